Source: an optimization exercise on an open RTL-to-GDS flow (aim: small area and few clock cycles). Production flows keep margins and buffers that such runs may drop. In this exercise RTL edits were held to simulation tests only and were not proved equivalent to the original. The runs stand in the order in which they began. Some may have run side by side, so a run need not build on the results above it, and the first need not be the original design. The series may have gaps, and a smaller design here may also do less where the tests do not look. Power figures rest on the tool's default switching activity, not on a simulated workload.

$ cat flow/run.sh
#!/bin/bash
# synth_recipe.tcl (not shown) runs the flow's synth.tcl, then flattens the netlist and writes it again
# the make line also repeats each setting of config.mk as NAME=value (left out here)
make -C /OpenROAD-flow-scripts/flow DESIGN_CONFIG=/design/flow/config.mk WORK_HOME=/design/flow/orfs CLKGATE_MAP_FILE= SYNTH_SCRIPT=/design/flow/synth_recipe.tcl finish
$ cat flow/config.mk
export PLATFORM = sky130hd
export DESIGN_NAME = html_markup_text_extractor
export DESIGN_NICKNAME = html_markup_text_extractor
export VERILOG_FILES = /design/flow/design.v
export SDC_FILE = /design/flow/constraint.sdc
export NUM_CORES = 4
export LEC_CHECK = 0
export CAP_MARGIN = 20
export CORE_MARGIN = 2
export CORE_UTILIZATION = 40
export SLEW_MARGIN = 20
$ cat flow/constraint.sdc
create_clock -name core_clock -period 7.0 [get_ports {clk}]
set_input_delay 1.4000 -clock core_clock [delete_from_list [all_inputs] [get_ports {clk}]]
set_output_delay 1.4000 -clock core_clock [all_outputs]
set_load 0.01 [all_outputs]
$ cat flow/design.v
module html_markup_text_extractor #(
	parameter int unsigned NEST_DEPTH = 16
) (
	input  logic        clk,
	input  logic        arst_n,
	input  logic        in_valid,
	output logic        in_ready,
	input  logic [7:0]  in_byte,
	input  logic        doc_last,
	output logic        out_valid,
	input  logic        out_ready,
	output logic [7:0]  out_char,
	output logic [19:0] src_offset,
	output logic        run_last,
	output logic        nest_overflow
);
	localparam int unsigned TagKeep  = 8;
	localparam int unsigned EntKeep  = 6;
	localparam int unsigned OutDepth = 4;
	localparam logic [2:0]  EntLong  = 3'd7;
	localparam logic [7:0] ChLt      = 8'h3C;
	localparam logic [7:0] ChGt      = 8'h3E;
	localparam logic [7:0] ChAmp     = 8'h26;
	localparam logic [7:0] ChSemi    = 8'h3B;
	localparam logic [7:0] ChSpace   = 8'h20;
	localparam logic [7:0] ChNewline = 8'h0A;
	localparam logic [3:0] MODE_NORMAL = 4'b0001;
	localparam logic [3:0] MODE_TAG    = 4'b0010;
	localparam logic [3:0] MODE_ENTITY = 4'b0100;
	localparam logic [3:0] MODE_SPACES = 4'b1000;
	localparam int unsigned ResW = 30;
	function automatic logic is_ws(input logic [7:0] c);
		is_ws = (c == 8'h20) || (c >= 8'h09 && c <= 8'h0D);
	endfunction
	function automatic logic is_alnum(input logic [7:0] c);
		is_alnum = (c >= 8'h30 && c <= 8'h39) || (c >= 8'h61 && c <= 8'h7A) ||
			(c >= 8'h41 && c <= 8'h5A);
	endfunction
	function automatic logic [7:0] fold(input logic [7:0] c);
		fold = (c >= 8'h61 && c <= 8'h7A) ? (c - 8'd32) : c;
	endfunction
	function automatic logic tag_is(input logic [63:0] tc, input logic [3:0] cnt,
		input logic [55:0] pat, input int len);
		logic ok;
		int   idx;
		ok = (cnt >= 4'(len));
		for (int j = 0; j < 7; j++) begin
			idx = (j < len) ? 8 * (len - 1 - j) : 0;
			if (j < len && fold(tc[8*j +: 8]) != pat[idx +: 8])
				ok = 1'b0;
		end
		tag_is = ok && ((cnt == 4'(len)) || is_ws(tc[8*len +: 8]));
	endfunction
	function automatic logic block_tag_hit(input logic [63:0] tc, input logic [3:0] cnt);
		block_tag_hit = tag_is(tc, cnt, "LI", 2)     | tag_is(tc, cnt, "/LI", 3)    |
			tag_is(tc, cnt, "UL", 2)     | tag_is(tc, cnt, "/UL", 3)    |
			tag_is(tc, cnt, "DL", 2)     | tag_is(tc, cnt, "/DL", 3)    |
			tag_is(tc, cnt, "DT", 2)     | tag_is(tc, cnt, "/DT", 3)    |
			tag_is(tc, cnt, "/P", 2)     | tag_is(tc, cnt, "TITLE", 5)  |
			tag_is(tc, cnt, "/TITLE", 6) | tag_is(tc, cnt, "TABLE", 5)  |
			tag_is(tc, cnt, "/TABLE", 6) | tag_is(tc, cnt, "TR", 2)     |
			tag_is(tc, cnt, "/TR", 3)    | tag_is(tc, cnt, "TD", 2)     |
			tag_is(tc, cnt, "/TD", 3)    | tag_is(tc, cnt, "H1", 2)     |
			tag_is(tc, cnt, "/H1", 3)    | tag_is(tc, cnt, "H2", 2)     |
			tag_is(tc, cnt, "/H2", 3)    | tag_is(tc, cnt, "H3", 2)     |
			tag_is(tc, cnt, "/H3", 3);
	endfunction
	function automatic logic ent_is(input logic [47:0] ec, input logic [2:0] cnt,
		input logic [47:0] pat, input int len);
		logic ok;
		int   idx;
		ok = (cnt == 3'(len));
		for (int j = 0; j < 6; j++) begin
			idx = (j < len) ? 8 * (len - 1 - j) : 0;
			if (j < len && ec[8*j +: 8] != pat[idx +: 8])
				ok = 1'b0;
		end
		ent_is = ok;
	endfunction
	function automatic logic [8:0] ent_decode(input logic [47:0] ec, input logic [2:0] cnt);
		logic [8:0] r;
		r = '0;
		if (ent_is(ec, cnt, "amp", 3))         r = {1'b1, 8'h26};
		else if (ent_is(ec, cnt, "lt", 2))     r = {1'b1, 8'h3C};
		else if (ent_is(ec, cnt, "gt", 2))     r = {1'b1, 8'h3E};
		else if (ent_is(ec, cnt, "nbsp", 4))   r = {1'b1, 8'h20};
		else if (ent_is(ec, cnt, "ouml", 4))   r = {1'b1, 8'hF6};
		else if (ent_is(ec, cnt, "auml", 4))   r = {1'b1, 8'hE4};
		else if (ent_is(ec, cnt, "uuml", 4))   r = {1'b1, 8'hFC};
		else if (ent_is(ec, cnt, "Ouml", 4))   r = {1'b1, 8'hD6};
		else if (ent_is(ec, cnt, "Auml", 4))   r = {1'b1, 8'hC4};
		else if (ent_is(ec, cnt, "Uuml", 4))   r = {1'b1, 8'hDC};
		else if (ent_is(ec, cnt, "szlig", 5))  r = {1'b1, 8'hDF};
		else if (ent_is(ec, cnt, "agrave", 6)) r = {1'b1, 8'hE0};
		else if (ent_is(ec, cnt, "egrave", 6)) r = {1'b1, 8'hE8};
		else if (ent_is(ec, cnt, "eacute", 6)) r = {1'b1, 8'hE9};
		ent_decode = r;
	endfunction
	localparam int unsigned DepW = $clog2(NEST_DEPTH + 1);
	localparam int unsigned IdxW = (NEST_DEPTH > 1) ? $clog2(NEST_DEPTH) : 1;
	logic       v_s1;
	logic [7:0] byte_s1;
	logic       last_s1;
	logic       go;
	logic [3:0]     mode_q, mode_d;
	logic [63:0]    tchars_q, tchars_d;
	logic [3:0]     tcnt_q, tcnt_d;
	logic           tlead_q, tlead_d;
	logic [47:0]    echars_q, echars_d;
	logic [2:0]     ecnt_q, ecnt_d;
	logic [DepW-1:0] depth_q, depth_d;
	logic [19:0]    bpos_q, mstart_q, mstart_d;
	logic           ovf_q;
	logic           top_q;
	logic stack_mem [NEST_DEPTH];
	logic [ResW-1:0] q_mem [OutDepth];
	logic [1:0] wp_q, rp_q;
	logic [2:0] cnt_q;
	logic       pop_o;
	logic       ws_c, depth_zero;
	logic       nrm_emit, nrm_tag, nrm_ent;
	logic [7:0] nrm_char;
	logic [3:0] nrm_mode;
	logic       br_hit, xml_hit, script_hit, close_hit, blk_hit;
	logic [8:0] ent_res;
	logic       push, push_kind, push_ok, pop, ovf_set, again;
	logic [1:0] n_res;
	logic [7:0] rc [2];
	logic [19:0] ro [2];
	logic [DepW-1:0] dm1;
	logic [ResW-1:0] r0, r1;
	assign go       = v_s1 && (cnt_q <= 3'd2);
	assign in_ready = !v_s1 || go;
	always_ff @(posedge clk or negedge arst_n) begin
		if (!arst_n) begin
			v_s1 <= 1'b0;
		end else if (in_valid && in_ready) begin
			v_s1 <= 1'b1;
		end else if (go) begin
			v_s1 <= 1'b0;
		end
	end
	always_ff @(posedge clk) begin
		if (in_valid && in_ready) begin
			byte_s1 <= in_byte;
			last_s1 <= doc_last;
		end
	end
	assign ws_c       = is_ws(byte_s1);
	assign depth_zero = (depth_q == '0);
	assign br_hit     = tag_is(tchars_q, tcnt_q, "BR", 2);
	assign xml_hit    = tag_is(tchars_q, tcnt_q, "XML", 3);
	assign script_hit = tag_is(tchars_q, tcnt_q, "SCRIPT", 6);
	assign close_hit  = top_q ? tag_is(tchars_q, tcnt_q, "/SCRIPT", 7)
		: tag_is(tchars_q, tcnt_q, "/XML", 4);
	assign blk_hit    = block_tag_hit(tchars_q, tcnt_q);
	assign ent_res    = ent_decode(echars_q, ecnt_q);
	always_comb begin
		nrm_emit = 1'b0;
		nrm_char = byte_s1;
		nrm_mode = MODE_NORMAL;
		nrm_tag  = 1'b0;
		nrm_ent  = 1'b0;
		if (ws_c) begin
			nrm_emit = depth_zero;
			nrm_char = ChSpace;
			nrm_mode = MODE_SPACES;
		end else if (byte_s1 == ChLt) begin
			nrm_mode = MODE_TAG;
			nrm_tag  = 1'b1;
		end else if (byte_s1 == ChAmp) begin
			nrm_mode = MODE_ENTITY;
			nrm_ent  = 1'b1;
		end else begin
			nrm_emit = depth_zero;
		end
	end
	always_comb begin
		mode_d    = mode_q;
		tchars_d  = tchars_q;
		tcnt_d    = tcnt_q;
		tlead_d   = tlead_q;
		echars_d  = echars_q;
		ecnt_d    = ecnt_q;
		mstart_d  = mstart_q;
		push      = 1'b0;
		push_kind = 1'b0;
		pop       = 1'b0;
		again     = 1'b0;
		n_res     = 2'd0;
		rc[0]     = '0;
		rc[1]     = '0;
		ro[0]     = '0;
		ro[1]     = '0;
		case (mode_q)
			MODE_NORMAL: begin
				if (nrm_emit) begin
					rc[0] = nrm_char;
					ro[0] = bpos_q;
					n_res = 2'd1;
				end
				mode_d = nrm_mode;
				if (nrm_tag) begin
					mstart_d = bpos_q;
					tcnt_d   = '0;
					tlead_d  = 1'b0;
				end
				if (nrm_ent) begin
					mstart_d = bpos_q;
					ecnt_d   = '0;
				end
			end
			MODE_TAG: begin
				if (byte_s1 == ChGt) begin
					mode_d = MODE_NORMAL;
					if (br_hit) begin
						if (depth_zero) begin
							rc[0] = ChNewline;
							ro[0] = mstart_q;
							n_res = 2'd1;
						end
						mode_d = MODE_SPACES;
					end else if (xml_hit) begin
						push = 1'b1;
					end else if (script_hit) begin
						push      = 1'b1;
						push_kind = 1'b1;
					end else if (!depth_zero && close_hit) begin
						pop = 1'b1;
					end else if (blk_hit) begin
						if (depth_zero) begin
							rc[0] = ChNewline;
							ro[0] = mstart_q;
							rc[1] = ChNewline;
							ro[1] = bpos_q;
							n_res = 2'd2;
						end
						mode_d = MODE_SPACES;
					end
				end else if (tlead_q || !ws_c) begin
					tlead_d = 1'b1;
					if (tcnt_q < 4'(TagKeep)) begin
						tchars_d[8*tcnt_q[2:0] +: 8] = byte_s1;
						tcnt_d = tcnt_q + 4'd1;
					end
				end
			end
			MODE_ENTITY: begin
				if (is_alnum(byte_s1)) begin
					if (ecnt_q < 3'(EntKeep))
						echars_d[8*ecnt_q +: 8] = byte_s1;
					if (ecnt_q < EntLong)
						ecnt_d = ecnt_q + 3'd1;
				end else begin
					again  = (byte_s1 != ChSemi);
					mode_d = MODE_NORMAL;
					if (depth_zero && ent_res[8]) begin
						rc[0] = ent_res[7:0];
						ro[0] = mstart_q;
						n_res = 2'd1;
					end
				end
			end
			MODE_SPACES: begin
				if (!ws_c) begin
					mode_d = MODE_NORMAL;
					again  = 1'b1;
				end
			end
			default: begin
				mode_d = MODE_NORMAL;
			end
		endcase
		if (again && !last_s1) begin
			if (nrm_emit) begin
				rc[n_res[0]] = nrm_char;
				ro[n_res[0]] = bpos_q;
				n_res = n_res + 2'd1;
			end
			mode_d = nrm_mode;
			if (nrm_tag) begin
				mstart_d = bpos_q;
				tcnt_d   = '0;
				tlead_d  = 1'b0;
			end
			if (nrm_ent) begin
				mstart_d = bpos_q;
				ecnt_d   = '0;
			end
		end
	end
	assign push_ok = push && (depth_q != DepW'(NEST_DEPTH));
	assign ovf_set = push && !push_ok;
	assign depth_d = push_ok ? depth_q + 1'b1 : (pop ? depth_q - 1'b1 : depth_q);
	assign dm1     = depth_d - 1'b1;
	always_ff @(posedge clk or negedge arst_n) begin
		if (!arst_n) begin
			mode_q   <= MODE_NORMAL;
			tcnt_q   <= '0;
			tlead_q  <= 1'b0;
			ecnt_q   <= '0;
			depth_q  <= '0;
			bpos_q   <= '0;
			mstart_q <= '0;
			ovf_q    <= 1'b0;
		end else if (go) begin
			if (last_s1) begin
				mode_q   <= MODE_NORMAL;
				tcnt_q   <= '0;
				tlead_q  <= 1'b0;
				ecnt_q   <= '0;
				depth_q  <= '0;
				bpos_q   <= '0;
				mstart_q <= '0;
				ovf_q    <= 1'b0;
			end else begin
				mode_q   <= mode_d;
				tcnt_q   <= tcnt_d;
				tlead_q  <= tlead_d;
				ecnt_q   <= ecnt_d;
				depth_q  <= depth_d;
				bpos_q   <= bpos_q + 20'd1;
				mstart_q <= mstart_d;
				ovf_q    <= ovf_q | ovf_set;
			end
		end
	end
	always_ff @(posedge clk) begin
		if (go) begin
			tchars_q <= tchars_d;
			echars_q <= echars_d;
		end
	end
	always_ff @(posedge clk) begin
		if (go) begin
			if (push_ok)
				stack_mem[depth_q[IdxW-1:0]] <= push_kind;
			if (push_ok)
				top_q <= push_kind;
			else
				top_q <= stack_mem[dm1[IdxW-1:0]];
		end
	end
	always_comb begin
		r0 = {rc[0], ro[0], n_res == 2'd1, ovf_q | ovf_set};
		r1 = {rc[1], ro[1], 1'b1, ovf_q | ovf_set};
	end
	assign out_valid = (cnt_q != 3'd0);
	assign pop_o     = out_valid && out_ready;
	always_ff @(posedge clk) begin
		if (go && n_res != 2'd0)
			q_mem[wp_q] <= r0;
		if (go && n_res == 2'd2)
			q_mem[wp_q + 2'd1] <= r1;
	end
	always_ff @(posedge clk or negedge arst_n) begin
		if (!arst_n) begin
			wp_q  <= '0;
			rp_q  <= '0;
			cnt_q <= '0;
		end else begin
			wp_q  <= wp_q + (go ? n_res : 2'd0);
			rp_q  <= rp_q + {1'b0, pop_o};
			cnt_q <= cnt_q + (go ? {1'b0, n_res} : 3'd0) - {2'b0, pop_o};
		end
	end
	assign out_char      = q_mem[rp_q][29:22];
	assign src_offset    = q_mem[rp_q][21:2];
	assign run_last      = q_mem[rp_q][1];
	assign nest_overflow = q_mem[rp_q][0];
endmodule
==> flow_summary.yaml, run 1 <==
cts:
  clkTransAtPathRegs_ps: 60
  cts_max_level: 2
  clock-sinks: 324
  hold_buffers: 0
  cts_resized: 0
  clock_path_buffers: 3
  clock-root-buffer: "clkbuf_16"
  post-cts-setup-buffers: 0
  cts_made_buffers: 38
  clock_latency_ps: 570
  cts_tree: "done"
worst_setup_path:
  worst_setup_path_start_kind: "flop"
  worstPathRequired_ps: 7240
  path_max_fanout: 15
  crit_start: "ecnt_q[0]"
  critPathKind: "reg2reg"
  r2r-start: "ecnt_q[0]"
  cp-end-kind: "flop"
  ff2ff_path_depth: 15
  critPathArrivalTime_ps: 5310
pwr:
  ir_drop_uv: 203
  netSwitchingFraction_pct: 31.7
  p_comb_share_pct: 25.8
  power_mw: 6.08
  p_clk_share_pct: 32.5
  p_per_area_nw_per_um2: 293
  p_leak_nw: 7.01
  power_switching_mw: 1.93
  p_int_mw: 4.15
  seq_power_share_pct: 41.8
yosys:
  yosysMostFrequentCell: "edfxtp_1"
  synthCells: 1741
  synth_cell_type_count: 101
  ys_warn_count: 3
  synth_top_area_share_pct: 41.1
  syn_nets: 1799
  synth_ff_type: "edfxtp_1"
  synth_edf_count: 254
  synth_top_area_cell: "edfxtp_1"
  netlist_top_cells_area: "edfxtp_1, dfrtp_1, a22o_1"
  syn_area_um2: 18500
  ys_ff_latch: 324
  async_flop_share_pct: 20.4
  ys_seq_area_share_pct: 50.5
  syn_avg_cell_area_um2: 10.6
  yosys-top-cells-count: "edfxtp_1, nand2_1, nor2_1"
sta:
  drv_slew: 0
  clock_skew_ps: 28.9
  slew_headroom_pct: 27.9
  rsz0062_at_grt: "false"
  period_needed_ps: 5070
  timing.setup.tns_ps: 0
  hold_violations: 0
  fin_crit_sh_pct: 72.4
  setup_viol: 0
  timing.fmax_ghz: 0.197
  tightest_slew_ps: 1080
  worst_slack_ps: 1930
die:
  die_h_um: 219
  ios: 45
  initial_utilization_pct: 40.7
  die_w_um: 219
  num_rows: 78
  core_area_um2: 45600
  dieArea_um2: 48100
global_routing:
  grt_start_max_net_pins: 67
  globalRoute.totalOverflow: 0
  grt_pass1_vias: 14400
  grt_pass1_wl_mm: 83.8
  grt_use_total_pct: 22.2
  grt_antenna_before_repair: 0
routing:
  drt_wl_total_mm: 53.0
  wl_met3_mm: 4.35
  post_drt_wl_per_cell_um: 22.3
  drt_pre_antenna_iters: 5
  drt_iter0_markers: 1668
  detail_route.vias_per_cell: 6.22
  dr_wl_met2_mm: 23.6
  top_layer_used: "met4"
  ant_nets: 0
  met1_length_mm: 23.8
  vias: 14800
  drc: 0
layout:
  drive_above_1_share_pct: 8.90
  fin_cells: 2376
  nNetsFinal: 1804
  syn_to_final_growth_pct: 12.0
  final_cell_area_um2: 20800
  diodes: 0
placed_design:
  dp.cells: 2306
  numPortBuffers: 44
  placed_cell_area_um2: 19500
  dp_hpwl_mm: 36.2
  dp_slack_ps: 1950
  place.gp.congestion: 0.938
hold_path:
  whs_path_depth: 2
  worstHoldStart: "q_mem[3][1]"
  min_path_type: "reg2reg"
status:
  outcome: "timing/DRC/antenna clean"
run:
  cap_violations: 0
[metal layers]
metal  GRT usage [%]  vias up
met5               0        -
met4            6.42        0
met3            4.12       76
met2            33.9      648
met1            32.3     7270
li1                -     6796
[critical path, cell delays in order, from the launching register on]
cell and delay [ps]:
dfrtp_1 610, inv_1 170, ha_1 260, ha_1 180, nor3b_1 160, and4_1 210
o2111ai_1 110, a21oi_2 110, o311ai_2 480, nor3b_1 580, nor4_2 160, or2_2 370
nor2_1 140, o21ai_1 160, nor2_2 680, buf_4 380
[placed cells by master, fill, tap and decap left out, drive strengths merged, types with 12 or more instances in the layout]
cell type,count
inv,58
a21oi,44
nand2,196
or3,12
buf,26
nor3,43
mux4,34
edfxtp,254
o21ai,95
nand3b,17
nor4,22
nand3,55
o22ai,96
nand2b,17
nand4,42
nor2b,16
a22o,87
clkdlybuf4s50,43
and2,16
clkinv,13
clkbuf,55
and3,12
xor2,16
a31oi,12
a22oi,53
nor4bb,13
nor2,138
ha,44
dfrtp,65
nor4b,13
[metrics by stage]
step           util, %  hold WS [ps]
2_1_floorplan        -           426
3_3_place_gp      42.8           442
3_5_place_dp      42.8           448
4_1_cts           45.5           456
5_1_grt           45.5           482
6_report          45.5           463
[power by group through the flow]
stage | clock (mW) | combinational, mW | sequential [mW]
floorplan | 0 | 1.04 | 2.43
global placement | 0 | 1.56 | 2.57
detailed placement | 0 | 1.57 | 2.58
CTS | 2.01 | 1.58 | 2.54
global route | 2.08 | 1.69 | 2.56
finish | 1.97 | 1.57 | 2.54
[flip-flops by register name, summed over array words and instances (netlist names), 4 cells and up]
signal	count
tcnt_q	4
bpos_q	20
depth_q	5
echars_q	48
byte_s1	8
mode_q	4
tchars_q	64
mstart_q	20
q_mem	120
stack_mem	16
[final timing paths]
check / to / slack [ps]
max in group asynchronous: rp_q[0] / 5350
setup / recovery: q_mem[3][23] / 1930
hold / removal: q_mem[3][1] / 460
min in group asynchronous: mstart_q[15] / 1020
setup reg to reg: q_mem[3][23] / 1930
hold reg to reg: q_mem[3][1] / 460
[cells by family (layout without fill, tap and decap cells)]
family	Yosys count	in the layout	synth area share, %
AO/OA/AOI/OAI	471	471	18.0
XOR/XNOR	25	25	1.22
adder cells (fa/ha/maj)	45	45	3.08
buffers and inverters	162	197	3.53
flip-flops	324	324	50.5
multiplexers	42	42	4.60
AND/OR/NAND/NOR	672	672	19.1
[cell type report]
type,count,area [µm²]
Fill cell,4202,24800
Clock inverter,15,168
Clock buffer,55,1080
Timing Repair Buffer,69,623
Tap cell,600,751
Sequential cell,324,9360
Multi-Input combinational cell,1255,8560
Inverter,58,218
Testbench counts, summed over its fixed seeds: cycles 25,287.
==> inputs of run 2 (changes only) <==
==> flow/design.v (replaced) <==
module html_markup_text_extractor (
	input  logic        clk,
	input  logic        arst_n,
	input  logic        in_valid,
	output logic        in_ready,
	input  logic [7:0]  in_byte,
	input  logic        doc_last,
	output logic        out_valid,
	input  logic        out_ready,
	output logic [7:0]  out_char,
	output logic [19:0] src_offset,
	output logic        run_last,
	output logic        nest_overflow
);
	localparam logic [1:0] M_NORMAL = 2'd0;
	localparam logic [1:0] M_SPACES = 2'd1;
	localparam logic [1:0] M_TAG    = 2'd2;
	localparam logic [1:0] M_ENT    = 2'd3;
	localparam logic [5:0] T_ROOT = 6'd0,  T_B = 6'd1,  T_BR = 6'd2,
		T_X = 6'd3,  T_XM = 6'd4,  T_XML = 6'd5,
		T_S = 6'd6,  T_SC = 6'd7,  T_SCR = 6'd8,  T_SCRI = 6'd9,  T_SCRIP = 6'd10,
		T_SCRIPT = 6'd11,
		T_SL = 6'd12, T_SLX = 6'd13, T_SLXM = 6'd14, T_SLXML = 6'd15,
		T_SLS = 6'd16, T_SLSC = 6'd17, T_SLSCR = 6'd18, T_SLSCRI = 6'd19,
		T_SLSCRIP = 6'd20, T_SLSCRIPT = 6'd21,
		T_L = 6'd22, T_U = 6'd23, T_D = 6'd24, T_T = 6'd25, T_TI = 6'd26,
		T_TA = 6'd27, T_TIT = 6'd28, T_TITL = 6'd29, T_H = 6'd30, T_BLK = 6'd31,
		T_DEAD = 6'd32;
	localparam logic [5:0] E_ROOT = 6'd0,
		E_A = 6'd1, E_AM = 6'd2, E_AMP = 6'd3,
		E_AU = 6'd4, E_AUM = 6'd5, E_AUML = 6'd6,
		E_AG = 6'd7, E_AGR = 6'd8, E_AGRA = 6'd9, E_AGRAV = 6'd10, E_AGRAVE = 6'd11,
		E_E = 6'd12, E_EG = 6'd13, E_EGR = 6'd14, E_EGRA = 6'd15, E_EGRAV = 6'd16,
		E_EGRAVE = 6'd17,
		E_EA = 6'd18, E_EAC = 6'd19, E_EACU = 6'd20, E_EACUT = 6'd21, E_EACUTE = 6'd22,
		E_L = 6'd23, E_LT = 6'd24, E_G = 6'd25, E_GT = 6'd26,
		E_N = 6'd27, E_NB = 6'd28, E_NBS = 6'd29, E_NBSP = 6'd30,
		E_S = 6'd31, E_SZ = 6'd32, E_SZL = 6'd33, E_SZLI = 6'd34, E_SZLIG = 6'd35,
		E_O = 6'd36, E_OU = 6'd37, E_OUM = 6'd38, E_OUML = 6'd39,
		E_U = 6'd40, E_UU = 6'd41, E_UUM = 6'd42, E_UUML = 6'd43,
		E_CO = 6'd44, E_COU = 6'd45, E_COUM = 6'd46, E_COUML = 6'd47,
		E_CA = 6'd48, E_CAU = 6'd49, E_CAUM = 6'd50, E_CAUML = 6'd51,
		E_CU = 6'd52, E_CUU = 6'd53, E_CUUM = 6'd54, E_CUUML = 6'd55,
		E_DEAD = 6'd63;
	localparam logic [2:0] C_NONE = 3'd0, C_BR = 3'd1, C_OX = 3'd2, C_OS = 3'd3,
		C_CX = 3'd4, C_CS = 3'd5, C_BLK = 3'd6;
	logic        first_q;
	logic [1:0]  mode_q;
	logic [5:0]  sub_q;
	logic [16:0] stk_q;    
	logic [19:0] pos_q;
	logic [19:0] mark_q;
	logic        ovf_q;
	logic        v1_q, v2_q;
	logic [7:0]  c1_q, c2_q;
	logic [19:0] o1_q;
	logic        l1_q, f1_q;
	logic [7:0] b;
	logic       ws, is_lt, is_gt, is_amp, is_semi, is_slash;
	logic       letter, digit, alnum, lower;
	logic [4:0] li;
	assign b        = in_byte;
	assign ws       = (b == 8'h20) || (b >= 8'h09 && b <= 8'h0D);
	assign is_lt    = (b == 8'h3C);
	assign is_gt    = (b == 8'h3E);
	assign is_amp   = (b == 8'h26);
	assign is_semi  = (b == 8'h3B);
	assign is_slash = (b == 8'h2F);
	assign li       = b[4:0];
	assign lower    = b[5];
	assign letter   = (b[7:6] == 2'b01) && (li != 5'd0) && (li <= 5'd26);
	assign digit    = (b[7:4] == 4'h3) && (b[3:0] <= 4'd9);
	assign alnum    = letter || digit;
	function automatic logic fl(input logic [7:0] c);
		fl = letter && (li == c[4:0]);
	endfunction
	function automatic logic el(input logic [7:0] c);
		el = letter && (li == c[4:0]) && (lower == c[5]);
	endfunction
	logic [5:0] tag_nx, ent_nx;
	logic [2:0] tcls;
	logic       tleaf;
	logic [8:0] edec;
	always_comb begin
		tag_nx = T_DEAD;
		if (sub_q[5]) begin
			tag_nx = sub_q;
		end else if (tleaf) begin
			tag_nx = ws ? {1'b1, sub_q[4:0]} : T_DEAD;
		end else begin
			case (sub_q)
				T_ROOT: begin
					if (ws)              tag_nx = T_ROOT;
					else if (fl("B"))    tag_nx = T_B;
					else if (fl("X"))    tag_nx = T_X;
					else if (fl("S"))    tag_nx = T_S;
					else if (fl("L"))    tag_nx = T_L;
					else if (fl("U"))    tag_nx = T_U;
					else if (fl("D"))    tag_nx = T_D;
					else if (fl("T"))    tag_nx = T_T;
					else if (fl("H"))    tag_nx = T_H;
					else if (is_slash)   tag_nx = T_SL;
				end
				T_B:       if (fl("R")) tag_nx = T_BR;
				T_X:       if (fl("M")) tag_nx = T_XM;
				T_XM:      if (fl("L")) tag_nx = T_XML;
				T_S:       if (fl("C")) tag_nx = T_SC;
				T_SC:      if (fl("R")) tag_nx = T_SCR;
				T_SCR:     if (fl("I")) tag_nx = T_SCRI;
				T_SCRI:    if (fl("P")) tag_nx = T_SCRIP;
				T_SCRIP:   if (fl("T")) tag_nx = T_SCRIPT;
				T_SL: begin
					if (fl("S"))         tag_nx = T_SLS;
					else if (fl("X"))    tag_nx = T_SLX;
					else if (fl("L"))    tag_nx = T_L;
					else if (fl("U"))    tag_nx = T_U;
					else if (fl("D"))    tag_nx = T_D;
					else if (fl("T"))    tag_nx = T_T;
					else if (fl("H"))    tag_nx = T_H;
					else if (fl("P"))    tag_nx = T_BLK;
				end
				T_SLX:     if (fl("M")) tag_nx = T_SLXM;
				T_SLXM:    if (fl("L")) tag_nx = T_SLXML;
				T_SLS:     if (fl("C")) tag_nx = T_SLSC;
				T_SLSC:    if (fl("R")) tag_nx = T_SLSCR;
				T_SLSCR:   if (fl("I")) tag_nx = T_SLSCRI;
				T_SLSCRI:  if (fl("P")) tag_nx = T_SLSCRIP;
				T_SLSCRIP: if (fl("T")) tag_nx = T_SLSCRIPT;
				T_L:       if (fl("I")) tag_nx = T_BLK;
				T_U:       if (fl("L")) tag_nx = T_BLK;
				T_D:       if (fl("L") || fl("T")) tag_nx = T_BLK;
				T_T: begin
					if (fl("I"))         tag_nx = T_TI;
					else if (fl("A"))    tag_nx = T_TA;
					else if (fl("R") || fl("D")) tag_nx = T_BLK;
				end
				T_TI:      if (fl("T")) tag_nx = T_TIT;
				T_TA:      if (fl("B")) tag_nx = T_TIT;
				T_TIT:     if (fl("L")) tag_nx = T_TITL;
				T_TITL:    if (fl("E")) tag_nx = T_BLK;
				T_H:       if (b == "1" || b == "2" || b == "3") tag_nx = T_BLK;
				default:   tag_nx = T_DEAD;
			endcase
		end
	end
	always_comb begin
		case (sub_q[4:0])
			T_BR[4:0]:       tcls = C_BR;
			T_XML[4:0]:      tcls = C_OX;
			T_SCRIPT[4:0]:   tcls = C_OS;
			T_SLXML[4:0]:    tcls = C_CX;
			T_SLSCRIPT[4:0]: tcls = C_CS;
			T_BLK[4:0]:      tcls = C_BLK;
			default:         tcls = C_NONE;
		endcase
		tleaf = (tcls != C_NONE);
	end
	always_comb begin
		ent_nx = E_DEAD;
		case (sub_q)
			E_ROOT: begin
				if (el("a"))      ent_nx = E_A;
				else if (el("e")) ent_nx = E_E;
				else if (el("l")) ent_nx = E_L;
				else if (el("g")) ent_nx = E_G;
				else if (el("n")) ent_nx = E_N;
				else if (el("s")) ent_nx = E_S;
				else if (el("o")) ent_nx = E_O;
				else if (el("u")) ent_nx = E_U;
				else if (el("O")) ent_nx = E_CO;
				else if (el("A")) ent_nx = E_CA;
				else if (el("U")) ent_nx = E_CU;
			end
			E_A: begin
				if (el("m"))      ent_nx = E_AM;
				else if (el("u")) ent_nx = E_AU;
				else if (el("g")) ent_nx = E_AG;
			end
			E_AM:     if (el("p")) ent_nx = E_AMP;
			E_AU:     if (el("m")) ent_nx = E_AUM;
			E_AUM:    if (el("l")) ent_nx = E_AUML;
			E_AG:     if (el("r")) ent_nx = E_AGR;
			E_AGR:    if (el("a")) ent_nx = E_AGRA;
			E_AGRA:   if (el("v")) ent_nx = E_AGRAV;
			E_AGRAV:  if (el("e")) ent_nx = E_AGRAVE;
			E_E: begin
				if (el("g"))      ent_nx = E_EG;
				else if (el("a")) ent_nx = E_EA;
			end
			E_EG:     if (el("r")) ent_nx = E_EGR;
			E_EGR:    if (el("a")) ent_nx = E_EGRA;
			E_EGRA:   if (el("v")) ent_nx = E_EGRAV;
			E_EGRAV:  if (el("e")) ent_nx = E_EGRAVE;
			E_EA:     if (el("c")) ent_nx = E_EAC;
			E_EAC:    if (el("u")) ent_nx = E_EACU;
			E_EACU:   if (el("t")) ent_nx = E_EACUT;
			E_EACUT:  if (el("e")) ent_nx = E_EACUTE;
			E_L:      if (el("t")) ent_nx = E_LT;
			E_G:      if (el("t")) ent_nx = E_GT;
			E_N:      if (el("b")) ent_nx = E_NB;
			E_NB:     if (el("s")) ent_nx = E_NBS;
			E_NBS:    if (el("p")) ent_nx = E_NBSP;
			E_S:      if (el("z")) ent_nx = E_SZ;
			E_SZ:     if (el("l")) ent_nx = E_SZL;
			E_SZL:    if (el("i")) ent_nx = E_SZLI;
			E_SZLI:   if (el("g")) ent_nx = E_SZLIG;
			E_O:      if (el("u")) ent_nx = E_OU;
			E_OU:     if (el("m")) ent_nx = E_OUM;
			E_OUM:    if (el("l")) ent_nx = E_OUML;
			E_U:      if (el("u")) ent_nx = E_UU;
			E_UU:     if (el("m")) ent_nx = E_UUM;
			E_UUM:    if (el("l")) ent_nx = E_UUML;
			E_CO:     if (el("u")) ent_nx = E_COU;
			E_COU:    if (el("m")) ent_nx = E_COUM;
			E_COUM:   if (el("l")) ent_nx = E_COUML;
			E_CA:     if (el("u")) ent_nx = E_CAU;
			E_CAU:    if (el("m")) ent_nx = E_CAUM;
			E_CAUM:   if (el("l")) ent_nx = E_CAUML;
			E_CU:     if (el("u")) ent_nx = E_CUU;
			E_CUU:    if (el("m")) ent_nx = E_CUUM;
			E_CUUM:   if (el("l")) ent_nx = E_CUUML;
			default:  ent_nx = E_DEAD;
		endcase
	end
	always_comb begin
		case (sub_q)
			E_AMP:    edec = {1'b1, 8'h26};
			E_LT:     edec = {1'b1, 8'h3C};
			E_GT:     edec = {1'b1, 8'h3E};
			E_NBSP:   edec = {1'b1, 8'h20};
			E_OUML:   edec = {1'b1, 8'hF6};
			E_AUML:   edec = {1'b1, 8'hE4};
			E_UUML:   edec = {1'b1, 8'hFC};
			E_COUML:  edec = {1'b1, 8'hD6};
			E_CAUML:  edec = {1'b1, 8'hC4};
			E_CUUML:  edec = {1'b1, 8'hDC};
			E_SZLIG:  edec = {1'b1, 8'hDF};
			E_AGRAVE: edec = {1'b1, 8'hE0};
			E_EGRAVE: edec = {1'b1, 8'hE8};
			E_EACUTE: edec = {1'b1, 8'hE9};
			default:  edec = 9'd0;
		endcase
	end
	logic [1:0]  mode;
	logic        d0, full, top;
	logic [19:0] off;
	logic        ovf_in;
	assign mode   = first_q ? M_NORMAL : mode_q;
	assign d0     = first_q || (stk_q[16:1] == 16'd0);
	assign full   = !first_q && stk_q[16];
	assign top    = stk_q[0];
	assign off    = first_q ? 20'd0 : pos_q + 20'd1;
	assign ovf_in = !first_q && ovf_q;
	logic       n_emit;
	logic [7:0] n_char;
	logic [1:0] n_mode;
	assign n_emit = d0 && !is_lt && !is_amp;
	assign n_char = ws ? 8'h20 : b;
	assign n_mode = ws ? M_SPACES : is_lt ? M_TAG : is_amp ? M_ENT : M_NORMAL;
	logic [1:0]  mode_d;
	logic [5:0]  sub_d;
	logic        set_mark, push, pop, ovf_set;
	logic        a_v, b_v;      
	logic [7:0]  a_c, b_c;
	logic        a_mark;        
	logic        renorm;
	always_comb begin
		mode_d   = mode;
		sub_d    = sub_q;
		push     = 1'b0;
		pop      = 1'b0;
		ovf_set  = 1'b0;
		a_v      = 1'b0;
		b_v      = 1'b0;
		a_c      = n_char;
		b_c      = n_char;
		a_mark   = 1'b0;
		renorm   = 1'b0;
		case (mode)
			M_NORMAL: renorm = 1'b1;
			M_SPACES: renorm = !ws && !doc_last;
			M_TAG: begin
				if (is_gt) begin
					mode_d = M_NORMAL;
					case (tcls)
						C_BR: begin
							a_v    = d0;
							a_c    = 8'h0A;
							a_mark = 1'b1;
							mode_d = M_SPACES;
						end
						C_OX, C_OS: begin
							push    = !full;
							ovf_set = full;
						end
						C_CX: pop = !d0 && !top;
						C_CS: pop = !d0 && top;
						C_BLK: begin
							a_v    = d0;
							a_c    = 8'h0A;
							a_mark = 1'b1;
							b_v    = d0;
							b_c    = 8'h0A;
							mode_d = M_SPACES;
						end
						default: ;
					endcase
				end else begin
					sub_d = tag_nx;
				end
			end
			M_ENT: begin
				if (alnum) begin
					sub_d = ent_nx;
				end else begin
					mode_d = M_NORMAL;
					a_v    = d0 && edec[8];
					a_c    = edec[7:0];
					a_mark = 1'b1;
					renorm = !is_semi && !doc_last;
				end
			end
		endcase
		if (renorm) begin
			mode_d = n_mode;
			sub_d  = 6'd0;
			if (a_v) begin
				b_v = n_emit;
			end else begin
				a_v    = n_emit;
				a_c    = n_char;
				a_mark = 1'b0;
			end
		end
	end
	assign set_mark = renorm && (is_lt || is_amp);
	logic two, pop_o, take;
	assign two = (mode == M_TAG && (tcls == C_BR || tcls == C_BLK)) ||
		(mode == M_ENT && edec[8]);
	assign pop_o     = v1_q && out_ready;
	assign in_ready  = !v1_q || (!v2_q && (pop_o || !two)) || (pop_o && !two);
	assign take      = in_valid && in_ready;
	always_ff @(posedge clk or negedge arst_n) begin
		if (!arst_n) begin
			first_q <= 1'b1;
		end else if (take) begin
			first_q <= doc_last;
		end
	end
	always_ff @(posedge clk) begin
		if (take) begin
			mode_q <= mode_d;
			sub_q  <= sub_d;
			pos_q  <= off;
			ovf_q  <= ovf_in || ovf_set;
			if (set_mark)
				mark_q <= off;
			if (push)
				stk_q <= {first_q ? 16'd1 : stk_q[15:0], tcls == C_OS};
			else if (pop)
				stk_q <= {1'b0, stk_q[16:1]};
			else if (first_q)
				stk_q <= 17'd1;
		end
	end
	logic n1, n2;     
	logic ld1_a, ld1_2, ld2_a, ld2_b;
	assign n1 = take && a_v && !b_v;
	assign n2 = take && b_v;
	always_comb begin
		ld1_a = 1'b0;
		ld1_2 = 1'b0;
		ld2_a = 1'b0;
		ld2_b = 1'b0;
		if (v2_q) begin
			if (pop_o) begin
				ld1_2 = 1'b1;
				ld2_a = n1;
			end
		end else if (!v1_q || pop_o) begin
			ld1_a = n1 || n2;
			ld2_b = n2;
		end else begin
			ld2_a = n1;
		end
	end
	always_ff @(posedge clk or negedge arst_n) begin
		if (!arst_n) begin
			v1_q <= 1'b0;
			v2_q <= 1'b0;
		end else begin
			v1_q <= (v1_q && !pop_o) || ld1_2 || ld1_a;
			v2_q <= (v2_q && !pop_o) || ld2_a || ld2_b;
		end
	end
	always_ff @(posedge clk) begin
		if (ld1_2) begin
			c1_q <= c2_q;
			o1_q <= pos_q;
			l1_q <= 1'b1;
			f1_q <= ovf_q;
		end else if (ld1_a) begin
			c1_q <= a_c;
			o1_q <= a_mark ? mark_q : off;
			l1_q <= !n2;
			f1_q <= ovf_in || ovf_set;
		end
		if (ld2_a)
			c2_q <= a_c;
		else if (ld2_b)
			c2_q <= b_c;
	end
	assign out_valid     = v1_q;
	assign out_char      = c1_q;
	assign src_offset    = o1_q;
	assign run_last      = l1_q;
	assign nest_overflow = f1_q;
endmodule
==> run 2 against run 1 <==
Register-to-register slack gained 820 ps. Sequential power shrank 63%. Worst hold slack improved by 80 ps. Power decreased by 62%. Still clean on timing, DRC and antenna. Non-clock buffer count decreased by 6. Critical path depth decreased by 7. Highest routed layer unchanged. Synthesized cell count shrank 44%. Sequential share of layout area decreased by 11 points. Critical endpoint is now c1_q[0]. Final cell count fell by 48%. Clock power shrank 74%. Via count decreased by 44%.
==> flow_summary.yaml, run 2 <==
status:
  outcome: "timing/DRC/antenna clean"
yosys:
  synth_edf_count: 103
  synthCells: 967
  syn_avg_cell_area_um2: 8.75
  synth_top_area_cell: "edfxtp_1"
  yosysMostFrequentCell: "edfxtp_1"
  async_flop_share_pct: 2.80
  synth_ff_type: "edfxtp_1"
  synth_top_area_share_pct: 36.6
  synth_comb_area_leader: "simple AND/OR/NAND/NOR gates"
  syn_nets: 981
  synth_compound_area_share_pct: 24.3
  muxShareOfSynthArea_pct: 3.46
  ys_ff_latch: 107
  syn_area_um2: 8460
  netlist_top_cells_area: "edfxtp_1, nor2_1, nand2_1"
  yosys-top-cells-count: "edfxtp_1, nor2_1, nand2_1"
  synthAdderAreaFrac_pct: 0.148
  ys_seq_area_share_pct: 37.7
  ys_warn_count: 1
  yosys.area_share.simple_pct: 26.8
  synth_xor_area_share_pct: 1.86
  synth_cell_type_count: 99
worst_setup_path:
  r2r-start: "sub_q[0]"
  r2r_end: "c1_q[0]"
  critPathKind: "in2reg"
  reg2reg_slack_ps: 2750
  path_max_fanout: 29
  worstPathRequired_ps: 6990
  cp-end-kind: "flop"
  worst_setup_path_start_kind: "primary input"
  crit_start: "in_byte[1]"
  crit_path_end: "c1_q[0]"
  ff2ff_path_depth: 8
  critPathArrivalTime_ps: 4850
layout:
  reg_top3: "mark_q (20), o1_q (20), pos_q (20)"
  most-common-layout-cells: "edfxtp_1, nor2_1, nand2_1"
  nNetsFinal: 974
  syn_to_final_growth_pct: 9.64
  diodes: 0
  drive_above_1_share_pct: 7.25
  final_cell_area_um2: 9280
  final_common_cell: "edfxtp_1"
  fin_cells: 1240
sta:
  timing.setup.tns_ps: 0
  rsz0062_at_grt: "false"
  clock_skew_ps: 10.3
  hold_violations: 0
  drv_slew: 0
  fin_crit_sh_pct: 69.5
  timing.fmax_ghz: 0.206
  setup_viol: 0
  worst_slack_ps: 2130
  period_needed_ps: 4870
  tightest_slew_ps: 995
  slew_headroom_pct: 33.4
cts:
  hold_buffers: 0
  clock-sinks: 107
  clock_path_buffers: 2
  clkTransAtPathRegs_ps: 80
  cts_max_level: 3
  clock-root-buffer: "clkbuf_16"
  cts_made_buffers: 9
  post-cts-setup-buffers: 0
  clock_latency_ps: 360
  cts_tree: "done"
  cts_resized: 0
run:
  cap_violations: 0
global_routing:
  grt_start_max_net_pins: 44
  globalRoute.totalOverflow: 0
  grt_pass1_wl_mm: 45.1
  grt_pass1_vias: 7544
  grt_use_total_pct: 26.3
  grt_antenna_before_repair: 0
die:
  dieArea_um2: 22300
  num_rows: 53
  die_w_um: 149
  die_h_um: 149
  core_area_um2: 20900
  initial_utilization_pct: 40.5
  ios: 45
routing:
  drt_iter0_markers: 1381
  post_drt_wl_per_cell_um: 23.8
  vias: 8209
  drc: 0
  ant_nets: 0
  drt_pre_antenna_iters: 6
  drt_wl_total_mm: 29.5
  detail_route.vias_per_cell: 6.62
pwr:
  p_clk_share_pct: 22.3
  seq_power_share_pct: 41.4
  power_switching_uw: 874
  p_per_area_nw_per_um2: 247
  p_int_mw: 1.41
  p_comb_share_pct: 36.3
  p_leak_nw: 3.08
  ir_drop_uv: 120
  netSwitchingFraction_pct: 38.2
placed_design:
  numPortBuffers: 44
  placed_cell_area_um2: 8970
  dp.cells: 1224
  place.gp.congestion: 1.04
  dp_slack_ps: 1480
  dp_hpwl_mm: 21.6
hold_path:
  min_path_type: "reg2reg"
  worstHoldStart: "c2_q[4]"
-- run 2: cell types whose count changed in the layout (fill, tap and decap cells not counted), moves of 61 or more --
| cell | before | now |
|---|---|---|
| edfxtp_1 | 254 | 103 |
| nand2_1 | 193 | 86 |
| o22ai_1 | 96 | 15 |
| a22o_1 | 86 | 16 |
| dfrtp_1 | 63 | 2 |
-- run 2: logic make-up (layout without fill, tap and decap cells) --
logic type,count (synthesis),count (layout)
compound gates,290,290
xor+xnor,18,18
fa+ha+maj,1,1
buf+inv,98,96
flops,107,107
mux,29,29
simple gates,424,424
-- run 2: metrics by stage --
| step | utilization [%] | total power, mW | hold slack [ps] |
|---|---|---|---|
| after floorplan | - | 1.46 | 492 |
| after global placement | 43.0 | 1.77 | 518 |
| after detailed placement | 43.0 | 1.77 | 520 |
| after CTS | 44.4 | 2.29 | 540 |
| after global routing | 44.4 | 2.40 | 571 |
| final | 44.4 | 2.29 | 543 |
-- run 2: power groups by stage --
stage	Sequential, mW	Combinational [mW]	Clock (mW)
floorplan	0.948	0.512	0
global placement	0.961	0.814	0
detailed placement	0.961	0.812	0
CTS	0.948	0.814	0.525
global route	0.963	0.890	0.548
finish	0.948	0.831	0.510
-- run 2: critical path, cell delays in order --
cell and delay, ps:
clkdlybuf4s50_1 860, nor2b_1 600, and3_1 310, nand3_1 140, o22a_4 310, a21oi_1 280
o21ai_1 170, a21oi_4 750
-- run 2: worst min-delay path by stage --
stage | slack [ps] | depth (start not counted) | to
floorplan | 490 | 2 | l1_q
global placement | 520 | 2 | c1_q[4]
detailed placement | 520 | 2 | c1_q[4]
CTS | 540 | 2 | c1_q[4]
global route | 570 | 2 | c1_q[4]
finish | 540 | 2 | c1_q[4]
-- run 2: cell type report --
type                       instances  area [µm²]
fill                            2126       11600
multi-input combinational        762        4790
sequential                       107        3190
timing repair buffer              63         578
tap                              275         344
clock buffer                       9         225
clock inverter                     7        80.1
inverter                          17        63.8
-- run 2: metal layers --
layer  GRT usage, %  share of wire [%]  vias up
li1               -                  -     3742
met4           8.38                3.0        0
met5              0                  0        -
met3           6.01                9.6       83
met2           40.4                 45      475
met1           36.7                 43     3909
Testbench counts for the RTL of run 2, summed over its fixed seeds: cycles 25,285.
==> inputs of run 3 (changes only) <==
--- a/flow/design.v
+++ b/flow/design.v
@@ -53,8 +53,8 @@
 	logic        ovf_q;
 	logic        v1_q, v2_q;
 	logic [7:0]  c1_q, c2_q;
-	logic [19:0] o1_q;
-	logic        l1_q, f1_q;
+	logic        sel1_q;    
+	logic        mpend_q;   
 	logic [7:0] b;
 	logic       ws, is_lt, is_gt, is_amp, is_semi, is_slash;
 	logic       letter, digit, alnum, lower;
@@ -81,6 +81,34 @@
 	logic [2:0] tcls;
 	logic       tleaf;
 	logic [8:0] edec;
+	logic [4:0] t_exp, t_tgt;
+	always_comb begin
+		t_tgt = sub_q[4:0] + 5'd1;
+		case (sub_q[4:0])
+			T_B[4:0]:         t_exp = "R";
+			T_X[4:0]:         t_exp = "M";
+			T_XM[4:0]:        t_exp = "L";
+			T_S[4:0]:         t_exp = "C";
+			T_SC[4:0]:        t_exp = "R";
+			T_SCR[4:0]:       t_exp = "I";
+			T_SCRI[4:0]:      t_exp = "P";
+			T_SCRIP[4:0]:     t_exp = "T";
+			T_SLX[4:0]:       t_exp = "M";
+			T_SLXM[4:0]:      t_exp = "L";
+			T_SLS[4:0]:       t_exp = "C";
+			T_SLSC[4:0]:      t_exp = "R";
+			T_SLSCR[4:0]:     t_exp = "I";
+			T_SLSCRI[4:0]:    t_exp = "P";
+			T_SLSCRIP[4:0]:   t_exp = "T";
+			T_L[4:0]:       begin t_exp = "I"; t_tgt = T_BLK[4:0]; end
+			T_U[4:0]:       begin t_exp = "L"; t_tgt = T_BLK[4:0]; end
+			T_TI[4:0]:      begin t_exp = "T"; t_tgt = T_TIT[4:0]; end
+			T_TA[4:0]:      begin t_exp = "B"; t_tgt = T_TIT[4:0]; end
+			T_TIT[4:0]:      t_exp = "L";
+			T_TITL[4:0]:    begin t_exp = "E"; t_tgt = T_BLK[4:0]; end
+			default:          t_exp = 5'd0;
+		endcase
+	end
 	always_comb begin
 		tag_nx = T_DEAD;
 		if (sub_q[5]) begin
@@ -101,14 +129,6 @@
 					else if (fl("H"))    tag_nx = T_H;
 					else if (is_slash)   tag_nx = T_SL;
 				end
-				T_B:       if (fl("R")) tag_nx = T_BR;
-				T_X:       if (fl("M")) tag_nx = T_XM;
-				T_XM:      if (fl("L")) tag_nx = T_XML;
-				T_S:       if (fl("C")) tag_nx = T_SC;
-				T_SC:      if (fl("R")) tag_nx = T_SCR;
-				T_SCR:     if (fl("I")) tag_nx = T_SCRI;
-				T_SCRI:    if (fl("P")) tag_nx = T_SCRIP;
-				T_SCRIP:   if (fl("T")) tag_nx = T_SCRIPT;
 				T_SL: begin
 					if (fl("S"))         tag_nx = T_SLS;
 					else if (fl("X"))    tag_nx = T_SLX;
@@ -119,27 +139,14 @@
 					else if (fl("H"))    tag_nx = T_H;
 					else if (fl("P"))    tag_nx = T_BLK;
 				end
-				T_SLX:     if (fl("M")) tag_nx = T_SLXM;
-				T_SLXM:    if (fl("L")) tag_nx = T_SLXML;
-				T_SLS:     if (fl("C")) tag_nx = T_SLSC;
-				T_SLSC:    if (fl("R")) tag_nx = T_SLSCR;
-				T_SLSCR:   if (fl("I")) tag_nx = T_SLSCRI;
-				T_SLSCRI:  if (fl("P")) tag_nx = T_SLSCRIP;
-				T_SLSCRIP: if (fl("T")) tag_nx = T_SLSCRIPT;
-				T_L:       if (fl("I")) tag_nx = T_BLK;
-				T_U:       if (fl("L")) tag_nx = T_BLK;
 				T_D:       if (fl("L") || fl("T")) tag_nx = T_BLK;
 				T_T: begin
 					if (fl("I"))         tag_nx = T_TI;
 					else if (fl("A"))    tag_nx = T_TA;
 					else if (fl("R") || fl("D")) tag_nx = T_BLK;
 				end
-				T_TI:      if (fl("T")) tag_nx = T_TIT;
-				T_TA:      if (fl("B")) tag_nx = T_TIT;
-				T_TIT:     if (fl("L")) tag_nx = T_TITL;
-				T_TITL:    if (fl("E")) tag_nx = T_BLK;
 				T_H:       if (b == "1" || b == "2" || b == "3") tag_nx = T_BLK;
-				default:   tag_nx = T_DEAD;
+				default:   if (t_exp != 5'd0 && letter && li == t_exp) tag_nx = {1'b0, t_tgt};
 			endcase
 		end
 	end
@@ -155,6 +162,39 @@
 		endcase
 		tleaf = (tcls != C_NONE);
 	end
+	logic [4:0] e_exp;
+	always_comb begin
+		case (sub_q)
+			E_AM: e_exp = "p";
+			E_AU: e_exp = "m";
+			E_AUM: e_exp = "l";
+			E_AG: e_exp = "r";
+			E_AGR: e_exp = "a";
+			E_AGRA: e_exp = "v";
+			E_AGRAV: e_exp = "e";
+			E_EG: e_exp = "r";
+			E_EGR: e_exp = "a";
+			E_EGRA: e_exp = "v";
+			E_EGRAV: e_exp = "e";
+			E_EA: e_exp = "c";
+			E_EAC: e_exp = "u";
+			E_EACU: e_exp = "t";
+			E_EACUT: e_exp = "e";
+			E_L: e_exp = "t";
+			E_G: e_exp = "t";
+			E_N: e_exp = "b";
+			E_NB: e_exp = "s";
+			E_NBS: e_exp = "p";
+			E_S: e_exp = "z";
+			E_SZ: e_exp = "l";
+			E_SZL: e_exp = "i";
+			E_SZLI: e_exp = "g";
+			E_O, E_U, E_CO, E_CA, E_CU: e_exp = "u";
+			E_OU, E_UU, E_COU, E_CAU, E_CUU: e_exp = "m";
+			E_OUM, E_UUM, E_COUM, E_CAUM, E_CUUM: e_exp = "l";
+			default: e_exp = 5'd0;
+		endcase
+	end
 	always_comb begin
 		ent_nx = E_DEAD;
 		case (sub_q)
@@ -176,50 +216,11 @@
 				else if (el("u")) ent_nx = E_AU;
 				else if (el("g")) ent_nx = E_AG;
 			end
-			E_AM:     if (el("p")) ent_nx = E_AMP;
-			E_AU:     if (el("m")) ent_nx = E_AUM;
-			E_AUM:    if (el("l")) ent_nx = E_AUML;
-			E_AG:     if (el("r")) ent_nx = E_AGR;
-			E_AGR:    if (el("a")) ent_nx = E_AGRA;
-			E_AGRA:   if (el("v")) ent_nx = E_AGRAV;
-			E_AGRAV:  if (el("e")) ent_nx = E_AGRAVE;
 			E_E: begin
 				if (el("g"))      ent_nx = E_EG;
 				else if (el("a")) ent_nx = E_EA;
 			end
-			E_EG:     if (el("r")) ent_nx = E_EGR;
-			E_EGR:    if (el("a")) ent_nx = E_EGRA;
-			E_EGRA:   if (el("v")) ent_nx = E_EGRAV;
-			E_EGRAV:  if (el("e")) ent_nx = E_EGRAVE;
-			E_EA:     if (el("c")) ent_nx = E_EAC;
-			E_EAC:    if (el("u")) ent_nx = E_EACU;
-			E_EACU:   if (el("t")) ent_nx = E_EACUT;
-			E_EACUT:  if (el("e")) ent_nx = E_EACUTE;
-			E_L:      if (el("t")) ent_nx = E_LT;
-			E_G:      if (el("t")) ent_nx = E_GT;
-			E_N:      if (el("b")) ent_nx = E_NB;
-			E_NB:     if (el("s")) ent_nx = E_NBS;
-			E_NBS:    if (el("p")) ent_nx = E_NBSP;
-			E_S:      if (el("z")) ent_nx = E_SZ;
-			E_SZ:     if (el("l")) ent_nx = E_SZL;
-			E_SZL:    if (el("i")) ent_nx = E_SZLI;
-			E_SZLI:   if (el("g")) ent_nx = E_SZLIG;
-			E_O:      if (el("u")) ent_nx = E_OU;
-			E_OU:     if (el("m")) ent_nx = E_OUM;
-			E_OUM:    if (el("l")) ent_nx = E_OUML;
-			E_U:      if (el("u")) ent_nx = E_UU;
-			E_UU:     if (el("m")) ent_nx = E_UUM;
-			E_UUM:    if (el("l")) ent_nx = E_UUML;
-			E_CO:     if (el("u")) ent_nx = E_COU;
-			E_COU:    if (el("m")) ent_nx = E_COUM;
-			E_COUM:   if (el("l")) ent_nx = E_COUML;
-			E_CA:     if (el("u")) ent_nx = E_CAU;
-			E_CAU:    if (el("m")) ent_nx = E_CAUM;
-			E_CAUM:   if (el("l")) ent_nx = E_CAUML;
-			E_CU:     if (el("u")) ent_nx = E_CUU;
-			E_CUU:    if (el("m")) ent_nx = E_CUUM;
-			E_CUUM:   if (el("l")) ent_nx = E_CUUML;
-			default:  ent_nx = E_DEAD;
+			default: if (e_exp != 5'd0 && letter && lower && li == e_exp) ent_nx = sub_q + 6'd1;
 		endcase
 	end
 	always_comb begin
@@ -334,12 +335,10 @@
 		end
 	end
 	assign set_mark = renorm && (is_lt || is_amp);
-	logic two, pop_o, take;
-	assign two = (mode == M_TAG && (tcls == C_BR || tcls == C_BLK)) ||
-		(mode == M_ENT && edec[8]);
-	assign pop_o     = v1_q && out_ready;
-	assign in_ready  = !v1_q || (!v2_q && (pop_o || !two)) || (pop_o && !two);
-	assign take      = in_valid && in_ready;
+	logic pop_o, take;
+	assign pop_o    = v1_q && out_ready;
+	assign in_ready = !v2_q && (!v1_q || out_ready);
+	assign take     = in_valid && in_ready;
 	always_ff @(posedge clk or negedge arst_n) begin
 		if (!arst_n) begin
 			first_q <= 1'b1;
@@ -353,8 +352,9 @@
 			sub_q  <= sub_d;
 			pos_q  <= off;
 			ovf_q  <= ovf_in || ovf_set;
-			if (set_mark)
-				mark_q <= off;
+			mpend_q <= set_mark;
+			if (mpend_q)
+				mark_q <= pos_q;
 			if (push)
 				stk_q <= {first_q ? 16'd1 : stk_q[15:0], tcls == C_OS};
 			else if (pop)
@@ -363,56 +363,31 @@
 				stk_q <= 17'd1;
 		end
 	end
-	logic n1, n2;     
-	logic ld1_a, ld1_2, ld2_a, ld2_b;
-	assign n1 = take && a_v && !b_v;
-	assign n2 = take && b_v;
-	always_comb begin
-		ld1_a = 1'b0;
-		ld1_2 = 1'b0;
-		ld2_a = 1'b0;
-		ld2_b = 1'b0;
-		if (v2_q) begin
-			if (pop_o) begin
-				ld1_2 = 1'b1;
-				ld2_a = n1;
-			end
-		end else if (!v1_q || pop_o) begin
-			ld1_a = n1 || n2;
-			ld2_b = n2;
-		end else begin
-			ld2_a = n1;
-		end
-	end
 	always_ff @(posedge clk or negedge arst_n) begin
 		if (!arst_n) begin
 			v1_q <= 1'b0;
 			v2_q <= 1'b0;
 		end else begin
-			v1_q <= (v1_q && !pop_o) || ld1_2 || ld1_a;
-			v2_q <= (v2_q && !pop_o) || ld2_a || ld2_b;
+			v1_q <= (v1_q && !out_ready) || v2_q || (take && a_v);
+			v2_q <= (v2_q && !out_ready) || (take && b_v);
 		end
 	end
 	always_ff @(posedge clk) begin
-		if (ld1_2) begin
-			c1_q <= c2_q;
-			o1_q <= pos_q;
-			l1_q <= 1'b1;
-			f1_q <= ovf_q;
-		end else if (ld1_a) begin
-			c1_q <= a_c;
-			o1_q <= a_mark ? mark_q : off;
-			l1_q <= !n2;
-			f1_q <= ovf_in || ovf_set;
+		if (v2_q) begin
+			if (out_ready) begin
+				c1_q  <= c2_q;
+				sel1_q <= 1'b0;
+			end
+		end else if (take && a_v) begin
+			c1_q  <= a_c;
+			sel1_q <= a_mark;
 		end
-		if (ld2_a)
-			c2_q <= a_c;
-		else if (ld2_b)
+		if (take && b_v)
 			c2_q <= b_c;
 	end
 	assign out_valid     = v1_q;
 	assign out_char      = c1_q;
-	assign src_offset    = o1_q;
-	assign run_last      = l1_q;
-	assign nest_overflow = f1_q;
+	assign src_offset    = sel1_q ? mark_q : pos_q;
+	assign run_last      = !v2_q;
+	assign nest_overflow = ovf_q;
 endmodule
==> run 3 against run 2 <==
Critical path depth grew 1. Sequential share of layout area shrank 0.67 points. Via count shrank 23%. Largest power group unchanged. Register-to-register slack lost 20 ps. Still clean. Fmax shrank 2.9%.
==> flow_summary.yaml, run 3 <==
routing:
  drt_wl_total_mm: 20.1
  detail_route.vias_per_cell: 6.26
  ant_nets: 0
  drc: 0
  post_drt_wl_per_cell_um: 19.9
  drt_iter0_markers: 670
  vias: 6325
  drt_pre_antenna_iters: 5
cts:
  clock-root-buffer: "clkbuf_16"
  clkTransAtPathRegs_ps: 70
  cts_resized: 0
  clock_path_buffers: 2
  cts_tree: "done"
  post-cts-setup-buffers: 0
  clock-sinks: 87
  cts_max_level: 3
  hold_buffers: 0
  cts_made_buffers: 9
  clock_latency_ps: 340
sta:
  hold_violations: 0
  fin_crit_sh_pct: 71.6
  setup_viol: 0
  drv_slew: 0
  timing.fmax_ghz: 0.200
  rsz0062_at_grt: "false"
  slew_headroom_pct: 27.2
  clock_skew_ps: 9.32
  tightest_slew_ps: 1090
  period_needed_ps: 5010
  timing.setup.tns_ps: 0
yosys:
  syn_avg_cell_area_um2: 8.94
  yosysMostFrequentCell: "edfxtp_1"
  ys_warn_count: 1
  synth_top_area_cell: "edfxtp_1"
  synth_cell_type_count: 92
  synth_ff_type: "edfxtp_1"
  syn_area_um2: 6910
  synth_top_area_share_pct: 36.5
  synthCells: 773
  async_flop_share_pct: 3.45
  netlist_top_cells_area: "edfxtp_1, nor2_1, mux2_2"
  yosys-top-cells-count: "edfxtp_1, nor2_1, nand2_1"
  syn_nets: 798
  ys_ff_latch: 87
  synth_edf_count: 84
  ys_seq_area_share_pct: 37.6
pwr:
  ir_drop_uv: 114
  p_comb_share_pct: 28.6
  seq_power_share_pct: 43.0
  netSwitchingFraction_pct: 34.2
  p_per_area_nw_per_um2: 207
  p_leak_nw: 2.56
  p_clk_share_pct: 28.4
  power_switching_uw: 547
  p_int_mw: 1.05
layout:
  reg_top3: "mark_q (20), pos_q (20), stk_q (17)"
  multi_input_area_um2: 3960
  nNetsFinal: 805
  syn_to_final_growth_pct: 11.5
  nFillCells: 1677
  final_util_pct: 45.0
  diodes: 0
  area.sequential_um2: 2600
  most-common-layout-cells: "edfxtp_1, nor2_1, nand2_1"
  final_common_cell: "edfxtp_1"
  drive_above_1_share_pct: 9.17
status:
  outcome: "timing/DRC/antenna clean"
worst_setup_path:
  path_max_fanout: 25
  worstPathRequired_ps: 6970
  worst_setup_path_start_kind: "primary input"
  critPathArrivalTime_ps: 4980
  critPathKind: "in2reg"
  cp-end-kind: "flop"
die:
  ios: 45
  die_h_um: 135
  initial_utilization_pct: 40.4
  dieArea_um2: 18300
  num_rows: 48
  die_w_um: 135
  core_area_um2: 17100
global_routing:
  grt_start_max_net_pins: 55
  grt_pass1_wl_mm: 32.1
  grt_antenna_before_repair: 0
  grt_use_total_pct: 22.1
  grt_pass1_vias: 5988
  globalRoute.totalOverflow: 0
placed_design:
  dp_hpwl_mm: 14.5
  numPortBuffers: 44
  place.gp.congestion: 0.941
run:
  cap_violations: 0
hold_path:
  min_path_type: "reg2reg"
==> run 3: cell count changes after synthesis, sizes merged, moves of 9 or more <==
cell    before  now
nor2b       22   12
nand3       48   29
mux2         2   23
edfxtp     103   84
nor2        97   80
mux2i       27   10
nand2       86   67
o21ai       67   44
a22oi       11    2
ha           1   12
buf         47   23
==> run 3: routing by layer <==
| layer | wire length [µm] | track usage [%] |
|---|---|---|
| met2 | 9710 | 37.3 |
| met3 | 1070 | 3.07 |
| met1 | 8490 | 27.9 |
| met5 | 0 | 0 |
| met4 | 825 | 10.6 |
==> run 3: worst max-delay path: stages <==
cell             delay, ps
clkdlybuf4s50_1        980
or2_1                  590
o221ai_1               550
nand2_1                150
o221a_4                390
nand2b_1               180
o21ai_0                190
nand2_1                110
o21ai_1                440
==> run 3: metrics by stage <==
step | power [mW] | hold slack [ps] | std cells | setup WS (ps) | cell area, µm²
after detailed placement | 1.14 | 498 | 994 | 1460 | 7420
after global routing | 1.67 | 536 | 1010 | 1780 | 7710
after CTS | 1.60 | 515 | 1010 | 1810 | 7700
after floorplan | 1.00 | 424 | 773 | 2770 | 6910
final | 1.60 | 518 | 1010 | 1990 | 7710
after global placement | 1.14 | 492 | 994 | 1560 | 7420
==> run 3: cell families (layout without fill, tap and decap cells) <==
group                      count (synthesis)  in the layout  share of synthesized area, %
muxes                                     34             34                          5.52
AOI/OAI and AO/OA                        206            206                          21.2
xor gates and xnor gates                  29             29                          3.67
buffers and inverters                     79             91                          5.25
adders and majority gates                 12             12                          2.17
DFF                                       87             87                          37.6
and+or+nand+nor                          326            326                          24.6
==> run 3: power groups by stage <==
stage / clock network [mW] / logic [mW] / registers [mW]
after detailed placement: 0 / 0.447 / 0.697
after CTS: 0.462 / 0.450 / 0.686
final: 0.455 / 0.457 / 0.687
after floorplan: 0 / 0.336 / 0.667
after global routing: 0.481 / 0.495 / 0.695
after global placement: 0 / 0.443 / 0.695
==> run 3: final timing paths <==
check / end / from / slack (ps) / cells past startpoint
setup / recovery: c1_q[0] / in_byte[4] / 1990 / 9
hold / removal: mark_q[19] / pos_q[19] / 520 / 0
setup reg to reg: stk_q[9] / sub_q[0] / 2730 / 12
hold reg to reg: mark_q[19] / pos_q[19] / 520 / 0
max in group asynchronous: first_q / arst_n / 5530 / 1
min in group asynchronous: v1_q / arst_n / 1240 / 1
==> run 3: area by class of cell <==
cell class	count	area share, %
Clock buffer	9	2.92
Clock inverter	7	0.731
Inverter	22	1.07
Multi-Input combinational cell	607	51.3
Sequential cell	87	33.7
Tap cell	225	3.65
Timing Repair Buffer	53	6.59
Testbench counts for the RTL of run 3, summed over its fixed seeds: cycles 25,771.
==> inputs of run 4 (changes only) <==
--- a/flow/config.mk
+++ b/flow/config.mk
@@ -5,6 +5,7 @@
 export SDC_FILE = /design/flow/constraint.sdc
 export NUM_CORES = 4
 export LEC_CHECK = 0
+export ABC_AREA = 1
 export CAP_MARGIN = 20
 export CORE_MARGIN = 2
 export CORE_UTILIZATION = 40
==> run 4 against run 3 <==
Worst hold slack got worse by 69 ps. Core utilization grew 1.8 points. Non-clock buffer count is 4 lower. Via count shrank 1.5%. First-iteration DRC count rose by 7.2%. Highest routed layer unchanged. Setup slack better by 460 ps. Final cell count rose by 15%. Global-route usage decreased by 1.1 points. Area after synthesis decreased by 4.8%. Register-to-register slack gained 640 ps. Largest cell class unchanged. Sequential power fell by 2%.
==> flow_summary.yaml, run 4 <==
status:
  outcome: "timing/DRC/antenna clean"
placed_design:
  numPortBuffers: 44
  dp_slack_ps: 2150
  dp_hpwl_mm: 14.0
  place.gp.congestion: 0.982
sta:
  timing.fmax_ghz: 0.220
  drv_slew: 0
  setup_viol: 0
  timing.setup.tns_ps: 0
  hold_violations: 0
  clock_skew_ps: 6.25
  tightest_slew_ps: 863
  worst_slack_ps: 2450
  fin_crit_sh_pct: 65.0
  period_needed_ps: 4550
  slew_headroom_pct: 42.5
  rsz0062_at_grt: "false"
cts:
  clock-root-buffer: "clkbuf_16"
  clock_path_buffers: 2
  cts_made_buffers: 9
  hold_buffers: 0
  clock_latency_ps: 340
  cts_max_level: 3
  clock-sinks: 87
  post-cts-setup-buffers: 0
  cts_resized: 0
  cts_tree: "done"
  clkTransAtPathRegs_ps: 60
die:
  die_h_um: 132
  num_rows: 46
  initial_utilization_pct: 41.1
  core_area_um2: 16000
  dieArea_um2: 17500
  die_w_um: 132
  ios: 45
routing:
  drt_iter0_markers: 718
  ant_nets: 0
  drt_wl_total_mm: 18.2
  drc: 0
  post_drt_wl_per_cell_um: 15.7
  drt_pre_antenna_iters: 6
  detail_route.vias_per_cell: 5.36
  vias: 6230
global_routing:
  grt_pass1_wl_mm: 29.8
  globalRoute.totalOverflow: 0
  grt_use_total_pct: 21.0
  grt_start_max_net_pins: 39
  grt_antenna_before_repair: 0
  grt_pass1_vias: 5778
yosys:
  syn_avg_cell_area_um2: 7.24
  ys_ff_latch: 87
  syn_area_um2: 6580
  synth_top_area_cell: "edfxtp_1"
  synth_edf_count: 84
  synth_cell_type_count: 48
  synthCells: 909
  synth_top_area_share_pct: 38.3
  syn_nets: 934
  yosys-top-cells-count: "nand2_1, nor2_1, inv_1"
  netlist_top_cells_area: "edfxtp_1, nand2_1, nor2_1"
  synth_ff_type: "edfxtp_1"
  ys_warn_count: 1
  ys_seq_area_share_pct: 39.5
  yosysMostFrequentCell: "nand2_1"
  async_flop_share_pct: 3.45
worst_setup_path:
  cp-end-kind: "flop"
  path_max_fanout: 13
  worst_setup_path_start_kind: "primary input"
  worstPathRequired_ps: 6970
  critPathKind: "in2reg"
  critPathArrivalTime_ps: 4520
  ff2ff_path_depth: 12
run:
  cap_violations: 0
pwr:
  ir_drop_uv: 158
  p_per_area_nw_per_um2: 213
  p_leak_nw: 3.19
layout:
  reg_top3: "mark_q (20), pos_q (20), stk_q (17)"
  drive_above_1_share_pct: 10.3
  diodes: 0
  syn_to_final_growth_pct: 14.0
  nFillCells: 1686
  most-common-layout-cells: "nand2_1, nor2_1, inv_1"
  nNetsFinal: 967
  final_common_cell: "nand2_1"
hold_path:
  whs_path_depth: 0
  min_path_type: "reg2reg"
run 4: logic make-up (layout without fill, tap and decap cells):
group,Yosys count,in the layout,share of synthesized area [%]
AO/OA/AOI/OAI,141,141,11.9
XOR/XNOR,6,6,0.799
adder cells (fa/ha/maj),12,12,2.28
buffers and inverters,151,189,9.36
flip-flops,87,87,39.5
multiplexers,2,2,0.342
AND/OR/NAND/NOR,510,510,35.8
run 4: layout make-up:
type / instances / area [µm²] / share of cell area (%)
Clock inverter: 7 / 71.3 / 0.951
Tap cell: 216 / 270 / 3.60
Inverter: 124 / 470 / 6.27
Sequential cell: 87 / 2600 / 34.7
Clock buffer: 9 / 225 / 3.00
Multi-Input combinational cell: 671 / 3370 / 44.9
Timing Repair Buffer: 49 / 498 / 6.64
run 4: worst max-delay path: stages:
cell             delay, ps
clkdlybuf4s50_1        750
clkinv_1               400
nand2_1                250
nor3_1                  80
nand2_1                 60
nand2_1                130
o21ai_0                180
nand2_1                 60
nand2_1                340
nand4_1                150
a21oi_1                690
run 4: metrics by stage:
stage	power, mW	hold slack [ps]	instances	cell area, µm²	utilization [%]
after detailed placement	1.12	438	1146	7180	44.8
after global routing	1.68	448	1163	7500	46.9
final	1.60	449	1163	7500	46.9
after global placement	1.12	435	1146	7180	44.8
after CTS	1.60	447	1162	7470	46.7
after floorplan	0.982	426	909	6580	-
run 4: per-layer routing:
| metal | vias to the layer above | routed length (µm) | global-route usage (%) |
|---|---|---|---|
| met5 | - | 0 | 0 |
| li1 | 3109 | - | - |
| met4 | 0 | 545 | 6.45 |
| met2 | 246 | 8460 | 34.8 |
| met3 | 43 | 1150 | 3.50 |
| met1 | 2832 | 8090 | 28.4 |
run 4: final timing paths:
| kind | startpoint | to | slack [ps] |
|---|---|---|---|
| setup reg to reg | sub_q[0] | stk_q[9] | 3370 |
| hold / removal | pos_q[6] | mark_q[6] | 450 |
| setup / recovery | in_byte[4] | c2_q[0] | 2450 |
| hold reg to reg | pos_q[6] | mark_q[6] | 450 |
| min in group asynchronous | arst_n | v2_q | 1240 |
| max in group asynchronous | arst_n | first_q | 5530 |
run 4: power by group:
part           switching, mW  internal [mW]  leakage (nW)
combinational          0.296          0.150          2.21
clock                  0.201          0.278         0.147
sequential            0.0438          0.630         0.838
==> inputs of run 5 (changes only) <==
--- a/flow/design.v
+++ b/flow/design.v
@@ -16,16 +16,13 @@
 	localparam logic [1:0] M_SPACES = 2'd1;
 	localparam logic [1:0] M_TAG    = 2'd2;
 	localparam logic [1:0] M_ENT    = 2'd3;
-	localparam logic [5:0] T_ROOT = 6'd0,  T_B = 6'd1,  T_BR = 6'd2,
-		T_X = 6'd3,  T_XM = 6'd4,  T_XML = 6'd5,
-		T_S = 6'd6,  T_SC = 6'd7,  T_SCR = 6'd8,  T_SCRI = 6'd9,  T_SCRIP = 6'd10,
-		T_SCRIPT = 6'd11,
-		T_SL = 6'd12, T_SLX = 6'd13, T_SLXM = 6'd14, T_SLXML = 6'd15,
-		T_SLS = 6'd16, T_SLSC = 6'd17, T_SLSCR = 6'd18, T_SLSCRI = 6'd19,
-		T_SLSCRIP = 6'd20, T_SLSCRIPT = 6'd21,
-		T_L = 6'd22, T_U = 6'd23, T_D = 6'd24, T_T = 6'd25, T_TI = 6'd26,
-		T_TA = 6'd27, T_TIT = 6'd28, T_TITL = 6'd29, T_H = 6'd30, T_BLK = 6'd31,
-		T_DEAD = 6'd32;
+	localparam logic [4:0] T_ROOT = 5'd0,  T_B = 5'd1,  T_BR = 5'd2,
+		T_X = 5'd3,  T_XM = 5'd4,  T_XML = 5'd5,
+		T_S = 5'd6,  T_SC = 5'd7,  T_SCR = 5'd8,  T_SCRI = 5'd9,  T_SCRIP = 5'd10,
+		T_SCRIPT = 5'd11, T_SL = 5'd12,
+		T_L = 5'd13, T_U = 5'd14, T_D = 5'd15, T_T = 5'd16, T_TI = 5'd17,
+		T_TA = 5'd18, T_TIT = 5'd19, T_TITL = 5'd22, T_H = 5'd21, T_BLK = 5'd20,
+		T_DEAD = 5'd24;
 	localparam logic [5:0] E_ROOT = 6'd0,
 		E_A = 6'd1, E_AM = 6'd2, E_AMP = 6'd3,
 		E_AU = 6'd4, E_AUM = 6'd5, E_AUML = 6'd6,
@@ -52,7 +49,7 @@
 	logic [19:0] mark_q;
 	logic        ovf_q;
 	logic        v1_q, v2_q;
-	logic [7:0]  c1_q, c2_q;
+	logic [7:0]  c1_q;
 	logic        sel1_q;    
 	logic        mpend_q;   
 	logic [7:0] b;
@@ -82,118 +79,109 @@
 	logic       tleaf;
 	logic [8:0] edec;
 	logic [4:0] t_exp, t_tgt;
+	logic [4:0] ts;
+	logic       tsl;
+	assign ts  = sub_q[4:0];
+	assign tsl = sub_q[5];
 	always_comb begin
-		t_tgt = sub_q[4:0] + 5'd1;
-		case (sub_q[4:0])
-			T_B[4:0]:         t_exp = "R";
-			T_X[4:0]:         t_exp = "M";
-			T_XM[4:0]:        t_exp = "L";
-			T_S[4:0]:         t_exp = "C";
-			T_SC[4:0]:        t_exp = "R";
-			T_SCR[4:0]:       t_exp = "I";
-			T_SCRI[4:0]:      t_exp = "P";
-			T_SCRIP[4:0]:     t_exp = "T";
-			T_SLX[4:0]:       t_exp = "M";
-			T_SLXM[4:0]:      t_exp = "L";
-			T_SLS[4:0]:       t_exp = "C";
-			T_SLSC[4:0]:      t_exp = "R";
-			T_SLSCR[4:0]:     t_exp = "I";
-			T_SLSCRI[4:0]:    t_exp = "P";
-			T_SLSCRIP[4:0]:   t_exp = "T";
-			T_L[4:0]:       begin t_exp = "I"; t_tgt = T_BLK[4:0]; end
-			T_U[4:0]:       begin t_exp = "L"; t_tgt = T_BLK[4:0]; end
-			T_TI[4:0]:      begin t_exp = "T"; t_tgt = T_TIT[4:0]; end
-			T_TA[4:0]:      begin t_exp = "B"; t_tgt = T_TIT[4:0]; end
-			T_TIT[4:0]:      t_exp = "L";
-			T_TITL[4:0]:    begin t_exp = "E"; t_tgt = T_BLK[4:0]; end
-			default:          t_exp = 5'd0;
-		endcase
+		t_tgt = ts + 5'd1;
+		if (ts == T_B) t_exp = "R";
+		else if (ts == T_X) t_exp = "M";
+		else if (ts == T_XM) t_exp = "L";
+		else if (ts == T_S) t_exp = "C";
+		else if (ts == T_SC) t_exp = "R";
+		else if (ts == T_SCR) t_exp = "I";
+		else if (ts == T_SCRI) t_exp = "P";
+		else if (ts == T_SCRIP) t_exp = "T";
+		else if (ts == T_L) begin t_exp = "I"; t_tgt = T_BLK; end
+		else if (ts == T_U) begin t_exp = "L"; t_tgt = T_BLK; end
+		else if (ts == T_TI) begin t_exp = "T"; t_tgt = T_TIT; end
+		else if (ts == T_TA) begin t_exp = "B"; t_tgt = T_TIT; end
+		else if (ts == T_TIT) begin t_exp = "L"; t_tgt = T_TITL; end
+		else if (ts == T_TITL) begin t_exp = "E"; t_tgt = T_BLK; end
+		else t_exp = 5'd0;
 	end
+	logic [4:0] t_nx;
 	always_comb begin
-		tag_nx = T_DEAD;
-		if (sub_q[5]) begin
-			tag_nx = sub_q;
+		t_nx = T_DEAD;
+		if (ts[4:3] == 2'b11) begin
+			t_nx = ts;
 		end else if (tleaf) begin
-			tag_nx = ws ? {1'b1, sub_q[4:0]} : T_DEAD;
+			t_nx = ws ? (ts | 5'd24) : T_DEAD;
 		end else begin
-			case (sub_q)
+			case (ts)
 				T_ROOT: begin
-					if (ws)              tag_nx = T_ROOT;
-					else if (fl("B"))    tag_nx = T_B;
-					else if (fl("X"))    tag_nx = T_X;
-					else if (fl("S"))    tag_nx = T_S;
-					else if (fl("L"))    tag_nx = T_L;
-					else if (fl("U"))    tag_nx = T_U;
-					else if (fl("D"))    tag_nx = T_D;
-					else if (fl("T"))    tag_nx = T_T;
-					else if (fl("H"))    tag_nx = T_H;
-					else if (is_slash)   tag_nx = T_SL;
+					if (ws)              t_nx = T_ROOT;
+					else if (fl("B"))    t_nx = T_B;
+					else if (fl("X"))    t_nx = T_X;
+					else if (fl("S"))    t_nx = T_S;
+					else if (fl("L"))    t_nx = T_L;
+					else if (fl("U"))    t_nx = T_U;
+					else if (fl("D"))    t_nx = T_D;
+					else if (fl("T"))    t_nx = T_T;
+					else if (fl("H"))    t_nx = T_H;
+					else if (is_slash)   t_nx = T_SL;
 				end
 				T_SL: begin
-					if (fl("S"))         tag_nx = T_SLS;
-					else if (fl("X"))    tag_nx = T_SLX;
-					else if (fl("L"))    tag_nx = T_L;
-					else if (fl("U"))    tag_nx = T_U;
-					else if (fl("D"))    tag_nx = T_D;
-					else if (fl("T"))    tag_nx = T_T;
-					else if (fl("H"))    tag_nx = T_H;
-					else if (fl("P"))    tag_nx = T_BLK;
+					if (fl("S"))         t_nx = T_S;
+					else if (fl("X"))    t_nx = T_X;
+					else if (fl("L"))    t_nx = T_L;
+					else if (fl("U"))    t_nx = T_U;
+					else if (fl("D"))    t_nx = T_D;
+					else if (fl("T"))    t_nx = T_T;
+					else if (fl("H"))    t_nx = T_H;
+					else if (fl("P"))    t_nx = T_BLK;
 				end
-				T_D:       if (fl("L") || fl("T")) tag_nx = T_BLK;
+				T_D:       if (fl("L") || fl("T")) t_nx = T_BLK;
 				T_T: begin
-					if (fl("I"))         tag_nx = T_TI;
-					else if (fl("A"))    tag_nx = T_TA;
-					else if (fl("R") || fl("D")) tag_nx = T_BLK;
+					if (fl("I"))         t_nx = T_TI;
+					else if (fl("A"))    t_nx = T_TA;
+					else if (fl("R") || fl("D")) t_nx = T_BLK;
 				end
-				T_H:       if (b == "1" || b == "2" || b == "3") tag_nx = T_BLK;
-				default:   if (t_exp != 5'd0 && letter && li == t_exp) tag_nx = {1'b0, t_tgt};
+				T_H:       if (b == "1" || b == "2" || b == "3") t_nx = T_BLK;
+				default:   if (t_exp != 5'd0 && letter && li == t_exp) t_nx = t_tgt;
 			endcase
 		end
 	end
+	assign tag_nx = {tsl || (ts == T_ROOT && is_slash), t_nx};
 	always_comb begin
-		case (sub_q[4:0])
-			T_BR[4:0]:       tcls = C_BR;
-			T_XML[4:0]:      tcls = C_OX;
-			T_SCRIPT[4:0]:   tcls = C_OS;
-			T_SLXML[4:0]:    tcls = C_CX;
-			T_SLSCRIPT[4:0]: tcls = C_CS;
-			T_BLK[4:0]:      tcls = C_BLK;
-			default:         tcls = C_NONE;
-		endcase
+		if (ts == T_BR || ts == (T_BR | 5'd24)) tcls = C_BR;
+		else if (ts == T_XML || ts == (T_XML | 5'd24)) tcls = tsl ? C_CX : C_OX;
+		else if (ts == T_SCRIPT || ts == (T_SCRIPT | 5'd24)) tcls = tsl ? C_CS : C_OS;
+		else if (ts == T_BLK || ts == (T_BLK | 5'd24)) tcls = C_BLK;
+		else tcls = C_NONE;
 		tleaf = (tcls != C_NONE);
 	end
 	logic [4:0] e_exp;
 	always_comb begin
-		case (sub_q)
-			E_AM: e_exp = "p";
-			E_AU: e_exp = "m";
-			E_AUM: e_exp = "l";
-			E_AG: e_exp = "r";
-			E_AGR: e_exp = "a";
-			E_AGRA: e_exp = "v";
-			E_AGRAV: e_exp = "e";
-			E_EG: e_exp = "r";
-			E_EGR: e_exp = "a";
-			E_EGRA: e_exp = "v";
-			E_EGRAV: e_exp = "e";
-			E_EA: e_exp = "c";
-			E_EAC: e_exp = "u";
-			E_EACU: e_exp = "t";
-			E_EACUT: e_exp = "e";
-			E_L: e_exp = "t";
-			E_G: e_exp = "t";
-			E_N: e_exp = "b";
-			E_NB: e_exp = "s";
-			E_NBS: e_exp = "p";
-			E_S: e_exp = "z";
-			E_SZ: e_exp = "l";
-			E_SZL: e_exp = "i";
-			E_SZLI: e_exp = "g";
-			E_O, E_U, E_CO, E_CA, E_CU: e_exp = "u";
-			E_OU, E_UU, E_COU, E_CAU, E_CUU: e_exp = "m";
-			E_OUM, E_UUM, E_COUM, E_CAUM, E_CUUM: e_exp = "l";
-			default: e_exp = 5'd0;
-		endcase
+		if (sub_q == E_AM) e_exp = "p";
+		else if (sub_q == E_AU) e_exp = "m";
+		else if (sub_q == E_AUM) e_exp = "l";
+		else if (sub_q == E_AG) e_exp = "r";
+		else if (sub_q == E_AGR) e_exp = "a";
+		else if (sub_q == E_AGRA) e_exp = "v";
+		else if (sub_q == E_AGRAV) e_exp = "e";
+		else if (sub_q == E_EG) e_exp = "r";
+		else if (sub_q == E_EGR) e_exp = "a";
+		else if (sub_q == E_EGRA) e_exp = "v";
+		else if (sub_q == E_EGRAV) e_exp = "e";
+		else if (sub_q == E_EA) e_exp = "c";
+		else if (sub_q == E_EAC) e_exp = "u";
+		else if (sub_q == E_EACU) e_exp = "t";
+		else if (sub_q == E_EACUT) e_exp = "e";
+		else if (sub_q == E_L) e_exp = "t";
+		else if (sub_q == E_G) e_exp = "t";
+		else if (sub_q == E_N) e_exp = "b";
+		else if (sub_q == E_NB) e_exp = "s";
+		else if (sub_q == E_NBS) e_exp = "p";
+		else if (sub_q == E_S) e_exp = "z";
+		else if (sub_q == E_SZ) e_exp = "l";
+		else if (sub_q == E_SZL) e_exp = "i";
+		else if (sub_q == E_SZLI) e_exp = "g";
+		else if (sub_q == E_O || sub_q == E_U || sub_q == E_CO || sub_q == E_CA || sub_q == E_CU) e_exp = "u";
+		else if (sub_q == E_OU || sub_q == E_UU || sub_q == E_COU || sub_q == E_CAU || sub_q == E_CUU) e_exp = "m";
+		else if (sub_q == E_OUM || sub_q == E_UUM || sub_q == E_COUM || sub_q == E_CAUM || sub_q == E_CUUM) e_exp = "l";
+		else e_exp = 5'd0;
 	end
 	always_comb begin
 		ent_nx = E_DEAD;
@@ -224,23 +212,21 @@
 		endcase
 	end
 	always_comb begin
-		case (sub_q)
-			E_AMP:    edec = {1'b1, 8'h26};
-			E_LT:     edec = {1'b1, 8'h3C};
-			E_GT:     edec = {1'b1, 8'h3E};
-			E_NBSP:   edec = {1'b1, 8'h20};
-			E_OUML:   edec = {1'b1, 8'hF6};
-			E_AUML:   edec = {1'b1, 8'hE4};
-			E_UUML:   edec = {1'b1, 8'hFC};
-			E_COUML:  edec = {1'b1, 8'hD6};
-			E_CAUML:  edec = {1'b1, 8'hC4};
-			E_CUUML:  edec = {1'b1, 8'hDC};
-			E_SZLIG:  edec = {1'b1, 8'hDF};
-			E_AGRAVE: edec = {1'b1, 8'hE0};
-			E_EGRAVE: edec = {1'b1, 8'hE8};
-			E_EACUTE: edec = {1'b1, 8'hE9};
-			default:  edec = 9'd0;
-		endcase
+		if (sub_q == E_AMP) edec = {1'b1, 8'h26};
+		else if (sub_q == E_LT) edec = {1'b1, 8'h3C};
+		else if (sub_q == E_GT) edec = {1'b1, 8'h3E};
+		else if (sub_q == E_NBSP) edec = {1'b1, 8'h20};
+		else if (sub_q == E_OUML) edec = {1'b1, 8'hF6};
+		else if (sub_q == E_AUML) edec = {1'b1, 8'hE4};
+		else if (sub_q == E_UUML) edec = {1'b1, 8'hFC};
+		else if (sub_q == E_COUML) edec = {1'b1, 8'hD6};
+		else if (sub_q == E_CAUML) edec = {1'b1, 8'hC4};
+		else if (sub_q == E_CUUML) edec = {1'b1, 8'hDC};
+		else if (sub_q == E_SZLIG) edec = {1'b1, 8'hDF};
+		else if (sub_q == E_AGRAVE) edec = {1'b1, 8'hE0};
+		else if (sub_q == E_EGRAVE) edec = {1'b1, 8'hE8};
+		else if (sub_q == E_EACUTE) edec = {1'b1, 8'hE9};
+		else edec = 9'd0;
 	end
 	logic [1:0]  mode;
 	logic        d0, full, top;
@@ -324,7 +310,8 @@
 		endcase
 		if (renorm) begin
 			mode_d = n_mode;
-			sub_d  = 6'd0;
+			if (is_lt || is_amp)
+				sub_d = 6'd0;
 			if (a_v) begin
 				b_v = n_emit;
 			end else begin
@@ -374,19 +361,15 @@
 	end
 	always_ff @(posedge clk) begin
 		if (v2_q) begin
-			if (out_ready) begin
-				c1_q  <= c2_q;
+			if (out_ready)
 				sel1_q <= 1'b0;
-			end
 		end else if (take && a_v) begin
-			c1_q  <= a_c;
+			c1_q   <= b_v ? b_c : a_c;
 			sel1_q <= a_mark;
 		end
-		if (take && b_v)
-			c2_q <= b_c;
 	end
 	assign out_valid     = v1_q;
-	assign out_char      = c1_q;
+	assign out_char      = !v2_q ? c1_q : edec[8] ? edec[7:0] : 8'h0A;
 	assign src_offset    = sel1_q ? mark_q : pos_q;
 	assign run_last      = !v2_q;
 	assign nest_overflow = ovf_q;
--- a/flow/config.mk
+++ b/flow/config.mk
@@ -8,5 +8,5 @@
 export ABC_AREA = 1
 export CAP_MARGIN = 20
 export CORE_MARGIN = 2
-export CORE_UTILIZATION = 40
+export CORE_UTILIZATION = 60
 export SLEW_MARGIN = 20
==> run 5 against run 4 <==
Still clean. Flip-flop and latch count down 8. Fmax decreased by 13%. Non-clock buffer count decreased by 1. Clock skew up 6.8 ps. Global-route usage increased by 15 points. Critical path depth unchanged. Routed wire length up 14%. Sequential share of layout area is 3.1 points lower. First-iteration DRC count is 28% higher. Highest routed layer unchanged.
==> flow_summary.yaml, run 5 <==
sta:
  fin_crit_sh_pct: 74.8
  slew_headroom_pct: 29.7
  timing.fmax_ghz: 0.191
  rsz0062_at_grt: "false"
  timing.setup.tns_ps: 0
  setup_viol: 0
  drv_slew: 0
  hold_violations: 0
  holdWs_ps: 458
  clock_skew_ps: 13.0
  tightest_slew_ps: 1050
  period_needed_ps: 5240
  worst_slack_ps: 1760
layout:
  final_util_pct: 68.7
  diodes: 0
  multi_input_area_um2: 3700
  final_cell_area_um2: 7470
  fin_cells: 1166
  nFillCells: 979
  most-common-layout-cells: "nand2_1, nor2_1, inv_1"
  drive_above_1_share_pct: 11.3
  reg_top3: "mark_q (20), pos_q (20), stk_q (17)"
  nNetsFinal: 1040
  syn_to_final_growth_pct: 11.3
  final_common_cell: "nand2_1"
  area.sequential_um2: 2360
yosys:
  muxShareOfSynthArea_pct: 0.168
  yosys-top-cells-count: "nand2_1, nor2_1, inv_1"
  synth_top_area_share_pct: 34.0
  yosysMostFrequentCell: "nand2_1"
  synth_top_area_cell: "edfxtp_1"
  synth_cell_type_count: 49
  synthAdderAreaFrac_pct: 1.12
  ys_ff_latch: 79
  synthCells: 986
  synth_comb_area_leader: "simple AND/OR/NAND/NOR gates"
  ys_warn_count: 1
  async_flop_share_pct: 3.80
  syn_nets: 1005
  ys_seq_area_share_pct: 35.1
  synth_ff_type: "edfxtp_1"
  syn_avg_cell_area_um2: 6.81
  netlist_top_cells_area: "edfxtp_1, nand2_1, nor2_1"
  yosys.area_share.simple_pct: 37.6
  synth_compound_area_share_pct: 15.4
  synth_edf_count: 76
  syn_area_um2: 6720
  synth_xor_area_share_pct: 0.782
die:
  die_h_um: 110
  dieArea_um2: 12100
  initial_utilization_pct: 61.7
  ios: 45
  num_rows: 38
  die_w_um: 110
  core_area_um2: 10900
cts:
  post-cts-setup-buffers: 0
  cts_max_level: 3
  clock_latency_ps: 380
  clkTransAtPathRegs_ps: 100
  clock-root-buffer: "clkbuf_8"
  cts_made_buffers: 9
  clock-sinks: 79
  hold_buffers: 0
  cts_resized: 0
  clock_path_buffers: 2
  cts_tree: "done"
run:
  cap_violations: 0
worst_setup_path:
  worstPathRequired_ps: 5600
  cp-end-kind: "primary output"
  critPathArrivalTime_ps: 3840
  critPathKind: "reg2out"
  crit_path_end: "out_char[5]"
  crit_start: "sub_q[4]"
  r2r-start: "sub_q[4]"
  critPathMaxStageDelay_ps: 830
  r2r_end: "sel1_q"
  reg2reg_slack_ps: 2780
  ff2ff_path_depth: 14
  crit_chain: "inv_2, nor2_1, inv_1, nor2_1, nor2_1, o21ai_1, a31oi_1, inv_1, nor3_1, o21ai_0, clkdlybuf4s50_1"
  slowest_stage: "edfxtp_1"
  worst_path_most_repeated_cell: "nor2_1"
  path_max_fanout: 21
  worst_setup_path_start_kind: "flop"
placed_design:
  placed_cell_area_um2: 7240
  dp_hpwl_mm: 16.0
  dp.cells: 1150
  numPortBuffers: 44
  place.gp.congestion: 1.03
  dp_slack_ps: 2250
routing:
  drt_iter0_markers: 919
  drt_wl_total_mm: 20.7
  post_drt_wl_per_cell_um: 17.8
  vias: 7064
  ant_nets: 0
  drc: 0
  drt_pre_antenna_iters: 5
  detail_route.vias_per_cell: 6.06
global_routing:
  grt_use_total_pct: 35.9
  globalRoute.totalOverflow: 0
  grt_start_max_net_pins: 40
  grt_pass1_wl_mm: 32.9
  grt_pass1_vias: 6386
  grt_antenna_before_repair: 0
hold_path:
  min_path_type: "reg2reg"
status:
  outcome: "timing/DRC/antenna clean"
pwr:
  ir_drop_uv: 119
  p_leak_nw: 3.19
  p_per_area_nw_per_um2: 211
  power_mw: 1.57
==> run 5: cell types whose count changed after synthesis, sizes merged, moves of 8 or more <==
cell    previous run  this run
o31ai              0         8
o22ai             15         4
edfxtp            84        76
inv              122       143
nand2            234       255
nand3             82        63
o21ai             63        93
nor2             132       163
nor4               2        11
==> run 5: critical path, delay by kind of cell, from the launching register on <==
kind	cells	cell delay, ps
AOI/OAI and AO/OA	3	340
buffers and inverters	4	1220
DFF	1	830
and+or+nand+nor	4	1050
==> run 5: logic make-up (layout without fill, tap and decap cells) <==
logic type | Yosys count | count (layout)
compound gates | 178 | 178
xor+xnor | 6 | 6
fa+ha+maj | 6 | 6
buf+inv | 167 | 207
flops | 79 | 79
mux | 1 | 1
simple gates | 549 | 549
==> run 5: layer usage <==
layer	share of wire, %	GRT usage [%]	up-vias	wire length [µm]
li1	-	-	3384	-
met1	41	47.5	3180	8400
met2	45	56.6	434	9430
met3	9.7	7.11	66	2010
met4	4.3	16.1	0	884
met5	0	0	-	0
==> run 5: final cells by class <==
cell class                 instances  area share [%]
timing repair buffer              48            6.29
clock inverter                     7            1.46
clock buffer                       9            1.66
multi-input combinational        740            49.5
tap                              140            2.34
inverter                         143            7.18
sequential                        79            31.6
==> run 5: worst min-delay path by stage <==
stage / end / cells after the start / slack, ps / start
after floorplan: mark_q[3] / 0 / 430 / pos_q[3]
after global placement: mark_q[9] / 0 / 430 / pos_q[9]
after detailed placement: mark_q[3] / 0 / 440 / pos_q[3]
after CTS: mark_q[3] / 0 / 460 / pos_q[3]
after global routing: mark_q[3] / 0 / 470 / pos_q[3]
final: mark_q[3] / 0 / 460 / pos_q[3]
==> run 5: power by group <==
group | switching [mW] | leakage [nW] | internal (mW)
clock | 0.207 | 0.118 | 0.209
sequential | 0.0530 | 0.766 | 0.577
combinational | 0.358 | 2.31 | 0.170
total | 0.618 | 3.19 | 0.957
Testbench counts for the RTL of run 5, summed over its fixed seeds: cycles 25,771.
==> inputs of run 6 (changes only) <==
==> flow/flow/run.sh (new file) <==
#!/bin/bash
# standard layout, with the port buffers made from the smallest buffer cell
set -euo pipefail
export BUFFER_PORTS_ARGS="-buffer_cell sky130_fd_sc_hd__buf_1"
bash standard.sh > layout.log 2>&1
==> flow/standard.sh (new file) <==
#!/bin/bash
# synth_recipe.tcl (not shown) runs the flow's synth.tcl, then flattens the netlist and writes it again
# the make line also repeats each setting of config.mk as NAME=value (left out here)
make -C /OpenROAD-flow-scripts/flow DESIGN_CONFIG=/design/flow/config.mk WORK_HOME=/design/flow/orfs CLKGATE_MAP_FILE= SYNTH_SCRIPT=/design/flow/synth_recipe.tcl "${@:-finish}"
removed: flow/run.sh
==> run 6 against run 5 <==
Flip-flop and latch count unchanged. Largest power group unchanged. Setup slack improved by 780 ps. Still clean on timing, DRC and antenna. Critical path depth increased by 2. Area after synthesis unchanged. Via count decreased by 1.6%. Non-clock buffer count increased by 2.
==> flow_summary.yaml, run 6 <==
yosys:
  syn_area_um2: 6720
  ys_seq_area_share_pct: 35.1
  synth_top_area_cell: "edfxtp_1"
  synth_comb_area_leader: "simple AND/OR/NAND/NOR gates"
  yosys-top-cells-count: "nand2_1, nor2_1, inv_1"
  synthAdderAreaFrac_pct: 1.12
  synth_cell_type_count: 49
  synth_xor_area_share_pct: 0.782
  synth_edf_count: 76
  async_flop_share_pct: 3.80
  ys_ff_latch: 79
  yosys.area_share.simple_pct: 37.6
  synth_compound_area_share_pct: 15.4
  yosysMostFrequentCell: "nand2_1"
  synth_ff_type: "edfxtp_1"
  muxShareOfSynthArea_pct: 0.168
  synthCells: 986
  netlist_top_cells_area: "edfxtp_1, nand2_1, nor2_1"
  ys_warn_count: 1
  synth_top_area_share_pct: 34.0
  syn_nets: 1005
  syn_avg_cell_area_um2: 6.81
layout:
  nNetsFinal: 1042
  syn_to_final_growth_pct: 6.97
  diodes: 0
  area.sequential_um2: 2360
  reg_top3: "mark_q (20), pos_q (20), stk_q (17)"
  final_cell_area_um2: 7180
  nFillCells: 1014
  drive_above_1_share_pct: 11.3
  most-common-layout-cells: "nand2_1, nor2_1, inv_1"
  multi_input_area_um2: 3700
  final_common_cell: "nand2_1"
cts:
  hold_buffers: 0
  clock_path_buffers: 2
  post-cts-setup-buffers: 0
  clkTransAtPathRegs_ps: 90
  cts_tree: "done"
  cts_max_level: 3
  clock_latency_ps: 360
  clock-root-buffer: "clkbuf_8"
  cts_resized: 0
  cts_made_buffers: 9
  clock-sinks: 79
pwr:
  power_mw: 1.48
  ir_drop_uv: 108
  netSwitchingFraction_pct: 40.0
  p_clk_share_pct: 23.8
  p_per_area_nw_per_um2: 206
  power_switching_uw: 593
  p_comb_share_pct: 34.4
  p_int_uw: 890
  seq_power_share_pct: 41.9
  p_leak_nw: 3.06
sta:
  clock_skew_ps: 6.07
  fin_crit_sh_pct: 63.7
  timing.fmax_ghz: 0.224
  setup_viol: 0
  rsz0062_at_grt: "false"
  period_needed_ps: 4460
  tightest_slew_ps: 882
  hold_violations: 0
  timing.setup.tns_ps: 0
  drv_slew: 0
  slew_headroom_pct: 41.2
die:
  die_h_um: 110
  num_rows: 38
  initial_utilization_pct: 61.7
  ios: 45
  core_area_um2: 10900
  die_w_um: 110
  dieArea_um2: 12100
worst_setup_path:
  critPathMaxStageDelay_ps: 600
  worst_setup_path_start_kind: "flop"
  crit_chain: "buf_4, inv_2, nor2_1, inv_1, nor2_1, nor2_1, o21ai_1, a31oi_1, inv_1, nor2_2, nor2_1, a21oi_1, buf_1"
  r2r-start: "sub_q[4]"
  cp-end-kind: "primary output"
  ff2ff_path_depth: 15
  worstPathRequired_ps: 5600
  path_max_fanout: 21
  crit_path_end: "out_char[1]"
  crit_start: "sub_q[4]"
  worst_path_most_repeated_cell: "nor2_1"
  slowest_stage: "nor2_1"
  r2r_end: "sel1_q"
  critPathKind: "reg2out"
  critPathArrivalTime_ps: 3060
  reg2reg_slack_ps: 3140
routing:
  vias: 6952
  ant_nets: 0
  drt_iter0_markers: 878
  post_drt_wl_per_cell_um: 17.0
  drt_wl_total_mm: 19.9
  drt_pre_antenna_iters: 6
  detail_route.vias_per_cell: 5.95
  drc: 0
status:
  outcome: "timing/DRC/antenna clean"
global_routing:
  grt_use_total_pct: 34.1
  globalRoute.totalOverflow: 0
  grt_antenna_before_repair: 0
  grt_pass1_vias: 6142
  grt_pass1_wl_mm: 31.3
  grt_start_max_net_pins: 40
run:
  cap_violations: 0
placed_design:
  numPortBuffers: 44
  place.gp.congestion: 1.05
  placed_cell_area_um2: 6970
  dp_hpwl_mm: 15.4
hold_path:
  min_path_type: "reg2reg"
## run 6: area by class of cell
type / count / share of cell area [%]
clock buffer: 10 / 1.78
sequential: 79 / 32.8
multi-input combinational: 740 / 51.5
timing repair buffer: 50 / 3.03
tap: 140 / 2.44
inverter: 143 / 7.47
clock inverter: 6 / 0.940
## run 6: cells by family after synthesis
logic type / count (synthesis)
AOI/OAI and AO/OA: 178
xor gates and xnor gates: 6
adders and majority gates: 6
buffers and inverters: 167
DFF: 79
muxes: 1
and+or+nand+nor: 549
## run 6: worst max-delay path, delay by kind of cell, from the launching register on
family,cells,cell delay [ps]
and+or+nand+nor,5,1090
buffers and inverters,5,970
DFF,1,330
AOI/OAI and AO/OA,3,280
## run 6: routing by layer
layer | global-route usage (%) | vias to the layer above | part of all wire, %
met3 | 6.70 | 71 | 9.2
met5 | 0 | - | 0
met4 | 14.6 | 0 | 4.2
met1 | 47.5 | 3131 | 43
li1 | - | 3367 | -
met2 | 51.4 | 383 | 44
## run 6: power groups by stage
stage	Sequential [mW]	Combinational (mW)	Clock, mW
global route	0.628	0.566	0.372
CTS	0.623	0.490	0.353
floorplan	0.610	0.376	0
detailed placement	0.633	0.488	0
global placement	0.631	0.487	0
finish	0.621	0.510	0.353
## run 6: how the worst min path moves through the flow
stage	startpoint	to	slack [ps]	depth (start not counted)
2_1_floorplan	pos_q[3]	mark_q[3]	430	0
3_3_place_gp	pos_q[3]	mark_q[3]	430	0
3_5_place_dp	pos_q[9]	mark_q[9]	450	0
4_1_cts	pos_q[9]	mark_q[9]	470	0
5_1_grt	pos_q[3]	mark_q[3]	490	0
6_report	pos_q[9]	mark_q[9]	470	0
## run 6: per-stage QoR
stage	utilization, %	cells	setup WS (ps)	hold WS [ps]
after global placement	64.1	1151	2690	429
after detailed placement	64.1	1151	2600	454
after CTS	65.8	1167	2640	469
after global routing	66.0	1168	2280	491
final	66.0	1168	2540	467
after floorplan	-	986	2910	426
==> inputs of run 7 (changes only) <==
==> flow/flow/run.sh (replaced) <==
#!/bin/bash
# The standard layout (standard.sh), with two changes:
#  - synthesis maps the logic with flow/abc_area.script, an area-oriented ABC script, in
#    place of ORFS's; everything else in the synthesis is the standard one (synth_recipe.tcl
#    and ORFS's synth.tcl, with only the ABC script swapped), so the registers are the same
#  - the port buffers are the smallest buffer cell
# every tool's output goes to the ORFS logs under orfs/logs, and make's to layout.log
set -euo pipefail
W=$PWD
# ORFS's synth.tcl with the ABC script swapped, right after the preamble sets it
sed '/source $::env(SCRIPTS_DIR)\/synth_preamble.tcl/a set abc_args [lreplace $abc_args 1 1 '"$W"'/flow/abc_area.script]' \
	"$FLOW_HOME/scripts/synth.tcl" > "$W/own_synth.tcl"
grep -q "abc_area.script\]" "$W/own_synth.tcl"
# The standard flow's synthesis script, sourcing that copy
sed 's#source $::env(SCRIPTS_DIR)/synth.tcl#source '"$W"'/own_synth.tcl#' "$W/synth_recipe.tcl" > "$W/own_synth_recipe.tcl"
grep -q own_synth.tcl "$W/own_synth_recipe.tcl"
# standard.sh, with that synthesis script
sed 's#SYNTH_SCRIPT=[^ ]*#SYNTH_SCRIPT='"$W"'/own_synth_recipe.tcl#' "$W/standard.sh" > "$W/own_standard.sh"
grep -q own_synth_recipe.tcl "$W/own_standard.sh"
export BUFFER_PORTS_ARGS="-buffer_cell sky130_fd_sc_hd__buf_1"
bash "$W/own_standard.sh" > "$W/layout.log" 2>&1
==> flow/flow/abc_area.script (new file) <==
strash
&get -n
&fraig -x
&put
scorr
dc2
strash
&get -n
&dch -f
&nf -R 1000
&put
buffer -c
topo
stime -c
upsize -c
dnsize -c
==> run 7 against run 6 <==
Routed wire length is 12% lower. Critical endpoint is now sub_q[2]. Final area is 11% lower. Highest routed layer unchanged. First-iteration DRC count is 16% lower. Via count is 12% lower. Largest cell class unchanged. Register-to-register slack worse by 1100 ps. Power is 3.9% higher.
==> flow_summary.yaml, run 7 <==
routing:
  drt_wl_total_mm: 17.4
  ant_nets: 0
  vias: 6085
  drc: 0
  drt_iter0_markers: 738
  detail_route.vias_per_cell: 6.91
  post_drt_wl_per_cell_um: 19.7
  drt_pre_antenna_iters: 8
die:
  ios: 45
  core_area_um2: 9770
  num_rows: 36
  initial_utilization_pct: 61.9
  die_h_um: 104
  die_w_um: 104
  dieArea_um2: 10900
placed_design:
  numPortBuffers: 44
  dp_slack_ps: 1920
  dp_hpwl_mm: 12.6
  dp.cells: 865
  place.gp.congestion: 1.04
sta:
  timing.fmax_ghz: 0.203
  drv_slew: 0
  rsz0062_at_grt: "false"
  holdWs_ps: 465
  fin_crit_sh_pct: 70.3
  clock_skew_ps: 13.4
  setup_viol: 0
  timing.setup.tns_ps: 0
  hold_violations: 0
  period_needed_ps: 4920
  slew_headroom_pct: 32.0
  worst_slack_ps: 2080
  tightest_slew_ps: 1020
worst_setup_path:
  reg2reg_slack_ps: 2080
  worstPathRequired_ps: 7100
  r2r-start: "sub_q[0]"
  critPathArrivalTime_ps: 5020
  crit_start: "sub_q[0]"
  worst_setup_path_start_kind: "flop"
  ff2ff_path_depth: 16
  cp-end-kind: "flop"
  critPathKind: "reg2reg"
  path_max_fanout: 15
pwr:
  p_per_area_nw_per_um2: 240
  p_leak_nw: 2.29
  ir_drop_uv: 144
  power_mw: 1.54
cts:
  clock-sinks: 79
  clock-root-buffer: "clkbuf_8"
  post-cts-setup-buffers: 0
  clock_latency_ps: 360
  cts_made_buffers: 9
  cts_max_level: 3
  cts_tree: "done"
  hold_buffers: 0
  clock_path_buffers: 2
  cts_resized: 0
  clkTransAtPathRegs_ps: 80
yosys:
  synth_top_area_share_pct: 37.7
  syn_avg_cell_area_um2: 8.34
  yosysMostFrequentCell: "nand2_1"
  ys_ff_latch: 79
  synthCells: 726
  ys_warn_count: 1
  syn_area_um2: 6050
  synth_cell_type_count: 74
  synth_top_area_cell: "edfxtp_1"
  synth_ff_type: "edfxtp_1"
  synth_edf_count: 76
  syn_nets: 745
  yosys-top-cells-count: "nand2_1, edfxtp_1, nor2_1"
  async_flop_share_pct: 3.80
  ys_seq_area_share_pct: 39.0
  netlist_top_cells_area: "edfxtp_1, a21oi_1, nand2_1"
layout:
  final_common_cell: "nand2_1"
  nNetsFinal: 762
  reg_top3: "mark_q (20), pos_q (20), stk_q (17)"
  fin_cells: 881
  most-common-layout-cells: "nand2_1, edfxtp_1, nor2_1"
  syn_to_final_growth_pct: 5.85
  diodes: 0
  drive_above_1_share_pct: 7.62
status:
  outcome: "timing/DRC/antenna clean"
global_routing:
  grt_pass1_wl_mm: 28.2
  grt_antenna_before_repair: 0
  globalRoute.totalOverflow: 0
  grt_use_total_pct: 32.2
  grt_start_max_net_pins: 44
  met2_usage_pct: 46.4
  grt.busiest_layer: "met2"
  met1_usage_pct: 46.3
  globalRouteMet3Util_pct: 9.84
  grt_pass1_vias: 5514
hold_path:
  worstHoldStart: "pos_q[19]"
  min_path_type: "reg2reg"
  whs_path_depth: 0
run:
  cap_violations: 0
[run 7: cell count changes after synthesis, sizes merged, moves of 17 or more]
cell | before | now
nor2 | 163 | 77
a21oi | 40 | 73
clkbuf | 11 | 29
and3 | 0 | 22
nand3 | 63 | 46
nand2 | 255 | 82
inv | 143 | 17
o21ai | 93 | 47
[run 7: path summary, 6_finish.rpt]
path	end
worst max register to register	sub_q[2]
max in group asynchronous	first_q
worst min-delay path	mark_q[19]
min in group asynchronous	v2_q
worst min register to register	mark_q[19]
worst max-delay path	sub_q[2]
[run 7: kinds of logic (layout without fill, tap and decap cells)]
kind of cell               count (synthesis)  after routing  synth area share (%)
and+or+nand+nor                          330            330                  26.9
AOI/OAI and AO/OA                        221            221                  23.3
buffers and inverters                     62             84                  4.84
xor gates and xnor gates                   9              9                  1.30
DFF                                       79             79                  39.0
adders and majority gates                  6              6                  1.24
muxes                                     19             19                  3.49
[run 7: where the power goes]
group | internal (mW) | leakage, nW | switching [mW] | total [mW]
Sequential | 0.596 | 0.769 | 0.0695 | 0.665
Clock | 0.167 | 0.0944 | 0.176 | 0.343
Combinational | 0.179 | 1.42 | 0.353 | 0.532
Total | 0.942 | 2.29 | 0.598 | 1.54
[run 7: worst max-delay path: stages, from the launching register on]
cell and delay [ps]:
edfxtp_1 560, inv_1 150, ha_1 550, and3_1 500, nand2_1 130, nand2_1 80, nor2_1 50, a31oi_1 190
o32ai_1 100, o21a_1 140, o21ai_1 350, xor2_1 120, or4_4 570, a2111oi_4 600, a31oi_1 160, a221oi_1 330
nor2_1 60
[run 7: final cells by class]
type / count / area [µm²]
Timing Repair Buffer: 50 / 210
Tap cell: 133 / 166
Multi-Input combinational cell: 585 / 3400
Clock buffer: 10 / 128
Sequential cell: 79 / 2360
Fill cell: 845 / 3370
Inverter: 18 / 70.1
Clock inverter: 6 / 70.1
[run 7: routing by layer]
layer	up-vias	routed length (µm)
li1	2778	-
met1	2876	7510
met2	380	7440
met3	51	1950
met4	0	468
met5	-	0
[run 7: through the flow]
stage | instance area [µm²] | utilization [%]
2_1_floorplan | 6050 | -
3_3_place_gp | 6210 | 63.5
3_5_place_dp | 6210 | 63.5
4_1_cts | 6410 | 65.5
5_1_grt | 6410 | 65.5
6_report | 6410 | 65.5
==> inputs of run 8 (changes only) <==
==> flow/flow/abc_area.script (replaced) <==
strash
&get -n
&fraig -x
&put
scorr
dc2
strash
&get -n
&dch -f
&nf -R 1000 -p
&put
mfs2
strash
&get -n
&dch -f
&nf -R 1000 -p
&put
==> run 8 against run 7 <==
Setup slack worse by 480 ps. Critical endpoint is now c1_q[7]. Still clean. Register-to-register slack better by 140 ps. Die area is 6.5% lower. First-iteration DRC count is 1.8% higher. Final area is 3.6% lower.
==> flow_summary.yaml, run 8 <==
status:
  outcome: "timing/DRC/antenna clean"
sta:
  clock_skew_ps: 22.7
  timing.fmax_ghz: 0.185
  slew_headroom_pct: 21.1
  rsz0062_at_grt: "false"
  worst_slack_ps: 1600
  holdWs_ps: 528
  hold_violations: 0
  fin_crit_sh_pct: 77.1
  setup_viol: 0
  timing.setup.tns_ps: 0
  tightest_slew_ps: 1180
  drv_slew: 0
  period_needed_ps: 5400
yosys:
  ys_ff_latch: 79
  synth_top_area_share_pct: 40.4
  synth_top_area_cell: "edfxtp_1"
  synth_edf_count: 76
  ys_seq_area_share_pct: 41.8
  syn_nets: 664
  syn_area_um2: 5640
  async_flop_share_pct: 3.80
  synth_cell_type_count: 56
  syn_avg_cell_area_um2: 8.75
  synth_ff_type: "edfxtp_1"
  yosys-top-cells-count: "edfxtp_1, nand2_1, a21oi_1"
  netlist_top_cells_area: "edfxtp_1, a21oi_1, nand2_1"
  ys_warn_count: 1
  synthCells: 645
placed_design:
  dp_hpwl_mm: 12.9
  place.gp.congestion: 1.06
  dp.cells: 803
  numPortBuffers: 44
  dp_slack_ps: 1390
global_routing:
  globalRoute.totalOverflow: 0
  grt_antenna_before_repair: 0
  grt_pass1_vias: 5288
  grt_pass1_wl_mm: 27.7
  grt_start_max_net_pins: 41
  grt_use_total_pct: 35.1
worst_setup_path:
  worst_setup_path_start_kind: "primary input"
  path_max_fanout: 17
  critPathKind: "in2reg"
  crit_chain: "buf_1, or2_0, or3_1, nand3b_1, a31oi_1, or2_0, nor2_1, o21ai_0, a32oi_1, and3_1, a31oi_1, nand2_1, nor2_1, mux2_1"
  critPathArrivalTime_ps: 5500
  critPathMaxStageDelay_ps: 540
  slowest_stage: "buf_1"
  worstPathRequired_ps: 7100
  cp-end-kind: "flop"
pwr:
  ir_drop_uv: 98.8
  p_comb_share_pct: 32.2
  p_int_uw: 937
  power_switching_uw: 587
  p_leak_nw: 2.10
  netSwitchingFraction_pct: 38.5
  p_clk_share_pct: 22.4
  seq_power_share_pct: 45.4
  p_per_area_nw_per_um2: 247
layout:
  drive_above_1_share_pct: 2.97
  diodes: 0
  fin_cells: 819
  final_util_pct: 67.1
  nNetsFinal: 722
  nFillCells: 725
  reg_top3: "mark_q (20), pos_q (20), stk_q (17)"
  most-common-layout-cells: "nand2_1, edfxtp_1, a21oi_1"
  syn_to_final_growth_pct: 9.40
routing:
  ant_nets: 0
  drt_pre_antenna_iters: 6
  detail_route.vias_per_cell: 7.07
  vias: 5790
  drc: 0
  post_drt_wl_per_cell_um: 21.5
  drt_wl_total_mm: 17.6
  drt_iter0_markers: 751
cts:
  clock-sinks: 79
  clock-root-buffer: "clkbuf_8"
  hold_buffers: 0
  cts_max_level: 3
  post-cts-setup-buffers: 0
  cts_resized: 0
  clock_path_buffers: 2
  cts_tree: "done"
  clock_latency_ps: 360
  clkTransAtPathRegs_ps: 100
  cts_made_buffers: 9
die:
  num_rows: 35
  die_h_um: 101
  ios: 45
  dieArea_um2: 10200
  die_w_um: 101
  initial_utilization_pct: 61.4
  core_area_um2: 9200
run:
  cap_violations: 0
hold_path:
  min_path_type: "reg2reg"
run 8: cell types whose count changed after synthesis, sizes merged, moves of 5 or more:
| cell | change |
|---|---|
| buf | -15 |
| clkinv | +12 |
| inv | -17 |
| o211ai | +7 |
| a31oi | -6 |
| clkbuf | -29 |
| nor2 | -14 |
| mux2 | +5 |
| nand4 | -5 |
| nand3 | -19 |
| nand2 | -6 |
run 8: metrics by stage:
stage | total power [mW] | area (µm²)
2_1_floorplan | 1.00 | 5640
3_3_place_gp | 1.15 | 5970
3_5_place_dp | 1.17 | 5970
4_1_cts | 1.50 | 6160
5_1_grt | 1.59 | 6170
6_report | 1.52 | 6170
run 8: path summary, 6_finish.rpt:
path / start / endpoint / slack [ps] / cells past startpoint
hold / removal: pos_q[3] / mark_q[3] / 530 / 0
setup reg to reg: sub_q[4] / sub_q[0] / 2220 / 16
min in group asynchronous: arst_n / v1_q / 850 / 1
hold reg to reg: pos_q[3] / mark_q[3] / 530 / 0
max in group asynchronous: arst_n / first_q / 5910 / 1
setup / recovery: in_byte[3] / c1_q[7] / 1600 / 14
run 8: critical path, delay by kind of cell:
kind	cells	cell delay, ps
compound gates	4	1180
mux	1	380
buf+inv	1	540
simple gates	8	2000
run 8: final cells by class:
cell class / count / area, µm² / area share [%]
clock inverters: 6 / 67.6 / 1.09
well taps: 111 / 139 / 2.25
multi-input cells: 553 / 3240 / 52.6
repair buffers: 47 / 188 / 3.04
flip-flops and latches: 79 / 2360 / 38.2
inverters: 13 / 48.8 / 0.790
clock buffers: 10 / 128 / 2.07
run 8: power by group through the flow:
stage,registers [mW],logic (mW),clock network [mW]
after CTS,0.688,0.475,0.341
after floorplan,0.672,0.328,0
after global placement,0.688,0.463,0
final,0.692,0.490,0.341
after detailed placement,0.696,0.473,0
after global routing,0.702,0.532,0.358
run 8: logic make-up (layout without fill, tap and decap cells):
group,after synthesis,after routing,share of synthesized area [%]
flops,79,79,41.8
compound gates,216,216,23.7
xor+xnor,11,11,1.71
buf+inv,13,76,0.865
fa+ha+maj,6,6,1.33
mux,22,22,4.39
simple gates,298,298,26.2
run 8: routing by layer:
metal	vias to the layer above	track usage [%]	part of all wire, %
met5	-	0	0
met4	0	15.3	4.4
met3	64	4.58	8.5
met2	385	59.1	48
met1	2718	45.5	39
li1	2623	-	-
==> inputs of run 9 (changes only) <==
--- a/flow/design.v
+++ b/flow/design.v
@@ -16,29 +16,27 @@
 	localparam logic [1:0] M_SPACES = 2'd1;
 	localparam logic [1:0] M_TAG    = 2'd2;
 	localparam logic [1:0] M_ENT    = 2'd3;
-	localparam logic [4:0] T_ROOT = 5'd0,  T_B = 5'd1,  T_BR = 5'd2,
-		T_X = 5'd3,  T_XM = 5'd4,  T_XML = 5'd5,
-		T_S = 5'd6,  T_SC = 5'd7,  T_SCR = 5'd8,  T_SCRI = 5'd9,  T_SCRIP = 5'd10,
-		T_SCRIPT = 5'd11, T_SL = 5'd12,
-		T_L = 5'd13, T_U = 5'd14, T_D = 5'd15, T_T = 5'd16, T_TI = 5'd17,
-		T_TA = 5'd18, T_TIT = 5'd19, T_TITL = 5'd22, T_H = 5'd21, T_BLK = 5'd20,
-		T_DEAD = 5'd24;
+	localparam logic [4:0] T_ROOT = 5'd0, T_BR = 5'd1, T_B = 5'd2, T_XM = 5'd3,
+		T_D = 5'd4, T_XML = 5'd5, T_SC = 5'd6, T_SCR = 5'd7, T_H = 5'd8, T_SCRI = 5'd9,
+		T_SCRIP = 5'd10, T_SCRIPT = 5'd11, T_L = 5'd12, T_SL = 5'd13, T_TI = 5'd14,
+		T_TA = 5'd15, T_TIT = 5'd16, T_TITL = 5'd17, T_BLK = 5'd18, T_S = 5'd19,
+		T_T = 5'd20, T_U = 5'd21, T_MBR = 5'd22, T_MXML = 5'd23, T_X = 5'd24,
+		T_MSCRIPT = 5'd25, T_DEAD = 5'd27, T_MBLK = 5'd28;
 	localparam logic [5:0] E_ROOT = 6'd0,
-		E_A = 6'd1, E_AM = 6'd2, E_AMP = 6'd3,
-		E_AU = 6'd4, E_AUM = 6'd5, E_AUML = 6'd6,
-		E_AG = 6'd7, E_AGR = 6'd8, E_AGRA = 6'd9, E_AGRAV = 6'd10, E_AGRAVE = 6'd11,
-		E_E = 6'd12, E_EG = 6'd13, E_EGR = 6'd14, E_EGRA = 6'd15, E_EGRAV = 6'd16,
-		E_EGRAVE = 6'd17,
-		E_EA = 6'd18, E_EAC = 6'd19, E_EACU = 6'd20, E_EACUT = 6'd21, E_EACUTE = 6'd22,
-		E_L = 6'd23, E_LT = 6'd24, E_G = 6'd25, E_GT = 6'd26,
-		E_N = 6'd27, E_NB = 6'd28, E_NBS = 6'd29, E_NBSP = 6'd30,
-		E_S = 6'd31, E_SZ = 6'd32, E_SZL = 6'd33, E_SZLI = 6'd34, E_SZLIG = 6'd35,
-		E_O = 6'd36, E_OU = 6'd37, E_OUM = 6'd38, E_OUML = 6'd39,
-		E_U = 6'd40, E_UU = 6'd41, E_UUM = 6'd42, E_UUML = 6'd43,
-		E_CO = 6'd44, E_COU = 6'd45, E_COUM = 6'd46, E_COUML = 6'd47,
-		E_CA = 6'd48, E_CAU = 6'd49, E_CAUM = 6'd50, E_CAUML = 6'd51,
-		E_CU = 6'd52, E_CUU = 6'd53, E_CUUM = 6'd54, E_CUUML = 6'd55,
-		E_DEAD = 6'd63;
+		E_A = 6'd33, E_L = 6'd44, E_G = 6'd39, E_N = 6'd46,
+		E_O = 6'd47, E_U = 6'd53, E_CO = 6'd15, E_CA = 6'd1,
+		E_CU = 6'd21, E_S = 6'd51, E_E = 6'd37, E_AM = 6'd2,
+		E_AMP = 6'd3, E_LT = 6'd4, E_GT = 6'd5, E_NB = 6'd6,
+		E_NBS = 6'd7, E_NBSP = 6'd8, E_OU = 6'd9, E_OUM = 6'd10,
+		E_OUML = 6'd11, E_AU = 6'd12, E_AUM = 6'd13, E_AUML = 6'd14,
+		E_UU = 6'd16, E_UUM = 6'd17, E_UUML = 6'd19, E_COU = 6'd18,
+		E_COUM = 6'd20, E_COUML = 6'd22, E_CAU = 6'd23, E_CAUM = 6'd24,
+		E_CAUML = 6'd25, E_CUU = 6'd26, E_CUUM = 6'd27, E_CUUML = 6'd29,
+		E_SZ = 6'd28, E_SZL = 6'd30, E_SZLI = 6'd31, E_SZLIG = 6'd32,
+		E_AG = 6'd34, E_AGR = 6'd35, E_AGRA = 6'd36, E_AGRAV = 6'd38,
+		E_AGRAVE = 6'd40, E_EG = 6'd41, E_EGR = 6'd42, E_EGRA = 6'd43,
+		E_EGRAV = 6'd45, E_EGRAVE = 6'd48, E_EA = 6'd49, E_EAC = 6'd50,
+		E_EACU = 6'd52, E_EACUT = 6'd54, E_EACUTE = 6'd55, E_DEAD = 6'd56;
 	localparam logic [2:0] C_NONE = 3'd0, C_BR = 3'd1, C_OX = 3'd2, C_OS = 3'd3,
 		C_CX = 3'd4, C_CS = 3'd5, C_BLK = 3'd6;
 	logic        first_q;
@@ -84,131 +82,121 @@
 	assign ts  = sub_q[4:0];
 	assign tsl = sub_q[5];
 	always_comb begin
-		t_tgt = ts + 5'd1;
-		if (ts == T_B) t_exp = "R";
-		else if (ts == T_X) t_exp = "M";
-		else if (ts == T_XM) t_exp = "L";
-		else if (ts == T_S) t_exp = "C";
-		else if (ts == T_SC) t_exp = "R";
-		else if (ts == T_SCR) t_exp = "I";
-		else if (ts == T_SCRI) t_exp = "P";
-		else if (ts == T_SCRIP) t_exp = "T";
-		else if (ts == T_L) begin t_exp = "I"; t_tgt = T_BLK; end
-		else if (ts == T_U) begin t_exp = "L"; t_tgt = T_BLK; end
+		t_tgt = T_BLK;
+		if (ts == T_B) begin t_exp = "R"; t_tgt = T_BR; end
+		else if (ts == T_X) begin t_exp = "M"; t_tgt = T_XM; end
+		else if (ts == T_XM) begin t_exp = "L"; t_tgt = T_XML; end
+		else if (ts == T_S) begin t_exp = "C"; t_tgt = T_SC; end
+		else if (ts == T_SC) begin t_exp = "R"; t_tgt = T_SCR; end
+		else if (ts == T_SCR) begin t_exp = "I"; t_tgt = T_SCRI; end
+		else if (ts == T_SCRI) begin t_exp = "P"; t_tgt = T_SCRIP; end
+		else if (ts == T_SCRIP) begin t_exp = "T"; t_tgt = T_SCRIPT; end
+		else if (ts == T_L) t_exp = "I";
+		else if (ts == T_U) t_exp = "L";
 		else if (ts == T_TI) begin t_exp = "T"; t_tgt = T_TIT; end
 		else if (ts == T_TA) begin t_exp = "B"; t_tgt = T_TIT; end
 		else if (ts == T_TIT) begin t_exp = "L"; t_tgt = T_TITL; end
-		else if (ts == T_TITL) begin t_exp = "E"; t_tgt = T_BLK; end
+		else if (ts == T_TITL) t_exp = "E";
 		else t_exp = 5'd0;
 	end
+	logic t_first;
+	assign t_first = letter && (li == 5'd4 || li == 5'd8 || li == 5'd12 || li == 5'd19 ||
+		li == 5'd20 || li == 5'd21 || li == 5'd24 || (li == 5'd2 && !tsl));
 	logic [4:0] t_nx;
 	always_comb begin
 		t_nx = T_DEAD;
-		if (ts[4:3] == 2'b11) begin
-			t_nx = ts;
-		end else if (tleaf) begin
-			t_nx = ws ? (ts | 5'd24) : T_DEAD;
-		end else begin
-			case (ts)
-				T_ROOT: begin
-					if (ws)              t_nx = T_ROOT;
-					else if (fl("B"))    t_nx = T_B;
-					else if (fl("X"))    t_nx = T_X;
-					else if (fl("S"))    t_nx = T_S;
-					else if (fl("L"))    t_nx = T_L;
-					else if (fl("U"))    t_nx = T_U;
-					else if (fl("D"))    t_nx = T_D;
-					else if (fl("T"))    t_nx = T_T;
-					else if (fl("H"))    t_nx = T_H;
-					else if (is_slash)   t_nx = T_SL;
-				end
-				T_SL: begin
-					if (fl("S"))         t_nx = T_S;
-					else if (fl("X"))    t_nx = T_X;
-					else if (fl("L"))    t_nx = T_L;
-					else if (fl("U"))    t_nx = T_U;
-					else if (fl("D"))    t_nx = T_D;
-					else if (fl("T"))    t_nx = T_T;
-					else if (fl("H"))    t_nx = T_H;
-					else if (fl("P"))    t_nx = T_BLK;
-				end
-				T_D:       if (fl("L") || fl("T")) t_nx = T_BLK;
-				T_T: begin
-					if (fl("I"))         t_nx = T_TI;
-					else if (fl("A"))    t_nx = T_TA;
-					else if (fl("R") || fl("D")) t_nx = T_BLK;
-				end
-				T_H:       if (b == "1" || b == "2" || b == "3") t_nx = T_BLK;
-				default:   if (t_exp != 5'd0 && letter && li == t_exp) t_nx = t_tgt;
-			endcase
-		end
+		case (ts)
+			T_ROOT, T_SL: begin
+				if (ts == T_ROOT && ws)          t_nx = T_ROOT;
+				else if (ts == T_ROOT && is_slash) t_nx = T_SL;
+				else if (t_first)               t_nx = li;
+				else if (ts == T_SL && fl("P")) t_nx = T_BLK;
+			end
+			T_D:       if (fl("L") || fl("T")) t_nx = T_BLK;
+			T_T: begin
+				if (fl("I"))         t_nx = T_TI;
+				else if (fl("A"))    t_nx = T_TA;
+				else if (fl("R") || fl("D")) t_nx = T_BLK;
+			end
+			T_H:       if (b == "1" || b == "2" || b == "3") t_nx = T_BLK;
+			T_BR:      if (ws) t_nx = T_MBR;
+			T_XML:     if (ws) t_nx = T_MXML;
+			T_SCRIPT:  if (ws) t_nx = T_MSCRIPT;
+			T_BLK:     if (ws) t_nx = T_MBLK;
+			T_MBR, T_MXML, T_MSCRIPT, T_MBLK: t_nx = ts;
+			default:   if (t_exp != 5'd0 && letter && li == t_exp) t_nx = t_tgt;
+		endcase
 	end
 	assign tag_nx = {tsl || (ts == T_ROOT && is_slash), t_nx};
 	always_comb begin
-		if (ts == T_BR || ts == (T_BR | 5'd24)) tcls = C_BR;
-		else if (ts == T_XML || ts == (T_XML | 5'd24)) tcls = tsl ? C_CX : C_OX;
-		else if (ts == T_SCRIPT || ts == (T_SCRIPT | 5'd24)) tcls = tsl ? C_CS : C_OS;
-		else if (ts == T_BLK || ts == (T_BLK | 5'd24)) tcls = C_BLK;
+		if (ts == T_BR || ts == T_MBR) tcls = C_BR;
+		else if (ts == T_XML || ts == T_MXML) tcls = tsl ? C_CX : C_OX;
+		else if (ts == T_SCRIPT || ts == T_MSCRIPT) tcls = tsl ? C_CS : C_OS;
+		else if (ts == T_BLK || ts == T_MBLK) tcls = C_BLK;
 		else tcls = C_NONE;
 		tleaf = (tcls != C_NONE);
 	end
 	logic [4:0] e_exp;
+	logic [5:0] e_tgt;
 	always_comb begin
-		if (sub_q == E_AM) e_exp = "p";
-		else if (sub_q == E_AU) e_exp = "m";
-		else if (sub_q == E_AUM) e_exp = "l";
-		else if (sub_q == E_AG) e_exp = "r";
-		else if (sub_q == E_AGR) e_exp = "a";
-		else if (sub_q == E_AGRA) e_exp = "v";
-		else if (sub_q == E_AGRAV) e_exp = "e";
-		else if (sub_q == E_EG) e_exp = "r";
-		else if (sub_q == E_EGR) e_exp = "a";
-		else if (sub_q == E_EGRA) e_exp = "v";
-		else if (sub_q == E_EGRAV) e_exp = "e";
-		else if (sub_q == E_EA) e_exp = "c";
-		else if (sub_q == E_EAC) e_exp = "u";
-		else if (sub_q == E_EACU) e_exp = "t";
-		else if (sub_q == E_EACUT) e_exp = "e";
-		else if (sub_q == E_L) e_exp = "t";
-		else if (sub_q == E_G) e_exp = "t";
-		else if (sub_q == E_N) e_exp = "b";
-		else if (sub_q == E_NB) e_exp = "s";
-		else if (sub_q == E_NBS) e_exp = "p";
-		else if (sub_q == E_S) e_exp = "z";
-		else if (sub_q == E_SZ) e_exp = "l";
-		else if (sub_q == E_SZL) e_exp = "i";
-		else if (sub_q == E_SZLI) e_exp = "g";
-		else if (sub_q == E_O || sub_q == E_U || sub_q == E_CO || sub_q == E_CA || sub_q == E_CU) e_exp = "u";
-		else if (sub_q == E_OU || sub_q == E_UU || sub_q == E_COU || sub_q == E_CAU || sub_q == E_CUU) e_exp = "m";
-		else if (sub_q == E_OUM || sub_q == E_UUM || sub_q == E_COUM || sub_q == E_CAUM || sub_q == E_CUUM) e_exp = "l";
+		e_tgt = E_DEAD;
+		if (sub_q == E_L) begin e_exp = "t"; e_tgt = E_LT; end
+		else if (sub_q == E_G) begin e_exp = "t"; e_tgt = E_GT; end
+		else if (sub_q == E_N) begin e_exp = "b"; e_tgt = E_NB; end
+		else if (sub_q == E_O) begin e_exp = "u"; e_tgt = E_OU; end
+		else if (sub_q == E_U) begin e_exp = "u"; e_tgt = E_UU; end
+		else if (sub_q == E_CO) begin e_exp = "u"; e_tgt = E_COU; end
+		else if (sub_q == E_CA) begin e_exp = "u"; e_tgt = E_CAU; end
+		else if (sub_q == E_CU) begin e_exp = "u"; e_tgt = E_CUU; end
+		else if (sub_q == E_S) begin e_exp = "z"; e_tgt = E_SZ; end
+		else if (sub_q == E_AM) begin e_exp = "p"; e_tgt = E_AMP; end
+		else if (sub_q == E_NB) begin e_exp = "s"; e_tgt = E_NBS; end
+		else if (sub_q == E_NBS) begin e_exp = "p"; e_tgt = E_NBSP; end
+		else if (sub_q == E_OU) begin e_exp = "m"; e_tgt = E_OUM; end
+		else if (sub_q == E_OUM) begin e_exp = "l"; e_tgt = E_OUML; end
+		else if (sub_q == E_AU) begin e_exp = "m"; e_tgt = E_AUM; end
+		else if (sub_q == E_AUM) begin e_exp = "l"; e_tgt = E_AUML; end
+		else if (sub_q == E_UU) begin e_exp = "m"; e_tgt = E_UUM; end
+		else if (sub_q == E_UUM) begin e_exp = "l"; e_tgt = E_UUML; end
+		else if (sub_q == E_COU) begin e_exp = "m"; e_tgt = E_COUM; end
+		else if (sub_q == E_COUM) begin e_exp = "l"; e_tgt = E_COUML; end
+		else if (sub_q == E_CAU) begin e_exp = "m"; e_tgt = E_CAUM; end
+		else if (sub_q == E_CAUM) begin e_exp = "l"; e_tgt = E_CAUML; end
+		else if (sub_q == E_CUU) begin e_exp = "m"; e_tgt = E_CUUM; end
+		else if (sub_q == E_CUUM) begin e_exp = "l"; e_tgt = E_CUUML; end
+		else if (sub_q == E_SZ) begin e_exp = "l"; e_tgt = E_SZL; end
+		else if (sub_q == E_SZL) begin e_exp = "i"; e_tgt = E_SZLI; end
+		else if (sub_q == E_SZLI) begin e_exp = "g"; e_tgt = E_SZLIG; end
+		else if (sub_q == E_AG) begin e_exp = "r"; e_tgt = E_AGR; end
+		else if (sub_q == E_AGR) begin e_exp = "a"; e_tgt = E_AGRA; end
+		else if (sub_q == E_AGRA) begin e_exp = "v"; e_tgt = E_AGRAV; end
+		else if (sub_q == E_AGRAV) begin e_exp = "e"; e_tgt = E_AGRAVE; end
+		else if (sub_q == E_EG) begin e_exp = "r"; e_tgt = E_EGR; end
+		else if (sub_q == E_EGR) begin e_exp = "a"; e_tgt = E_EGRA; end
+		else if (sub_q == E_EGRA) begin e_exp = "v"; e_tgt = E_EGRAV; end
+		else if (sub_q == E_EGRAV) begin e_exp = "e"; e_tgt = E_EGRAVE; end
+		else if (sub_q == E_EA) begin e_exp = "c"; e_tgt = E_EAC; end
+		else if (sub_q == E_EAC) begin e_exp = "u"; e_tgt = E_EACU; end
+		else if (sub_q == E_EACU) begin e_exp = "t"; e_tgt = E_EACUT; end
+		else if (sub_q == E_EACUT) begin e_exp = "e"; e_tgt = E_EACUTE; end
 		else e_exp = 5'd0;
 	end
+	logic e_first;
+	assign e_first = el("a") || el("l") || el("g") || el("n") || el("o") || el("u") || el("O") || el("A") || el("U") || el("s") || el("e");
 	always_comb begin
 		ent_nx = E_DEAD;
 		case (sub_q)
-			E_ROOT: begin
-				if (el("a"))      ent_nx = E_A;
-				else if (el("e")) ent_nx = E_E;
-				else if (el("l")) ent_nx = E_L;
-				else if (el("g")) ent_nx = E_G;
-				else if (el("n")) ent_nx = E_N;
-				else if (el("s")) ent_nx = E_S;
-				else if (el("o")) ent_nx = E_O;
-				else if (el("u")) ent_nx = E_U;
-				else if (el("O")) ent_nx = E_CO;
-				else if (el("A")) ent_nx = E_CA;
-				else if (el("U")) ent_nx = E_CU;
-			end
+			E_ROOT: if (e_first) ent_nx = {lower, li};
 			E_A: begin
-				if (el("m"))      ent_nx = E_AM;
+				if (el("m")) ent_nx = E_AM;
 				else if (el("u")) ent_nx = E_AU;
 				else if (el("g")) ent_nx = E_AG;
 			end
 			E_E: begin
-				if (el("g"))      ent_nx = E_EG;
+				if (el("g")) ent_nx = E_EG;
 				else if (el("a")) ent_nx = E_EA;
 			end
-			default: if (e_exp != 5'd0 && letter && lower && li == e_exp) ent_nx = sub_q + 6'd1;
+			default: if (e_exp != 5'd0 && letter && lower && li == e_exp) ent_nx = e_tgt;
 		endcase
 	end
 	always_comb begin
==> run 9 against run 8 <==
Non-clock buffer count increased by 2. Core utilization about the same. Register-to-register slack improved by 320 ps. Global-route usage is 2.3 points higher. Sequential share of layout area rose by 0.39 points. Power fell by 4.2%. Via count rose by 5.5%. Die area down 1.3%. Clock skew is 13 ps lower. Final area is 1.0% lower. Area after synthesis shrank 1.4%. Final cell count grew 1.3%. Critical endpoint is now c1_q[2]. Largest cell class unchanged.
==> flow_summary.yaml, run 9 <==
sta:
  setup_viol: 0
  fin_crit_sh_pct: 68.0
  clock_skew_ps: 9.76
  period_needed_ps: 4760
  timing.setup.tns_ps: 0
  slew_headroom_pct: 30.1
  tightest_slew_ps: 1040
  drv_slew: 0
  rsz0062_at_grt: "false"
  worst_slack_ps: 2240
  hold_violations: 0
  timing.fmax_ghz: 0.210
yosys:
  netlist_top_cells_area: "edfxtp_1, nor2_1, a21oi_1"
  syn_nets: 668
  async_flop_share_pct: 3.80
  synth_comb_area_leader: "simple AND/OR/NAND/NOR gates"
  muxShareOfSynthArea_pct: 5.04
  yosysMostFrequentCell: "nor2_1"
  yosys-top-cells-count: "nor2_1, edfxtp_1, nand2_1"
  synth_top_area_share_pct: 41.0
  ys_ff_latch: 79
  yosys.area_share.simple_pct: 30.4
  ys_seq_area_share_pct: 42.4
  synth_edf_count: 76
  synth_top_area_cell: "edfxtp_1"
  synth_compound_area_share_pct: 19.9
  syn_avg_cell_area_um2: 8.51
  synthAdderAreaFrac_pct: 0.225
  syn_area_um2: 5570
  synth_ff_type: "edfxtp_1"
  synth_xor_area_share_pct: 1.57
  ys_warn_count: 1
  synth_cell_type_count: 49
  synthCells: 654
die:
  dieArea_um2: 10100
  core_area_um2: 9110
  die_h_um: 100
  num_rows: 35
  die_w_um: 100
  initial_utilization_pct: 61.1
  ios: 45
layout:
  most-common-layout-cells: "nor2_1, edfxtp_1, nand2_1"
  nNetsFinal: 728
  reg_top3: "mark_q (20), pos_q (20), stk_q (17)"
  final_common_cell: "nor2_1"
  diodes: 0
  drive_above_1_share_pct: 3.20
  syn_to_final_growth_pct: 9.80
placed_design:
  dp_hpwl_mm: 13.3
  numPortBuffers: 44
  place.gp.congestion: 1.06
  dp_slack_ps: 2020
worst_setup_path:
  worst_setup_path_start_kind: "primary input"
  ff2ff_path_depth: 13
  critPathArrivalTime_ps: 4960
  critPathKind: "in2reg"
  path_max_fanout: 17
  r2r_end: "sub_q[3]"
  r2r-start: "sub_q[1]"
  worstPathRequired_ps: 7200
  reg2reg_slack_ps: 2540
  cp-end-kind: "flop"
cts:
  cts_made_buffers: 9
  clkTransAtPathRegs_ps: 80
  clock_path_buffers: 2
  post-cts-setup-buffers: 0
  clock_latency_ps: 360
  clock-sinks: 79
  cts_tree: "done"
  cts_resized: 0
  cts_max_level: 3
  clock-root-buffer: "clkbuf_8"
  hold_buffers: 0
pwr:
  p_leak_nw: 2.11
  ir_drop_uv: 140
  p_per_area_nw_per_um2: 239
global_routing:
  grt_start_max_net_pins: 52
  grt_antenna_before_repair: 0
  grt_pass1_wl_mm: 29.3
  globalRoute.totalOverflow: 0
  grt_pass1_vias: 5554
  grt_use_total_pct: 37.4
routing:
  post_drt_wl_per_cell_um: 22.9
  drt_iter0_markers: 1005
  drt_wl_total_mm: 19.0
  drc: 0
  drt_pre_antenna_iters: 9
  detail_route.vias_per_cell: 7.36
  ant_nets: 0
  vias: 6109
hold_path:
  worstHoldStart: "pos_q[1]"
  min_path_type: "reg2reg"
  whs_path_depth: 0
  holdPathEnd: "mark_q[1]"
status:
  outcome: "timing/DRC/antenna clean"
run:
  cap_violations: 0
==> run 9: kinds of logic after synthesis <==
kind of cell | count (synthesis)
multiplexers | 25
AO/OA/AOI/OAI | 183
buffers and inverters | 7
AND/OR/NAND/NOR | 349
adder cells (fa/ha/maj) | 1
XOR/XNOR | 10
flip-flops | 79
==> run 9: worst max path at each step <==
stage	start	to	slack (ps)	depth (start not counted)
finish	in_byte[2]	c1_q[2]	2240	14
global route	in_byte[4]	c1_q[2]	1980	13
CTS	in_byte[4]	c1_q[7]	2380	13
detailed placement	in_byte[4]	c1_q[7]	2020	13
global placement	in_byte[4]	c1_q[7]	2220	13
floorplan	in_byte[7]	stk_q[0]	2150	7
==> run 9: metrics by stage <==
step	total power [mW]	cell area (µm²)	hold WS, ps	instances	utilization [%]
2_1_floorplan	0.933	5570	466	654	-
3_3_place_gp	1.08	5910	488	814	64.9
3_5_place_dp	1.10	5910	510	814	64.9
4_1_cts	1.43	6110	531	830	67.1
5_1_grt	1.51	6110	546	830	67.1
6_report	1.46	6110	532	830	67.1
==> run 9: layout make-up <==
type	instances	area, µm²
multi-input cells	568	3190
fillers	693	3000
clock inverters	6	70.1
repair buffers	49	203
flip-flops and latches	79	2360
clock buffers	10	128
inverters	7	26.3
well taps	111	139
==> run 9: metal layers <==
layer,vias up,routed length (µm),GRT usage (%)
li1,2648,-,-
met5,-,0,0
met4,0,1170,18.4
met1,2774,6670,47.0
met2,566,8850,62.3
met3,121,2280,6.62
==> run 9: worst max-delay path: stages <==
cell,delay [ps]
buf_1,590
nand2_1,280
nand2_1,180
o211ai_1,140
and2_0,390
nor2_1,230
nand2_1,100
o32a_1,430
or2_0,320
nor3b_1,190
o211ai_1,240
nor2b_1,250
nand3_1,100
o21ai_0,120
==> run 9: report_power, final <==
part | total, mW | switching, mW | internal (mW)
Combinational | 0.450 | 0.309 | 0.141
Sequential | 0.669 | 0.0779 | 0.591
Clock | 0.341 | 0.175 | 0.167
Testbench counts for the RTL of run 9, summed over its fixed seeds: cycles 25,771.
==> inputs of run 10 (changes only) <==
--- a/flow/config.mk
+++ b/flow/config.mk
@@ -8,5 +8,7 @@
 export ABC_AREA = 1
 export CAP_MARGIN = 20
 export CORE_MARGIN = 2
-export CORE_UTILIZATION = 60
+export CORE_UTILIZATION = 75
+export CTS_CLUSTER_DIAMETER = 100
+export CTS_CLUSTER_SIZE = 40
 export SLEW_MARGIN = 20
==> run 10 against run 9 <==
Still clean. Flip-flop and latch count stayed put. Fmax is 5.5% lower. Core utilization is 17 points higher. Non-clock buffer count is 2 lower. Sequential share of layout area is 0.071 points higher. Die area is 19% lower. Combinational power is 6.0% lower. Via count is 1.9% higher. Register-to-register slack worse by 130 ps. First-iteration DRC count is 62% higher. Critical endpoint is now out_char[6]. Largest cell class unchanged. Highest routed layer unchanged.
==> flow_summary.yaml, run 10 <==
layout:
  drive_above_1_share_pct: 3.21
  syn_to_final_growth_pct: 9.60
  final_common_cell: "nor2_1"
  most-common-layout-cells: "nor2_1, edfxtp_1, nand2_1"
  diodes: 0
  fin_cells: 816
  reg_top3: "mark_q (20), pos_q (20), stk_q (17)"
  final_util_pct: 84.5
  nNetsFinal: 726
sta:
  drv_slew: 0
  clock_skew_ps: 26.9
  hold_violations: 0
  timing.setup.tns_ps: 0
  period_needed_ps: 5030
  setup_viol: 0
  rsz0062_at_grt: "false"
  fin_crit_sh_pct: 71.9
  tightest_slew_ps: 1000
  timing.fmax_ghz: 0.199
  slew_headroom_pct: 33.2
hold_path:
  worstHoldStart: "pos_q[1]"
  holdPathEnd: "mark_q[1]"
  min_path_type: "reg2reg"
  whs_path_depth: 0
routing:
  drc: 0
  ant_nets: 0
  drt_wl_total_mm: 18.3
  vias: 6227
  drt_pre_antenna_iters: 17
  post_drt_wl_per_cell_um: 22.4
  drt_iter0_markers: 1633
  detail_route.vias_per_cell: 7.63
worst_setup_path:
  critPathBufInv: 2
  critPathKind: "reg2out"
  slowest_stage: "edfxtp_1"
  r2r-start: "sub_q[4]"
  reg2reg_slack_ps: 2410
  path_max_fanout: 28
  worst_path_most_repeated_cell: "o21ai_0"
  critPathMaxStageDelay_ps: 1020
  r2r_end: "sub_q[3]"
  ff2ff_path_depth: 12
  critPathArrivalTime_ps: 3630
  path_delay_family: "simple AND/OR/NAND/NOR gates"
  crit_chain: "buf_4, nor2b_1, a21oi_1, o21ai_0, or2_0, nand2_1, o21ai_0, buf_1"
  cp-end-kind: "primary output"
  worstPathRequired_ps: 5600
  worst_setup_path_start_kind: "flop"
yosys:
  async_flop_share_pct: 3.80
  ys_ff_latch: 79
  synth_ff_type: "edfxtp_1"
  yosys-top-cells-count: "nor2_1, edfxtp_1, nand2_1"
  synth_cell_type_count: 49
  synth_top_area_cell: "edfxtp_1"
  yosysMostFrequentCell: "nor2_1"
  netlist_top_cells_area: "edfxtp_1, nor2_1, a21oi_1"
  synth_edf_count: 76
  syn_nets: 668
  synth_top_area_share_pct: 41.0
  synthCells: 654
  syn_avg_cell_area_um2: 8.51
  ys_seq_area_share_pct: 42.4
  ys_warn_count: 1
  syn_area_um2: 5570
cts:
  hold_buffers: 0
  cts_tree: "done"
  cts_made_buffers: 9
  clock-sinks: 79
  clock_latency_ps: 390
  post-cts-setup-buffers: 0
  cts_resized: 0
  clock-root-buffer: "clkbuf_8"
  clkTransAtPathRegs_ps: 90
  cts_max_level: 3
  clock_path_buffers: 2
pwr:
  p_leak_nw: 2.11
  p_per_area_nw_per_um2: 241
  ir_drop_uv: 162
die:
  core_area_um2: 7210
  die_w_um: 90.1
  ios: 45
  initial_utilization_pct: 77.1
  dieArea_um2: 8130
  num_rows: 31
  die_h_um: 90.1
status:
  outcome: "timing/DRC/antenna clean"
placed_design:
  place.gp.congestion: 1.17
  dp.cells: 800
  dp_hpwl_mm: 12.1
  numPortBuffers: 44
global_routing:
  grt_pass1_vias: 5764
  globalRoute.totalOverflow: 0
  grt_pass1_wl_mm: 29.7
  grt_start_max_net_pins: 31
  grt_antenna_before_repair: 0
  grt_use_total_pct: 46.0
run:
  cap_violations: 0
==> run 10: changes by cell type in the layout (fill, tap and decap cells not counted), sizes merged <==
cell	previous run	this run
inv	2	4
buf	49	47
clkbuf	10	9
clkinvlp	3	2
==> run 10: worst reg2reg max path, stage by stage, from the launching register on <==
cell	delay, ps
edfxtp_1	1020
buf_4	400
nor2_1	260
nand2_1	280
o21ai_0	160
nor3_1	290
nand3_1	120
nor4b_1	500
xnor2_1	130
nor4_1	710
a21oi_1	170
a22oi_1	210
a21oi_1	90
==> run 10: cell type report <==
cell class | count | area [µm²]
clock buffer | 9 | 124
clock inverter | 7 | 87.6
fill | 434 | 1110
inverter | 7 | 26.3
multi-input combinational | 568 | 3190
sequential | 79 | 2360
tap | 99 | 124
timing repair buffer | 47 | 188
==> run 10: through the flow <==
step	worst slack [ps]	cell area, µm²	hold slack [ps]	power [mW]
2_1_floorplan	2150	5570	466	0.933
4_1_cts	2160	6090	531	1.44
3_3_place_gp	2310	5880	487	1.06
5_1_grt	1820	6100	548	1.52
3_5_place_dp	2060	5880	515	1.08
6_report	1970	6100	542	1.47
==> run 10: metal layers <==
layer  GRT usage (%)  up-vias  part of all wire, %
met3            12.2      181                   15
met5               0        -                    0
met4            19.2        0                  6.6
li1                -     2636                    -
met1            60.0     2724                   34
met2            73.1      686                   44
==> run 10: kinds of logic (layout without fill, tap and decap cells) <==
family	after synthesis	after routing	share of synthesized area [%]
XOR/XNOR	10	10	1.57
multiplexers	25	25	5.04
buffers and inverters	7	70	0.472
AO/OA/AOI/OAI	183	183	19.9
adder cells (fa/ha/maj)	1	1	0.225
AND/OR/NAND/NOR	349	349	30.4
flip-flops	79	79	42.4
==> run 10: where the power goes <==
| group | switching (mW) | internal, mW |
|---|---|---|
| Combinational | 0.284 | 0.139 |
| Clock | 0.197 | 0.171 |
| Sequential | 0.0900 | 0.591 |
==> run 10: worst max path at each step <==
| stage | start | to | slack [ps] | depth (start not counted) |
|---|---|---|---|---|
| 3_3_place_gp | in_byte[4] | c1_q[7] | 2310 | 13 |
| 2_1_floorplan | in_byte[7] | stk_q[0] | 2150 | 7 |
| 3_5_place_dp | in_byte[4] | c1_q[7] | 2060 | 13 |
| 4_1_cts | sub_q[4] | out_char[6] | 2160 | 8 |
| 5_1_grt | sub_q[4] | out_char[7] | 1820 | 8 |
| 6_report | sub_q[4] | out_char[6] | 1970 | 8 |
==> inputs of run 11 (changes only) <==
--- a/flow/flow/run.sh
+++ b/flow/flow/run.sh
@@ -4,6 +4,7 @@
 #    place of ORFS's; everything else in the synthesis is the standard one (synth_recipe.tcl
 #    and ORFS's synth.tcl, with only the ABC script swapped), so the registers are the same
 #  - the port buffers are the smallest buffer cell
+#  - clock tree synthesis adds no dummy loads
 # every tool's output goes to the ORFS logs under orfs/logs, and make's to layout.log
 set -euo pipefail
 W=$PWD
@@ -18,4 +19,5 @@
 sed 's#SYNTH_SCRIPT=[^ ]*#SYNTH_SCRIPT='"$W"'/own_synth_recipe.tcl#' "$W/standard.sh" > "$W/own_standard.sh"
 grep -q own_synth_recipe.tcl "$W/own_standard.sh"
 export BUFFER_PORTS_ARGS="-buffer_cell sky130_fd_sc_hd__buf_1"
+export CTS_ARGS="-sink_clustering_enable -repair_clock_nets -dont_use_dummy_load"
 bash "$W/own_standard.sh" > "$W/layout.log" 2>&1
==> flow/flow/abc_area.script (replaced) <==
strash
&get -n
&fraig -x
&put
scorr
dc2
strash
&get -n
&dch -f
&nf -R 1000 -p
&put
mfs2
strash
&get -n
&dch -f
&nf -R 1000 -p
&put
mfs2
strash
&get -n
&dch -f
&nf -R 1000 -p
&put
mfs2
strash
&get -n
&dch -f
&nf -R 1000 -p
&put
mfs2
strash
&get -n
&dch -f
&nf -R 1000 -p
&put
mfs2
strash
&get -n
&dch -f
&nf -R 1000 -p
&put
mfs2
strash
&get -n
&dch -f
&nf -R 1000 -p
&put
mfs2
strash
&get -n
&dch -f
&nf -R 1000 -p
&put
mfs2
strash
&get -n
&dch -f
&nf -R 1000 -p
&put
mfs2
strash
&get -n
&dch -f
&nf -R 1000 -p
&put
mfs2
strash
&get -n
&dch -f
&nf -R 1000 -p
&put
mfs2
strash
&get -n
&dch -f
&nf -R 1000 -p
&put
mfs2
strash
&get -n
&dch -f
&nf -R 1000 -p
&put
mfs2
strash
&get -n
&dch -f
&nf -R 1000 -p
&put
mfs2
strash
&get -n
&dch -f
&nf -R 1000 -p
&put
mfs2
strash
&get -n
&dch -f
&nf -R 1000 -p
&put
mfs2
strash
&get -n
&dch -f
&nf -R 1000 -p
&put
mfs2
strash
&get -n
&dch -f
&nf -R 1000 -p
&put
mfs2
strash
&get -n
&dch -f
&nf -R 1000 -p
&put
mfs2
strash
&get -n
&dch -f
&nf -R 1000 -p
&put
mfs2
strash
&get -n
&dch -f
&nf -R 1000 -p
&put
--- a/flow/config.mk
+++ b/flow/config.mk
@@ -8,7 +8,5 @@
 export ABC_AREA = 1
 export CAP_MARGIN = 20
 export CORE_MARGIN = 2
-export CORE_UTILIZATION = 75
-export CTS_CLUSTER_DIAMETER = 100
-export CTS_CLUSTER_SIZE = 40
+export CORE_UTILIZATION = 60
 export SLEW_MARGIN = 20
==> run 11 against run 10 <==
Global-route usage is 11 points lower. Register-to-register slack improved by 170 ps. Routed wire length down 6.8%. Count of clock-buffer cells in the layout is the same.
==> flow_summary.yaml, run 11 <==
pwr:
  p_leak_nw: 1.97
  ir_drop_uv: 102
  p_per_area_nw_per_um2: 224
routing:
  detail_route.vias_per_cell: 7.35
  vias: 5680
  drt_pre_antenna_iters: 6
  drc: 0
  drt_wl_total_mm: 17.0
  post_drt_wl_per_cell_um: 22.1
  ant_nets: 0
  drt_iter0_markers: 1028
cts:
  clock_path_buffers: 2
  clock-sinks: 79
  cts_max_level: 3
  clock-root-buffer: "clkbuf_8"
  clock_latency_ps: 370
  clkTransAtPathRegs_ps: 100
  hold_buffers: 0
  cts_resized: 0
  cts_made_buffers: 9
  post-cts-setup-buffers: 0
  cts_tree: "done"
worst_setup_path:
  worst_setup_path_start_kind: "primary input"
  critPathBufInv: 1
  critPathKind: "in2reg"
  crit_chain: "buf_1, nor2_1, nand2_1, nor3_1, or3b_1, nor2_1, a21oi_1, and2_0, a21o_1, o311ai_0, a21o_1, and3_1, nor2_1, a32o_1"
  worstPathRequired_ps: 7110
  reg2reg_slack_ps: 2580
  slowest_stage: "buf_1"
  path_delay_family: "simple AND/OR/NAND/NOR gates"
  worst_path_most_repeated_cell: "nor2_1"
  critPathArrivalTime_ps: 5040
  cp-end-kind: "flop"
  path_max_fanout: 12
  critPathMaxStageDelay_ps: 510
layout:
  syn_to_final_growth_pct: 9.39
  final_cell_area_um2: 5820
  nFillCells: 701
  reg_top3: "mark_q (20), pos_q (20), stk_q (17)"
  most-common-layout-cells: "nor2_1, edfxtp_1, a21oi_1"
  area.sequential_um2: 2360
  nNetsFinal: 681
  diodes: 0
  final_util_pct: 67.3
  drive_above_1_share_pct: 3.31
  final_common_cell: "nor2_1"
  multi_input_area_um2: 2930
die:
  initial_utilization_pct: 61.6
  core_area_um2: 8640
  num_rows: 34
  ios: 45
  die_h_um: 98.1
  dieArea_um2: 9630
  die_w_um: 98.1
global_routing:
  grt_pass1_wl_mm: 27.2
  grt_antenna_before_repair: 0
  globalRoute.totalOverflow: 0
  grt_use_total_pct: 35.2
  grt_start_max_net_pins: 31
  grt_pass1_vias: 5325
yosys:
  ys_seq_area_share_pct: 44.4
  synth_top_area_share_pct: 42.9
  synth_ff_type: "edfxtp_1"
  syn_avg_cell_area_um2: 8.80
  ys_warn_count: 1
  synth_edf_count: 76
  ys_ff_latch: 79
  synth_cell_type_count: 48
  yosysMostFrequentCell: "nor2_1"
  syn_nets: 618
  synth_top_area_cell: "edfxtp_1"
  yosys-top-cells-count: "nor2_1, edfxtp_1, a21oi_1"
  synthCells: 604
  syn_area_um2: 5320
  netlist_top_cells_area: "edfxtp_1, a21oi_1, nor2_1"
  async_flop_share_pct: 3.80
sta:
  worst_slack_ps: 2070
  clock_skew_ps: 44.7
  setup_viol: 0
  tightest_slew_ps: 989
  timing.fmax_ghz: 0.203
  period_needed_ps: 4930
  holdWs_ps: 542
  drv_slew: 0
  rsz0062_at_grt: "false"
  timing.setup.tns_ps: 0
  fin_crit_sh_pct: 70.4
  hold_violations: 0
  slew_headroom_pct: 33.8
status:
  outcome: "timing/DRC/antenna clean"
placed_design:
  place.gp.congestion: 0.998
  dp_hpwl_mm: 12.3
  dp_slack_ps: 1880
  numPortBuffers: 44
  placed_cell_area_um2: 5690
run:
  cap_violations: 0
hold_path:
  min_path_type: "reg2reg"
[run 11: cell count changes in the layout (fill, tap and decap cells not counted), sizes merged, moves of 5 or more]
| cell | change |
|---|---|
| a31oi | +9 |
| and3 | +5 |
| buf | +5 |
| nand2 | -16 |
| nand2b | -8 |
| nor2 | -20 |
| nor3 | -6 |
| o21ai | -9 |
| o22ai | +6 |
| or3 | -5 |
[run 11: final timing paths]
check                      startpoint         end  cells past startpoint
max                        in_byte[1]     c1_q[2]                     14
min                         pos_q[19]  mark_q[19]                      0
max reg2reg                  sub_q[4]    sub_q[5]                     12
min reg2reg                 pos_q[19]  mark_q[19]                      0
max in group asynchronous      arst_n     first_q                      1
min in group asynchronous      arst_n        v1_q                      1
[run 11: kinds of logic after synthesis]
kind of cell	share of synthesized area (%)
simple gates	26.3
compound gates	22.2
flops	44.4
fa+ha+maj	0.235
buf+inv	0.847
mux	5.08
xor+xnor	0.989
[run 11: report_power, final]
group	switching (mW)	total, mW	internal, mW
Clock	0.151	0.266	0.115
Combinational	0.257	0.380	0.123
Sequential	0.0726	0.657	0.584
[run 11: routing by layer]
layer	vias up	track usage (%)	wire, µm
met3	87	5.94	2000
met5	-	0	0
met4	0	16.0	769
met1	2622	47.7	6450
li1	2483	-	-
met2	488	55.9	7830
[run 11: area by class of cell]
cell class	instances	share of cell area, %
inverter	12	0.775
timing repair buffer	52	3.87
multi-input combinational	513	50.3
tap	108	2.32
sequential	79	40.6
clock buffer	9	2.13
[run 11: through the flow]
stage,total power [mW],cells
floorplan,0.887,604
global placement,1.01,764
detailed placement,1.03,764
CTS,1.28,773
global route,1.35,773
finish,1.30,773
==> inputs of run 12 (changes only) <==
--- a/flow/flow/run.sh
+++ b/flow/flow/run.sh
@@ -4,7 +4,6 @@
 #    place of ORFS's; everything else in the synthesis is the standard one (synth_recipe.tcl
 #    and ORFS's synth.tcl, with only the ABC script swapped), so the registers are the same
 #  - the port buffers are the smallest buffer cell
-#  - clock tree synthesis adds no dummy loads
 # every tool's output goes to the ORFS logs under orfs/logs, and make's to layout.log
 set -euo pipefail
 W=$PWD
@@ -19,5 +18,4 @@
 sed 's#SYNTH_SCRIPT=[^ ]*#SYNTH_SCRIPT='"$W"'/own_synth_recipe.tcl#' "$W/standard.sh" > "$W/own_standard.sh"
 grep -q own_synth_recipe.tcl "$W/own_standard.sh"
 export BUFFER_PORTS_ARGS="-buffer_cell sky130_fd_sc_hd__buf_1"
-export CTS_ARGS="-sink_clustering_enable -repair_clock_nets -dont_use_dummy_load"
 bash "$W/own_standard.sh" > "$W/layout.log" 2>&1
==> run 12 against run 11 <==
Synthesized cell count stayed put. Via count is 1.1% higher. Area after synthesis stayed put.
==> flow_summary.yaml, run 12 <==
yosys:
  muxShareOfSynthArea_pct: 5.08
  synth_comb_area_leader: "simple AND/OR/NAND/NOR gates"
  synth_xor_area_share_pct: 0.988
  async_flop_share_pct: 3.80
  synth_compound_area_share_pct: 22.2
  syn_avg_cell_area_um2: 8.80
  netlist_top_cells_area: "edfxtp_1, a21oi_1, nor2_1"
  ys_seq_area_share_pct: 44.4
  yosys.area_share.simple_pct: 26.3
  synthCells: 604
  yosysMostFrequentCell: "nor2_1"
  synth_edf_count: 76
  synthAdderAreaFrac_pct: 0.235
  syn_nets: 618
  synth_top_area_cell: "edfxtp_1"
  syn_area_um2: 5320
  synth_top_area_share_pct: 42.9
  yosys-top-cells-count: "nor2_1, edfxtp_1, a21oi_1"
  ys_warn_count: 1
  synth_ff_type: "edfxtp_1"
  ys_ff_latch: 79
  synth_cell_type_count: 48
layout:
  reg_top3: "mark_q (20), pos_q (20), stk_q (17)"
  final_cell_area_um2: 5930
  multi_input_area_um2: 2930
  nNetsFinal: 681
  drive_above_1_share_pct: 4.32
  most-common-layout-cells: "nor2_1, edfxtp_1, a21oi_1"
  nFillCells: 683
  syn_to_final_growth_pct: 11.5
  final_common_cell: "nor2_1"
  area.sequential_um2: 2360
  diodes: 0
placed_design:
  numPortBuffers: 44
  placed_cell_area_um2: 5690
  dp_hpwl_mm: 12.3
  place.gp.congestion: 0.998
cts:
  hold_buffers: 0
  cts_made_buffers: 9
  clock-sinks: 79
  cts_tree: "done"
  clock_path_buffers: 2
  clock-root-buffer: "clkbuf_8"
  cts_max_level: 3
  clock_latency_ps: 360
  post-cts-setup-buffers: 0
  clkTransAtPathRegs_ps: 100
  cts_resized: 0
sta:
  hold_violations: 0
  timing.fmax_ghz: 0.201
  timing.setup.tns_ps: 0
  drv_slew: 0
  fin_crit_sh_pct: 71.2
  rsz0062_at_grt: "false"
  tightest_slew_ps: 981
  slew_headroom_pct: 34.3
  period_needed_ps: 4990
  setup_viol: 0
  clock_skew_ps: 20.3
die:
  die_w_um: 98.1
  die_h_um: 98.1
  num_rows: 34
  core_area_um2: 8640
  ios: 45
  dieArea_um2: 9630
  initial_utilization_pct: 61.6
worst_setup_path:
  path_delay_family: "simple AND/OR/NAND/NOR gates"
  worst_setup_path_start_kind: "primary input"
  critPathMaxStageDelay_ps: 520
  slowest_stage: "buf_1"
  worstPathRequired_ps: 7110
  critPathArrivalTime_ps: 5100
  critPathBufInv: 1
  worst_path_most_repeated_cell: "nor2_1"
  crit_chain: "buf_1, nor2_1, nand2_1, nor3_1, or3b_1, nor2_1, a21oi_1, and2_0, a21o_1, o311ai_0, a21o_1, and3_1, nor2_1, a32o_1"
  cp-end-kind: "flop"
  critPathKind: "in2reg"
  path_max_fanout: 12
routing:
  ant_nets: 0
  detail_route.vias_per_cell: 7.36
  drt_pre_antenna_iters: 9
  post_drt_wl_per_cell_um: 22.3
  drt_wl_total_mm: 17.4
  drc: 0
  drt_iter0_markers: 1095
  vias: 5741
global_routing:
  globalRoute.totalOverflow: 0
  grt_start_max_net_pins: 31
  grt_pass1_wl_mm: 27.7
  grt_antenna_before_repair: 0
  grt_pass1_vias: 5402
  grt_use_total_pct: 35.7
pwr:
  p_clk_share_pct: 28.0
  p_int_uw: 917
  seq_power_share_pct: 45.5
  power_switching_uw: 525
  netSwitchingFraction_pct: 36.4
  p_per_area_nw_per_um2: 243
  ir_drop_uv: 106
  p_leak_nw: 2.02
  p_comb_share_pct: 26.5
run:
  cap_violations: 0
hold_path:
  min_path_type: "reg2reg"
status:
  outcome: "timing/DRC/antenna clean"
-- run 12: layer usage --
metal	share of wire, %	global-route usage (%)	up-vias
li1	-	-	2482
met1	38	48.4	2638
met2	46	57.1	537
met3	12	6.01	84
met4	4.3	15.4	0
met5	0	0	-
-- run 12: stage by stage --
| step | total power, mW | worst slack, ps | cells | hold WS [ps] | util [%] |
|---|---|---|---|---|---|
| 2_1_floorplan | 0.887 | 1500 | 604 | 458 | - |
| 3_3_place_gp | 1.01 | 2060 | 764 | 474 | 65.9 |
| 3_5_place_dp | 1.03 | 1880 | 764 | 509 | 65.9 |
| 4_1_cts | 1.42 | 2200 | 780 | 534 | 68.6 |
| 5_1_grt | 1.50 | 1770 | 780 | 550 | 68.6 |
| 6_report | 1.44 | 2010 | 780 | 544 | 68.6 |
-- run 12: cell type report --
| type | count | share of cell area, % |
|---|---|---|
| multi-input combinational | 513 | 49.4 |
| sequential | 79 | 39.8 |
| timing repair buffer | 52 | 3.80 |
| tap | 108 | 2.28 |
| clock buffer | 9 | 2.09 |
| clock inverter | 7 | 1.86 |
| inverter | 12 | 0.760 |
-- run 12: cell families (layout without fill, tap and decap cells) --
family / after synthesis / count (layout)
simple gates: 290 / 290
compound gates: 192 / 192
flops: 79 / 79
mux: 24 / 24
buf+inv: 12 / 80
xor+xnor: 6 / 6
fa+ha+maj: 1 / 1
-- run 12: worst reg2reg max path: stages (launching register included) --
cell and delay, ps:
edfxtp_1 740, buf_4 390, or2_0 580, o22ai_1 260, or4_1 570, nor2_1 230
xnor2_1 90, a2111oi_0 430, nand4_1 290, a31oi_1 290, a21oi_1 100, nor2_1 120
nor3_1 60
-- run 12: final timing paths --
path | start | endpoint | slack (ps) | depth (start not counted)
max in group asynchronous | arst_n | first_q | 5920 | 1
worst min register to register | pos_q[19] | mark_q[19] | 540 | 0
worst max register to register | sub_q[4] | sub_q[5] | 2580 | 12
worst min-delay path | pos_q[19] | mark_q[19] | 540 | 0
worst max-delay path | in_byte[1] | c1_q[2] | 2010 | 14
min in group asynchronous | arst_n | v1_q | 840 | 1
-- run 12: power by group through the flow --
stage	Clock (mW)	Sequential, mW	Combinational [mW]
after CTS	0.402	0.653	0.368
final	0.403	0.656	0.382
after floorplan	0	0.645	0.242
after detailed placement	0	0.662	0.363
after global placement	0	0.656	0.358
after global routing	0.425	0.663	0.409
==> inputs of run 13 (changes only) <==
--- a/flow/flow/run.sh
+++ b/flow/flow/run.sh
@@ -4,6 +4,7 @@
 #    place of ORFS's; everything else in the synthesis is the standard one (synth_recipe.tcl
 #    and ORFS's synth.tcl, with only the ABC script swapped), so the registers are the same
 #  - the port buffers are the smallest buffer cell
+#  - clock tree synthesis adds no dummy loads
 # every tool's output goes to the ORFS logs under orfs/logs, and make's to layout.log
 set -euo pipefail
 W=$PWD
@@ -18,4 +19,5 @@
 sed 's#SYNTH_SCRIPT=[^ ]*#SYNTH_SCRIPT='"$W"'/own_synth_recipe.tcl#' "$W/standard.sh" > "$W/own_standard.sh"
 grep -q own_synth_recipe.tcl "$W/own_standard.sh"
 export BUFFER_PORTS_ARGS="-buffer_cell sky130_fd_sc_hd__buf_1"
+export CTS_ARGS="-sink_clustering_enable -repair_clock_nets -dont_use_dummy_load"
 bash "$W/own_standard.sh" > "$W/layout.log" 2>&1
==> flow/flow/abc_area.script (replaced) <==
strash
&get -n
&fraig -x
&put
scorr
dc2
strash
&get -n
&dch -f
&nf -R 1000 -p
&put
mfs2
strash
dc2
&get -n
&dch -f
&nf -R 1000 -p
&put
mfs2
strash
dc2
&get -n
&dch -f
&nf -R 1000 -p
&put
mfs2
strash
dc2
&get -n
&dch -f
&nf -R 1000 -p
&put
mfs2
strash
dc2
&get -n
&dch -f
&nf -R 1000 -p
&put
mfs2
strash
dc2
&get -n
&dch -f
&nf -R 1000 -p
&put
mfs2
strash
dc2
&get -n
&dch -f
&nf -R 1000 -p
&put
mfs2
strash
dc2
&get -n
&dch -f
&nf -R 1000 -p
&put
mfs2
strash
dc2
&get -n
&dch -f
&nf -R 1000 -p
&put
mfs2
strash
dc2
&get -n
&dch -f
&nf -R 1000 -p
&put
mfs2
strash
dc2
&get -n
&dch -f
&nf -R 1000 -p
&put
mfs2
strash
dc2
&get -n
&dch -f
&nf -R 1000 -p
&put
mfs2
strash
dc2
&get -n
&dch -f
&nf -R 1000 -p
&put
mfs2
strash
dc2
&get -n
&dch -f
&nf -R 1000 -p
&put
mfs2
strash
dc2
&get -n
&dch -f
&nf -R 1000 -p
&put
mfs2
strash
dc2
&get -n
&dch -f
&nf -R 1000 -p
&put
mfs2
strash
dc2
&get -n
&dch -f
&nf -R 1000 -p
&put
mfs2
strash
dc2
&get -n
&dch -f
&nf -R 1000 -p
&put
mfs2
strash
dc2
&get -n
&dch -f
&nf -R 1000 -p
&put
mfs2
strash
dc2
&get -n
&dch -f
&nf -R 1000 -p
&put
mfs2
strash
dc2
&get -n
&dch -f
&nf -R 1000 -p
&put
==> run 13 against run 12 <==
First-iteration DRC count fell by 2.6%. Count of clock-buffer cells in the layout unchanged. Via count down 3.2%. Global-route usage is 1.4 points lower. Synthesized cell count down 1.2%. Still clean. Area after synthesis down 0.52%. Sequential share of layout area up 0.95 points. Critical path type is now reg2out. Clock skew up 15 ps. Routed wire length shrank 3.5%. Register-to-register slack worse by 400 ps. Clock power shrank 35%.
==> flow_summary.yaml, run 13 <==
routing:
  drt_iter0_markers: 1066
  post_drt_wl_per_cell_um: 21.9
  drc: 0
  ant_nets: 0
  vias: 5555
  detail_route.vias_per_cell: 7.26
  drt_wl_total_mm: 16.8
  drt_pre_antenna_iters: 8
yosys:
  synthAdderAreaFrac_pct: 0.237
  async_flop_share_pct: 3.80
  synth_top_area_share_pct: 43.2
  yosys-top-cells-count: "edfxtp_1, nand2_1, nor2_1"
  synth_compound_area_share_pct: 21.3
  syn_nets: 611
  ys_seq_area_share_pct: 44.6
  ys_ff_latch: 79
  synth_cell_type_count: 52
  ys_warn_count: 1
  synth_comb_area_leader: "simple AND/OR/NAND/NOR gates"
  synth_ff_type: "edfxtp_1"
  yosysMostFrequentCell: "edfxtp_1"
  syn_area_um2: 5290
  synth_edf_count: 76
  muxShareOfSynthArea_pct: 4.45
  netlist_top_cells_area: "edfxtp_1, a21oi_1, nand2_1"
  synth_xor_area_share_pct: 1.16
  synth_top_area_cell: "edfxtp_1"
  synthCells: 597
  yosys.area_share.simple_pct: 27.4
  syn_avg_cell_area_um2: 8.86
status:
  outcome: "timing/DRC/antenna clean"
layout:
  nNetsFinal: 673
  nFillCells: 693
  reg_top3: "mark_q (20), pos_q (20), stk_q (17)"
  syn_to_final_growth_pct: 9.44
  final_common_cell: "edfxtp_1"
  final_cell_area_um2: 5790
  multi_input_area_um2: 2890
  final_util_pct: 67.0
  fin_cells: 765
  area.sequential_um2: 2360
  most-common-layout-cells: "edfxtp_1, nand2_1, nor2_1"
  diodes: 0
  drive_above_1_share_pct: 2.74
placed_design:
  numPortBuffers: 44
  dp.cells: 754
  place.gp.congestion: 1.03
  dp_slack_ps: 1620
  dp_hpwl_mm: 12.2
  placed_cell_area_um2: 5630
die:
  die_w_um: 97.9
  core_area_um2: 8640
  die_h_um: 97.9
  ios: 45
  initial_utilization_pct: 61.2
  num_rows: 34
  dieArea_um2: 9580
sta:
  setup_viol: 0
  clock_skew_ps: 35.8
  timing.setup.tns_ps: 0
  slew_headroom_pct: 26.6
  fin_crit_sh_pct: 71.0
  period_needed_ps: 4970
  worst_slack_ps: 2030
  drv_slew: 0
  rsz0062_at_grt: "false"
  holdWs_ps: 545
  timing.fmax_ghz: 0.201
  hold_violations: 0
  tightest_slew_ps: 1070
global_routing:
  grt_start_max_net_pins: 33
  globalRoute.totalOverflow: 0
  grt_use_total_pct: 34.3
  grt_pass1_wl_mm: 26.6
  grt_antenna_before_repair: 0
  grt_pass1_vias: 4904
cts:
  clock-root-buffer: "clkbuf_8"
  post-cts-setup-buffers: 0
  cts_max_level: 3
  clock_latency_ps: 340
  clkTransAtPathRegs_ps: 80
  cts_resized: 0
  cts_tree: "done"
  clock_path_buffers: 2
  hold_buffers: 0
  clock-sinks: 79
  cts_made_buffers: 9
worst_setup_path:
  critPathKind: "reg2out"
  worst_setup_path_start_kind: "flop"
  critPathArrivalTime_ps: 3570
  r2r_end: "sub_q[0]"
  reg2reg_slack_ps: 2180
  r2r-start: "sub_q[3]"
  cp-end-kind: "primary output"
  ff2ff_path_depth: 16
  path_max_fanout: 19
  worstPathRequired_ps: 5600
hold_path:
  min_path_type: "reg2reg"
  worstHoldStart: "pos_q[19]"
  holdPathEnd: "mark_q[19]"
  whs_path_depth: 0
pwr:
  p_leak_nw: 2.03
  power_mw: 1.28
  p_per_area_nw_per_um2: 222
  ir_drop_uv: 125
run:
  cap_violations: 0
==> run 13: metal layers <==
| metal | wire length, µm | vias up | share of wire (%) | GRT usage [%] |
|---|---|---|---|---|
| met5 | 0 | - | 0 | 0 |
| met3 | 1970 | 83 | 12 | 5.73 |
| met4 | 580 | 0 | 3.5 | 7.37 |
| li1 | - | 2448 | - | - |
| met2 | 7940 | 488 | 47 | 56.6 |
| met1 | 6280 | 2536 | 37 | 48.1 |
==> run 13: where the power goes <==
part,switching (mW),internal [mW]
registers,0.0714,0.583
clock network,0.145,0.115
logic,0.249,0.120
==> run 13: area by class of cell <==
type / instances / area share [%]
Tap cell: 108 / 2.33
Timing Repair Buffer: 51 / 4.11
Clock buffer: 9 / 2.14
Inverter: 12 / 0.778
Multi-Input combinational cell: 506 / 49.9
Sequential cell: 79 / 40.7
==> run 13: cells by family (layout without fill, tap and decap cells) <==
| group | after synthesis | in the layout |
|---|---|---|
| adder cells (fa/ha/maj) | 1 | 1 |
| AND/OR/NAND/NOR | 296 | 296 |
| multiplexers | 21 | 21 |
| XOR/XNOR | 7 | 7 |
| AO/OA/AOI/OAI | 181 | 181 |
| buffers and inverters | 12 | 72 |
| flip-flops | 79 | 79 |
==> run 13: how the worst max path moves through the flow <==
stage	start	to
after global routing	sub_q[2]	out_char[2]
after global placement	in_byte[1]	stk_q[5]
after detailed placement	in_byte[1]	stk_q[5]
final	sub_q[2]	out_char[2]
after floorplan	in_byte[1]	stk_q[0]
after CTS	in_byte[1]	stk_q[10]
==> run 13: worst max-delay path: stages (launching register included) <==
cell and delay (ps):
edfxtp_1 810, nor2_1 330, nand2_1 300, nor2_1 110, a31oi_1 210, o21ai_0 210
a2111oi_0 950, a21oi_1 160, buf_1 160
==> inputs of run 14 (changes only) <==
--- a/flow/config.mk
+++ b/flow/config.mk
@@ -8,5 +8,5 @@
 export ABC_AREA = 1
 export CAP_MARGIN = 20
 export CORE_MARGIN = 2
-export CORE_UTILIZATION = 60
+export CORE_UTILIZATION = 80
 export SLEW_MARGIN = 20
==> run 14 against run 13 <==
Still clean. Via count rose by 7.0%. Clock power rose by 2%. Flip-flop and latch count did not move. Combinational power fell by 3%. Fmax fell by 5.4%. Die area fell by 24%. Worst hold slack got worse by 63 ps. Setup slack got worse by 290 ps. Final area fell by 1.4%. Critical endpoint is now c1_q[1]. Largest cell class unchanged. Highest routed layer unchanged.
==> flow_summary.yaml, run 14 <==
yosys:
  ys_ff_latch: 79
  synthCells: 597
  synth_cell_type_count: 52
  synth_top_area_share_pct: 43.2
  syn_avg_cell_area_um2: 8.86
  syn_area_um2: 5290
  yosys-top-cells-count: "edfxtp_1, nand2_1, nor2_1"
  syn_nets: 611
  synth_top_area_cell: "edfxtp_1"
  synth_edf_count: 76
  ys_warn_count: 1
  yosysMostFrequentCell: "edfxtp_1"
  netlist_top_cells_area: "edfxtp_1, a21oi_1, nand2_1"
  async_flop_share_pct: 3.80
  ys_seq_area_share_pct: 44.6
  synth_ff_type: "edfxtp_1"
layout:
  most-common-layout-cells: "edfxtp_1, nand2_1, nor2_1"
  diodes: 0
  final_common_cell: "edfxtp_1"
  nNetsFinal: 670
  final_util_pct: 89.4
  reg_top3: "mark_q (20), pos_q (20), stk_q (17)"
  drive_above_1_share_pct: 2.29
  nFillCells: 306
  syn_to_final_growth_pct: 7.93
worst_setup_path:
  critPathMaxStageDelay_ps: 660
  ff2ff_path_depth: 16
  critPathBufInv: 1
  slowest_stage: "buf_1"
  worst_setup_path_start_kind: "primary input"
  worstPathRequired_ps: 7060
  critPathKind: "in2reg"
  crit_chain: "buf_1, nor2_1, nand2b_1, nand3b_1, a31oi_1, o21bai_1, nor2_1, a32oi_1, nor2b_1, o21ai_0, nand2b_1, nand3_1, o21ai_0"
  path_delay_family: "compound AO/OA/AOI/OAI gates"
  path_max_fanout: 17
  critPathArrivalTime_ps: 5320
  worst-path-stages: 13
  cp-end-kind: "flop"
global_routing:
  grt_use_total_pct: 47.7
  grt_pass1_wl_mm: 27.0
  grt_antenna_before_repair: 0
  globalRoute.totalOverflow: 0
  grt_start_max_net_pins: 33
  grt_pass1_vias: 5349
sta:
  drv_slew: 0
  slew_headroom_pct: 25.6
  hold_violations: 0
  tightest_slew_ps: 1110
  fin_crit_sh_pct: 75.1
  timing.fmax_ghz: 0.190
  timing.setup.tns_ps: 0
  clock_skew_ps: 36.1
  period_needed_ps: 5260
  setup_viol: 0
  rsz0062_at_grt: "false"
die:
  die_w_um: 85.3
  initial_utilization_pct: 82.8
  dieArea_um2: 7280
  core_area_um2: 6390
  die_h_um: 85.3
  num_rows: 29
  ios: 45
routing:
  drt_iter0_markers: 1279
  post_drt_wl_per_cell_um: 23.8
  detail_route.vias_per_cell: 8.13
  drc: 0
  ant_nets: 0
  vias: 5945
  drt_pre_antenna_iters: 22
  drt_wl_total_mm: 17.4
cts:
  cts_tree: "done"
  clock-sinks: 79
  clkTransAtPathRegs_ps: 80
  cts_resized: 0
  cts_max_level: 3
  clock_path_buffers: 2
  clock_latency_ps: 370
  post-cts-setup-buffers: 0
  cts_made_buffers: 9
  clock-root-buffer: "clkbuf_8"
  hold_buffers: 0
hold_path:
  whs_path_depth: 0
  min_path_type: "reg2reg"
pwr:
  p_leak_nw: 2.01
  p_per_area_nw_per_um2: 225
  ir_drop_uv: 171
run:
  cap_violations: 0
placed_design:
  numPortBuffers: 44
  dp_hpwl_mm: 11.4
  place.gp.congestion: 1.19
status:
  outcome: "timing/DRC/antenna clean"
-- run 14: final timing paths --
kind | to | slack [ps] | from
worst min-delay path | mark_q[19] | 480 | pos_q[19]
min in group asynchronous | v2_q | 840 | arst_n
worst max-delay path | c1_q[1] | 1740 | in_byte[4]
max in group asynchronous | first_q | 5920 | arst_n
worst max register to register | sub_q[0] | 2320 | sub_q[3]
worst min register to register | mark_q[19] | 480 | pos_q[19]
-- run 14: power by group --
group	switching, mW	internal, mW
combinational	0.243	0.115
sequential	0.0794	0.583
clock	0.150	0.115
-- run 14: layout make-up --
type / count / area (µm²) / share of cell area [%]
timing repair buffer: 48 / 199 / 3.49
inverter: 12 / 45.0 / 0.789
sequential: 79 / 2360 / 41.3
tap: 77 / 96.3 / 1.69
multi-input combinational: 506 / 2890 / 50.5
clock buffer: 9 / 124 / 2.17
-- run 14: cells by family after synthesis --
logic type | count (synthesis) | share of synthesized area [%]
simple gates | 296 | 27.4
compound gates | 181 | 21.3
flops | 79 | 44.6
mux | 21 | 4.45
buf+inv | 12 | 0.852
xor+xnor | 7 | 1.16
fa+ha+maj | 1 | 0.237
-- run 14: per-stage QoR --
stage               setup WS [ps]  power (mW)  area (µm²)  hold slack, ps  cells
floorplan                    2640       0.872        5290             458    597
global placement             2050       0.973        5570             484    721
detailed placement           1910       0.995        5580             487    722
CTS                          2090        1.25        5710             482    731
global route                 1690        1.32        5710             530    731
finish                       1740        1.29        5710             482    731
-- run 14: per-layer routing --
metal	part of all wire (%)	vias up	GRT usage, %	wire length, µm
met2	43	723	74.1	7530
met4	7.6	0	22.4	1330
met1	33	2563	62.3	5760
met5	0	-	0	0
li1	-	2440	-	-
met3	16	219	13.4	2760
==> inputs of run 15 (changes only) <==
--- a/flow/config.mk
+++ b/flow/config.mk
@@ -8,5 +8,5 @@
 export ABC_AREA = 1
 export CAP_MARGIN = 20
 export CORE_MARGIN = 2
-export CORE_UTILIZATION = 80
+export CORE_UTILIZATION = 70
 export SLEW_MARGIN = 20
==> run 15 against run 14 <==
Non-clock buffer count unchanged. Sequential share of layout area fell by 0.26 points. Clock skew up 0.58 ps. Worst hold slack gained 45 ps. Critical path type unchanged. Count of clock-buffer cells in the layout stayed put. Setup slack better by 370 ps. Clock power hardly changed. Largest power group unchanged. Area after synthesis unchanged. Synthesized cell count is the same.
==> flow_summary.yaml, run 15 <==
die:
  ios: 45
  dieArea_um2: 8270
  die_w_um: 90.9
  die_h_um: 90.9
  core_area_um2: 7290
  num_rows: 31
  initial_utilization_pct: 72.5
yosys:
  synth_top_area_cell: "edfxtp_1"
  ys_ff_latch: 79
  synthCells: 597
  netlist_top_cells_area: "edfxtp_1, a21oi_1, nand2_1"
  syn_nets: 611
  yosysMostFrequentCell: "edfxtp_1"
  synth_cell_type_count: 52
  synth_top_area_share_pct: 43.2
  yosys-top-cells-count: "edfxtp_1, nand2_1, nor2_1"
  syn_avg_cell_area_um2: 8.86
  syn_area_um2: 5290
  ys_seq_area_share_pct: 44.6
  ys_warn_count: 1
  synth_ff_type: "edfxtp_1"
  synth_edf_count: 76
  async_flop_share_pct: 3.80
worst_setup_path:
  ff2ff_path_depth: 16
  path_max_fanout: 19
  critPathKind: "in2reg"
  cp-end-kind: "flop"
  r2r-start: "sub_q[3]"
  r2r_end: "sub_q[0]"
  worstPathRequired_ps: 7070
  worst_setup_path_start_kind: "primary input"
  reg2reg_slack_ps: 2190
  critPathArrivalTime_ps: 4960
placed_design:
  place.gp.congestion: 1.14
  dp_hpwl_mm: 11.0
  numPortBuffers: 44
global_routing:
  globalRoute.totalOverflow: 0
  grt.busiest_layer: "met2"
  grt_pass1_wl_mm: 26.8
  grt_pass1_vias: 5271
  grt_antenna_before_repair: 0
  met2_usage_pct: 62.8
  globalRouteMet3Util_pct: 10.2
  grt_start_max_net_pins: 33
  grt_use_total_pct: 40.6
  met1_usage_pct: 52.1
cts:
  clock-root-buffer: "clkbuf_8"
  hold_buffers: 0
  clock-sinks: 79
  clkTransAtPathRegs_ps: 80
  cts_tree: "done"
  clock_latency_ps: 370
  clock_path_buffers: 2
  cts_max_level: 3
  post-cts-setup-buffers: 0
  cts_made_buffers: 9
  cts_resized: 0
layout:
  drive_above_1_share_pct: 2.45
  nNetsFinal: 670
  diodes: 0
  syn_to_final_growth_pct: 8.61
  most-common-layout-cells: "edfxtp_1, nand2_1, nor2_1"
  final_util_pct: 78.8
  final_common_cell: "edfxtp_1"
  reg_top3: "mark_q (20), pos_q (20), stk_q (17)"
sta:
  period_needed_ps: 4890
  timing.setup.tns_ps: 0
  clock_skew_ps: 36.7
  timing.fmax_ghz: 0.205
  hold_violations: 0
  setup_viol: 0
  slew_headroom_pct: 41.4
  tightest_slew_ps: 879
  drv_slew: 0
  fin_crit_sh_pct: 69.8
  rsz0062_at_grt: "false"
hold_path:
  holdPathEnd: "mark_q[19]"
  min_path_type: "reg2reg"
  worstHoldStart: "pos_q[19]"
  whs_path_depth: 0
routing:
  post_drt_wl_per_cell_um: 22.9
  drc: 0
  drt_pre_antenna_iters: 14
  detail_route.vias_per_cell: 7.67
  drt_wl_total_mm: 17.2
  drt_iter0_markers: 967
  vias: 5776
  ant_nets: 0
pwr:
  ir_drop_uv: 116
  p_leak_nw: 2.01
  p_per_area_nw_per_um2: 225
status:
  outcome: "timing/DRC/antenna clean"
run:
  cap_violations: 0
[run 15: cell count changes in the layout (fill, tap and decap cells not counted), sizes merged]
cell | before | now
clkinv | 11 | 12
inv | 1 | 0
[run 15: kinds of logic (layout without fill, tap and decap cells)]
group	count (synthesis)	count (layout)	synth area share, %
simple gates	296	296	27.4
compound gates	181	181	21.3
flops	79	79	44.6
mux	21	21	4.45
buf+inv	12	69	0.852
xor+xnor	7	7	1.16
fa+ha+maj	1	1	0.237
[run 15: where the power goes]
part	internal, mW	switching [mW]
registers	0.583	0.0809
clock network	0.115	0.151
logic	0.116	0.244
total	0.815	0.476
[run 15: metrics by stage]
stage | worst slack (ps) | power [mW] | hold slack, ps | area [µm²] | cells
after floorplan | 2640 | 0.872 | 458 | 5290 | 597
after global placement | 1920 | 0.982 | 485 | 5600 | 743
after detailed placement | 1550 | 0.993 | 499 | 5600 | 743
after CTS | 1920 | 1.25 | 519 | 5720 | 752
after global routing | 1920 | 1.33 | 543 | 5740 | 753
final | 2110 | 1.29 | 528 | 5740 | 753
[run 15: worst max path at each step]
stage	cells after the start	slack [ps]	endpoint	start
2_1_floorplan	8	2640	stk_q[0]	in_byte[1]
3_3_place_gp	9	1920	stk_q[5]	in_byte[1]
3_5_place_dp	9	1550	stk_q[5]	in_byte[1]
4_1_cts	9	1920	stk_q[4]	in_byte[1]
5_1_grt	13	1920	c1_q[1]	in_byte[2]
6_report	13	2110	c1_q[1]	in_byte[2]
[run 15: cell type report]
class	count	area, µm²
Multi-Input combinational cell	506	2890
Sequential cell	79	2360
Fill cell	478	1550
Timing Repair Buffer	48	203
Clock buffer	9	124
Tap cell	99	124
Inverter	12	45.0
[run 15: worst max-delay path: stages]
cell	delay, ps
buf_1	630
or3_1	220
nand2b_1	130
nand3b_1	220
a31oi_1	470
o21bai_1	290
nor2_1	170
a32oi_1	460
nor2b_1	130
o21ai_0	260
nand2b_1	270
nand3_1	170
o21ai_0	120
[run 15: per-layer routing]
| layer | vias to the layer above | share of wire (%) |
|---|---|---|
| li1 | 2439 | - |
| met1 | 2543 | 34 |
| met2 | 618 | 44 |
| met3 | 176 | 14 |
| met4 | 0 | 8.0 |
| met5 | - | 0 |

## re-timing with driven ports
How much do the figures lean on ideal ports? The routed layouts below were timed once more, with nothing changed but the port constraints. Step 1: set_driving_cell puts a clkbuf_16 on clk and a buf_2 on each other input, an assumption about the parent block. Step 2 adds t to the input delays and takes it off the output delays; t is the mean of the earliest and latest rising clock arrival at the registers after step 1. Input paths then give back, and output paths get back, about the clock's delay inside the block. Slacks: ideal ports / drivers / drivers and shift; pairs: ideal ports / drivers.
| run | t (ns) | setup WS [ns] | worst setup path at the end |
|---|---|---|---|
| run 1 | 0.610 | 1.934 / 1.934 / 1.934 | register to register |
| run 2 | 0.401 | 2.134 / 2.154 / 1.753 | input to register |
| run 3 | 0.378 | 1.989 / 2.007 / 1.629 | input to register |
| run 4 | 0.376 | 2.447 / 2.463 / 2.087 | input to register |
| run 5 | 0.407 | 1.763 / 1.731 / 2.138 | register to output |
| run 6 | 0.396 | 2.543 / 2.508 / 2.541 | input to register |
| run 7 | 0.393 | 2.079 / 2.065 / 1.702 | input to register |
| run 8 | 0.383 | 1.601 / 1.605 / 1.222 | input to register |
| run 9 | 0.384 | 2.242 / 2.242 / 1.858 | input to register |
| run 10 | 0.404 | 1.966 / 1.935 / 1.672 | input to register |
| run 11 | 0.386 | 2.070 / 2.080 / 1.693 | input to register |
| run 12 | 0.387 | 2.013 / 2.024 / 1.637 | input to register |
| run 13 | 0.353 | 2.029 / 1.996 / 1.858 | input to register |
| run 14 | 0.386 | 1.743 / 1.751 / 1.366 | input to register |
| run 15 | 0.381 | 2.115 / 2.120 / 1.739 | input to register |
After both steps setup and hold are still met in every run listed. The setup slack of run 9, which loses most, moves by 0.000 ns with the drivers and by -0.384 ns with both steps.
